What follows belongs to an exercise in optimizing a design on an open flow for small area and few clock cycles per item; a production flow would make more cautious choices. At most, simulation tests tie the RTL to the original design; equivalence was not proved. Runs are listed by start time; runs that overlapped did not see each other's results, and the first one shown may already differ from the original design. The series may have gaps, and a smaller design here may also do less where the tests do not look. The RTL of runs 4 to 6 was laid out without a check of its function.

==> design.v <==
`default_nettype none
package lerb_pkg;
    localparam int unsigned BYTE_W  = 8;
    localparam int unsigned COUNT_W = 7;
    localparam logic [BYTE_W-1:0] CODE_CR    = 8'h0D;
    localparam logic [BYTE_W-1:0] CODE_LF    = 8'h0A;
    localparam logic [BYTE_W-1:0] CODE_BS    = 8'h08;
    localparam logic [BYTE_W-1:0] CODE_DEL   = 8'h7F;
    localparam logic [BYTE_W-1:0] ECHO_ERASE = 8'h7F;
    localparam logic ACTION_RX   = 1'b0;
    localparam logic ACTION_READ = 1'b1;
    localparam int unsigned QUEUE_DEPTH = 2;
    localparam int unsigned QPTR_W      = 1;
    localparam int unsigned QCNT_W      = 2;
    typedef enum logic [1:0] {
        OP_TERM  = 2'd0,
        OP_ERASE = 2'd1,
        OP_PLAIN = 2'd2,
        OP_READ  = 2'd3
    } t_op;
    typedef struct packed {
        t_op               op;
        logic [BYTE_W-1:0] data;
    } t_cmd;
    typedef enum logic [1:0] {
        KIND_ECHO      = 2'd0,
        KIND_LINE      = 2'd1,
        KIND_EMPTY     = 2'd2,
        KIND_NOT_READY = 2'd3
    } t_kind;
endpackage
`default_nettype wire
`default_nettype none
module lerb_front (
    input  wire logic          i_clk,
    input  wire logic          i_rst_n,
    input  wire logic          i_valid,
    output logic               o_ready,
    input  wire logic          i_action,
    input  wire logic [7:0]    i_rx_byte,
    output logic               o_cmd_valid,
    input  wire logic          i_cmd_ready,
    output lerb_pkg::t_cmd     o_cmd
);
    logic r_valid;
    lerb_pkg::t_cmd r_cmd;
    lerb_pkg::t_cmd n_cmd;
    always_comb begin
        n_cmd.data = i_rx_byte;
        if (i_action == lerb_pkg::ACTION_READ) begin
            n_cmd.op = lerb_pkg::OP_READ;
        end else if (i_rx_byte == lerb_pkg::CODE_CR || i_rx_byte == lerb_pkg::CODE_LF) begin
            n_cmd.op = lerb_pkg::OP_TERM;
        end else if (i_rx_byte == lerb_pkg::CODE_BS || i_rx_byte == lerb_pkg::CODE_DEL) begin
            n_cmd.op = lerb_pkg::OP_ERASE;
        end else begin
            n_cmd.op = lerb_pkg::OP_PLAIN;
        end
    end
    assign o_ready     = !r_valid || i_cmd_ready;
    assign o_cmd_valid = r_valid;
    assign o_cmd       = r_cmd;
    always_ff @(posedge i_clk) begin
        if (!i_rst_n) begin
            r_valid <= 1'b0;
        end else begin
            if (i_valid && o_ready) begin
                r_valid <= 1'b1;
                r_cmd   <= n_cmd;
            end else if (i_cmd_ready) begin
                r_valid <= 1'b0;
            end
        end
    end
endmodule
`default_nettype wire
`default_nettype none
module lerb_queue (
    input  wire logic          i_clk,
    input  wire logic          i_rst_n,
    input  wire logic          i_push_valid,
    output logic               o_push_ready,
    input  wire lerb_pkg::t_cmd i_cmd,
    output logic               o_pop_valid,
    input  wire logic          i_pop_ready,
    output lerb_pkg::t_cmd     o_cmd
);
    logic [lerb_pkg::BYTE_W+1:0]        r_slot [lerb_pkg::QUEUE_DEPTH];
    logic [lerb_pkg::QPTR_W-1:0] r_wr_ptr;
    logic [lerb_pkg::QPTR_W-1:0] r_rd_ptr;
    logic [lerb_pkg::QCNT_W-1:0] r_count;
    logic              push;
    logic              pop;
    assign o_push_ready = (r_count != lerb_pkg::QCNT_W'(lerb_pkg::QUEUE_DEPTH));
    assign o_pop_valid  = (r_count != '0);
    assign o_cmd        = lerb_pkg::t_cmd'(r_slot[r_rd_ptr]);
    assign push         = i_push_valid && o_push_ready;
    assign pop          = o_pop_valid && i_pop_ready;
    always_ff @(posedge i_clk) begin
        if (push) begin
            r_slot[r_wr_ptr] <= i_cmd;
        end
    end
    always_ff @(posedge i_clk) begin
        if (!i_rst_n) begin
            r_wr_ptr <= '0;
            r_rd_ptr <= '0;
            r_count  <= '0;
        end else begin
            if (push) begin
                r_wr_ptr <= r_wr_ptr + 1'b1;
            end
            if (pop) begin
                r_rd_ptr <= r_rd_ptr + 1'b1;
            end
            if (push && !pop) begin
                r_count <= r_count + 1'b1;
            end else if (pop && !push) begin
                r_count <= r_count - 1'b1;
            end
        end
    end
endmodule
`default_nettype wire
`default_nettype none
module lerb_back #(
    parameter int unsigned BUFFER_DEPTH = 64
) (
    input  wire logic           i_clk,
    input  wire logic           i_rst_n,
    input  wire logic           i_cmd_valid,
    output logic                o_cmd_ready,
    input  wire lerb_pkg::t_cmd i_cmd,
    output logic                o_valid,
    input  wire logic           i_ready,
    output lerb_pkg::t_kind     o_kind,
    output logic [7:0]          o_out_byte,
    output logic                o_last,
    output logic [6:0]          o_line_count
);
    localparam int unsigned IDX_W  = $clog2(BUFFER_DEPTH);
    localparam int unsigned FILL_W = $clog2(BUFFER_DEPTH + 1);
    localparam int unsigned SUM_W  = FILL_W + 1;
    typedef enum logic [1:0] {
        S_IDLE,
        S_ERASE2,
        S_DRAIN
    } t_state;
    logic [lerb_pkg::BYTE_W-1:0] r_mem [BUFFER_DEPTH];
    logic [lerb_pkg::BYTE_W-1:0] r_rd_data;
    t_state             r_state,  n_state;
    logic [IDX_W-1:0]   r_oldest, n_oldest;
    logic [FILL_W-1:0]  r_fill,   n_fill;
    logic               r_line_ready, n_line_ready;
    logic [IDX_W-1:0]   r_rd_ptr, n_rd_ptr;
    logic [FILL_W-1:0]  r_cnt,    n_cnt;
    logic [lerb_pkg::BYTE_W-1:0]  r_erase,  n_erase;
    logic               r_out_valid, n_out_valid;
    lerb_pkg::t_kind              r_kind,   n_kind;
    logic [lerb_pkg::BYTE_W-1:0]  r_byte,   n_byte;
    logic               r_last,   n_last;
    logic [lerb_pkg::COUNT_W-1:0] r_count,  n_count;
    logic               can_load;
    logic               mem_we;
    logic               rd_en;
    logic [IDX_W-1:0]   rd_addr;
    logic [SUM_W-1:0]   wr_sum;
    logic [IDX_W-1:0]   wr_pos;
    logic [IDX_W-1:0]   ptr_inc;
    logic [FILL_W-1:0]  cnt_inc;
    logic               drain_last;
    assign can_load   = !r_out_valid || i_ready;
    assign wr_sum     = SUM_W'(r_oldest) + SUM_W'(r_fill);
    assign wr_pos     = (wr_sum >= SUM_W'(BUFFER_DEPTH))
                        ? IDX_W'(wr_sum - SUM_W'(BUFFER_DEPTH)) : IDX_W'(wr_sum);
    assign ptr_inc    = (r_rd_ptr == IDX_W'(BUFFER_DEPTH - 1)) ? '0 : r_rd_ptr + 1'b1;
    assign cnt_inc    = r_cnt + 1'b1;
    assign drain_last = (cnt_inc == r_fill);
    always_comb begin
        n_state      = r_state;
        n_oldest     = r_oldest;
        n_fill       = r_fill;
        n_line_ready = r_line_ready;
        n_rd_ptr     = r_rd_ptr;
        n_cnt        = r_cnt;
        n_erase      = r_erase;
        n_out_valid  = r_out_valid && !i_ready;
        n_kind       = r_kind;
        n_byte       = r_byte;
        n_last       = r_last;
        n_count      = r_count;
        o_cmd_ready  = 1'b0;
        mem_we       = 1'b0;
        rd_en        = 1'b0;
        rd_addr      = r_rd_ptr;
        case (r_state)
            S_IDLE: begin
                if (i_cmd_valid && can_load) begin
                    o_cmd_ready = 1'b1;
                    n_kind      = lerb_pkg::KIND_ECHO;
                    n_byte      = i_cmd.data;
                    n_last      = 1'b1;
                    n_count     = '0;
                    n_out_valid = 1'b1;
                    case (i_cmd.op)
                        lerb_pkg::OP_TERM: begin
                            n_line_ready = 1'b1;
                        end
                        lerb_pkg::OP_ERASE: begin
                            n_byte = lerb_pkg::ECHO_ERASE;
                            if (r_fill != '0) begin
                                n_fill  = r_fill - 1'b1;
                                n_last  = 1'b0;
                                n_erase = i_cmd.data;
                                n_state = S_ERASE2;
                            end
                        end
                        lerb_pkg::OP_PLAIN: begin
                            if (r_fill != FILL_W'(BUFFER_DEPTH)) begin
                                mem_we = 1'b1;
                                n_fill = r_fill + 1'b1;
                            end
                        end
                        lerb_pkg::OP_READ: begin
                            n_byte = '0;
                            if (!r_line_ready) begin
                                n_kind = lerb_pkg::KIND_NOT_READY;
                            end else if (r_fill == '0) begin
                                n_kind       = lerb_pkg::KIND_EMPTY;
                                n_line_ready = 1'b0;
                            end else begin
                                n_out_valid  = r_out_valid && !i_ready;
                                n_kind       = r_kind;
                                n_byte       = r_byte;
                                n_last       = r_last;
                                n_count      = r_count;
                                n_line_ready = 1'b0;
                                rd_en        = 1'b1;
                                rd_addr      = r_oldest;
                                n_rd_ptr     = r_oldest;
                                n_cnt        = '0;
                                n_state      = S_DRAIN;
                            end
                        end
                        default: begin
                            n_out_valid = r_out_valid && !i_ready;
                        end
                    endcase
                end
            end
            S_ERASE2: begin
                if (can_load) begin
                    n_kind      = lerb_pkg::KIND_ECHO;
                    n_byte      = r_erase;
                    n_last      = 1'b1;
                    n_count     = '0;
                    n_out_valid = 1'b1;
                    n_state     = S_IDLE;
                end
            end
            S_DRAIN: begin
                if (can_load) begin
                    n_kind      = lerb_pkg::KIND_LINE;
                    n_byte      = r_rd_data;
                    n_last      = drain_last;
                    n_count     = lerb_pkg::COUNT_W'(cnt_inc);
                    n_out_valid = 1'b1;
                    if (drain_last) begin
                        n_oldest = ptr_inc;
                        n_fill   = '0;
                        n_state  = S_IDLE;
                    end else begin
                        rd_en    = 1'b1;
                        rd_addr  = ptr_inc;
                        n_rd_ptr = ptr_inc;
                        n_cnt    = cnt_inc;
                    end
                end
            end
            default: begin
                n_state = S_IDLE;
            end
        endcase
    end
    always_ff @(posedge i_clk) begin
        if (mem_we) begin
            r_mem[wr_pos] <= i_cmd.data;
        end
        if (rd_en) begin
            r_rd_data <= r_mem[rd_addr];
        end
    end
    always_ff @(posedge i_clk) begin
        if (!i_rst_n) begin
            r_state      <= S_IDLE;
            r_oldest     <= '0;
            r_fill       <= '0;
            r_line_ready <= 1'b0;
            r_out_valid  <= 1'b0;
        end else begin
            r_state      <= n_state;
            r_oldest     <= n_oldest;
            r_fill       <= n_fill;
            r_line_ready <= n_line_ready;
            r_out_valid  <= n_out_valid;
            r_rd_ptr     <= n_rd_ptr;
            r_cnt        <= n_cnt;
            r_erase      <= n_erase;
            r_kind       <= n_kind;
            r_byte       <= n_byte;
            r_last       <= n_last;
            r_count      <= n_count;
        end
    end
    assign o_valid      = r_out_valid;
    assign o_kind       = r_kind;
    assign o_out_byte   = r_byte;
    assign o_last       = r_last;
    assign o_line_count = r_count;
endmodule
`default_nettype wire
`default_nettype none
module line_edit_receive_buffer #(
    parameter int unsigned BUFFER_DEPTH = 64
) (
    input  wire logic       i_clk,
    input  wire logic       i_rst_n,
    input  wire logic       i_valid,
    output logic            o_ready,
    input  wire logic       i_action,
    input  wire logic [7:0] i_rx_byte,
    output logic            o_valid,
    input  wire logic       i_ready,
    output logic [1:0]      o_kind,
    output logic [7:0]      o_out_byte,
    output logic            o_last,
    output logic [6:0]      o_line_count
);
    logic  front_valid;
    logic  front_ready;
    lerb_pkg::t_cmd  front_cmd;
    logic  queue_valid;
    logic  queue_ready;
    lerb_pkg::t_cmd  queue_cmd;
    lerb_pkg::t_kind back_kind;
    lerb_front u_front (
        .i_clk       (i_clk),
        .i_rst_n     (i_rst_n),
        .i_valid     (i_valid),
        .o_ready     (o_ready),
        .i_action    (i_action),
        .i_rx_byte   (i_rx_byte),
        .o_cmd_valid (front_valid),
        .i_cmd_ready (front_ready),
        .o_cmd       (front_cmd)
    );
    lerb_queue u_queue (
        .i_clk        (i_clk),
        .i_rst_n      (i_rst_n),
        .i_push_valid (front_valid),
        .o_push_ready (front_ready),
        .i_cmd        (front_cmd),
        .o_pop_valid  (queue_valid),
        .i_pop_ready  (queue_ready),
        .o_cmd        (queue_cmd)
    );
    lerb_back #(
        .BUFFER_DEPTH (BUFFER_DEPTH)
    ) u_back (
        .i_clk        (i_clk),
        .i_rst_n      (i_rst_n),
        .i_cmd_valid  (queue_valid),
        .o_cmd_ready  (queue_ready),
        .i_cmd        (queue_cmd),
        .o_valid      (o_valid),
        .i_ready      (i_ready),
        .o_kind       (back_kind),
        .o_out_byte   (o_out_byte),
        .o_last       (o_last),
        .o_line_count (o_line_count)
    );
    assign o_kind = back_kind;
endmodule
`default_nettype wire
==> run.sh <==
#!/bin/bash
# synth_recipe.tcl (not shown) runs the flow's synth.tcl, then flattens the netlist and writes it again
# the make line also repeats each setting of config.mk as NAME=value (left out here)
make -C /OpenROAD-flow-scripts/flow DESIGN_CONFIG=/design/flow/config.mk WORK_HOME=/design/flow/orfs CLKGATE_MAP_FILE= SYNTH_SCRIPT=/design/flow/synth_recipe.tcl finish
==> config.mk <==
export PLATFORM = sky130hd
export DESIGN_NAME = line_edit_receive_buffer
export DESIGN_NICKNAME = line_edit_receive_buffer
export VERILOG_FILES = /design/flow/design.v
export SDC_FILE = /design/flow/constraint.sdc
export NUM_CORES = 4
export LEC_CHECK = 0
export CAP_MARGIN = 20
export CORE_MARGIN = 2
export CORE_UTILIZATION = 40
export SLEW_MARGIN = 20
==> constraint.sdc <==
create_clock -name core_clock -period 4.5 [get_ports {i_clk}]
set_input_delay 0.9000 -clock core_clock [delete_from_list [all_inputs] [get_ports {i_clk}]]
set_output_delay 0.9000 -clock core_clock [all_outputs]
set_load 0.01 [all_outputs]
==> results of run 1 <==
cell usage after synthesis, types with 12 or more instances:
cell type	count	share of area [%]
edfxtp_1	589	69
mux2i_1	321	13
nor2_1	112	1.6
nand2_1	58	0.85
o22ai_1	49	1.2
nor3_1	41	0.80
a21oi_1	40	0.78
o211ai_1	27	0.79
clkbuf_1	23	0.34
dfxtp_1	23	1.8
o21ai_0	23	0.45
inv_1	22	0.32
ha_1	21	1.0
a22oi_1	20	0.58
xnor2_1	20	0.68
buf_2	18	0.35
buf_4	17	0.50
a211oi_1	15	0.44
nand3_1	14	0.27
nor2b_1	14	0.34
xor2_1	13	0.44
buf_6	12	0.53
per-stage QoR:
stage	TNS (ns)	cell area [sq um]	std cells
floorplan	0	25700	1631
global placement	-0.00132	28200	2617
detailed placement	0	28200	2617
CTS	0	30100	2731
global route	0	30100	2731
finish	0	30100	2731
layout make-up:
class	count	area, sq um
inverters	25	93.8
clock buffers	84	1650
well taps	846	1060
flip-flops and latches	612	18100
clock inverters	30	201
repair buffers	212	1910
multi-input cells	922	7020
fillers	5400	33200
cell families after synthesis:
kind of cell,after synthesis,share of synthesized area (%)
AO/OA/AOI/OAI,246,6.69
XOR/XNOR,33,1.13
adder cells (fa/ha/maj),23,1.18
buffers and inverters,97,2.10
flip-flops,612,70.6
multiplexers,332,13.0
AND/OR/NAND/NOR,288,5.27
per-layer routing:
| layer | up-vias | routed length, um | track usage [%] |
|---|---|---|---|
| li1 | 6794 | - | - |
| met1 | 7437 | 28500 | 27.2 |
| met2 | 465 | 29200 | 30.0 |
| met3 | 106 | 3890 | 3.07 |
| met4 | 0 | 1970 | 6.52 |
| met5 | - | 0 | 0 |
worst min-delay path by stage:
stage / cells past startpoint / endpoint / startpoint / slack, ns
floorplan: 0 / u_queue.r_slot[0][0] / u_front.r_cmd[0] / 0.42
CTS: 0 / u_queue.r_slot[1][5] / u_front.r_cmd[5] / 0.45
detailed placement: 0 / u_queue.r_slot[1][5] / u_front.r_cmd[5] / 0.43
global placement: 0 / u_queue.r_slot[0][5] / u_front.r_cmd[5] / 0.43
global route: 0 / u_queue.r_slot[0][9] / u_front.r_cmd[9] / 0.46
finish: 0 / u_queue.r_slot[1][5] / u_front.r_cmd[5] / 0.45
flip-flops by register name, summed over array words and instances, names as in the netlist, 7 cells and up, named ones only:
| register | flops |
|---|---|
| u_back.r_fill | 7 |
| u_back.r_count | 7 |
| u_back.r_cnt | 7 |
| u_back.r_mem | 512 |
| u_front.r_cmd | 10 |
| u_queue.r_slot | 20 |
| u_back.r_rd_data | 8 |
| u_back.r_byte | 8 |
| u_back.r_erase | 8 |
worst reg2reg max path: stages, from the launching register on:
cell and delay (ns):
edfxtp_1 0.47, ha_1 0.26, and3_1 0.26, xnor2_1 0.20, nor4_2 0.42, a21oi_1 0.24, a221oi_4 0.33, buf_12 0.21
buf_12 0.24, buf_12 0.20, mux2i_1 0.19, mux2i_1 0.18, nor3_1 0.26, nor4_1 0.11, buf_4 0.14, a211o_1 0.27
==> summary.md, run 1 <==
| Metric | Value |
|---|---|
| CP Launch Type | register |
| Worst Path Required | between 4 and 5 ns |
| Avg Synthesized Cell Area | about 16 sq um |
| Crit path buffers/inverters | 4 |
| Max frequency | 0.237 GHz |
| Max incr delay on CP | 0.47 ns |
| Hold slack | 0.446 ns |
| Synthesis-stage register bit count | 612 |
| Die X | approximately 260 um |
| Worst setup margin | around 0.27 ns |
| Crit-path leading delay family | simple AND/OR/NAND/NOR gates |
| Hold Violations, Final | 0 |
| Post-route ant nets | 0 |
| Crit path capture | u_back.r_rd_data[4] |
| Most frequent cells in the layout | 589 x edfxtp_1, 321 x mux2i_1, 161 x buf_4, 111 x nor2_1, 62 x clkbuf_16 |
| Main synth FF type | edfxtp_1 |
| Crit end category | register |
| Fin crit period | 4.23 ns |
| Port Buf Inserts | 32 |
| Worst-path clk slew | 0.06 ns |
| I/O pins | 33 |
| H-tree levels | 2 |
| Critical path's most frequent cell | buf_12 |
| Hold Crit Class | reg2reg |
| Final WL | 63600 um |
| Initial Util | 40.6% |
| Max FO, Critical Path | 24 |
| Vias in the first global route | roughly 15000 |
| Postcts setup bufs | 0 |
| Placeable Area | ~63000 sq um |
| CP Cell Sequence | ha_1 -> and3_1 -> xnor2_1 -> nor4_2 -> a21oi_1 -> a221oi_4 -> buf_12 -> buf_12 -> buf_12 -> mux2i_1 -> mux2i_1 -> nor3_1 -> nor4_1 -> buf_4 -> a211o_1 |
| Clock Skews | approximately 0.012 ns |
| Place WS | 0.0243 ns |
| Distinct cells, synth | around 70 |
| RR Endpoint | u_back.r_rd_data[4] |
| Share of layout cells above drive strength 1 | 15.2% |
| WL/cell | 23.3 um |
| Reg2Reg Depth | 15 |
| Root buffer cell | clkbuf_16 |
| MaxCap Viol Count | 0 |
| Stages on worst setup path | 15 |
| Initial antenna violation count | 3 |
| Setup CP Type | reg2reg |
| GRT Util Overall | around a fifth |
| Post-CTS Hold Fix Bufs | 0 |
| Worst slew pin tran | 1.07 ns |
| Area delta synth->final | 17.1% |
| Worst EP arrival | 4.60 ns |
| Outcome | no timing/DRC/antenna violations |
| Synth Cell Area | 25700 sq um |
| Crit Reg-Reg Startpoint | u_back.r_cnt[0] |
| Placer Congestion | 0.917 |
| Post_cts resized | 0 |
| Final period util | 93.9% |
| Yosys Warn Count | 3 |
| Crit path launch | u_back.r_cnt[0] |
| Max-slew violation count | 0 |
| Finish-stage setup viols | 0 |
| CTS Buffer Depth | 3 |
| Drc violations | 0 |
| Routed vias | 14800 |
| Syn Inst Count | 1631 |
| Clk latency of the worst-skew pair | 0.63 ns |
| First drt pass iteration count | 7 |
| Most common cell after layout, fill and taps aside | edfxtp_1 |
| Max-Slew Margin vs Limit | about 28% |
| R2r setup slk | 0.27 ns |
| CTS tree | done |
| Starting DRT DRC Count | ~1600 |
| Fin nets | 1870 |
| Finished Core Util | 47.5% |
| Ant. Diodes | 0 |
| Syn nets | 1667 |
| Die area | 66300 sq um |
| RSZ-0062 raised after global routing | false |
| EDFF count, synth | 589 |
| Clock tree sinks | 612 |
| Global-route wire length before repair | 94700 um |
| Post-DR vias/cell | roughly 5.4 |
| DP HPWL | 42300 um |
| Pin count of the biggest net entering global routing | 66 |
| Chip height | 257 um |
| Async SR Flop Fraction | 0% |
| Placement row count | between 90 and 100 |
| Gr ovfl total | 0 |
| Seq/Total Area, Yosys | 70.6% |
| CP max-delay cell | edfxtp_1 |
| CTS Buf Count | 61 |
Testbench counts, summed over its fixed seeds: cycles 37,071, items 20,000.
Power of run 1 is not shown: the default activity estimate is doubtful for this run.
==> run 2: changes to the inputs <==
==> design.v (replaced) <==
`default_nettype none
module line_edit_receive_buffer (
    input  wire logic       i_clk,
    input  wire logic       i_rst_n,
    input  wire logic       i_valid,
    output logic            o_ready,
    input  wire logic       i_action,
    input  wire logic [7:0] i_rx_byte,
    output logic            o_valid,
    input  wire logic       i_ready,
    output logic [1:0]      o_kind,
    output logic [7:0]      o_out_byte,
    output logic            o_last,
    output logic [6:0]      o_line_count
);
    localparam logic [1:0] KIND_ECHO      = 2'd0;
    localparam logic [1:0] KIND_LINE      = 2'd1;
    localparam logic [1:0] KIND_EMPTY     = 2'd2;
    localparam logic [1:0] KIND_NOT_READY = 2'd3;
    logic       r_valid;
    logic       r_act;
    logic [7:0] r_byte;
    logic [6:0] r_fill;      
    logic       r_line;      
    logic       r_erase2;    
    logic [6:0] r_pos;       
    logic [7:0] r_mem [64];
    logic       is_term, is_erase, is_plain;
    logic       empty, full, drain, pos_last, erase1;
    logic       take, done;
    logic [6:0] fill_inc;
    logic [7:0] rd_byte;
    assign is_term  = !r_act && (r_byte == 8'h0D || r_byte == 8'h0A);
    assign is_erase = !r_act && (r_byte == 8'h08 || r_byte == 8'h7F);
    assign is_plain = !r_act && !is_term && !is_erase;
    assign empty    = (r_fill == 7'd0);
    assign full     = r_fill[6];
    assign drain    = r_act && r_line && !empty;
    assign pos_last = (r_pos == r_fill);
    assign erase1   = is_erase && !r_erase2 && !empty;
    assign fill_inc = r_fill + 7'd1;
    assign rd_byte  = r_mem[r_pos[5:0]];
    always_comb begin
        o_valid      = r_valid;
        o_kind       = KIND_ECHO;
        o_out_byte   = r_byte;
        o_last       = 1'b1;
        o_line_count = 7'd0;
        if (r_act) begin
            o_out_byte = 8'h00;
            if (!r_line) begin
                o_kind = KIND_NOT_READY;
            end else if (empty) begin
                o_kind = KIND_EMPTY;
            end else begin
                o_kind       = KIND_LINE;
                o_out_byte   = rd_byte;
                o_last       = pos_last;
                o_line_count = r_pos;
            end
        end else if (is_erase && !r_erase2) begin
            o_out_byte = 8'h7F;
            o_last     = empty;
        end
    end
    assign take    = r_valid && i_ready;
    assign done    = take && o_last;
    assign o_ready = !r_valid || done;
    always_ff @(posedge i_clk) begin
        if (take && is_plain && !full) begin
            r_mem[fill_inc[5:0]] <= r_byte;
        end
    end
    always_ff @(posedge i_clk) begin
        if (o_ready) begin
            r_act  <= i_action;
            r_byte <= i_rx_byte;
        end
    end
    always_ff @(posedge i_clk) begin
        if (!i_rst_n) begin
            r_valid  <= 1'b0;
            r_fill   <= 7'd0;
            r_line   <= 1'b0;
            r_erase2 <= 1'b0;
            r_pos    <= 7'd1;
        end else begin
            if (o_ready) begin
                r_valid <= i_valid;
            end
            if (take) begin
                if (is_plain && !full) begin
                    r_fill <= fill_inc;
                end
                if (is_term) begin
                    r_line <= 1'b1;
                end
                if (erase1) begin
                    r_fill   <= r_fill - 7'd1;
                    r_erase2 <= 1'b1;
                end
                if (done) begin
                    r_erase2 <= 1'b0;
                end
                if (r_act && r_line) begin
                    if (empty || pos_last) begin
                        r_line <= 1'b0;
                        r_fill <= 7'd0;
                        r_pos  <= 7'd1;
                    end else begin
                        r_pos  <= r_pos + 7'd1;
                    end
                end
            end
        end
    end
endmodule
`default_nettype wire
==> summary.md, run 2 <==
| Metric | Value |
|---|---|
| Outcome | no timing/DRC/antenna violations |
| Vias in the first global route | 11700 (-20%) |
| CTS tree | done |
| R2r setup slk | 0.83 ns (+0.56 ns) |
| Clock tree sinks | 544 (-11%) |
| Die area | 56400 sq um (-15%) |
| RSZ-0062 raised after global routing | true |
| # fillers | 4474 (-17%) |
| Clock Skews | 0.0387 ns (+0.0267 ns) |
| Initial antenna violation count | 1 (-2) |
| WL/cell | 25.4 um (+8.9%) |
| CP Launch Type | register |
| CP max-delay cell | mux4_2 |
| Placer Congestion | 0.818 (-11%) |
| Main synth FF type | edfxtp_1 |
| First drt pass iteration count | 5 (-2) |
| Distinct cells, synth | 61 (-12%) |
| Worst Path Required | 3.60 ns (-1.28 ns) |
| Port Buf Inserts | 32 (unchanged) |
| Place WS | 0.491 ns (+0.467 ns) |
| Most common cell after layout, fill and taps aside | edfxtp_1 |
| Non-Filler Instances | 2079 (-24%) |
| FF+latch area | 16100 sq um (-11%) |
| Worst slew pin tran | 1.14 ns (+0.0775 ns) |
| Chip height | 238 um (-7.7%) |
| Routed vias | 11700 (-21%) |
| CTS Buffer Depth | 3 (unchanged) |
| Crit Reg-Reg Startpoint | r_byte[2] |
| Syn nets | 1225 (-27%) |
| Share of layout cells above drive strength 1 | 20.5% (+5.2 points) |
| Clk latency of the worst-skew pair | 0.63 ns (about the same) |
| Placement row count | 85 (-7.6%) |
| Crit path buffers/inverters | 2 (-2) |
| H-tree levels | 2 (unchanged) |
| Most area-consuming cells after synthesis | edfxtp_1 72%, mux4_2 8.8%, mux2i_1 4.7% |
| Gr ovfl total | 0 (unchanged) |
| Placeable Area | 53900 sq um (-15%) |
| Largest register FFs | 512 (unchanged) |
| DP HPWL | 33200 um (-21%) |
| RR Endpoint | r_mem[37][7] |
| Async SR Flop Fraction | 0% (unchanged) |
| Hold Crit Class | reg2reg |
| Max incr delay on CP | 0.55 ns (+0.08 ns) |
| Hold path startpoint | r_erase2 |
| Fin crit period | 4.37 ns (+0.144 ns) |
| Die X | 238 um (-7.7%) |
| Global-route wire length before repair | 77200 um (-18%) |
| Post-DR vias/cell | 5.64 (+4.0%) |
| Inst Count DP | 1973 (-25%) |
| Reg2Reg Depth | 6 (-9) |
| Syn Inst Count | 1208 (-26%) |
| Synthesis-stage register bit count | 544 (-11%) |
| Worst setup margin | 0.129 ns (-0.144 ns) |
| Post-route ant nets | 0 (unchanged) |
| Multi-input logic area | 5420 sq um (-23%) |
| Fin nets | 1355 (-28%) |
| Worst-case hold path end point | r_erase2 |
| Stages on worst setup path | 6 (-9) |
| Root buffer cell | clkbuf_16 |
| Crit end category | output port |
| GRT Util Overall | 18.7% (-0.40 points) |
| Max-slew violation count | 0 (unchanged) |
| Finish-stage setup viols | 0 (unchanged) |
| Seq/Total Area, Yosys | 73.8% (+3.2 points) |
| Hold Crit Depth | 2 (+2) |
| MaxCap Viol Count | 0 (unchanged) |
| Final TNS setup | 0 ns (unchanged) |
| Setup CP Type | reg2out |
| EDFF count, synth | 521 (-12%) |
| Post-CTS Hold Fix Bufs | 0 (unchanged) |
| Crit-path leading delay family | buffers and inverters |
| Max frequency | 0.229 GHz (-3.3%) |
| Yosys Warn Count | 1 (-2) |
| CTS Buf Count | 56 (-8.2%) |
| Post-synth top area cell | edfxtp_1 |
| Most numerous cell in the Yosys netlist | edfxtp_1 |
| Most instantiated cells after synthesis | 521 x edfxtp_1, 102 x mux2i_1, 89 x nor2_1 |
| CP Cell Sequence | buf_4 -> mux4_2 -> a22oi_1 -> nand3_1 -> a221o_1 -> clkdlybuf4s50_1 |
| Max FO, Critical Path | 16 (-33%) |
| Worst EP arrival | 3.47 ns (-1.13 ns) |
| Area delta synth->final | 16.1% |
| Synth Cell Area | 21800 sq um (-15%) |
| Hold Violations, Final | 0 (unchanged) |
| Most frequent cells in the layout | 521 x edfxtp_1, 102 x mux2i_1, 99 x buf_4, 89 x nor2_1, 85 x mux4_2 |
| Area share of the largest cell type after synthesis | 71.7% (+2.9 points) |
| Max-Slew Margin vs Limit | 23.8% (-4.6 points) |
| Final WL | 52700 um (-17%) |
| Starting DRT DRC Count | 1025 (-37%) |
| Ant. Diodes | 0 (unchanged) |
| Final period util | 97.1% (+3.2 points) |
| Initial Util | 40.5% (-0.12 points) |
| Drc violations | 0 (unchanged) |
| I/O pins | 33 (unchanged) |
| Avg Synthesized Cell Area | 18.1 sq um (+15%) |
| Worst-path clk slew | 0.06 ns (about the same) |
| Pin count of the biggest net entering global routing | 66 (unchanged) |
==> run 2: worst max-delay path by stage <==
stage | startpoint | endpoint | slack, ns
CTS | register | o_out_byte[5] | 0.06
global placement | r_fill[1] | o_out_byte[7] | 0.48
detailed placement | r_byte[2] | o_out_byte[0] | 0.49
floorplan | r_byte[3] | o_ready | 1.00
finish | register | o_out_byte[1] | 0.13
global route | register | o_out_byte[3] | -0.004
==> run 2: what timing repair did <==
action / 4_1_cts / 5_1_grt
resized for setup: 6 / 7
setup endpoints to repair: 8 / 8
setup buffers: 1 / 1
hold endpoints to repair: 0 / 0
==> run 2: layout make-up <==
class,instances,area share [%]
clock buffer,75,5.90
clock inverter,28,0.880
inverter,8,0.119
multi-input combinational,591,21.4
sequential,544,63.7
tap,696,3.44
timing repair buffer,137,4.62
==> run 2: logic make-up after synthesis <==
| family | count (synthesis) | synth area share [%] |
|---|---|---|
| muxes | 190 | 13.6 |
| buffers and inverters | 73 | 1.50 |
| xor gates and xnor gates | 16 | 0.642 |
| DFF | 544 | 73.8 |
| and+or+nand+nor | 227 | 5.06 |
| adders and majority gates | 4 | 0.229 |
| AOI/OAI and AO/OA | 154 | 5.12 |
==> run 2: worst register-to-register path, stage by stage (launching register included) <==
cell and delay, ns:
edfxtp_1 0.75, or2_2 0.27, a211oi_1 0.11, nor4_1 0.61
and2_1 0.32, nand2_1 0.40, nor2_1 0.81
==> run 2: layer usage <==
layer | track usage (%) | vias to the layer above | routed length (um)
met5 | 0 | - | 0
met4 | 4.97 | 0 | 1220
met3 | 2.91 | 80 | 3010
met2 | 29.8 | 405 | 24800
met1 | 27.1 | 6084 | 23700
li1 | - | 5153 | -
==> run 2: through the flow <==
step           cell area, sq um  hold WS, ns  utilization, %
2_1_floorplan             21800        0.500               -
3_3_place_gp              23500        0.531            43.6
3_5_place_dp              23500        0.537            43.6
4_1_cts                   25300        0.551            46.9
5_1_grt                   25300        0.574            47.0
6_report                  25300        0.552            47.0
Testbench counts for the RTL of run 2, summed over its fixed seeds: cycles 36,371, items 20,000.
Power of run 2 is not shown: the default activity estimate is doubtful for this run.
==> run 3: changes to the inputs <==
--- a/design.v
+++ b/design.v
@@ -1 +1,32 @@
+`default_nettype none
+module lerb_slot_dec (
+    input  wire logic [5:0]  i_addr,
+    input  wire logic        i_wr_en,
+    output logic [63:0]      o_sel_n,
+    output logic [63:0]      o_wr
+);
+    always_comb begin
+        for (int i = 0; i < 64; i++) begin
+            o_sel_n[i] = !(i_addr == 6'(i));
+            o_wr[i]    = i_wr_en && (i_addr == 6'(i));
+        end
+    end
+endmodule
+module lerb_slot_next (
+    input  wire logic [7:0] i_q,
+    input  wire logic       i_wr,
+    input  wire logic       i_sel_n,
+    input  wire logic [7:0] i_x,
+    output logic [7:0]      o_d
+);
+    assign o_d = ~((i_q | {8{i_wr}}) & ({8{i_sel_n}} | i_x));
+endmodule
+module lerb_read_col (
+    input  wire logic [63:0] i_q,
+    input  wire logic [63:0] i_sel_n,
+    output logic             o_bit
+);
+    assign o_bit = &(i_q | i_sel_n);
+endmodule
+`default_nettype wire
 `default_nettype none
@@ -26,3 +57,11 @@
     logic [6:0] r_pos;       
+    logic       r_phase;
     logic [7:0] r_mem [64];
+    logic [7:0] mem_d [64];
+    logic [5:0]  slot;       
+    logic [63:0] sel_n;      
+    logic [63:0] wr_sel;     
+    logic [7:0]  wr_x;
+    logic        wr_en;
+    logic [7:0]  rd_q;
     logic       is_term, is_erase, is_plain;
@@ -41,3 +80,3 @@
     assign fill_inc = r_fill + 7'd1;
-    assign rd_byte  = r_mem[r_pos[5:0]];
+    assign rd_byte  = rd_q ^ {8{r_phase}};
     always_comb begin
@@ -68,5 +107,41 @@
     assign o_ready = !r_valid || done;
+    assign wr_en = take && is_plain && !full;
+    assign wr_x  = wr_en ? (r_byte ^ {8{r_phase}}) : 8'hFF;
+    assign slot  = r_act ? r_pos[5:0] : fill_inc[5:0];
+    lerb_slot_dec u_dec (
+        .i_addr  (slot),
+        .i_wr_en (wr_en),
+        .o_sel_n (sel_n),
+        .o_wr    (wr_sel)
+    );
+    for (genvar i = 0; i < 64; i++) begin : g_slot
+        lerb_slot_next u_next (
+            .i_q     (r_mem[i]),
+            .i_wr    (wr_sel[i]),
+            .i_sel_n (sel_n[i]),
+            .i_x     (wr_x),
+            .o_d     (mem_d[i])
+        );
+    end
+    for (genvar b = 0; b < 8; b++) begin : g_col
+        logic [63:0] col;
+        for (genvar i = 0; i < 64; i++) begin : g_bit
+            assign col[i] = r_mem[i][b];
+        end
+        lerb_read_col u_read (
+            .i_q     (col),
+            .i_sel_n (sel_n),
+            .o_bit   (rd_q[b])
+        );
+    end
     always_ff @(posedge i_clk) begin
-        if (take && is_plain && !full) begin
-            r_mem[fill_inc[5:0]] <= r_byte;
+        if (!i_rst_n) begin
+            r_phase <= 1'b0;
+        end else begin
+            r_phase <= !r_phase;
+        end
+    end
+    always_ff @(posedge i_clk) begin
+        for (int i = 0; i < 64; i++) begin
+            r_mem[i] <= mem_d[i];
         end
==> summary.md, run 3 <==
| Metric | Value |
|---|---|
| Worst slew pin tran | 0.934 ns (-0.210 ns) |
| Synthesis-stage register bit count | 539 (-0.92%) |
| Crit-path leading delay family | simple AND/OR/NAND/NOR gates |
| Syn nets | 2149 (+75%) |
| Die area | 53600 sq um (-5.0%) |
| Hold slack | 0.434 ns (-0.117 ns) |
| DP HPWL | 60800 um (+83%) |
| Largest register FFs | 512 (unchanged) |
| Share of layout cells above drive strength 1 | 26.8% (+6.3 points) |
| Synth Cell Area | 20700 sq um (-5.1%) |
| Main synth FF type | dfxtp_1 |
| I/O pins | 33 (unchanged) |
| Seq/Total Area, Yosys | 52.5% (-21 points) |
| Most numerous cell in the Yosys netlist | o22ai_1 |
| GRT Util Overall | 32.2% (+13 points) |
| Max-Slew Margin vs Limit | 37.7% (+14 points) |
| Hold Crit Class | reg2reg |
| Most instantiated cells after synthesis | 658 x o22ai_1, 530 x dfxtp_1, 124 x nor2_1 |
| First drt pass iteration count | 5 (unchanged) |
| Most frequent cells in the layout | 644 x o22ai_1, 526 x dfxtp_1, 273 x buf_4, 121 x nor2_1, 58 x nand2_1 |
| Distinct cells, synth | 89 (+46%) |
| Global-route wire length before repair | 130000 um (+69%) |
| Max FO, Critical Path | 11 (-5) |
| Placer Congestion | 1.00 (+23%) |
| Post-route ant nets | 0 (unchanged) |
| Setup CP Type | reg2out |
| RSZ-0062 raised after global routing | true |
| Most area-consuming cells after synthesis | dfxtp_1 51%, o22ai_1 20%, buf_2 2.4% |
| Post-synth top area cell | dfxtp_1 |
| Worst setup margin | -0.347 ns (-0.476 ns) |
| Die X | 232 um (-2.5%) |
| Routed vias | 20600 (+76%) |
| Worst Path Required | 3.60 ns (about the same) |
| Final WL | 87700 um (+66%) |
| Max-slew violation count | 0 (unchanged) |
| Initial Util | 40.4% (-0.083 points) |
| Cell Area, Placed | 23800 sq um (+0.97%) |
| Design area | 27500 sq um (+8.4%) |
| Final TNS setup | -2.22 ns (-2.22 ns) |
| Area share of the largest cell type after synthesis | 51.2% (-20 points) |
| CTS tree | done |
| CP max-delay cell | nor4_4 |
| CTS Buffer Depth | 3 (unchanged) |
| Chip height | 232 um (-2.5%) |
| Async SR Flop Fraction | 0% (unchanged) |
| Finish-stage setup viols | 8 (+8) |
| Fin nets | 2415 (+78%) |
| Vias in the first global route | 19800 (+70%) |
| Port Buf Inserts | 32 (unchanged) |
| Gr ovfl total | 0 (unchanged) |
| Max incr delay on CP | 0.50 ns (-0.05 ns) |
| Hold Violations, Final | 0 (unchanged) |
| Clock tree sinks | 539 (-0.92%) |
| Post-DR vias/cell | 6.59 (+17%) |
| CP Cell Sequence | buf_12 -> nor2b_2 -> mux2i_4 -> buf_4 -> nand3_2 -> buf_6 -> buf_4 -> o22ai_1 -> o21ai_1 -> nand4_1 -> nor4_4 -> xnor2_1 -> o21ai_1 -> buf_2 |
| H-tree levels | 2 (unchanged) |
| Drc violations | 0 (unchanged) |
| Placement row count | 83 (-2.4%) |
| Initial antenna violation count | 0 (-1) |
| Most common cell after layout, fill and taps aside | o22ai_1 |
| WL/cell | 28.1 um (+11%) |
| EDFF count, synth | 9 (-98%) |
| Starting DRT DRC Count | 2487 (+140%) |
| CP Launch Type | register |
| Syn Inst Count | 2132 (+76%) |
| Final period util | 108% (+11 points) |
| Root buffer cell | clkbuf_16 |
| CTS Buf Count | 55 (-1.8%) |
| Ant. Diodes | 0 (unchanged) |
| Worst EP arrival | 3.95 ns (+0.48 ns) |
| Crit path buffers/inverters | 5 (+3) |
| MaxCap Viol Count | 0 (unchanged) |
| Avg Synthesized Cell Area | 9.72 sq um (-46%) |
| Outcome | finished with violations |
| Area delta synth->final | 32.5% |
| Clk latency of the worst-skew pair | 0.63 ns (about the same) |
| Worst-path clk slew | 0.06 ns (about the same) |
| Layout check faults | setup timing |
| Fin crit period | 4.85 ns (+0.476 ns) |
| Max frequency | 0.206 GHz (-9.8%) |
| Crit end category | output port |
| Placeable Area | 51300 sq um (-4.9%) |
| Yosys Warn Count | 5 (+4) |
| Clock Skews | 0.0295 ns (-0.00919 ns) |
| Pin count of the biggest net entering global routing | 65 (-1.5%) |
-- run 3: logic make-up after synthesis --
family / Yosys count / share of synthesized area [%]
compound gates: 890 / 28.4
xor+xnor: 32 / 1.43
fa+ha+maj: 4 / 0.242
buf+inv: 192 / 4.61
flops: 539 / 52.5
mux: 10 / 0.568
simple gates: 465 / 12.2
-- run 3: final timing paths --
path,start,endpoint,slack [ns],depth (start not counted)
worst min-delay path,r_mem[53][5],r_mem[53][5],0.43,1
worst min register to register,r_mem[53][5],r_mem[53][5],0.43,1
worst max-delay path,r_act,o_out_byte[2],-0.35,14
worst max register to register,r_act,r_mem[21][4],0.58,8
-- run 3: layer usage --
metal | share of wire, % | routed length (um) | up-vias | global-route usage (%)
li1 | - | - | 9038 | -
met1 | 43 | 37800 | 10200 | 44.8
met2 | 43 | 37400 | 1093 | 47.7
met3 | 8.7 | 7650 | 240 | 5.81
met4 | 5.5 | 4820 | 0 | 16.5
met5 | 0 | 0 | - | 0
-- run 3: through the flow --
step,utilization [%],cells,worst slack [ns]
floorplan,-,2132,0.226
global placement,46.3,2976,-0.466
detailed placement,46.3,2976,-0.478
CTS,52.9,3115,-0.304
global route,53.5,3124,-0.401
finish,53.5,3124,-0.347
-- run 3: area by class of cell --
cell class | count | area (sq um)
clock inverters | 22 | 233
fillers | 4599 | 23900
multi-input cells | 1401 | 10000
repair buffers | 393 | 3770
inverters | 8 | 30.0
clock buffers | 81 | 1660
well taps | 680 | 851
flip-flops and latches | 539 | 10900
-- run 3: timing repair --
action / CTS / global route
hold buffers: 0 / 0
setup endpoints to repair: 9 / 9
resized for setup: 256 / 45
pin swaps: 75 / 39
cloned: 5 / 1
setup buffers: 36 / 10
Testbench counts for the RTL of run 3, summed over its fixed seeds: cycles 36,371, items 20,000.
Power of run 3 is not shown: the default activity estimate is doubtful for this run.
==> run 4: changes to the inputs <==
--- a/design.v
+++ b/design.v
@@ -57,5 +57,6 @@
     logic [6:0] r_pos;       
-    logic       r_phase;
-    logic [7:0] r_mem [64];
-    logic [7:0] mem_d [64];
+    logic [7:0] r_rd;        
+    logic        r_phase;
+    logic [7:0]  r_mem [64];
+    logic [7:0]  mem_d [64];
     logic [5:0]  slot;       
@@ -69,4 +70,3 @@
     logic       take, done;
-    logic [6:0] fill_inc;
-    logic [7:0] rd_byte;
+    logic [6:0] fill_inc, pos_inc;
     assign is_term  = !r_act && (r_byte == 8'h0D || r_byte == 8'h0A);
@@ -80,3 +80,3 @@
     assign fill_inc = r_fill + 7'd1;
-    assign rd_byte  = rd_q ^ {8{r_phase}};
+    assign pos_inc  = r_pos + 7'd1;
     always_comb begin
@@ -95,3 +95,3 @@
                 o_kind       = KIND_LINE;
-                o_out_byte   = rd_byte;
+                o_out_byte   = r_rd;
                 o_last       = pos_last;
@@ -107,5 +107,5 @@
     assign o_ready = !r_valid || done;
-    assign wr_en = take && is_plain && !full;
-    assign wr_x  = wr_en ? (r_byte ^ {8{r_phase}}) : 8'hFF;
-    assign slot  = r_act ? r_pos[5:0] : fill_inc[5:0];
+    assign wr_en = is_plain && !full;
+    assign wr_x  = (r_act || full) ? 8'hFF : (r_byte ^ {8{r_phase}});
+    assign slot  = r_act ? pos_inc[5:0] : fill_inc[5:0];
     lerb_slot_dec u_dec (
@@ -149,2 +149,9 @@
     always_ff @(posedge i_clk) begin
+        if (empty && is_plain) begin
+            r_rd <= r_byte;
+        end else if (take && drain && !pos_last) begin
+            r_rd <= rd_q ^ {8{r_phase}};
+        end
+    end
+    always_ff @(posedge i_clk) begin
         if (o_ready) begin
@@ -166,3 +173,3 @@
             if (take) begin
-                if (is_plain && !full) begin
+                if (wr_en) begin
                     r_fill <= fill_inc;
@@ -185,3 +192,3 @@
                     end else begin
-                        r_pos  <= r_pos + 7'd1;
+                        r_pos  <= pos_inc;
                     end
==> summary.md, run 4 <==
| Metric | Value |
|---|---|
| MaxCap Viol Count | 0 (unchanged) |
| Global-route wire length before repair | 133000 um (+1.7%) |
| Syn Inst Count | 2273 (+6.6%) |
| Hold path startpoint | r_mem[20][6] |
| GR Util met1 | 44.4% (-0.36 points) |
| Crit-path leading delay family | compound AO/OA/AOI/OAI gates |
| Async SR Flop Fraction | 0% (unchanged) |
| Max-slew violation count | 0 (unchanged) |
| R2r setup slk | -0.04 ns (-0.62 ns) |
| RSZ-0062 raised after global routing | false |
| Seq/Total Area, Yosys | 52.0% (-0.51 points) |
| Crit path launch | r_fill[2] |
| Met3 GRT Util | 5.73% (-0.073 points) |
| Fin nets | 2326 (-3.7%) |
| Final period util | 101% (-6.8 points) |
| RR Endpoint | r_rd[5] |
| GR Layer Usage met2 | 46.2% (-1.5 points) |
| Layout check faults | setup timing |
| Avg Synthesized Cell Area | 9.41 sq um (-3.2%) |
| Syn nets | 2290 (+6.6%) |
| Most common cell after layout, fill and taps aside | o22ai_1 |
| Placement row count | 84 (+1.2%) |
| Synthesis-stage register bit count | 547 (+1.5%) |
| Max FO, Critical Path | 16 (+5) |
| Area delta synth->final | 15.7% |
| Most frequent cells in the layout | 656 x o22ai_1, 530 x dfxtp_1, 191 x nor2_1, 120 x buf_4, 115 x nand2_1 |
| EDFF count, synth | 17 (+8) |
| Max-Slew Margin vs Limit | 18.8% (-19 points) |
| Crit path buffers/inverters | 1 (-4) |
| Worst slew pin tran | 1.22 ns (+0.284 ns) |
| CP Launch Type | register |
| Multi-input logic area | 9460 sq um (-5.6%) |
| Port Buf Inserts | 32 (unchanged) |
| GRT busiest layer | met2 |
| Die X | 235 um (+1.6%) |
| DP HPWL | 61900 um (+1.9%) |
| CTS Buffer Depth | 3 (unchanged) |
| Drc violations | 0 (unchanged) |
| Initial Util | 40.6% (+0.23 points) |
| Placer Congestion | 1.02 (+1.6%) |
| Pin count of the biggest net entering global routing | 69 (+6.2%) |
| Post-CTS Hold Fix Bufs | 0 (unchanged) |
| Max frequency | 0.220 GHz (+6.8%) |
| # fillers | 4975 (+8.2%) |
| Setup CP Type | reg2reg |
| FF+latch area | 11100 sq um (+2.1%) |
| Clock Skews | 0.0226 ns (-0.00691 ns) |
| Clk latency of the worst-skew pair | 0.63 ns (about the same) |
| Vias in the first global route | 19300 (-2.3%) |
| Fin crit period | 4.54 ns (-0.308 ns) |
| Post_cts resized | 0 (-100%) |
| Hold Violations, Final | 0 (unchanged) |
| Worst setup margin | -0.0390 ns (+0.308 ns) |
| Chip height | 235 um (+1.6%) |
| Main synth FF type | dfxtp_1 |
| Final WL | 90200 um (+2.8%) |
| Stages on worst setup path | 10 (-4) |
| Placeable Area | 52700 sq um (+2.6%) |
| I/O pins | 33 (unchanged) |
| Reg2Reg Depth | 10 (+2) |
| Crit end category | register |
| Initial antenna violation count | 4 (+4) |
| Worst EP arrival | 4.92 ns (+0.97 ns) |
| Postcts setup bufs | 0 (-100%) |
| Routed vias | 20900 (+1.3%) |
| CP max-delay cell | a311oi_1 |
| Post-DR vias/cell | 6.86 (+4.1%) |
| First drt pass iteration count | 6 (+1) |
| CTS Buf Count | 55 (unchanged) |
| Most area-consuming cells after synthesis | dfxtp_1 50%, o22ai_1 19%, nor2_1 3.4% |
| Outcome | finished with violations |
| Area share of the largest cell type after synthesis | 49.6% (-1.6 points) |
| Gr ovfl total | 0 (unchanged) |
| Root buffer cell | clkbuf_16 |
| Distinct cells, synth | 88 (-1.1%) |
| Max incr delay on CP | 0.92 ns (+0.42 ns) |
| Die area | 55300 sq um (+3.2%) |
| CTS tree | done |
| Most numerous cell in the Yosys netlist | o22ai_1 |
| Finished Core Util | 47.0% (-6.5 points) |
| Worst Path Required | 4.88 ns (+1.28 ns) |
| Post-route ant nets | 0 (unchanged) |
| Ant. Diodes | 0 (unchanged) |
| Crit Reg-Reg Startpoint | r_fill[2] |
| H-tree levels | 2 (unchanged) |
| Hold Crit Class | reg2reg |
| Yosys Warn Count | 5 (unchanged) |
| WL/cell | 29.7 um (+5.7%) |
| Synth Cell Area | 21400 sq um (+3.2%) |
| Finish-stage setup viols | 1 (-7) |
| Clock tree sinks | 547 (+1.5%) |
| Place WS | 0.0943 ns (+0.573 ns) |
| Starting DRT DRC Count | 2879 (+16%) |
| Crit path capture | r_rd[5] |
| Post-synth top area cell | dfxtp_1 |
| GRT Util Overall | 31.3% (-0.92 points) |
| Worst-path clk slew | 0.07 ns (about the same) |
| Share of layout cells above drive strength 1 | 11.5% (-15 points) |
| Most instantiated cells after synthesis | 656 x o22ai_1, 530 x dfxtp_1, 194 x nor2_1 |
| CP Cell Sequence | a311oi_1 -> a41o_2 -> a21oi_4 -> buf_4 -> mux2i_1 -> o32ai_1 -> a311oi_1 -> nand4_1 -> mux2i_1 -> nand2_1 |
| Largest register FFs | 512 (unchanged) |
run 4: changes by cell type after synthesis, moves of 18 or more:
| cell | delta |
|---|---|
| nand2_1 | +53 |
| buf_2 | -43 |
| nor3_1 | +28 |
| or3_1 | -21 |
| o32ai_1 | +18 |
| nor4_1 | -48 |
| nand3_1 | +20 |
| clkbuf_1 | +44 |
| nor2_1 | +70 |
| a21oi_1 | +22 |
run 4: per-layer routing:
metal  routed length [um]  up-vias
met4                 4330        6
met5                   39        -
met3                 8580      224
li1                     -     9026
met2                38600     1247
met1                38600    10400
run 4: cell type report:
cell class                 instances  share of cell area [%]
clock buffer                      83                    6.52
clock inverter                    17                    1.02
inverter                          15                   0.228
multi-input combinational       1530                    38.2
sequential                       547                    44.9
tap                              688                    3.48
timing repair buffer             160                    5.58
run 4: worst min path at each step:
stage | slack, ns | to | cells after the start
2_1_floorplan | 0.40 | r_mem[25][6] | 1
3_3_place_gp | 0.41 | r_mem[28][6] | 1
3_5_place_dp | 0.42 | r_mem[20][6] | 1
4_1_cts | 0.43 | r_mem[20][6] | 1
5_1_grt | 0.44 | r_mem[18][0] | 1
6_report | 0.43 | r_mem[20][6] | 1
run 4: cell families after synthesis:
group / share of synthesized area (%)
xor gates and xnor gates: 1.33
and+or+nand+nor: 12.6
adders and majority gates: 0.234
AOI/OAI and AO/OA: 28.5
DFF: 52.0
buffers and inverters: 4.08
muxes: 1.22
run 4: through the flow:
stage                     setup TNS [ns]  instance area (sq um)  instances  hold WS, ns
after global routing                   0                  24700       3040        0.439
after CTS                              0                  24700       3040        0.429
after global placement                 0                  22900       2940        0.414
final                            -0.0390                  24700       3040        0.428
after detailed placement               0                  22900       2940        0.421
after floorplan                        0                  21400       2273        0.402
Power of run 4 is not shown: the default activity estimate is doubtful for this run.
==> run 5: changes to the inputs <==
--- a/design.v
+++ b/design.v
@@ -1,15 +1,2 @@
 `default_nettype none
-module lerb_slot_dec (
-    input  wire logic [5:0]  i_addr,
-    input  wire logic        i_wr_en,
-    output logic [63:0]      o_sel_n,
-    output logic [63:0]      o_wr
-);
-    always_comb begin
-        for (int i = 0; i < 64; i++) begin
-            o_sel_n[i] = !(i_addr == 6'(i));
-            o_wr[i]    = i_wr_en && (i_addr == 6'(i));
-        end
-    end
-endmodule
 module lerb_slot_next (
@@ -56,3 +43,3 @@
     logic       r_erase2;    
-    logic [6:0] r_pos;       
+    logic [6:0] r_ptr;       
     logic [7:0] r_rd;        
@@ -61,3 +48,2 @@
     logic [7:0]  mem_d [64];
-    logic [5:0]  slot;       
     logic [63:0] sel_n;      
@@ -70,3 +56,3 @@
     logic       take, done;
-    logic [6:0] fill_inc, pos_inc;
+    logic [6:0] fill_inc, ptr_inc, fill_nxt;
     assign is_term  = !r_act && (r_byte == 8'h0D || r_byte == 8'h0A);
@@ -77,6 +63,6 @@
     assign drain    = r_act && r_line && !empty;
-    assign pos_last = (r_pos == r_fill);
+    assign pos_last = (r_ptr == r_fill);
     assign erase1   = is_erase && !r_erase2 && !empty;
     assign fill_inc = r_fill + 7'd1;
-    assign pos_inc  = r_pos + 7'd1;
+    assign ptr_inc  = r_ptr + 7'd1;
     always_comb begin
@@ -97,3 +83,3 @@
                 o_last       = pos_last;
-                o_line_count = r_pos;
+                o_line_count = r_ptr;
             end
@@ -108,10 +94,9 @@
     assign wr_en = is_plain && !full;
-    assign wr_x  = (r_act || full) ? 8'hFF : (r_byte ^ {8{r_phase}});
-    assign slot  = r_act ? pos_inc[5:0] : fill_inc[5:0];
-    lerb_slot_dec u_dec (
-        .i_addr  (slot),
-        .i_wr_en (wr_en),
-        .o_sel_n (sel_n),
-        .o_wr    (wr_sel)
-    );
+    assign wr_x  = (r_act || r_ptr[6]) ? 8'hFF : (r_byte ^ {8{r_phase}});
+    always_comb begin
+        for (int i = 0; i < 64; i++) begin
+            sel_n[i]  = !(r_ptr[5:0] == 6'(i));
+            wr_sel[i] = wr_en && (r_ptr[5:0] == 6'(i));
+        end
+    end
     for (genvar i = 0; i < 64; i++) begin : g_slot
@@ -161,2 +146,16 @@
     end
+    always_comb begin
+        fill_nxt = r_fill;
+        if (take) begin
+            if (wr_en) begin
+                fill_nxt = fill_inc;
+            end
+            if (erase1) begin
+                fill_nxt = r_fill - 7'd1;
+            end
+            if (r_act && r_line && (empty || pos_last)) begin
+                fill_nxt = 7'd0;
+            end
+        end
+    end
     always_ff @(posedge i_clk) begin
@@ -167,11 +166,12 @@
             r_erase2 <= 1'b0;
-            r_pos    <= 7'd1;
+            r_ptr    <= 7'd0;
         end else begin
+            r_fill <= fill_nxt;
             if (o_ready) begin
                 r_valid <= i_valid;
+                r_ptr   <= (i_valid && i_action) ? 7'd1 : fill_nxt;
+            end else if (take && drain) begin
+                r_ptr   <= ptr_inc;
             end
             if (take) begin
-                if (wr_en) begin
-                    r_fill <= fill_inc;
-                end
                 if (is_term) begin
@@ -180,3 +180,2 @@
                 if (erase1) begin
-                    r_fill   <= r_fill - 7'd1;
                     r_erase2 <= 1'b1;
@@ -186,10 +185,4 @@
                 end
-                if (r_act && r_line) begin
-                    if (empty || pos_last) begin
-                        r_line <= 1'b0;
-                        r_fill <= 7'd0;
-                        r_pos  <= 7'd1;
-                    end else begin
-                        r_pos  <= pos_inc;
-                    end
+                if (r_act && r_line && (empty || pos_last)) begin
+                    r_line <= 1'b0;
                 end
--- a/config.mk
+++ b/config.mk
@@ -11 +11,3 @@
 export SLEW_MARGIN = 20
+export SYNTH_HIERARCHICAL = 1
+export SYNTH_MINIMUM_KEEP_SIZE = 40
==> summary.md, run 5 <==
| Metric | Value |
|---|---|
| Die area | 50200 sq um (-9.3%) |
| First drt pass iteration count | 6 (unchanged) |
| R2r setup slk | 0.91 ns (+0.95 ns) |
| Hold Crit Class | reg2reg |
| Clock Skews | 0.0302 ns (+0.00761 ns) |
| CP Launch Type | register |
| Die X | 224 um (-4.7%) |
| Stages on worst setup path | 7 (-3) |
| Max incr delay on CP | 0.60 ns (-0.32 ns) |
| Crit-path leading delay family | buffers and inverters |
| Vias in the first global route | 15700 (-19%) |
| Chip height | 224 um (-4.7%) |
| Global-route wire length before repair | 92100 um (-30%) |
| Routed vias | 17100 (-18%) |
| Yosys Warn Count | 10 (+5) |
| Most common cell after layout, fill and taps aside | o22ai_1 |
| Port Buf Inserts | 32 (unchanged) |
| DP HPWL | 38300 um (-38%) |
| Setup CP Type | reg2out |
| Syn Inst Count | 1977 (-13%) |
| Post-route ant nets | 0 (unchanged) |
| GRT Util Overall | 23.2% (-8.1 points) |
| Final TNS setup | 0 ns (+0.0390 ns) |
| Outcome | no timing/DRC/antenna violations |
| Final WL | 59700 um (-34%) |
| Initial antenna violation count | 0 (-4) |
| Post-DR vias/cell | 6.44 (-6.2%) |
| Drc violations | 0 (unchanged) |
| Hold Violations, Final | 0 (unchanged) |
| RR Endpoint | r_rd[4] |
| Most area-consuming cells after synthesis | dfxtp_1 55%, o22ai_1 25%, nor2_1 3.7% |
| CP max-delay cell | or4b_4 |
| Finished Core Util | 46.6% (-0.40 points) |
| Worst EP arrival | 3.31 ns (-1.61 ns) |
| Synth Cell Area | 19400 sq um (-9.4%) |
| MaxCap Viol Count | 0 (unchanged) |
| Seq/Total Area, Yosys | 57.4% (+5.4 points) |
| EDFF count, synth | 17 (unchanged) |
| Placement row count | 80 (-4.8%) |
| Fin crit period | 4.21 ns (-0.330 ns) |
| CTS tree | done |
| Max FO, Critical Path | 11 (-5) |
| Place WS | 0.953 ns (+0.859 ns) |
| Gr ovfl total | 0 (unchanged) |
| H-tree levels | 2 (unchanged) |
| Area delta synth->final | 14.9% |
| Post-synth top area cell | dfxtp_1 |
| Clock tree sinks | 547 (unchanged) |
| Fin nets | 2012 (-13%) |
| Distinct cells, synth | 65 (-26%) |
| Starting DRT DRC Count | 2029 (-30%) |
| Worst setup margin | 0.291 ns (+0.330 ns) |
| I/O pins | 33 (unchanged) |
| RSZ-0062 raised after global routing | false |
| Avg Synthesized Cell Area | 9.80 sq um (+4.1%) |
| Hold path startpoint | r_mem[34][1] |
| CTS Buf Count | 54 (-1.8%) |
| Crit end category | output port |
| Clk latency of the worst-skew pair | 0.62 ns (about the same) |
| Most frequent cells in the layout | 773 x o22ai_1, 530 x dfxtp_1, 192 x nor2_1, 94 x nand2_1, 57 x clkbuf_16 |
| Max-slew violation count | 0 (unchanged) |
| Most instantiated cells after synthesis | 773 x o22ai_1, 530 x dfxtp_1, 192 x nor2_1 |
| Root buffer cell | clkbuf_16 |
| Post-CTS Hold Fix Bufs | 0 (unchanged) |
| Syn nets | 1997 (-13%) |
| Placeable Area | 47700 sq um (-9.3%) |
| Hold Crit Depth | 1 (unchanged) |
| CTS Buffer Depth | 3 (unchanged) |
| Pin count of the biggest net entering global routing | 65 (-5.8%) |
| Initial Util | 40.6% (-0.041 points) |
| WL/cell | 22.5 um (-24%) |
| Synthesis-stage register bit count | 547 (unchanged) |
| Ant. Diodes | 0 (unchanged) |
| Final period util | 93.5% (-7.3 points) |
| Max-Slew Margin vs Limit | 27.1% (+8.3 points) |
| Worst slew pin tran | 1.09 ns (-0.128 ns) |
| Main synth FF type | dfxtp_1 |
| Worst-case hold path end point | r_mem[34][1] |
| Area share of the largest cell type after synthesis | 54.8% (+5.2 points) |
| Post_cts resized | 0 (unchanged) |
| Most numerous cell in the Yosys netlist | o22ai_1 |
| Largest register FFs | 512 (unchanged) |
| Worst Path Required | 3.60 ns (-1.28 ns) |
| Async SR Flop Fraction | 0% (unchanged) |
| Placer Congestion | 0.882 (-14%) |
| Finish-stage setup viols | 0 (-1) |
| Postcts setup bufs | 0 (unchanged) |
| Share of layout cells above drive strength 1 | 7.51% (-4.0 points) |
| Max frequency | 0.238 GHz (+7.8%) |
| Worst-path clk slew | 0.06 ns (about the same) |
| Crit path buffers/inverters | 3 (+2) |
| Crit Reg-Reg Startpoint | r_ptr[1] |
| CP Cell Sequence | or4b_4 -> nor4_4 -> buf_4 -> o21ai_2 -> a31oi_4 -> inv_2 -> clkdlybuf4s50_1 |
| Reg2Reg Depth | 10 (unchanged) |
[run 5: cell count changes after synthesis, sizes merged, moves of 16 or more]
cell	delta
buf	-63
nor3	-31
nand2	-20
nand3	-33
mux2i	-16
o21ai	-16
o221ai	-22
o22a	-22
clkbuf	-17
a21oi	-30
o22ai	+116
o32ai	-19
[run 5: worst max path at each step]
stage / from / endpoint / slack [ns]
after floorplan: r_byte[5] / o_ready / 1.61
after global placement: i_ready / o_ready / 0.99
after detailed placement: r_byte[5] / o_ready / 0.95
after CTS: r_byte[5] / o_ready / 0.28
after global routing: r_fill[0] / o_ready / 0.15
final: r_byte[5] / o_ready / 0.29
[run 5: layer usage]
| layer | track usage [%] | up-vias | part of all wire [%] |
|---|---|---|---|
| li1 | - | 7863 | - |
| met1 | 33.8 | 8385 | 47 |
| met2 | 34.6 | 699 | 44 |
| met3 | 4.03 | 119 | 6.8 |
| met4 | 7.87 | 0 | 2.9 |
| met5 | 0 | - | 0 |
[run 5: cells by family (layout without fill, tap and decap cells)]
| logic type | Yosys count | count (layout) | share of synthesized area (%) |
|---|---|---|---|
| AOI/OAI and AO/OA | 848 | 848 | 27.9 |
| DFF | 547 | 547 | 57.4 |
| and+or+nand+nor | 438 | 438 | 10.8 |
| buffers and inverters | 111 | 170 | 2.29 |
| xor gates and xnor gates | 24 | 24 | 1.09 |
| adders and majority gates | 7 | 7 | 0.452 |
| muxes | 2 | 2 | 0.103 |
[run 5: worst register-to-register path: cells and delay by family (launching register included)]
family                     cells  cell delay [ns]
buffers and inverters          1             0.14
adders and majority gates      1             0.24
DFF                            1             0.49
xor gates and xnor gates       1             0.14
AOI/OAI and AO/OA              2             0.30
and+or+nand+nor                5             2.05
[run 5: modules after synthesis (local to each module, per instance)]
| module | area [sq um] | times used | flops+latches | cells inside |
|---|---|---|---|---|
| lerb_read_col | 295 | 8 | 0 | 52 |
| line_edit_receive_buffer | 17000 | 1 | 547 | 1561 |
[run 5: cell type report]
cell class              count  area (sq um)
fillers                  4388         25500
clock buffers              74          1550
flip-flops and latches    547         11100
clock inverters            26           384
multi-input cells        1319          7840
inverters                  10          37.5
repair buffers             60           551
well taps                 615           769
[run 5: per-stage QoR]
stage	area, sq um	hold slack, ns	std cells
after floorplan	19400	0.412	1977
after global placement	20300	0.418	2550
after detailed placement	20300	0.428	2550
after CTS	22200	0.436	2650
after global routing	22200	0.441	2651
final	22200	0.433	2651
Power of run 5 is not shown: the default activity estimate is doubtful for this run.
==> run 6: changes to the inputs <==
--- a/config.mk
+++ b/config.mk
@@ -10,2 +10,5 @@
 export CORE_UTILIZATION = 40
+export CTS_BUF_LIST = sky130_fd_sc_hd__clkbuf_8
+export CTS_CLUSTER_DIAMETER = 50
+export CTS_CLUSTER_SIZE = 14
 export SLEW_MARGIN = 20
==> summary.md, run 6 <==
| Metric | Value |
|---|---|
| RSZ-0062 raised after global routing | false |
| I/O pins | 33 (unchanged) |
| Worst-path clk slew | 0.08 ns (+0.02 ns) |
| Max frequency | 0.235 GHz (-1.3%) |
| Gr ovfl total | 0 (unchanged) |
| MaxCap Viol Count | 0 (unchanged) |
| Starting DRT DRC Count | 1856 (-8.5%) |
| Most area-consuming cells after synthesis | dfxtp_1 55%, o22ai_1 25%, nor2_1 3.7% |
| Placement row count | 80 (unchanged) |
| DP HPWL | 38300 um (unchanged) |
| Post-CTS Hold Fix Bufs | 0 (unchanged) |
| Global-route wire length before repair | 91300 um (-0.97%) |
| Finish-stage setup viols | 0 (unchanged) |
| Post-synth top area cell | dfxtp_1 |
| Syn nets | 1997 (unchanged) |
| Drc violations | 0 (unchanged) |
| Syn Inst Count | 1977 (unchanged) |
| Synth Cell Area | 19400 sq um (unchanged) |
| Initial antenna violation count | 0 (unchanged) |
| Hold Crit Class | reg2reg |
| Max FO, Critical Path | 11 (unchanged) |
| Clock tree sinks | 547 (unchanged) |
| Most frequent cells in the layout | 773 x o22ai_1, 530 x dfxtp_1, 192 x nor2_1, 94 x nand2_1, 54 x clkbuf_8 |
| Seq/Total Area, Yosys | 57.4% (unchanged) |
| H-tree levels | 2 (unchanged) |
| Async SR Flop Fraction | 0% (unchanged) |
| Hold Violations, Final | 0 (unchanged) |
| Area share of the largest cell type after synthesis | 54.8% (unchanged) |
| Die area | 50200 sq um (unchanged) |
| First drt pass iteration count | 5 (-1) |
| Max-slew violation count | 0 (unchanged) |
| Post-DR vias/cell | 6.42 (-0.34%) |
| CP Cell Sequence | or4b_4 -> nor4_4 -> buf_4 -> o21ai_2 -> a31oi_4 -> inv_2 -> clkdlybuf4s50_1 |
| Largest register FFs | 512 (unchanged) |
| Crit path buffers/inverters | 3 (unchanged) |
| Crit-path leading delay family | buffers and inverters |
| Fin crit period | 4.26 ns (+0.0537 ns) |
| Post-route ant nets | 0 (unchanged) |
| Chip height | 224 um (unchanged) |
| Hold slack | 0.436 ns (+0.00276 ns) |
| WL/cell | 22.6 um (+0.41%) |
| Clk latency of the worst-skew pair | 0.69 ns (+0.07 ns) |
| Initial Util | 40.6% (unchanged) |
| Avg Synthesized Cell Area | 9.80 sq um (unchanged) |
| Die X | 224 um (unchanged) |
| Ant. Diodes | 0 (unchanged) |
| Port Buf Inserts | 32 (unchanged) |
| Main synth FF type | dfxtp_1 |
| Clock Skews | 0.0636 ns (+0.0334 ns) |
| Routed vias | 16800 (-1.4%) |
| Worst EP arrival | 3.36 ns (+0.05 ns) |
| Most common cell after layout, fill and taps aside | o22ai_1 |
| Placeable Area | 47700 sq um (unchanged) |
| Worst Path Required | 3.60 ns (about the same) |
| Postcts setup bufs | 0 (unchanged) |
| EDFF count, synth | 17 (unchanged) |
| CTS Buffer Depth | 3 (unchanged) |
| Max-Slew Margin vs Limit | 25.9% (-1.1 points) |
| Max incr delay on CP | 0.60 ns (about the same) |
| Final WL | 59300 um (-0.65%) |
| Vias in the first global route | 15500 (-0.87%) |
| Crit end category | output port |
| Most instantiated cells after synthesis | 773 x o22ai_1, 530 x dfxtp_1, 192 x nor2_1 |
| Most numerous cell in the Yosys netlist | o22ai_1 |
| Final TNS setup | 0 ns (unchanged) |
| GRT Util Overall | 23.1% (-0.12 points) |
| CP max-delay cell | or4b_4 |
| Distinct cells, synth | 65 (unchanged) |
| CTS tree | done |
| Synthesis-stage register bit count | 547 (unchanged) |
| Outcome | no timing/DRC/antenna violations |
| Final period util | 94.7% (+1.2 points) |
| Share of layout cells above drive strength 1 | 6.52% (-0.99 points) |
| Setup CP Type | reg2out |
| CTS Buf Count | 50 (-7.4%) |
| Root buffer cell | clkbuf_8 |
| CP Launch Type | register |
| Pin count of the biggest net entering global routing | 65 (unchanged) |
| Fin nets | 2007 (-0.25%) |
| Placer Congestion | 0.882 (unchanged) |
| Yosys Warn Count | 10 (unchanged) |
| Post_cts resized | 0 (unchanged) |
| Area delta synth->final | 9.42% |
| Worst slew pin tran | 1.11 ns (+0.0170 ns) |
-- run 6: cell counts after synthesis --
Identical to the previous run, type by type.
-- run 6: logic make-up after synthesis --
family          Yosys count  share of synthesized area, %
xor+xnor                 24                          1.09
buf+inv                 111                          2.29
simple gates            438                          10.8
fa+ha+maj                 7                         0.452
compound gates          848                          27.9
mux                       2                         0.103
flops                   547                          57.4
-- run 6: path summary, 6_finish.rpt --
path,depth (start not counted),slack [ns],to,startpoint
worst min register to register,1,0.44,r_mem[54][6],r_mem[54][6]
worst max register to register,11,0.95,r_rd[7],r_ptr[1]
worst max-delay path,7,0.24,o_ready,r_byte[5]
worst min-delay path,1,0.44,r_mem[54][6],r_mem[54][6]
-- run 6: through the flow --
stage	instance area [sq um]	util [%]	setup slack (ns)	std cells
finish	21200	44.4	0.237	2623
global route	21200	44.4	0.108	2623
CTS	21200	44.4	0.206	2623
detailed placement	20300	42.5	0.953	2550
global placement	20300	42.5	0.990	2550
floorplan	19400	-	1.61	1977
-- run 6: metal layers --
metal	GRT usage (%)	vias to the layer above	wire [um]
met1	33.1	8222	27400
met5	0	-	0
li1	-	7839	-
met4	8.52	0	2070
met3	4.70	116	4400
met2	34.1	651	25500
-- run 6: final cells by class --
cell class | count | area (sq um)
fillers | 4533 | 26600
flip-flops and latches | 547 | 11100
multi-input cells | 1319 | 7840
well taps | 615 | 769
clock buffers | 54 | 743
repair buffers | 59 | 523
clock inverters | 19 | 161
inverters | 10 | 37.5
-- run 6: per-module statistics from Yosys, one instance, submodules excluded --
module                    times used  area [sq um]  flops+latches  cells
line_edit_receive_buffer           1         17000            547   1561
lerb_read_col                      8           295              0     52
-- run 6: worst register-to-register path, delay by kind of cell, from the launching register on --
kind / cells / cell delay, ns
adder cells (fa/ha/maj): 1 / 0.24
AND/OR/NAND/NOR: 6 / 2.04
XOR/XNOR: 1 / 0.10
buffers and inverters: 1 / 0.14
flip-flops: 1 / 0.49
AO/OA/AOI/OAI: 2 / 0.32
Power of run 6 is not shown: the default activity estimate is doubtful for this run.
==> run 7: changes to the inputs <==
--- a/design.v
+++ b/design.v
@@ -11,4 +11,4 @@
 module lerb_read_col (
-    input  wire logic [63:0] i_q,
-    input  wire logic [63:0] i_sel_n,
+    input  wire logic [62:0] i_q,
+    input  wire logic [62:0] i_sel_n,
     output logic             o_bit
@@ -46,6 +46,6 @@
     logic        r_phase;
-    logic [7:0]  r_mem [64];
-    logic [7:0]  mem_d [64];
-    logic [63:0] sel_n;      
-    logic [63:0] wr_sel;     
+    logic [7:0]  r_mem [1:63];
+    logic [7:0]  mem_d [1:63];
+    logic [63:1] sel_n;      
+    logic [63:1] wr_sel;     
     logic [7:0]  wr_x;
@@ -94,10 +94,10 @@
     assign wr_en = is_plain && !full;
-    assign wr_x  = (r_act || r_ptr[6]) ? 8'hFF : (r_byte ^ {8{r_phase}});
+    assign wr_x  = r_act ? 8'hFF : (r_byte ^ {8{r_phase}});
     always_comb begin
-        for (int i = 0; i < 64; i++) begin
+        for (int i = 1; i < 64; i++) begin
             sel_n[i]  = !(r_ptr[5:0] == 6'(i));
-            wr_sel[i] = wr_en && (r_ptr[5:0] == 6'(i));
+            wr_sel[i] = is_plain && (r_ptr[5:0] == 6'(i));
         end
     end
-    for (genvar i = 0; i < 64; i++) begin : g_slot
+    for (genvar i = 1; i < 64; i++) begin : g_slot
         lerb_slot_next u_next (
@@ -111,4 +111,4 @@
     for (genvar b = 0; b < 8; b++) begin : g_col
-        logic [63:0] col;
-        for (genvar i = 0; i < 64; i++) begin : g_bit
+        logic [63:1] col;
+        for (genvar i = 1; i < 64; i++) begin : g_bit
             assign col[i] = r_mem[i][b];
@@ -129,3 +129,3 @@
     always_ff @(posedge i_clk) begin
-        for (int i = 0; i < 64; i++) begin
+        for (int i = 1; i < 64; i++) begin
             r_mem[i] <= mem_d[i];
==> summary.md, run 7 <==
| Metric | Value |
|---|---|
| Met3 GRT Util | 3.62% (-1.1 points) |
| DP HPWL | 38300 um (+0.10%) |
| Global-route wire length before repair | 88700 um (-2.8%) |
| Most numerous cell in the Yosys netlist | o22ai_1 |
| Syn nets | 1965 (-1.6%) |
| Max-slew violation count | 0 (unchanged) |
| Most frequent cells in the layout | 757 x o22ai_1, 522 x dfxtp_1, 198 x nor2_1, 88 x nand2_1, 55 x clkbuf_8 |
| Crit end category | output port |
| R2r setup slk | 0.93 ns (-0.02 ns) |
| Finish-stage setup viols | 0 (unchanged) |
| Most area-consuming cells after synthesis | dfxtp_1 55%, o22ai_1 25%, nor2_1 3.9% |
| Max-Slew Margin vs Limit | 28.6% (+2.7 points) |
| Setup CP Type | reg2out |
| Worst-case hold path end point | r_mem[8][3] |
| CP Launch Type | register |
| GR Util met1 | 32.8% (-0.31 points) |
| Share of layout cells above drive strength 1 | 6.80% (+0.27 points) |
| GRT Util Overall | 22.8% (-0.29 points) |
| Area delta synth->final | 10.2% |
| MaxCap Viol Count | 0 (unchanged) |
| Synthesis-stage register bit count | 539 (-1.5%) |
| Outcome | no timing/DRC/antenna violations |
| RSZ-0062 raised after global routing | false |
| Worst-path clk slew | 0.09 ns (about the same) |
| Vias in the first global route | 15000 (-3.5%) |
| Drc violations | 0 (unchanged) |
| Initial antenna violation count | 0 (unchanged) |
| Clk latency of the worst-skew pair | 0.66 ns (-0.03 ns) |
| Max frequency | 0.233 GHz (-0.68%) |
| Placement row count | 79 (-1.3%) |
| Final WL | 57800 um (-2.5%) |
| Reg2Reg Depth | 10 (-1) |
| Area share of the largest cell type after synthesis | 55.1% (+0.35 points) |
| Max FO, Critical Path | 11 (unchanged) |
| I/O pins | 33 (unchanged) |
| GR Layer Usage met2 | 34.5% (+0.40 points) |
| Worst EP arrival | 3.39 ns (+0.03 ns) |
| Initial Util | 40.6% (+0.064 points) |
| Clock Skews | 0.0291 ns (-0.0344 ns) |
| Most common cell after layout, fill and taps aside | o22ai_1 |
| Async SR Flop Fraction | 0% (unchanged) |
| Syn Inst Count | 1945 (-1.6%) |
| Routed vias | 16200 (-3.7%) |
| Avg Synthesized Cell Area | 9.74 sq um (-0.52%) |
| Worst slew pin tran | 1.07 ns (-0.0359 ns) |
| CTS tree | done |
| Final TNS setup | 0 ns (unchanged) |
| Post-DR vias/cell | 6.29 (-2.0%) |
| First drt pass iteration count | 17 (+12) |
| Yosys Warn Count | 10 (unchanged) |
| Port Buf Inserts | 32 (unchanged) |
| H-tree levels | 2 (unchanged) |
| Post-synth top area cell | dfxtp_1 |
| WL/cell | 22.4 um (-0.83%) |
| Pin count of the biggest net entering global routing | 42 (-35%) |
| Main synth FF type | dfxtp_1 |
| Post-CTS Hold Fix Bufs | 0 (unchanged) |
| Hold Crit Depth | 1 (unchanged) |
| Gr ovfl total | 0 (unchanged) |
| Largest register FFs | 504 (-1.6%) |
| Most instantiated cells after synthesis | 757 x o22ai_1, 522 x dfxtp_1, 199 x nor2_1 |
| Crit Reg-Reg Startpoint | r_ptr[0] |
| Synth Cell Area | 19000 sq um (-2.1%) |
| GRT busiest layer | met2 |
| Root buffer cell | clkbuf_8 |
| Ant. Diodes | 0 (unchanged) |
| Seq/Total Area, Yosys | 57.8% (+0.41 points) |
| Placeable Area | 46700 sq um (-2.3%) |
| Die area | 49100 sq um (-2.1%) |
| Placer Congestion | 0.924 (+4.8%) |
| CTS Buf Count | 50 (unchanged) |
| Fin crit period | 4.29 ns (+0.0291 ns) |
| Hold Crit Class | reg2reg |
| Hold path startpoint | r_mem[8][3] |
| Die X | 222 um (-1.1%) |
| CTS Buffer Depth | 3 (unchanged) |
| Distinct cells, synth | 60 (-7.7%) |
| Hold slack | 0.437 ns (+0.00103 ns) |
| EDFF count, synth | 17 (unchanged) |
| Hold Violations, Final | 0 (unchanged) |
| Chip height | 222 um (-1.1%) |
| Post-route ant nets | 0 (unchanged) |
| Fin nets | 1969 (-1.9%) |
| Clock tree sinks | 539 (-1.5%) |
| Final period util | 95.4% (+0.65 points) |
| Starting DRT DRC Count | 1925 (+3.7%) |
| Worst Path Required | 3.60 ns (about the same) |
| RR Endpoint | r_rd[4] |
run 7: cell count changes after synthesis, moves of 7 or more:
cell	change
nand2_1	-15
o22ai_1	-16
buf_1	+7
a21oi_1	+8
clkbuf_1	+7
buf_2	-10
nor2_1	+7
dfxtp_1	-8
nor2_2	+8
run 7: how the worst max path moves through the flow:
| stage | from | endpoint | depth (start not counted) |
|---|---|---|---|
| final | r_byte[5] | o_ready | 8 |
| after global routing | r_byte[5] | o_ready | 8 |
| after CTS | r_byte[5] | o_ready | 8 |
| after detailed placement | r_byte[5] | o_ready | 8 |
| after global placement | r_byte[5] | o_ready | 8 |
| after floorplan | r_byte[5] | o_ready | 6 |
run 7: repair_timing:
item / 4_1_cts / 5_1_grt
gates resized for setup: 0 / 1
setup buffers: 0 / 0
hold endpoints to repair: 0 / 0
setup endpoints to repair: 0 / 1
run 7: Yosys stat by module, one instance, submodules excluded:
| module | flops+latches | copies in the design | cells inside | cell area [sq um] |
|---|---|---|---|---|
| lerb_read_col | 0 | 8 | 52 | 295 |
| line_edit_receive_buffer | 539 | 1 | 1529 | 16600 |
run 7: worst max-delay path, stage by stage (launching register included):
cell             delay (ns)
edfxtp_1               0.47
or3_4                  0.43
or4_4                  0.50
a21oi_1                0.17
buf_4                  0.19
nor2b_1                0.07
a21boi_1               0.22
inv_2                  0.16
clkdlybuf4s50_1        0.51
run 7: layout make-up:
class                      instances  area (sq um)
fill                            4474         25800
tap                              607           759
clock buffer                      55           757
multi-input combinational       1293          7590
inverter                           8          30.0
sequential                       539         11000
clock inverter                    19           258
timing repair buffer              57           528
run 7: routing by layer:
| layer | share of wire, % | vias to the layer above |
|---|---|---|
| met5 | 0 | - |
| met4 | 3.0 | 0 |
| met2 | 44 | 562 |
| li1 | - | 7636 |
| met3 | 6.1 | 92 |
| met1 | 47 | 7915 |
run 7: cells by family after synthesis:
family                   Yosys count  share of synthesized area (%)
AO/OA/AOI/OAI                    824                           27.4
flip-flops                       539                           57.8
AND/OR/NAND/NOR                  434                           10.7
buffers and inverters            113                           2.30
XOR/XNOR                          25                           1.16
adder cells (fa/ha/maj)            7                          0.462
multiplexers                       3                          0.165
run 7: metrics by stage:
step	utilization, %	setup WS, ns	instance area (sq um)	std cells
after floorplan	-	1.52	19000	1945
after global placement	42.5	0.799	19800	2503
after detailed placement	42.6	0.842	19900	2504
after CTS	44.7	0.114	20900	2578
after global routing	44.8	0.0787	20900	2578
final	44.8	0.208	20900	2578
Testbench counts for the RTL of run 7, summed over its fixed seeds: cycles 36,371, items 20,000.
Power of run 7 is not shown: the default activity estimate is doubtful for this run.
==> run 8: changes to the inputs <==
--- a/config.mk
+++ b/config.mk
@@ -10,5 +10,5 @@
 export CORE_UTILIZATION = 40
-export CTS_BUF_LIST = sky130_fd_sc_hd__clkbuf_8
-export CTS_CLUSTER_DIAMETER = 50
-export CTS_CLUSTER_SIZE = 14
+export CTS_BUF_LIST = sky130_fd_sc_hd__clkbuf_4 sky130_fd_sc_hd__clkbuf_8
+export CTS_CLUSTER_DIAMETER = 40
+export CTS_CLUSTER_SIZE = 12
 export SLEW_MARGIN = 20
==> summary.md, run 8 <==
| Metric | Value |
|---|---|
| # fillers | 4422 (-1.2%) |
| Max FO, Critical Path | 11 (unchanged) |
| Vias in the first global route | 15300 (+2.1%) |
| MaxCap Viol Count | 0 (unchanged) |
| Post-synth top area cell | dfxtp_1 |
| Clock Skews | 0.0446 ns (+0.0154 ns) |
| Final period util | 95.2% (-0.15 points) |
| Multi-input logic area | 7590 sq um (unchanged) |
| CP Launch Type | register |
| Design area | 21600 sq um (+3.5%) |
| First drt pass iteration count | 17 (unchanged) |
| Initial Util | 40.6% (unchanged) |
| Most common cell after layout, fill and taps aside | o22ai_1 |
| EDFF count, synth | 17 (unchanged) |
| Max incr delay on CP | 0.51 ns (about the same) |
| Max-slew violation count | 0 (unchanged) |
| CTS tree | done |
| Crit end category | output port |
| Yosys Warn Count | 10 (unchanged) |
| Initial antenna violation count | 0 (unchanged) |
| Cell Area, Placed | 19900 sq um (unchanged) |
| Inst Count DP | 2504 (unchanged) |
| Worst slew pin tran | 1.11 ns (+0.0424 ns) |
| CTS Buf Count | 77 (+54%) |
| CP max-delay cell | clkdlybuf4s50_1 |
| Port Buf Inserts | 32 (unchanged) |
| Syn Inst Count | 1945 (unchanged) |
| Crit path buffers/inverters | 3 (unchanged) |
| Ant. Diodes | 0 (unchanged) |
| Most numerous cell in the Yosys netlist | o22ai_1 |
| Drc violations | 0 (unchanged) |
| Crit-path leading delay family | simple AND/OR/NAND/NOR gates |
| FF+latch area | 11000 sq um (unchanged) |
| Placer Congestion | 0.924 (unchanged) |
| Non-Filler Instances | 2642 (+2.5%) |
| Post-DR vias/cell | 6.24 (-0.79%) |
| Worst Path Required | 3.60 ns (about the same) |
| I/O pins | 33 (unchanged) |
| Starting DRT DRC Count | 1893 (-1.7%) |
| Seq/Total Area, Yosys | 57.8% (unchanged) |
| Setup CP Type | reg2out |
| GRT Util Overall | 23.1% (+0.32 points) |
| Final TNS setup | 0 ns (unchanged) |
| Avg Synthesized Cell Area | 9.74 sq um (unchanged) |
| Syn nets | 1965 (unchanged) |
| Pin count of the biggest net entering global routing | 42 (unchanged) |
| Async SR Flop Fraction | 0% (unchanged) |
| Share of layout cells above drive strength 1 | 9.83% (+3.0 points) |
| Max-Slew Margin vs Limit | 25.7% (-2.8 points) |
| Clock tree sinks | 539 (unchanged) |
| Fin crit period | 4.29 ns (-0.00654 ns) |
| Hold Crit Class | reg2reg |
| Routed vias | 16500 (+1.7%) |
| Global-route wire length before repair | 89700 um (+1.1%) |
| Outcome | no timing/DRC/antenna violations |
| Clk latency of the worst-skew pair | 0.67 ns (about the same) |
| Most area-consuming cells after synthesis | dfxtp_1 55%, o22ai_1 25%, nor2_1 3.9% |
| Worst-path clk slew | 0.07 ns (-0.02 ns) |
| DP HPWL | 38300 um (unchanged) |
| Post-route ant nets | 0 (unchanged) |
| Placeable Area | 46700 sq um (unchanged) |
| Most frequent cells in the layout | 757 x o22ai_1, 522 x dfxtp_1, 198 x nor2_1, 88 x nand2_1, 84 x clkbuf_8 |
| CP Cell Sequence | or3_4 -> or4_4 -> a21oi_1 -> buf_4 -> nor2b_1 -> a21boi_1 -> inv_2 -> clkdlybuf4s50_1 |
| Final WL | 58400 um (+1.0%) |
| Hold Violations, Final | 0 (unchanged) |
| Root buffer cell | clkbuf_8 |
| Gr ovfl total | 0 (unchanged) |
| Area delta synth->final | 14.1% |
| Synth Cell Area | 19000 sq um (unchanged) |
| Hold slack | 0.434 ns (-0.00327 ns) |
| Main synth FF type | dfxtp_1 |
| Worst EP arrival | 3.39 ns (about the same) |
| Max frequency | 0.233 GHz (+0.15%) |
| Die X | 222 um (unchanged) |
| Postcts setup bufs | 0 (unchanged) |
| H-tree levels | 3 (+1) |
| Chip height | 222 um (unchanged) |
| Area share of the largest cell type after synthesis | 55.1% (unchanged) |
| Finish-stage setup viols | 0 (unchanged) |
| Placement row count | 79 (unchanged) |
| RSZ-0062 raised after global routing | false |
| Largest register FFs | 504 (unchanged) |
| Fin nets | 1996 (+1.4%) |
| CTS Buffer Depth | 3 (unchanged) |
| Most instantiated cells after synthesis | 757 x o22ai_1, 522 x dfxtp_1, 199 x nor2_1 |
| Distinct cells, synth | 60 (unchanged) |
| Synthesis-stage register bit count | 539 (unchanged) |
| WL/cell | 22.1 um (-1.4%) |
| Die area | 49100 sq um (unchanged) |
run 8: cell counts after synthesis:
Identical to the previous run, type by type.
run 8: final cells by class:
class	count	share of cell area (%)
Clock buffer	90	5.56
Clock inverter	48	2.56
Inverter	8	0.139
Multi-Input combinational cell	1293	35.1
Sequential cell	539	50.7
Tap cell	607	3.51
Timing Repair Buffer	57	2.44
run 8: Yosys stat by module, one instance, submodules excluded:
module	copies in the design	cells inside	flops+latches	area, sq um
lerb_read_col	8	52	0	295
line_edit_receive_buffer	1	1529	539	16600
run 8: kinds of logic (layout without fill, tap and decap cells):
group | after synthesis | in the layout | share of synthesized area (%)
AOI/OAI and AO/OA | 824 | 824 | 27.4
xor gates and xnor gates | 25 | 25 | 1.16
adders and majority gates | 7 | 7 | 0.462
buffers and inverters | 113 | 203 | 2.30
DFF | 539 | 539 | 57.8
muxes | 3 | 3 | 0.165
and+or+nand+nor | 434 | 434 | 10.7
run 8: stage by stage:
step | setup WS (ns) | utilization [%]
after global placement | 0.799 | 42.5
after CTS | 0.124 | 46.3
after detailed placement | 0.842 | 42.6
final | 0.214 | 46.3
after global routing | 0.0832 | 46.3
after floorplan | 1.52 | -
run 8: metal layers:
layer	track usage, %	vias up	routed length (um)
li1	-	7743	-
met1	32.8	8029	27100
met2	34.5	604	25600
met3	4.60	100	3860
met4	8.78	0	1830
met5	0	-	0
run 8: final timing paths:
kind                                   from     endpoint  slack [ns]  cells after the start
worst min register to register  r_mem[8][3]  r_mem[8][3]        0.43                      1
worst max register to register     r_ptr[0]      r_rd[5]        0.98                     10
worst min-delay path            r_mem[8][3]  r_mem[8][3]        0.43                      1
worst max-delay path              r_byte[5]      o_ready        0.21                      8
run 8: timing repair:
action                                  in CTS  in global routing
resized for setup                            0                  1
endpoints found under the setup margin       0                  1
hold buffers                                 0                  0
endpoints found under the hold margin        0                  0
Power of run 8 is not shown: the default activity estimate is doubtful for this run.
==> run 9: changes to the inputs <==
--- a/config.mk
+++ b/config.mk
@@ -10,5 +10,5 @@
 export CORE_UTILIZATION = 40
-export CTS_BUF_LIST = sky130_fd_sc_hd__clkbuf_4 sky130_fd_sc_hd__clkbuf_8
-export CTS_CLUSTER_DIAMETER = 40
-export CTS_CLUSTER_SIZE = 12
+export CTS_BUF_LIST = sky130_fd_sc_hd__clkbuf_8
+export CTS_CLUSTER_DIAMETER = 45
+export CTS_CLUSTER_SIZE = 18
 export SLEW_MARGIN = 20
==> summary.md, run 9 <==
| Metric | Value |
|---|---|
| First drt pass iteration count | 16 (-1) |
| I/O pins | 33 (unchanged) |
| Outcome | no timing/DRC/antenna violations |
| DP HPWL | 38300 um (unchanged) |
| Most numerous cell in the Yosys netlist | o22ai_1 |
| GRT Util Overall | 22.9% (-0.21 points) |
| R2r setup slk | 0.94 ns (-0.04 ns) |
| Placement row count | 79 (unchanged) |
| Worst slew pin tran | 1.11 ns (-0.00413 ns) |
| Max frequency | 0.233 GHz (-0.12%) |
| Setup CP Type | reg2out |
| Async SR Flop Fraction | 0% (unchanged) |
| Initial Util | 40.6% (unchanged) |
| Die X | 222 um (unchanged) |
| Vias in the first global route | 15100 (-1.0%) |
| Post-route ant nets | 0 (unchanged) |
| EDFF count, synth | 17 (unchanged) |
| Root buffer cell | clkbuf_8 |
| Pin count of the biggest net entering global routing | 42 (unchanged) |
| Max FO, Critical Path | 11 (unchanged) |
| Worst-case hold path end point | r_mem[43][6] |
| Chip height | 222 um (unchanged) |
| Finish-stage setup viols | 0 (unchanged) |
| Placeable Area | 46700 sq um (unchanged) |
| H-tree levels | 2 (-1) |
| Final TNS setup | 0 ns (unchanged) |
| Post_cts resized | 0 (unchanged) |
| Most common cell after layout, fill and taps aside | o22ai_1 |
| Most frequent cells in the layout | 757 x o22ai_1, 522 x dfxtp_1, 198 x nor2_1, 88 x nand2_1, 68 x clkbuf_8 |
| Syn nets | 1965 (unchanged) |
| Initial antenna violation count | 0 (unchanged) |
| Crit Reg-Reg Startpoint | r_ptr[0] |
| Post-CTS Hold Fix Bufs | 0 (unchanged) |
| Hold path startpoint | r_mem[43][6] |
| RR Endpoint | r_rd[7] |
| Avg Synthesized Cell Area | 9.74 sq um (unchanged) |
| Fin nets | 1979 (-0.85%) |
| Hold Crit Class | reg2reg |
| Placer Congestion | 0.924 (unchanged) |
| Final period util | 95.4% (+0.11 points) |
| Worst Path Required | 3.60 ns (about the same) |
| Global-route wire length before repair | 89300 um (-0.48%) |
| Clk latency of the worst-skew pair | 0.70 ns (+0.03 ns) |
| Starting DRT DRC Count | 2045 (+8.0%) |
| Syn Inst Count | 1945 (unchanged) |
| RSZ-0062 raised after global routing | false |
| CTS tree | done |
| Hold Violations, Final | 0 (unchanged) |
| Drc violations | 0 (unchanged) |
| Routed vias | 16300 (-1.3%) |
| Port Buf Inserts | 32 (unchanged) |
| Largest register FFs | 504 (unchanged) |
| CP Launch Type | register |
| Max-slew violation count | 0 (unchanged) |
| Most area-consuming cells after synthesis | dfxtp_1 55%, o22ai_1 25%, nor2_1 3.9% |
| Yosys Warn Count | 10 (unchanged) |
| Area share of the largest cell type after synthesis | 55.1% (unchanged) |
| Most instantiated cells after synthesis | 757 x o22ai_1, 522 x dfxtp_1, 199 x nor2_1 |
| Postcts setup bufs | 0 (unchanged) |
| Area delta synth->final | 12.3% |
| Seq/Total Area, Yosys | 57.8% (unchanged) |
| Synth Cell Area | 19000 sq um (unchanged) |
| Hold Crit Depth | 1 (unchanged) |
| Crit end category | output port |
| Die area | 49100 sq um (unchanged) |
| Max-Slew Margin vs Limit | 26.0% (+0.28 points) |
| Clock Skews | 0.0370 ns (-0.00758 ns) |
| Post-synth top area cell | dfxtp_1 |
| Worst EP arrival | 3.39 ns (about the same) |
| Fin crit period | 4.29 ns (+0.00503 ns) |
| Clock tree sinks | 539 (unchanged) |
| Distinct cells, synth | 60 (unchanged) |
| MaxCap Viol Count | 0 (unchanged) |
| Post-DR vias/cell | 6.22 (-0.32%) |
| CTS Buffer Depth | 3 (unchanged) |
| # fillers | 4438 (+0.36%) |
| Final WL | 58000 um (-0.64%) |
| Synthesis-stage register bit count | 539 (unchanged) |
| Gr ovfl total | 0 (unchanged) |
| WL/cell | 22.2 um (+0.35%) |
| Share of layout cells above drive strength 1 | 8.56% (-1.3 points) |
| CTS Buf Count | 60 (-22%) |
| Main synth FF type | dfxtp_1 |
| Ant. Diodes | 0 (unchanged) |
| Reg2Reg Depth | 11 (+1) |
| Worst-path clk slew | 0.07 ns (about the same) |
run 9: cell counts after synthesis:
Identical to the previous run, type by type.
run 9: per-stage QoR:
step | worst slack, ns | instances | cell area, sq um | utilization [%] | hold slack (ns)
after floorplan | 1.52 | 1945 | 19000 | - | 0.412
after global placement | 0.799 | 2503 | 19800 | 42.5 | 0.418
after detailed placement | 0.842 | 2504 | 19900 | 42.6 | 0.428
after CTS | 0.112 | 2616 | 21300 | 45.6 | 0.440
after global routing | 0.0761 | 2616 | 21300 | 45.6 | 0.443
final | 0.209 | 2616 | 21300 | 45.6 | 0.435
run 9: logic make-up after synthesis:
logic type	after synthesis	synth area share, %
XOR/XNOR	25	1.16
flip-flops	539	57.8
AND/OR/NAND/NOR	434	10.7
AO/OA/AOI/OAI	824	27.4
multiplexers	3	0.165
buffers and inverters	113	2.30
adder cells (fa/ha/maj)	7	0.462
run 9: routing by layer:
layer / GRT usage [%] / part of all wire, % / wire, um
met1: 33.0 / 46 / 27000
met2: 34.5 / 44 / 25600
met3: 3.70 / 6.3 / 3660
met4: 8.11 / 3.1 / 1810
met5: 0 / 0 / 0
run 9: worst max-delay path by stage:
| stage | start | end | slack (ns) |
|---|---|---|---|
| global placement | r_byte[5] | o_ready | 0.80 |
| global route | r_byte[5] | o_ready | 0.08 |
| detailed placement | r_byte[5] | o_ready | 0.84 |
| CTS | r_byte[5] | o_ready | 0.11 |
| floorplan | r_byte[5] | o_ready | 1.52 |
| finish | r_byte[5] | o_ready | 0.21 |
run 9: area by class of cell:
class	instances	area, sq um	area share (%)
multi-input combinational	1293	7590	35.6
tap	607	759	3.57
clock buffer	68	936	4.40
clock inverter	44	489	2.30
sequential	539	11000	51.5
inverter	8	30.0	0.141
timing repair buffer	57	528	2.48
run 9: Yosys stat by module, one instance, submodules excluded:
module	times used	area, sq um
lerb_read_col	8	295
line_edit_receive_buffer	1	16600
run 9: worst max-delay path, stage by stage, from the launching register on:
cell             delay, ns
edfxtp_1              0.47
or3_4                 0.43
or4_4                 0.50
a21oi_1               0.17
buf_4                 0.19
nor2b_1               0.07
a21boi_1              0.22
inv_2                 0.16
clkdlybuf4s50_1       0.51
Power of run 9 is not shown: the default activity estimate is doubtful for this run.
==> run 10: changes to the inputs <==
--- a/config.mk
+++ b/config.mk
@@ -9,6 +9,6 @@
 export CORE_MARGIN = 2
-export CORE_UTILIZATION = 40
-export CTS_BUF_LIST = sky130_fd_sc_hd__clkbuf_8
-export CTS_CLUSTER_DIAMETER = 45
-export CTS_CLUSTER_SIZE = 18
+export CORE_UTILIZATION = 45
+export CTS_BUF_LIST = sky130_fd_sc_hd__clkbuf_16
+export CTS_CLUSTER_DIAMETER = 80
+export CTS_CLUSTER_SIZE = 24
 export SLEW_MARGIN = 20
==> summary.md, run 10 <==
| Metric | Value |
|---|---|
| Outcome | no timing/DRC/antenna violations |
| Hold Violations, Final | 0 (unchanged) |
| Multi-input logic area | 7580 sq um (about the same) |
| Top Layer Used | met4 |
| Final period util | 97.6% (+2.2 points) |
| Max FO, Critical Path | 11 (unchanged) |
| Placement row count | 75 (-5.1%) |
| Compound-Gate Fraction of Synth Area | 27.4% (unchanged) |
| Worst Path Required | 3.60 ns (about the same) |
| Seq/Total Area, Yosys | 57.8% (unchanged) |
| DP HPWL | 37500 um (-2.1%) |
| Finish-stage setup viols | 0 (unchanged) |
| Synth Cell Area | 19000 sq um (unchanged) |
| Distinct cells, synth | 60 (unchanged) |
| Clock Skews | 0.0250 ns (-0.0120 ns) |
| First drt pass iteration count | 5 (-11) |
| Gr ovfl total | 0 (unchanged) |
| Die area | 43800 sq um (-11%) |
| M1 WL | 26200 um (-2.9%) |
| Syn nets | 1965 (unchanged) |
| Area delta synth->final | 8.23% |
| Synthesis-stage register bit count | 539 (unchanged) |
| Setup CP Type | reg2out |
| Vias in the first global route | 15000 (-0.75%) |
| CP Launch Type | register |
| Worst-path clk slew | 0.11 ns (+0.04 ns) |
| Fin nets | 1947 (-1.6%) |
| Initial Util | 45.4% (+4.8 points) |
| Initial antenna violation count | 0 (unchanged) |
| Area share of the largest cell type after synthesis | 55.1% (unchanged) |
| Place WS | 0.753 ns (-0.0885 ns) |
| Hold Crit Class | reg2reg |
| Most frequent cells in the layout | 757 x o22ai_1, 522 x dfxtp_1, 199 x nor2_1, 88 x nand2_1, 32 x clkdlybuf4s50_1 |
| Die X | 209 um (-5.6%) |
| Global-route wire length before repair | 87900 um (-1.6%) |
| Main synth FF type | dfxtp_1 |
| WL/cell | 22.7 um (+2.4%) |
| Worst setup margin | 0.108 ns (-0.101 ns) |
| FF+latch area | 11000 sq um (unchanged) |
| Max frequency | 0.228 GHz (-2.3%) |
| Postcts setup bufs | 0 (unchanged) |
| Met3 wire length | 2830 um (-23%) |
| Max-Slew Margin vs Limit | 33.4% (+7.4 points) |
| Syn Inst Count | 1945 (unchanged) |
| I/O pins | 33 (unchanged) |
| Clk latency of the worst-skew pair | 0.60 ns (-0.10 ns) |
| Crit end category | output port |
| Root buffer cell | clkbuf_16 |
| Routed vias | 16000 (-1.5%) |
| Share of layout cells above drive strength 1 | 4.80% (-3.8 points) |
| Post-synthesis simple-gate area fraction | 10.7% (unchanged) |
| Async SR Flop Fraction | 0% (unchanged) |
| Starting DRT DRC Count | 1593 (-22%) |
| Non-Filler Instances | 2475 (-5.4%) |
| Clock tree sinks | 539 (unchanged) |
| Port Buf Inserts | 32 (unchanged) |
| Worst EP arrival | 3.49 ns (+0.10 ns) |
| Inst Count DP | 2434 (-2.8%) |
| Post-CTS Hold Fix Bufs | 0 (unchanged) |
| Fin crit period | 4.39 ns (+0.101 ns) |
| Pin count of the biggest net entering global routing | 64 (+52%) |
| Met2 Wirelength | 25600 um (about the same) |
| H-tree levels | 1 (-1) |
| MaxCap Viol Count | 0 (unchanged) |
| CTS tree | done |
| EDFF count, synth | 17 (unchanged) |
| Post-synthesis mux area share | 0.165% (unchanged) |
| Placeable Area | 41800 sq um (-10%) |
| Drc violations | 0 (unchanged) |
| Placer Congestion | 0.935 (+1.2%) |
| Final WL | 56200 um (-3.1%) |
| Hold Crit Depth | 1 (unchanged) |
| Avg Synthesized Cell Area | 9.74 sq um (unchanged) |
| Max-slew violation count | 0 (unchanged) |
| Adder-Cell Fraction of Synth Area | 0.462% (unchanged) |
| Most instantiated cells after synthesis | 757 x o22ai_1, 522 x dfxtp_1, 199 x nor2_1 |
| # fillers | 3855 (-13%) |
| Ant. Diodes | 0 (unchanged) |
| Post-DR vias/cell | 6.47 (+4.1%) |
| Reg2Reg Depth | 10 (-1) |
| CTS Buffer Depth | 3 (unchanged) |
| Post_cts resized | 0 (unchanged) |
| Most common cell after layout, fill and taps aside | o22ai_1 |
| Finished Core Util | 49.1% (+3.5 points) |
| Post-synth top area cell | dfxtp_1 |
| Most numerous cell in the Yosys netlist | o22ai_1 |
| Final TNS setup | 0 ns (unchanged) |
| Largest family of logic cells by synthesized area | compound AO/OA/AOI/OAI gates |
| Most area-consuming cells after synthesis | dfxtp_1 55%, o22ai_1 25%, nor2_1 3.9% |
| Yosys Warn Count | 10 (unchanged) |
| Worst slew pin tran | 0.999 ns (-0.111 ns) |
| GRT Util Overall | 25.2% (+2.3 points) |
| Post-route ant nets | 0 (unchanged) |
| Chip height | 209 um (-5.6%) |
| Largest register FFs | 504 (unchanged) |
| CTS Buf Count | 27 (-55%) |
| XOR/XNOR Fraction of Synth Area | 1.16% (unchanged) |
run 10: kinds of logic after synthesis:
family,Yosys count
AO/OA/AOI/OAI,824
XOR/XNOR,25
adder cells (fa/ha/maj),7
buffers and inverters,113
flip-flops,539
multiplexers,3
AND/OR/NAND/NOR,434
run 10: through the flow:
| stage | hold WS (ns) | area, sq um |
|---|---|---|
| 2_1_floorplan | 0.412 | 19000 |
| 3_3_place_gp | 0.418 | 19700 |
| 3_5_place_dp | 0.428 | 19700 |
| 4_1_cts | 0.439 | 20500 |
| 5_1_grt | 0.446 | 20500 |
| 6_report | 0.437 | 20500 |
run 10: final cells by class:
cell class / count / area share [%]
Clock inverter: 11 / 0.354
Inverter: 8 / 0.146
Sequential cell: 539 / 53.4
Clock buffer: 27 / 3.29
Multi-Input combinational cell: 1293 / 37.0
Timing Repair Buffer: 58 / 2.51
Tap cell: 539 / 3.29
run 10: Yosys stat by module (local to each module, per instance):
module                    cell area (sq um)  copies in the design  cells
line_edit_receive_buffer              16600                     1   1529
lerb_read_col                           295                     8     52
run 10: final timing paths:
check / slack, ns / endpoint / startpoint
max: 0.11 / o_ready / r_byte[5]
min reg2reg: 0.44 / r_mem[28][4] / r_mem[28][4]
max reg2reg: 0.82 / r_rd[0] / r_ptr[0]
min: 0.44 / r_mem[28][4] / r_mem[28][4]
run 10: layer usage:
layer / GRT usage (%) / vias to the layer above
li1: - / 7596
met1: 36.3 / 7894
met2: 39.8 / 447
met3: 2.98 / 83
met4: 7.14 / 0
met5: 0 / -
run 10: worst max-delay path, cell delays in order (launching register included):
cell,delay (ns)
edfxtp_1,0.47
or3_4,0.43
or4_4,0.52
a21oi_1,0.17
buf_4,0.19
nor2b_1,0.09
a21boi_1,0.14
buf_4,0.15
inv_1,0.18
clkdlybuf4s50_1,0.54
Power of run 10 is not shown: the default activity estimate is doubtful for this run.
==> run 11: changes to the inputs <==
--- a/config.mk
+++ b/config.mk
@@ -9,6 +9,6 @@
 export CORE_MARGIN = 2
-export CORE_UTILIZATION = 45
+export CORE_UTILIZATION = 40
 export CTS_BUF_LIST = sky130_fd_sc_hd__clkbuf_16
-export CTS_CLUSTER_DIAMETER = 80
-export CTS_CLUSTER_SIZE = 24
+export CTS_CLUSTER_DIAMETER = 100
+export CTS_CLUSTER_SIZE = 30
 export SLEW_MARGIN = 20
==> summary.md, run 11 <==
| Metric | Value |
|---|---|
| Most numerous cell in the Yosys netlist | o22ai_1 |
| Area share of the largest cell type after synthesis | 55.1% (unchanged) |
| Final WL | 57000 um (+1.3%) |
| Post-CTS Hold Fix Bufs | 0 (unchanged) |
| Initial Util | 40.6% (-4.8 points) |
| Worst Path Required | 3.60 ns (about the same) |
| Final TNS setup | 0 ns (unchanged) |
| Die area | 49100 sq um (+12%) |
| RSZ-0062 raised after global routing | false |
| MaxCap Viol Count | 0 (unchanged) |
| Post-synth top area cell | dfxtp_1 |
| Fin nets | 1941 (-0.31%) |
| WL/cell | 22.5 um (-0.94%) |
| CTS tree | done |
| Max-slew violation count | 0 (unchanged) |
| Post-route ant nets | 0 (unchanged) |
| Post_cts resized | 0 (unchanged) |
| CTS Buffer Depth | 3 (unchanged) |
| Worst EP arrival | 3.40 ns (-0.09 ns) |
| Most instantiated cells after synthesis | 757 x o22ai_1, 522 x dfxtp_1, 199 x nor2_1 |
| Outcome | no timing/DRC/antenna violations |
| Main synth FF type | dfxtp_1 |
| CTS Buf Count | 22 (-19%) |
| Routed vias | 16000 (-0.019%) |
| Share of layout cells above drive strength 1 | 4.52% (-0.28 points) |
| Setup CP Type | reg2out |
| Hold Violations, Final | 0 (unchanged) |
| Starting DRT DRC Count | 1963 (+23%) |
| Initial antenna violation count | 0 (unchanged) |
| Syn nets | 1965 (unchanged) |
| Clk latency of the worst-skew pair | 0.59 ns (about the same) |
| Vias in the first global route | 14700 (-2.3%) |
| Reg2Reg Depth | 11 (+1) |
| Pin count of the biggest net entering global routing | 42 (-34%) |
| Port Buf Inserts | 32 (unchanged) |
| Clock Skews | 0.0464 ns (+0.0214 ns) |
| Hold Crit Depth | 1 (unchanged) |
| I/O pins | 33 (unchanged) |
| Cell Area, Placed | 19900 sq um (+0.60%) |
| Largest register FFs | 504 (unchanged) |
| Clock tree sinks | 539 (unchanged) |
| EDFF count, synth | 17 (unchanged) |
| Worst-path clk slew | 0.11 ns (about the same) |
| Finished Core Util | 43.9% (-5.2 points) |
| H-tree levels | 1 (unchanged) |
| Yosys Warn Count | 10 (unchanged) |
| Root buffer cell | clkbuf_16 |
| Area delta synth->final | 7.99% |
| DP HPWL | 38300 um (+2.2%) |
| Final period util | 95.5% (-2.1 points) |
| Finish-stage setup viols | 0 (unchanged) |
| Ant. Diodes | 0 (unchanged) |
| First drt pass iteration count | 17 (+12) |
| Postcts setup bufs | 0 (unchanged) |
| Max FO, Critical Path | 11 (unchanged) |
| Place WS | 0.842 ns (+0.0885 ns) |
| Synthesis-stage register bit count | 539 (unchanged) |
| Syn Inst Count | 1945 (unchanged) |
| Seq/Total Area, Yosys | 57.8% (unchanged) |
| Die X | 222 um (+6.0%) |
| Most area-consuming cells after synthesis | dfxtp_1 55%, o22ai_1 25%, nor2_1 3.9% |
| Post-DR vias/cell | 6.33 (-2.2%) |
| Placeable Area | 46700 sq um (+12%) |
| Max frequency | 0.233 GHz (+2.2%) |
| Drc violations | 0 (unchanged) |
| Hold Crit Class | reg2reg |
| R2r setup slk | 0.93 ns (+0.11 ns) |
| Avg Synthesized Cell Area | 9.74 sq um (unchanged) |
| Chip height | 222 um (+6.0%) |
| Design area | 20500 sq um (-0.21%) |
| Synth Cell Area | 19000 sq um (unchanged) |
| Global-route wire length before repair | 87500 um (-0.43%) |
| GRT Util Overall | 22.2% (-2.9 points) |
| Async SR Flop Fraction | 0% (unchanged) |
| CP Launch Type | register |
| Distinct cells, synth | 60 (unchanged) |
| Max-Slew Margin vs Limit | 29.4% (-4.0 points) |
| Placer Congestion | 0.924 (-1.2%) |
| Most common cell after layout, fill and taps aside | o22ai_1 |
| Most frequent cells in the layout | 757 x o22ai_1, 522 x dfxtp_1, 198 x nor2_1, 88 x nand2_1, 32 x clkdlybuf4s50_1 |
| Worst slew pin tran | 1.06 ns (+0.0596 ns) |
| Worst setup margin | 0.202 ns (+0.0941 ns) |
| Crit end category | output port |
| Fin crit period | 4.30 ns (-0.0941 ns) |
| Gr ovfl total | 0 (unchanged) |
| Placement row count | 79 (+5.3%) |
-- run 11: cell types whose count changed in the layout (fill, tap and decap cells not counted), sizes merged --
cell    change
buf         -1
clkinv      -5
clkbuf      -5
inv         -1
-- run 11: layout make-up --
type / instances / area [sq um]
inverter: 8 / 30.0
sequential: 539 / 11000
fill: 4477 / 26200
tap: 607 / 759
clock buffer: 22 / 551
timing repair buffer: 57 / 528
clock inverter: 5 / 53.8
multi-input combinational: 1293 / 7590
-- run 11: through the flow --
step                instances  hold slack (ns)
floorplan                1945            0.412
global placement         2503            0.418
detailed placement       2504            0.428
CTS                      2531            0.442
global route             2531            0.449
finish                   2531            0.439
-- run 11: logic make-up after synthesis --
logic type,synth area share (%)
adders and majority gates,0.462
and+or+nand+nor,10.7
DFF,57.8
xor gates and xnor gates,1.16
AOI/OAI and AO/OA,27.4
muxes,0.165
buffers and inverters,2.30
-- run 11: worst paths after layout --
path,start,end
worst max register to register,r_ptr[0],r_rd[7]
worst min-delay path,r_mem[8][3],r_mem[8][3]
worst max-delay path,r_byte[5],o_ready
worst min register to register,r_mem[8][3],r_mem[8][3]
-- run 11: critical path, cell delays in order (launching register included) --
cell	delay [ns]
edfxtp_1	0.48
or3_4	0.43
or4_4	0.50
a21oi_1	0.17
buf_4	0.19
nor2b_1	0.07
a21boi_1	0.19
inv_1	0.23
clkdlybuf4s50_1	0.55
-- run 11: per-module statistics from Yosys (local to each module, per instance) --
module | cell area, sq um | times used
line_edit_receive_buffer | 16600 | 1
lerb_read_col | 295 | 8
-- run 11: metal layers --
metal | global-route usage [%] | share of wire [%] | vias up
li1 | - | - | 7576
met1 | 32.7 | 46 | 7833
met2 | 34.2 | 44 | 536
met3 | 2.40 | 6.4 | 72
met4 | 7.11 | 3.0 | 0
met5 | 0 | 0 | -
Power of run 11 is not shown: the default activity estimate is doubtful for this run.
==> run 12: changes to the inputs <==
==> flow/run.sh (new file) <==
#!/bin/bash
# The standard layout (standard.sh: the standard flow's synthesis, floorplan, placement,
# CTS, routing), with two changes to how it builds the layout:
#  - port buffers are the smallest buffer, sky130_fd_sc_hd__buf_1, which the
#    resizer may still upsize;
#  - clock tree synthesis uses clkbuf_16 leaf clusters of up to 24 sinks and
#    no dummy loads.
# Every tool's full output stays in orfs/logs; make's own output goes to
# make_standard.log here.
set -euo pipefail
export BUFFER_PORTS_ARGS="-buffer_cell sky130_fd_sc_hd__buf_1"
export CTS_ARGS="-sink_clustering_enable -repair_clock_nets -dont_use_dummy_load -sink_clustering_size 24 -sink_clustering_max_diameter 80 -buf_list sky130_fd_sc_hd__clkbuf_16"
bash standard.sh > make_standard.log 2>&1
==> standard.sh (new file) <==
#!/bin/bash
# synth_recipe.tcl (not shown) runs the flow's synth.tcl, then flattens the netlist and writes it again
# the make line also repeats each setting of config.mk as NAME=value (left out here)
make -C /OpenROAD-flow-scripts/flow DESIGN_CONFIG=/design/flow/config.mk WORK_HOME=/design/flow/orfs CLKGATE_MAP_FILE= SYNTH_SCRIPT=/design/flow/synth_recipe.tcl "${@:-finish}"
--- a/config.mk
+++ b/config.mk
@@ -11,4 +11,4 @@
 export CTS_BUF_LIST = sky130_fd_sc_hd__clkbuf_16
-export CTS_CLUSTER_DIAMETER = 100
-export CTS_CLUSTER_SIZE = 30
+export CTS_CLUSTER_DIAMETER = 80
+export CTS_CLUSTER_SIZE = 24
 export SLEW_MARGIN = 20
removed: run.sh
==> summary.md, run 12 <==
| Metric | Value |
|---|---|
| Setup CP Type | reg2out |
| Die X | 222 um (unchanged) |
| Distinct cells, synth | 60 (unchanged) |
| CTS Buf Count | 30 (+36%) |
| Worst Path Required | 3.60 ns (about the same) |
| Synthesis-stage register bit count | 539 (unchanged) |
| WL/cell | 22.6 um (+0.58%) |
| Adder-Cell Fraction of Synth Area | 0.462% (unchanged) |
| Post-synth top area cell | dfxtp_1 |
| RSZ-0062 raised after global routing | false |
| Largest register FFs | 504 (unchanged) |
| Placement row count | 79 (unchanged) |
| Area share of the largest cell type after synthesis | 55.1% (unchanged) |
| Vias in the first global route | 14900 (+1.4%) |
| CTS Buffer Depth | 3 (unchanged) |
| Initial antenna violation count | 0 (unchanged) |
| Compound-Gate Fraction of Synth Area | 27.4% (unchanged) |
| Synth Cell Area | 19000 sq um (unchanged) |
| Fin nets | 1940 (-0.052%) |
| Avg Synthesized Cell Area | 9.74 sq um (unchanged) |
| Root buffer cell | clkbuf_16 |
| I/O pins | 33 (unchanged) |
| Hold Violations, Final | 0 (unchanged) |
| Clock Skews | 0.0960 ns (+0.0496 ns) |
| Max frequency | 0.239 GHz (+2.6%) |
| Final WL | 57200 um (+0.34%) |
| Post-synthesis simple-gate area fraction | 10.7% (unchanged) |
| Placer Congestion | 0.878 (-5.0%) |
| Syn Inst Count | 1945 (unchanged) |
| Placeable Area | 46700 sq um (unchanged) |
| Async SR Flop Fraction | 0% (unchanged) |
| Max-Slew Margin vs Limit | 29.8% (+0.34 points) |
| Post-synthesis mux area share | 0.165% (unchanged) |
| XOR/XNOR Fraction of Synth Area | 1.16% (unchanged) |
| H-tree levels | 1 (unchanged) |
| Post-CTS Hold Fix Bufs | 0 (unchanged) |
| Max-slew violation count | 0 (unchanged) |
| Area delta synth->final | 7.27% |
| Most common cell after layout, fill and taps aside | o22ai_1 |
| Finish-stage setup viols | 0 (unchanged) |
| Most instantiated cells after synthesis | 757 x o22ai_1, 522 x dfxtp_1, 199 x nor2_1 |
| Chip height | 222 um (unchanged) |
| Syn nets | 1965 (unchanged) |
| Outcome | no timing/DRC/antenna violations |
| CTS tree | done |
| Global-route wire length before repair | 86800 um (-0.75%) |
| Starting DRT DRC Count | 1640 (-16%) |
| Worst-path clk slew | 0.08 ns (-0.03 ns) |
| DP HPWL | 37300 um (-2.8%) |
| Initial Util | 40.6% (unchanged) |
| Largest family of logic cells by synthesized area | compound AO/OA/AOI/OAI gates |
| Post-DR vias/cell | 6.35 (+0.38%) |
| Crit end category | output port |
| Routed vias | 16000 (+0.14%) |
| Gr ovfl total | 0 (unchanged) |
| Clk latency of the worst-skew pair | 0.63 ns (+0.04 ns) |
| Ant. Diodes | 0 (unchanged) |
| Die area | 49100 sq um (unchanged) |
| Hold Crit Class | reg2reg |
| Seq/Total Area, Yosys | 57.8% (unchanged) |
| Port Buf Inserts | 32 (unchanged) |
| MaxCap Viol Count | 0 (unchanged) |
| Worst EP arrival | 3.29 ns (-0.11 ns) |
| Fin crit period | 4.19 ns (-0.109 ns) |
| First drt pass iteration count | 17 (unchanged) |
| EDFF count, synth | 17 (unchanged) |
| Postcts setup bufs | 0 (unchanged) |
| Most numerous cell in the Yosys netlist | o22ai_1 |
| Yosys Warn Count | 10 (unchanged) |
| GRT Util Overall | 22.2% (-0.074 points) |
| Final period util | 93.1% (-2.4 points) |
| Clock tree sinks | 539 (unchanged) |
| Max FO, Critical Path | 11 (unchanged) |
| Main synth FF type | dfxtp_1 |
| Post_cts resized | 0 (unchanged) |
| Most area-consuming cells after synthesis | dfxtp_1 55%, o22ai_1 25%, nor2_1 3.9% |
| Finished Core Util | 43.6% (-0.29 points) |
| Worst slew pin tran | 1.05 ns (-0.00513 ns) |
| Final TNS setup | 0 ns (unchanged) |
| Hold slack | 0.431 ns (-0.00767 ns) |
| Pin count of the biggest net entering global routing | 57 (+36%) |
| Drc violations | 0 (unchanged) |
| Most frequent cells in the layout | 757 x o22ai_1, 522 x dfxtp_1, 199 x nor2_1, 88 x nand2_1, 32 x buf_1 |
| Share of layout cells above drive strength 1 | 4.22% (-0.30 points) |
| Post-route ant nets | 0 (unchanged) |
| CP Launch Type | register |
run 12: cell count changes in the layout (fill, tap and decap cells not counted), sizes merged:
cell           before  now
clkdlybuf4s50      32    0
inv                12    8
clkinv              1    0
clkbuf             22   30
buf                25   48
run 12: cell type report:
class | count | area (sq um)
multi-input combinational | 1293 | 7580
fill | 4503 | 26300
sequential | 539 | 11000
inverter | 8 | 30.0
timing repair buffer | 48 | 253
clock buffer | 30 | 751
tap | 607 | 759
run 12: kinds of logic after synthesis:
kind of cell    after synthesis
compound gates              824
fa+ha+maj                     7
flops                       539
mux                           3
buf+inv                     113
xor+xnor                     25
simple gates                434
run 12: worst max-delay path, cell delays in order (launching register included):
cell      delay (ns)
edfxtp_1        0.49
or3_4           0.42
or4_4           0.50
a21oi_1         0.16
buf_4           0.19
nor2b_1         0.07
a21boi_1        0.33
inv_1           0.30
buf_1           0.20
run 12: final timing paths:
path	from	endpoint	slack, ns	cells after the start
setup reg to reg	r_ptr[0]	r_rd[6]	0.94	10
setup / recovery	r_byte[4]	o_ready	0.31	8
hold / removal	r_mem[55][2]	r_mem[55][2]	0.43	1
hold reg to reg	r_mem[55][2]	r_mem[55][2]	0.43	1
run 12: per-layer routing:
| metal | vias up | track usage [%] | routed length (um) |
|---|---|---|---|
| li1 | 7579 | - | - |
| met1 | 7831 | 31.3 | 26300 |
| met2 | 538 | 34.2 | 25300 |
| met3 | 92 | 3.55 | 3700 |
| met4 | 0 | 8.13 | 1860 |
| met5 | - | 0 | 0 |
run 12: stage by stage:
stage                     area, sq um  cells  setup WS (ns)
after floorplan                 19000   1945           1.52
after global placement          19600   2495           1.01
after detailed placement        19600   2495          0.968
after CTS                       20300   2525          0.285
after global routing            20300   2525          0.116
final                           20300   2525          0.311
run 12: modules after synthesis (local to each module, per instance):
module / times used / cells inside
line_edit_receive_buffer: 1 / 1529
lerb_read_col: 8 / 52
Power of run 12 is not shown: the default activity estimate is doubtful for this run.
==> run 13: changes to the inputs <==
--- a/flow/run.sh
+++ b/flow/run.sh
@@ -5,3 +5,3 @@
 #    resizer may still upsize;
-#  - clock tree synthesis uses clkbuf_16 leaf clusters of up to 24 sinks and
+#  - clock tree synthesis uses clkbuf_16 leaf clusters of up to 28 sinks and
 #    no dummy loads.
@@ -11,3 +11,3 @@
 export BUFFER_PORTS_ARGS="-buffer_cell sky130_fd_sc_hd__buf_1"
-export CTS_ARGS="-sink_clustering_enable -repair_clock_nets -dont_use_dummy_load -sink_clustering_size 24 -sink_clustering_max_diameter 80 -buf_list sky130_fd_sc_hd__clkbuf_16"
+export CTS_ARGS="-sink_clustering_enable -repair_clock_nets -dont_use_dummy_load -sink_clustering_size 28 -sink_clustering_max_diameter 90 -buf_list sky130_fd_sc_hd__clkbuf_16"
 bash standard.sh > make_standard.log 2>&1
--- a/config.mk
+++ b/config.mk
@@ -7,3 +7,3 @@
 export LEC_CHECK = 0
-export CAP_MARGIN = 20
+export CAP_MARGIN = 10
 export CORE_MARGIN = 2
@@ -11,5 +11,5 @@
 export CTS_BUF_LIST = sky130_fd_sc_hd__clkbuf_16
-export CTS_CLUSTER_DIAMETER = 80
-export CTS_CLUSTER_SIZE = 24
-export SLEW_MARGIN = 20
+export CTS_CLUSTER_DIAMETER = 90
+export CTS_CLUSTER_SIZE = 28
+export SLEW_MARGIN = 10
 export SYNTH_HIERARCHICAL = 1
==> summary.md, run 13 <==
| Metric | Value |
|---|---|
| Gr ovfl total | 0 (unchanged) |
| Max-Slew Margin vs Limit | 29.6% (-0.21 points) |
| Routed vias | 16000 (+0.025%) |
| Area share of the largest cell type after synthesis | 55.1% (unchanged) |
| Starting DRT DRC Count | 1601 (-2.4%) |
| Postcts setup bufs | 0 (unchanged) |
| Met3 GRT Util | 3.53% (-0.027 points) |
| Finished Core Util | 43.3% (-0.27 points) |
| Max incr delay on CP | 0.50 ns (about the same) |
| Hold Violations, Final | 0 (unchanged) |
| MaxCap Viol Count | 0 (unchanged) |
| Post_cts resized | 0 (unchanged) |
| H-tree levels | 1 (unchanged) |
| Yosys Warn Count | 10 (unchanged) |
| CTS Buffer Depth | 3 (unchanged) |
| Worst EP arrival | 3.26 ns (-0.03 ns) |
| Worst slew pin tran | 1.06 ns (+0.00322 ns) |
| DP HPWL | 37300 um (unchanged) |
| Ant. Diodes | 0 (unchanged) |
| XOR/XNOR Fraction of Synth Area | 1.16% (unchanged) |
| Post-synthesis mux area share | 0.165% (unchanged) |
| GRT Util Overall | 22.1% (-0.050 points) |
| Worst Path Required | 3.60 ns (about the same) |
| Final TNS setup | 0 ns (unchanged) |
| Port Buf Inserts | 32 (unchanged) |
| Placement row count | 79 (unchanged) |
| EDFF count, synth | 17 (unchanged) |
| RSZ-0062 raised after global routing | false |
| Fin crit period | 4.16 ns (-0.0326 ns) |
| R2r setup slk | 0.86 ns (-0.08 ns) |
| Main synth FF type | dfxtp_1 |
| Clk latency of the worst-skew pair | 0.58 ns (-0.05 ns) |
| GR Layer Usage met2 | 34.0% (-0.14 points) |
| Most frequent cells in the layout | 757 x o22ai_1, 522 x dfxtp_1, 199 x nor2_1, 88 x nand2_1, 32 x buf_1 |
| Async SR Flop Fraction | 0% (unchanged) |
| Placeable Area | 46700 sq um (unchanged) |
| Area delta synth->final | 6.61% |
| Crit-path leading delay family | simple AND/OR/NAND/NOR gates |
| Syn nets | 1965 (unchanged) |
| Post-CTS Hold Fix Bufs | 0 (unchanged) |
| Crit end category | output port |
| Max frequency | 0.241 GHz (+0.78%) |
| Share of layout cells above drive strength 1 | 3.97% (-0.25 points) |
| Placer Congestion | 0.878 (unchanged) |
| GRT busiest layer | met2 |
| Synthesis-stage register bit count | 539 (unchanged) |
| Max FO, Critical Path | 11 (unchanged) |
| Clock tree sinks | 539 (unchanged) |
| Finish-stage setup viols | 0 (unchanged) |
| Clock Skews | 0.0624 ns (-0.0336 ns) |
| GR Util met1 | 31.4% (+0.081 points) |
| Hold Crit Class | reg2reg |
| Largest register FFs | 504 (unchanged) |
| Max-slew violation count | 0 (unchanged) |
| Seq/Total Area, Yosys | 57.8% (unchanged) |
| CTS tree | done |
| CP max-delay cell | edfxtp_1 |
| Avg Synthesized Cell Area | 9.74 sq um (unchanged) |
| CP Cell Sequence | or3_4 -> or4_4 -> a21oi_1 -> buf_4 -> nor2b_1 -> a21boi_1 -> inv_1 -> buf_1 |
| Worst-path clk slew | 0.10 ns (+0.02 ns) |
| Syn Inst Count | 1945 (unchanged) |
| Most common cell after layout, fill and taps aside | o22ai_1 |
| Chip height | 222 um (unchanged) |
| Pin count of the biggest net entering global routing | 57 (unchanged) |
| I/O pins | 33 (unchanged) |
| Initial antenna violation count | 0 (unchanged) |
| Largest family of logic cells by synthesized area | compound AO/OA/AOI/OAI gates |
| Drc violations | 0 (unchanged) |
| Post-DR vias/cell | 6.37 (+0.22%) |
| Post-synth top area cell | dfxtp_1 |
| Initial Util | 40.6% (unchanged) |
| Crit path buffers/inverters | 3 (unchanged) |
| Final period util | 92.4% (-0.72 points) |
| Final WL | 56900 um (-0.51%) |
| WL/cell | 22.6 um (-0.32%) |
| Fin nets | 1935 (-0.26%) |
| CTS Buf Count | 25 (-17%) |
| Synth Cell Area | 19000 sq um (unchanged) |
| Most instantiated cells after synthesis | 757 x o22ai_1, 522 x dfxtp_1, 199 x nor2_1 |
| Post-synthesis simple-gate area fraction | 10.7% (unchanged) |
| Vias in the first global route | 14800 (-0.75%) |
| Setup CP Type | reg2out |
| First drt pass iteration count | 17 (unchanged) |
| Root buffer cell | clkbuf_16 |
| Adder-Cell Fraction of Synth Area | 0.462% (unchanged) |
| Outcome | no timing/DRC/antenna violations |
| Die X | 222 um (unchanged) |
| Post-route ant nets | 0 (unchanged) |
| CP Launch Type | register |
| Global-route wire length before repair | 86600 um (-0.28%) |
| Most area-consuming cells after synthesis | dfxtp_1 55%, o22ai_1 25%, nor2_1 3.9% |
| Most numerous cell in the Yosys netlist | o22ai_1 |
| Die area | 49100 sq um (unchanged) |
| Compound-Gate Fraction of Synth Area | 27.4% (unchanged) |
| Distinct cells, synth | 60 (unchanged) |
==> run 13: cell counts after synthesis <==
No cell type changed its count.
==> run 13: cell families (layout without fill, tap and decap cells) <==
logic type | after synthesis | after routing
buffers and inverters | 113 | 81
xor gates and xnor gates | 25 | 25
and+or+nand+nor | 434 | 434
muxes | 3 | 3
DFF | 539 | 539
AOI/OAI and AO/OA | 824 | 824
adders and majority gates | 7 | 7
==> run 13: final timing paths <==
| kind | endpoint | start | cells after the start |
|---|---|---|---|
| max | o_ready | r_byte[4] | 8 |
| min | r_mem[55][2] | r_mem[55][2] | 1 |
| max reg2reg | r_rd[7] | r_ptr[0] | 11 |
| min reg2reg | r_mem[55][2] | r_mem[55][2] | 1 |
==> run 13: metrics by stage <==
step	cell area (sq um)	worst slack [ns]	hold slack (ns)	cells
after floorplan	19000	1.52	0.412	1945
after global placement	19600	1.01	0.418	2495
after detailed placement	19600	0.968	0.428	2495
after CTS	20200	0.319	0.440	2520
after global routing	20200	0.156	0.446	2520
final	20200	0.344	0.440	2520
==> run 13: cell type report <==
type	count	area (sq um)
multi-input combinational	1293	7580
tap	607	759
sequential	539	11000
timing repair buffer	48	253
clock buffer	25	626
inverter	8	30.0
fill	4514	26400
==> run 13: per-module statistics from Yosys (local to each module, per instance) <==
module	times used	flops+latches	cells	area, sq um
lerb_read_col	8	0	52	295
line_edit_receive_buffer	1	539	1529	16600
==> run 13: routing by layer <==
layer | part of all wire [%] | routed length [um] | vias to the layer above
li1 | - | - | 7567
met1 | 46 | 26400 | 7836
met2 | 44 | 25200 | 550
met3 | 6.0 | 3390 | 91
met4 | 3.3 | 1880 | 0
met5 | 0 | 0 | -
Power of run 13 is not shown: the default activity estimate is doubtful for this run.
==> run 14: changes to the inputs <==
--- a/config.mk
+++ b/config.mk
@@ -9,3 +9,3 @@
 export CORE_MARGIN = 2
-export CORE_UTILIZATION = 40
+export CORE_UTILIZATION = 55
 export CTS_BUF_LIST = sky130_fd_sc_hd__clkbuf_16
==> summary.md, run 14 <==
| Metric | Value |
|---|---|
| Outcome | no timing/DRC/antenna violations |
| Clock tree sinks | 539 (unchanged) |
| Vias in the first global route | 14800 (-0.16%) |
| Die X | 190 um (-14%) |
| Non-Filler Instances | 2368 (-6.0%) |
| Chip height | 190 um (-14%) |
| CTS Buf Count | 23 (-8.0%) |
| Syn Inst Count | 1945 (unchanged) |
| Fin nets | 1941 (+0.31%) |
| Final period util | 93.3% (+0.95 points) |
| H-tree levels | 1 (unchanged) |
| GRT Util Overall | 30.4% (+8.3 points) |
| Syn nets | 1965 (unchanged) |
| Area delta synth->final | 5.78% |
| Initial Util | 56.2% (+16 points) |
| Final WL | 56200 um (-1.2%) |
| Yosys Warn Count | 10 (unchanged) |
| DP HPWL | 36300 um (-2.7%) |
| I/O pins | 33 (unchanged) |
| Post-synth top area cell | dfxtp_1 |
| Hold Crit Class | reg2reg |
| Share of layout cells above drive strength 1 | 4.27% (+0.30 points) |
| Cell Area, Placed | 19500 sq um (-0.57%) |
| Most area-consuming cells after synthesis | dfxtp_1 55%, o22ai_1 25%, nor2_1 3.9% |
| Area share of the largest cell type after synthesis | 55.1% (unchanged) |
| Seq/Total Area, Yosys | 57.8% (unchanged) |
| Die area | 36000 sq um (-27%) |
| Port Buf Inserts | 32 (unchanged) |
| Design area | 20000 sq um (-0.79%) |
| Worst-path clk slew | 0.10 ns (about the same) |
| Hold Violations, Final | 0 (unchanged) |
| RSZ-0062 raised after global routing | false |
| EDFF count, synth | 17 (unchanged) |
| CTS tree | done |
| Initial antenna violation count | 0 (unchanged) |
| Clk latency of the worst-skew pair | 0.57 ns (about the same) |
| CTS Buffer Depth | 3 (unchanged) |
| Post-route ant nets | 0 (unchanged) |
| Most instantiated cells after synthesis | 757 x o22ai_1, 522 x dfxtp_1, 199 x nor2_1 |
| Placeable Area | 33700 sq um (-28%) |
| Starting DRT DRC Count | 1434 (-10%) |
| Worst EP arrival | 3.30 ns (+0.04 ns) |
| Pin count of the biggest net entering global routing | 64 (+12%) |
| Distinct cells, synth | 60 (unchanged) |
| CP Cell Sequence | or3_4 -> or4_4 -> a21oi_1 -> buf_4 -> nor2b_1 -> a21boi_1 -> inv_1 -> buf_1 |
| Global-route wire length before repair | 86000 um (-0.72%) |
| Max incr delay on CP | 0.51 ns (about the same) |
| Post-DR vias/cell | 6.81 (+7.0%) |
| MaxCap Viol Count | 0 (unchanged) |
| Async SR Flop Fraction | 0% (unchanged) |
| Inst Count DP | 2344 (-6.1%) |
| Placement row count | 67 (-15%) |
| Synth Cell Area | 19000 sq um (unchanged) |
| Postcts setup bufs | 0 (unchanged) |
| Most common cell after layout, fill and taps aside | o22ai_1 |
| Main synth FF type | dfxtp_1 |
| Max frequency | 0.238 GHz (-1.0%) |
| Root buffer cell | clkbuf_16 |
| Largest register FFs | 504 (unchanged) |
| First drt pass iteration count | 5 (-12) |
| Synthesis-stage register bit count | 539 (unchanged) |
| Post_cts resized | 0 (unchanged) |
| Drc violations | 0 (unchanged) |
| Post-CTS Hold Fix Bufs | 0 (unchanged) |
| Hold slack | 0.439 ns (-0.000511 ns) |
| Setup CP Type | reg2out |
| Final TNS setup | 0 ns (unchanged) |
| Worst Path Required | 3.60 ns (about the same) |
| Most numerous cell in the Yosys netlist | o22ai_1 |
| Max-Slew Margin vs Limit | 24.3% (-5.2 points) |
| Finish-stage setup viols | 0 (unchanged) |
| CP max-delay cell | or4_4 |
| Gr ovfl total | 0 (unchanged) |
| Placer Congestion | 0.907 (+3.3%) |
| Crit end category | output port |
| Clock Skews | 0.0389 ns (-0.0234 ns) |
| Fin crit period | 4.20 ns (+0.0428 ns) |
| Routed vias | 16100 (+0.55%) |
| Worst slew pin tran | 1.13 ns (+0.0744 ns) |
| Avg Synthesized Cell Area | 9.74 sq um (unchanged) |
| WL/cell | 23.7 um (+5.2%) |
| Max-slew violation count | 0 (unchanged) |
| CP Launch Type | register |
| Max FO, Critical Path | 11 (unchanged) |
| Most frequent cells in the layout | 757 x o22ai_1, 522 x dfxtp_1, 199 x nor2_1, 88 x nand2_1, 32 x buf_1 |
==> run 14: logic make-up (layout without fill, tap and decap cells) <==
logic type,count (synthesis),count (layout),share of synthesized area [%]
xor gates and xnor gates,25,25,1.16
other,0,1,0
and+or+nand+nor,434,434,10.7
buffers and inverters,113,87,2.30
DFF,539,539,57.8
muxes,3,3,0.165
adders and majority gates,7,7,0.462
AOI/OAI and AO/OA,824,824,27.4
==> run 14: cell type report <==
cell class                      instances  area [sq um]
Inverter                                8          30.0
Timing Repair Buffer                   56           300
Fill cell                            2999         13700
Sequential cell                       539         11000
Multi-Input combinational cell       1293          7620
Antenna cell                            1          2.50
Clock buffer                           23           576
Tap cell                              448           561
==> run 14: worst max-delay path, delay by kind of cell, from the launching register on <==
family / cells / cell delay, ns
and+or+nand+nor: 3 / 1.01
DFF: 1 / 0.49
buffers and inverters: 3 / 0.73
AOI/OAI and AO/OA: 2 / 0.53
==> run 14: per-module statistics from Yosys, one instance, submodules excluded <==
module / cells inside / area, sq um / copies in the design
lerb_read_col: 52 / 295 / 8
line_edit_receive_buffer: 1529 / 16600 / 1
==> run 14: path summary, 6_finish.rpt <==
kind | start | to | slack (ns) | depth (start not counted)
worst max-delay path | r_byte[4] | o_ready | 0.30 | 8
worst min register to register | r_mem[59][4] | r_mem[59][4] | 0.44 | 1
worst max register to register | r_ptr[0] | r_rd[3] | 1.08 | 11
worst min-delay path | r_mem[59][4] | r_mem[59][4] | 0.44 | 1
==> run 14: routing by layer <==
layer	GRT usage [%]	up-vias	wire length, um
met5	0	-	0
met4	10.3	0	2000
met3	4.50	102	3530
met2	47.9	562	25200
met1	42.9	7893	25500
li1	-	7575	-
==> run 14: stage by stage <==
step	setup slack (ns)	util, %
final	0.301	59.5
after global routing	0.140	59.5
after CTS	0.330	59.5
after detailed placement	0.931	57.8
after global placement	1.03	57.8
after floorplan	1.52	-
Power of run 14 is not shown: the default activity estimate is doubtful for this run.
==> run 15: changes to the inputs <==
--- a/flow/run.sh
+++ b/flow/run.sh
@@ -5,3 +5,3 @@
 #    resizer may still upsize;
-#  - clock tree synthesis uses clkbuf_16 leaf clusters of up to 28 sinks and
+#  - clock tree synthesis uses clkbuf_16 leaf clusters of up to 30 sinks and
 #    no dummy loads.
@@ -11,3 +11,3 @@
 export BUFFER_PORTS_ARGS="-buffer_cell sky130_fd_sc_hd__buf_1"
-export CTS_ARGS="-sink_clustering_enable -repair_clock_nets -dont_use_dummy_load -sink_clustering_size 28 -sink_clustering_max_diameter 90 -buf_list sky130_fd_sc_hd__clkbuf_16"
+export CTS_ARGS="-sink_clustering_enable -repair_clock_nets -dont_use_dummy_load -sink_clustering_size 30 -sink_clustering_max_diameter 100 -buf_list sky130_fd_sc_hd__clkbuf_16"
 bash standard.sh > make_standard.log 2>&1
--- a/config.mk
+++ b/config.mk
@@ -7,9 +7,9 @@
 export LEC_CHECK = 0
-export CAP_MARGIN = 10
+export CAP_MARGIN = 0
 export CORE_MARGIN = 2
-export CORE_UTILIZATION = 55
+export CORE_UTILIZATION = 40
 export CTS_BUF_LIST = sky130_fd_sc_hd__clkbuf_16
-export CTS_CLUSTER_DIAMETER = 90
-export CTS_CLUSTER_SIZE = 28
-export SLEW_MARGIN = 10
+export CTS_CLUSTER_DIAMETER = 100
+export CTS_CLUSTER_SIZE = 30
+export SLEW_MARGIN = 0
 export SYNTH_HIERARCHICAL = 1
==> summary.md, run 15 <==
| Metric | Value |
|---|---|
| Post-synth top area cell | dfxtp_1 |
| Post-CTS Hold Fix Bufs | 0 (unchanged) |
| CTS Buffer Depth | 3 (unchanged) |
| Placer Congestion | 0.878 (-3.2%) |
| Max-slew violation count | 0 (unchanged) |
| Setup CP Type | reg2out |
| EDFF count, synth | 17 (unchanged) |
| Finish-stage setup viols | 0 (unchanged) |
| Clock tree sinks | 539 (unchanged) |
| Placeable Area | 46700 sq um (+38%) |
| CP Launch Type | register |
| CTS tree | done |
| Postcts setup bufs | 0 (unchanged) |
| Chip height | 222 um (+17%) |
| Reg2Reg Depth | 11 (unchanged) |
| Area share of the largest cell type after synthesis | 55.1% (unchanged) |
| Gr ovfl total | 0 (unchanged) |
| Post_cts resized | 0 (unchanged) |
| Drc violations | 0 (unchanged) |
| Worst slew pin tran | 1.06 ns (-0.0680 ns) |
| Post-DR vias/cell | 6.37 (-6.6%) |
| Main synth FF type | dfxtp_1 |
| # fillers | 4532 (+51%) |
| Area delta synth->final | 6.22% |
| RSZ-0062 raised after global routing | false |
| Hold Crit Depth | 1 (unchanged) |
| Worst EP arrival | 3.26 ns (-0.04 ns) |
| Routed vias | 16000 (-0.69%) |
| Final WL | 56800 um (+1.1%) |
| Seq/Total Area, Yosys | 57.8% (unchanged) |
| Avg Synthesized Cell Area | 9.74 sq um (unchanged) |
| Design area | 20100 sq um (+0.42%) |
| RR Endpoint | r_rd[7] |
| Syn Inst Count | 1945 (unchanged) |
| Max FO, Critical Path | 11 (unchanged) |
| WL/cell | 22.6 um (-4.9%) |
| Ant. Diodes | 0 (-1) |
| Hold path startpoint | r_mem[55][2] |
| Worst-path clk slew | 0.12 ns (+0.02 ns) |
| Syn nets | 1965 (unchanged) |
| MaxCap Viol Count | 0 (unchanged) |
| Synth Cell Area | 19000 sq um (unchanged) |
| Initial Util | 40.6% (-16 points) |
| Share of layout cells above drive strength 1 | 3.82% (-0.45 points) |
| Max incr delay on CP | 0.50 ns (about the same) |
| Distinct cells, synth | 60 (unchanged) |
| Port Buf Inserts | 32 (unchanged) |
| Clock Skews | 0.0811 ns (+0.0421 ns) |
| Most instantiated cells after synthesis | 757 x o22ai_1, 522 x dfxtp_1, 199 x nor2_1 |
| Vias in the first global route | 14700 (-0.39%) |
| Fin crit period | 4.16 ns (-0.0369 ns) |
| Crit-path leading delay family | simple AND/OR/NAND/NOR gates |
| First drt pass iteration count | 16 (+11) |
| Outcome | no timing/DRC/antenna violations |
| Pin count of the biggest net entering global routing | 57 (-11%) |
| CTS Buf Count | 22 (-4.3%) |
| Initial antenna violation count | 0 (unchanged) |
| R2r setup slk | 0.92 ns (-0.16 ns) |
| Clk latency of the worst-skew pair | 0.58 ns (about the same) |
| Die X | 222 um (+17%) |
| Starting DRT DRC Count | 1575 (+9.8%) |
| Yosys Warn Count | 10 (unchanged) |
| Hold Crit Class | reg2reg |
| GRT Util Overall | 22.1% (-8.3 points) |
| Synthesis-stage register bit count | 539 (unchanged) |
| Largest register FFs | 504 (unchanged) |
| Most area-consuming cells after synthesis | dfxtp_1 55%, o22ai_1 25%, nor2_1 3.9% |
| Root buffer cell | clkbuf_16 |
| CP max-delay cell | or4_4 |
| Cell Area, Placed | 19600 sq um (+0.57%) |
| Final TNS setup | 0 ns (unchanged) |
| Post-route ant nets | 0 (unchanged) |
| Global-route wire length before repair | 86400 um (+0.54%) |
| DP HPWL | 37300 um (+2.7%) |
| Most frequent cells in the layout | 757 x o22ai_1, 522 x dfxtp_1, 199 x nor2_1, 88 x nand2_1, 32 x buf_1 |
| Worst-case hold path end point | r_mem[55][2] |
| Crit Reg-Reg Startpoint | r_ptr[0] |
| Most numerous cell in the Yosys netlist | o22ai_1 |
| Max frequency | 0.240 GHz (+0.89%) |
| Most common cell after layout, fill and taps aside | o22ai_1 |
| Crit end category | output port |
| H-tree levels | 1 (unchanged) |
| Fin nets | 1932 (-0.46%) |
| Crit path buffers/inverters | 3 (unchanged) |
| CP Cell Sequence | or3_4 -> or4_4 -> a21oi_1 -> buf_4 -> nor2b_1 -> a21boi_1 -> inv_1 -> buf_1 |
| Stages on worst setup path | 8 (unchanged) |
| Placement row count | 79 (+18%) |
| Async SR Flop Fraction | 0% (unchanged) |
| Die area | 49100 sq um (+37%) |
| Final period util | 92.5% (-0.82 points) |
| Max-Slew Margin vs Limit | 29.1% (+4.8 points) |
| Hold Violations, Final | 0 (unchanged) |
| I/O pins | 33 (unchanged) |
| Worst Path Required | 3.60 ns (about the same) |
-- run 15: cell count changes in the layout (fill, tap and decap cells not counted), sizes merged --
| cell | delta |
|---|---|
| diode | -1 |
| buf | -8 |
| clkbuf | -1 |
-- run 15: per-stage QoR --
step                hold WS, ns  setup WS [ns]  utilization, %  std cells
floorplan                 0.412           1.52               -       1945
finish                    0.432          0.338            43.2       2517
global placement          0.418           1.01            42.0       2495
detailed placement        0.428          0.968            42.0       2495
global route              0.450          0.139            43.2       2517
CTS                       0.436          0.312            43.2       2517
-- run 15: worst register-to-register path, cell delays in order, from the launching register on --
cell	delay, ns
dfxtp_1	0.53
inv_1	0.15
ha_1	0.29
and3_1	0.34
nand2_1	0.48
o22ai_1	0.22
nor4_1	0.40
nand3_1	0.28
nor4_2	0.37
xor2_1	0.11
nor2_1	0.12
a21oi_1	0.05
-- run 15: cell families (layout without fill, tap and decap cells) --
kind of cell | count (synthesis) | in the layout | share of synthesized area, %
AO/OA/AOI/OAI | 824 | 824 | 27.4
flip-flops | 539 | 539 | 57.8
AND/OR/NAND/NOR | 434 | 434 | 10.7
buffers and inverters | 113 | 78 | 2.30
XOR/XNOR | 25 | 25 | 1.16
adder cells (fa/ha/maj) | 7 | 7 | 0.462
multiplexers | 3 | 3 | 0.165
-- run 15: modules after synthesis, one instance, submodules excluded --
| module | cell area (sq um) | times used |
|---|---|---|
| line_edit_receive_buffer | 16600 | 1 |
| lerb_read_col | 295 | 8 |
-- run 15: worst max path at each step --
stage                    from       to  slack [ns]
finish              r_byte[5]  o_ready        0.34
global route        r_byte[4]  o_ready        0.14
CTS                 r_byte[4]  o_ready        0.31
detailed placement  r_byte[4]  o_ready        0.97
global placement    r_byte[5]  o_ready        1.01
floorplan           r_byte[5]  o_ready        1.52
-- run 15: layer usage --
| layer | global-route usage, % | part of all wire, % | up-vias |
|---|---|---|---|
| li1 | - | - | 7559 |
| met1 | 31.4 | 46 | 7821 |
| met2 | 34.2 | 44 | 557 |
| met3 | 3.53 | 6.5 | 84 |
| met4 | 7.15 | 2.9 | 0 |
| met5 | 0 | 0 | - |
-- run 15: final cells by class --
type	instances	area (sq um)	area share, %
Clock buffer	22	551	2.73
Tap cell	607	759	3.77
Sequential cell	539	11000	54.4
Timing Repair Buffer	48	253	1.26
Inverter	8	30.0	0.149
Multi-Input combinational cell	1293	7580	37.6
Power of run 15 is not shown: the default activity estimate is doubtful for this run.
==> run 16: changes to the inputs <==
--- a/config.mk
+++ b/config.mk
@@ -7,3 +7,3 @@
 export LEC_CHECK = 0
-export CAP_MARGIN = 0
+export CAP_MARGIN = 10
 export CORE_MARGIN = 2
@@ -13,3 +13,3 @@
 export CTS_CLUSTER_SIZE = 30
-export SLEW_MARGIN = 0
+export SLEW_MARGIN = 10
 export SYNTH_HIERARCHICAL = 1
==> summary.md, run 16 <==
| Metric | Value |
|---|---|
| Outcome | no timing/DRC/antenna violations |
| I/O pins | 33 (unchanged) |
| Adder-Cell Fraction of Synth Area | 0.462% (unchanged) |
| Vias in the first global route | 14700 (unchanged) |
| DP HPWL | 37300 um (unchanged) |
| Starting DRT DRC Count | 1575 (unchanged) |
| Seq/Total Area, Yosys | 57.8% (unchanged) |
| XOR/XNOR Fraction of Synth Area | 1.16% (unchanged) |
| # fillers | 4532 (unchanged) |
| Ant. Diodes | 0 (unchanged) |
| Finish-stage setup viols | 0 (unchanged) |
| Hold Violations, Final | 0 (unchanged) |
| GR Util met1 | 31.4% (unchanged) |
| Share of layout cells above drive strength 1 | 3.82% (unchanged) |
| Post-route ant nets | 0 (unchanged) |
| Max frequency | 0.240 GHz (unchanged) |
| Die X | 222 um (unchanged) |
| Worst EP arrival | 3.26 ns (about the same) |
| Fin crit period | 4.16 ns (unchanged) |
| Placer Congestion | 0.878 (unchanged) |
| Compound-Gate Fraction of Synth Area | 27.4% (unchanged) |
| EDFF count, synth | 17 (unchanged) |
| Placement row count | 79 (unchanged) |
| Post_cts resized | 0 (unchanged) |
| Die area | 49100 sq um (unchanged) |
| Place WS | 0.968 ns (unchanged) |
| CTS Buf Count | 22 (unchanged) |
| Pin count of the biggest net entering global routing | 57 (unchanged) |
| RSZ-0062 raised after global routing | false |
| Worst setup margin | 0.338 ns (unchanged) |
| Largest register FFs | 504 (unchanged) |
| Inst Count DP | 2495 (unchanged) |
| Most area-consuming cells after synthesis | dfxtp_1 55%, o22ai_1 25%, nor2_1 3.9% |
| Post-CTS Hold Fix Bufs | 0 (unchanged) |
| Distinct cells, synth | 60 (unchanged) |
| Clock Skews | 0.0811 ns (unchanged) |
| Post-synthesis mux area share | 0.165% (unchanged) |
| Hold Crit Class | reg2reg |
| Final WL | 56800 um (unchanged) |
| Post-synthesis simple-gate area fraction | 10.7% (unchanged) |
| CTS tree | done |
| Routed vias | 16000 (unchanged) |
| First drt pass iteration count | 16 (unchanged) |
| Largest family of logic cells by synthesized area | compound AO/OA/AOI/OAI gates |
| Global-route wire length before repair | 86400 um (unchanged) |
| Final period util | 92.5% (unchanged) |
| Port Buf Inserts | 32 (unchanged) |
| Syn nets | 1965 (unchanged) |
| Drc violations | 0 (unchanged) |
| Main synth FF type | dfxtp_1 |
| Yosys Warn Count | 10 (unchanged) |
| Async SR Flop Fraction | 0% (unchanged) |
| Clk latency of the worst-skew pair | 0.58 ns (about the same) |
| GRT Util Overall | 22.1% (unchanged) |
| H-tree levels | 1 (unchanged) |
| GRT busiest layer | met2 |
| Root buffer cell | clkbuf_16 |
| Final TNS setup | 0 ns (unchanged) |
| Post-DR vias/cell | 6.37 (unchanged) |
| Worst slew pin tran | 1.06 ns (unchanged) |
| Max-slew violation count | 0 (unchanged) |
| Chip height | 222 um (unchanged) |
| Worst Path Required | 3.60 ns (about the same) |
| Most numerous cell in the Yosys netlist | o22ai_1 |
| Postcts setup bufs | 0 (unchanged) |
| Most instantiated cells after synthesis | 757 x o22ai_1, 522 x dfxtp_1, 199 x nor2_1 |
| Crit end category | output port |
| Area delta synth->final | 6.22% (unchanged) |
| Avg Synthesized Cell Area | 9.74 sq um (unchanged) |
| Area share of the largest cell type after synthesis | 55.1% (unchanged) |
| Max FO, Critical Path | 11 (unchanged) |
| CTS Buffer Depth | 3 (unchanged) |
| Syn Inst Count | 1945 (unchanged) |
| Max-Slew Margin vs Limit | 29.1% (unchanged) |
| Fin nets | 1932 (unchanged) |
| Gr ovfl total | 0 (unchanged) |
| Initial antenna violation count | 0 (unchanged) |
| Met3 GRT Util | 3.53% (unchanged) |
| Worst-path clk slew | 0.12 ns (about the same) |
| Synth Cell Area | 19000 sq um (unchanged) |
| Initial Util | 40.6% (unchanged) |
| Placeable Area | 46700 sq um (unchanged) |
| GR Layer Usage met2 | 34.2% (unchanged) |
| CP Launch Type | register |
| Synthesis-stage register bit count | 539 (unchanged) |
| Most common cell after layout, fill and taps aside | o22ai_1 |
| Clock tree sinks | 539 (unchanged) |
| MaxCap Viol Count | 0 (unchanged) |
| Setup CP Type | reg2out |
| WL/cell | 22.6 um (unchanged) |
| Most frequent cells in the layout | 757 x o22ai_1, 522 x dfxtp_1, 199 x nor2_1, 88 x nand2_1, 32 x buf_1 |
| Post-synth top area cell | dfxtp_1 |
| Non-Filler Instances | 2517 (unchanged) |
[run 16: cell counts after synthesis]
Identical to the previous run, type by type.
[run 16: logic make-up after synthesis]
| kind of cell | count (synthesis) |
|---|---|
| XOR/XNOR | 25 |
| adder cells (fa/ha/maj) | 7 |
| AO/OA/AOI/OAI | 824 |
| AND/OR/NAND/NOR | 434 |
| multiplexers | 3 |
| flip-flops | 539 |
| buffers and inverters | 113 |
[run 16: layer usage]
metal | routed length, um | up-vias
met5 | 0 | -
met4 | 1650 | 0
met3 | 3720 | 84
met2 | 25200 | 557
met1 | 26200 | 7821
li1 | - | 7559
[run 16: final timing paths]
kind / from / end / slack, ns / depth (start not counted)
min: r_mem[55][2] / r_mem[55][2] / 0.43 / 1
max reg2reg: r_ptr[0] / r_rd[7] / 0.92 / 11
min reg2reg: r_mem[55][2] / r_mem[55][2] / 0.43 / 1
max: r_byte[5] / o_ready / 0.34 / 8
[run 16: final cells by class]
cell class	instances	area, sq um	share of cell area, %
clock buffers	22	551	2.73
inverters	8	30.0	0.149
multi-input cells	1293	7580	37.6
flip-flops and latches	539	11000	54.4
well taps	607	759	3.77
repair buffers	48	253	1.26
[run 16: through the flow]
| stage | area (sq um) | util (%) | hold WS [ns] |
|---|---|---|---|
| global route | 20100 | 43.2 | 0.450 |
| detailed placement | 19600 | 42.0 | 0.428 |
| global placement | 19600 | 42.0 | 0.418 |
| CTS | 20100 | 43.2 | 0.436 |
| finish | 20100 | 43.2 | 0.432 |
| floorplan | 19000 | - | 0.412 |
[run 16: Yosys stat by module, one instance, submodules excluded]
module	cell area, sq um	flops+latches	times used	cells inside
lerb_read_col	295	0	8	52
line_edit_receive_buffer	16600	539	1	1529
[run 16: worst max-delay path, cell delays in order, from the launching register on]
cell and delay [ns]:
edfxtp_1 0.49, or3_4 0.43, or4_4 0.50, a21oi_1 0.16
buf_4 0.19, nor2b_1 0.07, a21boi_1 0.33, inv_1 0.30
buf_1 0.20
Power of run 16 is not shown: the default activity estimate is doubtful for this run.

## what the ideal ports hide
The results above use ideal ports. As a check the final layouts listed here were re-extracted and re-timed, cells and wires unchanged.
Step 1, drivers: a clkbuf_16 drives i_clk and a buf_2 each remaining input, both assumed.
Step 2 moves the port delays by t, midway between the first and last clock arrival at a register: inputs arrive t later, outputs are due t later. That takes back most of the time a late clock gives input paths.
Three values: ideal ports, drivers, drivers and shift; two values: the first two.
run | t (ns) | setup WS [ns] | slew at the worst register clock pin (ns) | worst data-port slew with drivers (ns) | cell pins on the clock port's net
run 1 | 0.679 | 0.274 / 0.274 / 0.001 | 0.06 / 0.06 | 0.04 | 1
run 2 | 0.667 | 0.129 / 0.076 / 0.743 | 0.06 / 0.06 | 0.06 | 1
run 3 | 0.675 | -0.347 / -0.407 / 0.269 | 0.07 / 0.07 | 0.03 | 1
run 4 | 0.675 | -0.039 / -0.039 / -0.039 | 0.07 / 0.07 | 0.03 | 1
run 5 | 0.666 | 0.291 / 0.230 / 0.896 | 0.07 / 0.07 | 0.04 | 1
run 6 | 0.717 | 0.237 / 0.181 / 0.898 | 0.10 / 0.10 | 0.04 | 1
run 7 | 0.706 | 0.208 / 0.158 / 0.863 | 0.10 / 0.10 | 0.04 | 1
run 8 | 0.701 | 0.214 / 0.164 / 0.865 | 0.08 / 0.08 | 0.03 | 1
run 9 | 0.729 | 0.209 / 0.156 / 0.885 | 0.10 / 0.10 | 0.04 | 1
run 10 | 0.637 | 0.108 / 0.055 / 0.692 | 0.11 / 0.11 | 0.04 | 1
run 11 | 0.625 | 0.202 / 0.149 / 0.773 | 0.12 / 0.12 | 0.03 | 1
run 12 | 0.625 | 0.311 / 0.257 / 0.883 | 0.10 / 0.10 | 0.04 | 1
run 13 | 0.607 | 0.344 / 0.289 / 0.858 | 0.11 / 0.11 | 0.04 | 1
run 14 | 0.603 | 0.301 / 0.246 / 0.849 | 0.11 / 0.11 | 0.04 | 1
run 15 | 0.599 | 0.338 / 0.282 / 0.881 | 0.12 / 0.12 | 0.04 | 1
run 16 | 0.599 | 0.338 / 0.282 / 0.881 | 0.12 / 0.12 | 0.04 | 1
For run 1, which loses most, drivers alone change the setup slack by 0.000 ns; drivers and shift together by -0.273 ns.
